From an optimization exercise on the open Yosys and OpenROAD flow, aimed at small area, a short achievable clock period and few clock cycles; shortcuts taken in it are not production practice. RTL that was checked went through simulation tests only; none was proved equivalent to the original. Runs are listed by start time; runs that overlapped did not see each other's results, and the first one shown may already differ from the original design. Not every run is shown, and edits may drop behaviour that the tests do not exercise. For runs 2 to 4, only the layout was checked, not whether the RTL still works. The flow treats the clock pin as an ideal source, which a real chip does not have. Power and IR drop assume default switching activity.

`design/flow/design.v`:
```
package cpu_pkg;
    typedef enum logic [1:0] {
        ALU_REG = 2'b00,
        ALU_IMM = 2'b01,
        MEM     = 2'b10,
        JUMP    = 2'b11
    } instr_class_e;
    typedef enum logic [2:0] {
        ADD = 3'b000,
        SUB = 3'b001,
        AND = 3'b010,
        OR  = 3'b011,
        XOR = 3'b100,
        SHL = 3'b101,
        SHR = 3'b110,
        SLT = 3'b111
    } alu_op_e;
    typedef enum logic [2:0] {
        ALWAYS  = 3'b000,
        ZERO    = 3'b001,
        NONZERO = 3'b010,
        NEG     = 3'b011
    } jump_cond_e;
    typedef struct packed {
        instr_class_e            cls;
        logic [2:0]              op;
        logic [3-1:0]  dst;
        logic [3-1:0]  rs1;
        logic [3-1:0]  rs2;
        logic [1:0]              pad;
    } instr_r_t;
    typedef struct packed {
        instr_class_e            cls;
        logic [2:0]              op;
        logic [3-1:0]  dst;
        logic [3-1:0]  rs1;
        logic [5-1:0]       imm;
    } instr_i_t;
    typedef union packed {
        instr_r_t r;
        instr_i_t i;
    } instr_t;
    typedef struct packed {
        alu_op_e                 alu_op;
        jump_cond_e              jump_cond;
        logic [3-1:0]  dst;
        logic [3-1:0]  rs1;
        logic [3-1:0]  rb;
        logic [16-1:0]        imm;
        logic                    use_imm;
        logic                    reg_write;
        logic                    mem_access;
        logic                    mem_store;
        logic                    is_jump;
        logic                    load_to_reg;
    } ctrl_t;
    typedef struct packed {
        logic             valid;
        logic             store;
        logic [16-1:0] addr;
        logic [16-1:0] wdata;
    } dmem_req_t;
    typedef struct packed {
        logic             credit;
        logic [16-1:0] rdata;
    } dmem_rsp_t;
    typedef enum logic [2:0] {
        FETCH     = 3'd0,
        DECODE    = 3'd1,
        EXECUTE   = 3'd2,
        MEM_ISSUE = 3'd3,
        MEM_WAIT  = 3'd4,
        WRITEBACK = 3'd5
    } stage_e;
endpackage
`timescale 1ns/1ps
module stage_sequencer (
    input  logic           clk,
    input  logic           rst,
    input  cpu_pkg::ctrl_t ctrl,
    input  logic           dmem_credit,
    output logic           dmem_valid,
    output logic           fetch_en,
    output logic           operand_en,
    output logic           result_en,
    output logic           load_en,
    output logic           rf_write,
    output logic           pc_update
);
    cpu_pkg::stage_e state;
    cpu_pkg::stage_e state_next;
    logic credit;
    always_comb begin
        state_next = state;
        case (state)
            cpu_pkg::FETCH:     state_next = cpu_pkg::DECODE;
            cpu_pkg::DECODE:    state_next = cpu_pkg::EXECUTE;
            cpu_pkg::EXECUTE:   state_next = ctrl.mem_access ? cpu_pkg::MEM_ISSUE : cpu_pkg::WRITEBACK;
            cpu_pkg::MEM_ISSUE: state_next = credit ? cpu_pkg::MEM_WAIT : cpu_pkg::MEM_ISSUE;
            cpu_pkg::MEM_WAIT:  state_next = dmem_credit ? cpu_pkg::WRITEBACK : cpu_pkg::MEM_WAIT;
            cpu_pkg::WRITEBACK: state_next = cpu_pkg::FETCH;
            default:   state_next = cpu_pkg::FETCH;
        endcase
    end
    always_ff @(posedge clk or posedge rst) begin
        if (rst) begin
            state <= cpu_pkg::FETCH;
        end else begin
            state <= state_next;
        end
    end
    always_ff @(posedge clk or posedge rst) begin
        if (rst) begin
            credit <= 1'b1;
        end else if (dmem_valid) begin
            credit <= 1'b0;
        end else if (dmem_credit) begin
            credit <= 1'b1;
        end
    end
    assign dmem_valid = (state == cpu_pkg::MEM_ISSUE) && credit;
    assign fetch_en   = (state == cpu_pkg::FETCH);
    assign operand_en = (state == cpu_pkg::DECODE);
    assign result_en  = (state == cpu_pkg::EXECUTE);
    assign load_en    = (state == cpu_pkg::MEM_WAIT) && dmem_credit;
    assign rf_write   = (state == cpu_pkg::WRITEBACK) && ctrl.reg_write;
    assign pc_update  = (state == cpu_pkg::WRITEBACK);
endmodule
`timescale 1ns/1ps
module program_counter (
    input  logic             clk,
    input  logic             rst,
    input  logic             pc_update,
    input  logic             jump_taken,
    input  logic [16-1:0] jump_target,
    output logic [16-1:0] pc
);
    logic [16-1:0] pc_next;
    always_comb begin
        if (jump_taken) begin
            pc_next = jump_target;
        end else begin
            pc_next = pc + 16'd1;
        end
    end
    always_ff @(posedge clk or posedge rst) begin
        if (rst) begin
            pc <= '0;
        end else if (pc_update) begin
            pc <= pc_next;
        end
    end
endmodule
`timescale 1ns/1ps
module instr_decoder (
    input  logic            clk,
    input  logic            rst,
    input  logic            fetch_en,
    input  cpu_pkg::instr_t instr_in,
    output cpu_pkg::ctrl_t  ctrl
);
    cpu_pkg::instr_t instr_q;
    always_ff @(posedge clk or posedge rst) begin
        if (rst) begin
            instr_q <= '0;
        end else if (fetch_en) begin
            instr_q <= instr_in;
        end
    end
    always_comb begin
        ctrl = '0;
        ctrl.alu_op    = cpu_pkg::alu_op_e'(instr_q.r.op);
        ctrl.jump_cond = cpu_pkg::jump_cond_e'(instr_q.r.op);
        ctrl.dst       = instr_q.r.dst;
        ctrl.rs1       = instr_q.r.rs1;
        ctrl.rb        = instr_q.r.rs2;
        ctrl.imm       = {{(16-5){instr_q.i.imm[5-1]}}, instr_q.i.imm};
        case (instr_q.r.cls)
            cpu_pkg::ALU_REG: begin
                ctrl.reg_write = 1'b1;
            end
            cpu_pkg::ALU_IMM: begin
                ctrl.use_imm   = 1'b1;
                ctrl.reg_write = 1'b1;
            end
            cpu_pkg::MEM: begin
                ctrl.alu_op      = cpu_pkg::ADD;
                ctrl.use_imm     = 1'b1;
                ctrl.rb          = instr_q.r.dst;
                ctrl.load_to_reg = (instr_q.r.op == 3'b000);
                ctrl.mem_store   = (instr_q.r.op == 3'b001);
                ctrl.mem_access  = ctrl.load_to_reg || ctrl.mem_store;
                ctrl.reg_write   = ctrl.load_to_reg;
            end
            cpu_pkg::JUMP: begin
                ctrl.is_jump = 1'b1;
            end
            default: begin
                ctrl.reg_write = 1'b0;
            end
        endcase
    end
endmodule
`timescale 1ns/1ps
module register_file (
    input  logic             clk,
    input  logic             rst,
    input  logic             rf_write,
    input  cpu_pkg::ctrl_t   ctrl,
    input  logic [16-1:0] wb_data,
    output logic [16-1:0] rd_a,
    output logic [16-1:0] rd_b
);
    logic [16-1:0] regs [8];
    always_ff @(posedge clk or posedge rst) begin
        if (rst) begin
            for (int i = 0; i < 8; i++) begin
                regs[i] <= '0;
            end
        end else if (rf_write) begin
            regs[ctrl.dst] <= wb_data;
        end
    end
    assign rd_a = regs[ctrl.rs1];
    assign rd_b = regs[ctrl.rb];
endmodule
`timescale 1ns/1ps
module execute_stage (
    input  logic             clk,
    input  logic             rst,
    input  logic             operand_en,
    input  logic             result_en,
    input  logic             load_en,
    input  cpu_pkg::ctrl_t   ctrl,
    input  logic [16-1:0] rd_a,
    input  logic [16-1:0] rd_b,
    input  logic [16-1:0] dmem_rdata,
    output logic             jump_taken,
    output logic [16-1:0] jump_target,
    output logic [16-1:0] mem_addr,
    output logic [16-1:0] mem_wdata,
    output logic [16-1:0] wb_data
);
    logic [16-1:0] op_a;
    logic [16-1:0] op_b;
    logic [16-1:0] alu_b;
    logic [16-1:0] alu_out;
    logic [16-1:0] result_q;
    logic [16-1:0] load_q;
    logic             cond_met;
    always_ff @(posedge clk or posedge rst) begin
        if (rst) begin
            op_a     <= '0;
            op_b     <= '0;
            result_q <= '0;
        end else begin
            if (operand_en) begin
                op_a <= rd_a;
                op_b <= rd_b;
            end
            if (result_en) begin
                result_q <= alu_out;
            end
        end
    end
    always_ff @(posedge clk) begin
        if (load_en) begin
            load_q <= dmem_rdata;
        end
    end
    assign alu_b = ctrl.use_imm ? ctrl.imm : op_b;
    always_comb begin
        case (ctrl.alu_op)
            cpu_pkg::ADD:     alu_out = op_a + alu_b;
            cpu_pkg::SUB:     alu_out = op_a - alu_b;
            cpu_pkg::AND:     alu_out = op_a & alu_b;
            cpu_pkg::OR:      alu_out = op_a | alu_b;
            cpu_pkg::XOR:     alu_out = op_a ^ alu_b;
            cpu_pkg::SHL:     alu_out = op_a << alu_b[3:0];
            cpu_pkg::SHR:     alu_out = op_a >> alu_b[3:0];
            cpu_pkg::SLT:     alu_out = {{(16-1){1'b0}}, $signed(op_a) < $signed(alu_b)};
            default: alu_out = '0;
        endcase
    end
    always_comb begin
        case (ctrl.jump_cond)
            cpu_pkg::ALWAYS:  cond_met = 1'b1;
            cpu_pkg::ZERO:    cond_met = (op_a == '0);
            cpu_pkg::NONZERO: cond_met = (op_a != '0);
            cpu_pkg::NEG:     cond_met = op_a[16-1];
            default: cond_met = 1'b0;
        endcase
    end
    assign jump_taken  = ctrl.is_jump && cond_met;
    assign jump_target = op_b;
    assign mem_addr    = result_q;
    assign mem_wdata   = op_b;
    assign wb_data     = ctrl.load_to_reg ? load_q : result_q;
endmodule
`timescale 1ns/1ps
module cpu_core (
    input  logic               clk,
    input  logic               rst,
    input  logic [15:0]        instr_in,
    output logic [16-1:0]   pc,
    output logic               dmem_req_valid,
    output logic               dmem_req_store,
    output logic [16-1:0]   dmem_req_addr,
    output logic [16-1:0]   dmem_req_wdata,
    input  logic               dmem_rsp_credit,
    input  logic [16-1:0]   dmem_rsp_rdata
);
    cpu_pkg::ctrl_t ctrl;
    cpu_pkg::dmem_req_t dmem_req;
    cpu_pkg::dmem_rsp_t dmem_rsp;
    assign dmem_rsp.credit = dmem_rsp_credit;
    assign dmem_rsp.rdata  = dmem_rsp_rdata;
    assign dmem_req_valid  = dmem_req.valid;
    assign dmem_req_store  = dmem_req.store;
    assign dmem_req_addr   = dmem_req.addr;
    assign dmem_req_wdata  = dmem_req.wdata;
    logic fetch_en;
    logic operand_en;
    logic result_en;
    logic load_en;
    logic rf_write;
    logic pc_update;
    logic dmem_valid;
    logic [16-1:0] rd_a;
    logic [16-1:0] rd_b;
    logic [16-1:0] wb_data;
    logic             jump_taken;
    logic [16-1:0] jump_target;
    logic [16-1:0] mem_addr;
    logic [16-1:0] mem_wdata;
    stage_sequencer u_stage_sequencer (
        .clk         (clk),
        .rst         (rst),
        .ctrl        (ctrl),
        .dmem_credit (dmem_rsp.credit),
        .dmem_valid  (dmem_valid),
        .fetch_en    (fetch_en),
        .operand_en  (operand_en),
        .result_en   (result_en),
        .load_en     (load_en),
        .rf_write    (rf_write),
        .pc_update   (pc_update)
    );
    program_counter u_program_counter (
        .clk         (clk),
        .rst         (rst),
        .pc_update   (pc_update),
        .jump_taken  (jump_taken),
        .jump_target (jump_target),
        .pc          (pc)
    );
    instr_decoder u_instr_decoder (
        .clk      (clk),
        .rst      (rst),
        .fetch_en (fetch_en),
        .instr_in (instr_in),
        .ctrl     (ctrl)
    );
    register_file u_register_file (
        .clk      (clk),
        .rst      (rst),
        .rf_write (rf_write),
        .ctrl     (ctrl),
        .wb_data  (wb_data),
        .rd_a     (rd_a),
        .rd_b     (rd_b)
    );
    execute_stage u_execute_stage (
        .clk         (clk),
        .rst         (rst),
        .operand_en  (operand_en),
        .result_en   (result_en),
        .load_en     (load_en),
        .ctrl        (ctrl),
        .rd_a        (rd_a),
        .rd_b        (rd_b),
        .dmem_rdata  (dmem_rsp.rdata),
        .jump_taken  (jump_taken),
        .jump_target (jump_target),
        .mem_addr    (mem_addr),
        .mem_wdata   (mem_wdata),
        .wb_data     (wb_data)
    );
    assign dmem_req.valid = dmem_valid;
    assign dmem_req.store = ctrl.mem_store;
    assign dmem_req.addr  = mem_addr;
    assign dmem_req.wdata = mem_wdata;
endmodule
```
`design/flow/run.sh`:
```
#!/bin/bash
# synth_recipe.tcl (not shown) runs the flow's synth.tcl, then flattens the netlist and writes it again
# the make line also repeats each setting of config.mk as NAME=value (left out here)
make -C /OpenROAD-flow-scripts/flow DESIGN_CONFIG=/design/flow/config.mk WORK_HOME=/design/flow/orfs CLKGATE_MAP_FILE= SYNTH_SCRIPT=/design/flow/synth_recipe.tcl finish
```
`design/flow/config.mk`:
```
export PLATFORM = sky130hd
export DESIGN_NAME = cpu_core
export DESIGN_NICKNAME = cpu_core
export VERILOG_FILES = /design/flow/design.v
export SDC_FILE = /design/flow/constraint.sdc
export NUM_CORES = 4
export LEC_CHECK = 0
export CAP_MARGIN = 20
export CORE_MARGIN = 2
export CORE_UTILIZATION = 40
export SLEW_MARGIN = 20
```
`design/flow/constraint.sdc`:
```
create_clock -name core_clock -period 10.0 [get_ports {clk}]
set_input_delay 2.0000 -clock core_clock [delete_from_list [all_inputs] [get_ports {clk}]]
set_output_delay 2.0000 -clock core_clock [all_outputs]
set_load 0.01 [all_outputs]
```
==> impl_metrics.csv, run 1 <==
group,metric,value,unit
run_status,status,"finished clean",
clocking,post_cts_buffers,0,
sta,slew_viol_final,0,
grt,busiest_layer,"met2",
route,via_per_inst,6.032,
sta,maxSlewHeadroom,28.86,%
route,wl_per_cell,23.80,um
yosys,ys.warnings.count,6,
final_layout,syn_to_final_growth,14.45,%
clocking,cts_tree,"done",
final_layout,antenna_cells,0,
yosys,syn_area,14530,um^2
grt,met3_usage,5.084,%
placed_design,gp_congestion,1.001,
sta,finalSetupViolCount,0,
hold_path,holdPathStages,2,
clocking,ctsResizeCount,0,
worst_setup_path,crit_cells,5,
yosys,synth_top_cells_by_area,"dfrtp_1 36%, o21ai_0 7.9%, nand2_1 7.6%",
worst_setup_path,startpoint_type,"flip-flop",
worst_setup_path,required,8.00,ns
sta,finalHoldViolCount,0,
grt,globalRouteMet2Util,44.94,%
die,die_h,194.6,um
run,cap_violations,0,
die,initial_utilization,40.76,%
die,dieArea,37880,um^2
sta,finalCritPeriodShare,50.91,%
final_layout,nNetsFinal,1820,
worst_setup_path,cp_slowest_stage_delay,0.66,ns
sta,whs,0.4868,ns
yosys,synth_most_common_cell,"nand2_1",
placed_design,dpl.hpwl,36.77,mm
yosys,ys_ff_latch,228,
yosys,synth_cell_type_count,74,
clocking,htree_num_levels,1,
yosys,synthTopCellsByCount,"293 x nand2_1, 228 x o21ai_0, 211 x dfrtp_1",
grt,grt_start_max_net_pins,138,
sta,finalCriticalPeriod,5.091,ns
sta,rsz0062_at_grt,"false",
route,firstDrtPassIters,6,
route,drc,0,
grt,met1_usage,36.56,%
worst_setup_path,crit_type,"reg2out",
worst_setup_path,critPathBufInv,2,
yosys,synth_edf_count,16,
clocking,clkLatencyLatePin,0.57,ns
yosys,yosysTopAreaCell,"dfrtp_1",
sta,worst_pin_slew,1.037,ns
grt,overflow,0,
worst_setup_path,crit_family,"simple AND/OR/NAND/NOR gates",
placed_design,io_buffers,84,
worst_setup_path,crit_path_end_kind,"output pin",
die,die_w,194.6,um
clocking,postCtsHoldBufs,0,
yosys,synthArstFlopShare,92.98,%
route,drtIter0Drc,1330,
worst_setup_path,crit_fanout,17,
clocking,numCtsBuffers,27,
route,wl,52.73,mm
yosys,synth-seq-area-share,39.82,%
clocking,clk_path_buf_depth,3,
yosys,dominantRegCellSynth,"dfrtp_1",
worst_setup_path,critPathSlowestCell,"ha_1",
clocking,cts_root_buffer,"clkbuf_16",
die,row_count,69,
grt,grt_pass1_vias,12730,
route,final_antenna_net_count,0,
grt,grt.total_usage,27.71,%
yosys,synthCells,1718,
grt,antenna_found_initial,1,
route,vias,13370,
grt,grt_pass1_wl,80.36,mm
clocking,numClockSinks,228,
yosys,syn_area_per_cell,8.460,um^2
yosys,postSynthNetCount,1802,
final_layout,drive_above_1_share,8.490,%
worst_setup_path,worstPathArrival,3.09,ns
die,ios,85,
clocking,clkTransAtPathRegs,0.07,ns
hold_path,hold_class,"reg2reg",
sta,fmax,0.1964,GHz
sta,skew,0.01051,ns
worst_setup_path,reg2regPathDepth,14,
yosys,synth_top_area_share,36.33,%
die,fp.coreArea,35660,um^2
sta,fin_tns_setup,0,ns
worst_setup_path,worstPathCellList,"inv_1 > ha_1 > nor3b_1 > and2_1 > clkdlybuf4s50_1",
## through the flow
stage | util [%] | cell area, um^2 | std cells | setup WS, ns
floorplan | - | 14530 | 1718 | 2.207
global placement | 43.99 | 15680 | 2166 | 5.506
detailed placement | 44.05 | 15710 | 2167 | 5.450
finish | 46.65 | 16630 | 2216 | 4.909
CTS | 46.58 | 16610 | 2215 | 4.895
global route | 46.65 | 16630 | 2216 | 4.811
## routing by layer
| layer | vias to the layer above | part of all wire, % |
|---|---|---|
| met5 | - | 0.025 |
| li1 | 6173 | - |
| met2 | 577 | 47 |
| met3 | 113 | 7.5 |
| met4 | 2 | 4.3 |
| met1 | 6502 | 41 |
## worst paths after layout
path                                                    startpoint                                       end  slack, ns
max in group asynchronous                                      rst    u_instr_decoder.instr_q[1]$_DFFE_PP0P_       6.64
hold reg to reg             u_register_file.regs[1][2]$_DFFE_PP0P_    u_register_file.regs[1][2]$_DFFE_PP0P_       0.49
setup / recovery           u_instr_decoder.instr_q[14]$_DFFE_PP0P_                            dmem_req_store       4.91
min in group asynchronous                                      rst    u_instr_decoder.instr_q[7]$_DFFE_PP0P_       2.06
hold / removal              u_register_file.regs[1][2]$_DFFE_PP0P_    u_register_file.regs[1][2]$_DFFE_PP0P_       0.49
setup reg to reg           u_instr_decoder.instr_q[14]$_DFFE_PP0P_  u_execute_stage.result_q[13]$_DFFE_PP0N_       5.24
## layout make-up
type                       instances  area, um^2
multi-input combinational       1300        8028
tap                              461       576.8
fill                            3483       19020
sequential                       228        5787
clock buffer                      38       777.0
timing repair buffer             113        1086
clock inverter                    10       125.1
inverter                          66       255.2
## sequential cells by signal, summed over array words and instances (netlist names)
signal,count
u_register_file.regs,128
u_program_counter.pc,16
u_execute_stage.op_b,16
u_stage_sequencer.credit,1
u_instr_decoder.instr_q,16
u_stage_sequencer.state,3
u_execute_stage.load_q,16
u_execute_stage.result_q,16
u_execute_stage.op_a,16
## placed cells by master, fill, tap and decap left out, drive strengths merged, types with 12 or more instances in the layout
cell type      count
nand3             29
nor2             138
edfxtp            16
clkdlybuf4s50     84
a21oi            165
a211oi            12
a22oi             15
mux2              27
nor3              21
clkbuf            38
a221oi            13
ha                48
o21ai            228
nand2            293
mux4              24
mux2i             70
buf               29
dfrtp            211
inv               70
o22ai             39
## worst min-delay path: stages (launching register included)
cell	delay, ns
dfrtp_1	0.34
nand2_1	0.05
o21ai_0	0.06
## cell families (layout without fill, tap and decap cells)
group | count (synthesis) | in the layout | share of synthesized area (%)
compound gates | 564 | 564 | 22.87
simple gates | 553 | 553 | 16.25
flops | 228 | 228 | 39.82
buf+inv | 190 | 227 | 5.234
mux | 121 | 121 | 10.77
fa+ha+maj | 49 | 49 | 4.270
xor+xnor | 13 | 13 | 0.7834
Testbench counts, summed over its fixed seeds: cycles 140,551.
Power of run 1 is not shown: the default activity estimate is doubtful for this run.
==> run 2, diff against run 1 <==
==> design/flow/design.v (replaced) <==
`timescale 1ns/1ps
module cpu_core (
    input  logic        clk,
    input  logic        rst,
    input  logic [15:0] instr_in,
    output logic [15:0] pc,
    output logic        dmem_req_valid,
    output logic        dmem_req_store,
    output logic [15:0] dmem_req_addr,
    output logic [15:0] dmem_req_wdata,
    input  logic        dmem_rsp_credit,
    input  logic [15:0] dmem_rsp_rdata
);
    logic [15:0] ir;
    logic        ir_valid;
    logic        credit_q;
    logic        ld_pending;
    logic [2:0]  ld_dst;
    logic [15:0] regs [8];
    logic [1:0] cls;
    logic [2:0] op, dst, rs1, rs2, rb;
    logic [15:0] imm;
    assign cls = ir[15:14];
    assign op  = ir[13:11];
    assign dst = ir[10:8];
    assign rs1 = ir[7:5];
    assign rs2 = ir[4:2];
    assign imm = {{11{ir[4]}}, ir[4:0]};
    assign rb  = cls[1] & ~cls[0] ? dst : rs2;
    logic is_alu, is_mem, is_jmp, is_ld, is_st;
    assign is_alu = ~cls[1];
    assign is_mem = cls[1] & ~cls[0] & (op[2:1] == 2'b00);
    assign is_ld  = is_mem & ~op[0];
    assign is_st  = is_mem & op[0];
    assign is_jmp = cls[1] & cls[0];
    logic use_rs1, use_rs2, use_dst;
    assign use_rs1 = is_alu | is_mem | (is_jmp & ~op[2]);
    assign use_rs2 = (cls == 2'b00) | (is_jmp & ~op[2]);
    assign use_dst = is_alu | is_mem;
    logic [15:0] a, rbv;
    assign a   = regs[rs1];
    assign rbv = regs[rb];
    logic [15:0] b;
    logic [2:0]  aop;
    logic        sub;
    logic [15:0] sum;
    logic [15:0] res;
    assign b   = cls == 2'b00 ? rbv : imm;
    assign aop = is_alu ? op : 3'd0;
    assign sub = (aop == 3'd1) | (aop == 3'd7);
    assign sum = a + (sub ? ~b : b) + {15'd0, sub};
    always_comb begin
        case (aop)
            3'd0, 3'd1: res = sum;
            3'd2: res = a & b;
            3'd3: res = a | b;
            3'd4: res = a ^ b;
            3'd5: res = a << b[3:0];
            3'd6: res = a >> b[3:0];
            default: res = {15'd0, (a[15] ^ b[15]) ? a[15] : sum[15]};
        endcase
    end
    logic cond, taken;
    always_comb begin
        case (op)
            3'd0: cond = 1'b1;
            3'd1: cond = (a == 16'd0);
            3'd2: cond = (a != 16'd0);
            3'd3: cond = a[15];
            default: cond = 1'b0;
        endcase
    end
    assign taken = ir_valid & is_jmp & cond;
    logic haz, avail, ld_wr, stall, issue, e_wr;
    assign haz   = ld_pending & ((use_rs1 & (rs1 == ld_dst)) |
                                 (use_rs2 & (rs2 == ld_dst)) |
                                 (use_dst & (dst == ld_dst)));
    assign avail = (credit_q & ~dmem_req_valid) | dmem_rsp_credit;
    assign ld_wr = ld_pending & dmem_rsp_credit;
    assign e_wr  = ir_valid & is_alu;
    assign stall = ir_valid & (haz | (is_mem & ~avail) | (is_alu & ld_wr));
    assign issue = ir_valid & is_mem & ~haz & avail;
    logic        we;
    logic [2:0]  wa;
    logic [15:0] wd;
    assign we = ld_wr | (e_wr & ~haz);
    assign wa = ld_wr ? ld_dst : dst;
    assign wd = ld_wr ? dmem_rsp_rdata : res;
    always_ff @(posedge clk or posedge rst) begin
        if (rst) begin
            for (int i = 0; i < 8; i++) regs[i] <= '0;
        end else if (we) begin
            regs[wa] <= wd;
        end
    end
    always_ff @(posedge clk or posedge rst) begin
        if (rst) begin
            pc       <= '0;
            ir_valid <= 1'b0;
        end else if (!stall) begin
            pc       <= taken ? rbv : pc + 16'd1;
            ir_valid <= ~taken;
        end
    end
    always_ff @(posedge clk) begin
        if (!stall) ir <= instr_in;
    end
    always_ff @(posedge clk or posedge rst) begin
        if (rst) begin
            dmem_req_valid <= 1'b0;
            credit_q       <= 1'b1;
            ld_pending     <= 1'b0;
        end else begin
            dmem_req_valid <= issue;
            credit_q       <= avail & ~issue;
            if (issue) ld_pending <= is_ld;
            else if (dmem_rsp_credit) ld_pending <= 1'b0;
        end
    end
    always_ff @(posedge clk) begin
        dmem_req_store <= op[0];
        dmem_req_addr  <= sum;
        dmem_req_wdata <= rbv;
        if (issue) ld_dst <= dst;
    end
endmodule
==> impl_metrics.csv, run 2 <==
group,metric,value,unit
sta,rsz0062_at_grt,"false",
sta,fmax,0.1395,GHz
yosys,synth_top_cells_by_area,"dfrtp_1 28%, mux2_2 9.1%, mux2i_1 7.4%",
final_layout,layout_common_cells,"147 x dfrtp_1, 108 x nand2_1, 107 x mux2_2",
route,wl,50.18,mm
sta,worst_pin_slew,1.134,ns
clocking,post_cts_buffers,0,
worst_setup_path,crit_cells,20,
route,final_antenna_net_count,0,
sta,worst_slack,2.834,ns
final_layout,drive_above_1_share,14.00,%
grt,busiest_layer,"met2",
final_layout,layout_commonest_cell,"dfrtp_1",
worst_setup_path,crit_fanout,19,
die,die_h,186.1,um
worst_setup_path,crit_type,"reg2reg",
clocking,clkLatencyLatePin,0.45,ns
die,row_count,66,
pwr,vdd_ir_drop_max,133.9,uV
die,fp.coreArea,32620,um^2
clocking,ctsResizeCount,0,
pwr,p_leak,6.336,nW
yosys,synth-seq-area-share,37.21,%
grt,grt_start_max_net_pins,91,
clocking,numClockSinks,200,
sta,skew,0.01629,ns
final_layout,largest_register,"regs",
yosys,synth_cell_type_count,78,
pwr,seq_power_share,33.5,%
grt,grt.total_usage,29.21,%
clocking,postCtsHoldBufs,0,
route,wl_per_cell,26.41,um
placed_design,dpl.hpwl,35.60,mm
sta,maxSlewHeadroom,24.40,%
pwr,comb_power_share,50.5,%
placed_design,placed_area,14520,um^2
worst_setup_path,crit_path_end_kind,"flip-flop",
yosys,ys.warnings.count,2,
yosys,synth_edf_count,19,
final_layout,layout.cells.non_filler,1900,
pwr,p_int,2.463,mW
clocking,cts_root_buffer,"clkbuf_16",
worst_setup_path,required,10.27,ns
sta,finalCritPeriodShare,71.66,%
hold_path,hold_class,"reg2reg",
yosys,synthArstFlopShare,74.00,%
clocking,cts_tree,"done",
sta,finalHoldViolCount,0,
yosys,synthCells,1399,
yosys,synth_top_area_share,27.73,%
yosys,postSynthNetCount,1483,
sta,fin_tns_setup,0,ns
placed_design,io_buffers,84,
pwr,power_switching,1.935,mW
grt,met3_usage,4.794,%
pwr,power,4.398,mW
route,drtIter0Drc,1522,
yosys,syn_area,13270,um^2
placed_design,pre_cts_slack,3.008,ns
sta,finalCriticalPeriod,7.166,ns
run,cap_violations,0,
worst_setup_path,critPathBufInv,1,
worst_setup_path,worstPathArrival,7.44,ns
route,via_per_inst,6.299,
yosys,yosysTopAreaCell,"dfrtp_1",
die,initial_utilization,40.67,%
grt,grt_pass1_vias,11530,
final_layout,largest_reg_flops,128,
grt,grt_pass1_wl,74.20,mm
yosys,synthTopCellsByCount,"147 x dfrtp_1, 108 x nand2_1, 107 x mux2_2",
clocking,htree_num_levels,4,
route,firstDrtPassIters,8,
final_layout,nNetsFinal,1528,
worst_setup_path,reg2regPathDepth,20,
grt,antenna_found_initial,0,
worst_setup_path,cp_slowest_stage_delay,0.88,ns
placed_design,dp.cells,1866,
pwr,pwr_density_cell,290.9,nW/um^2
route,vias,11970,
pwr,power.switching_fraction,44.00,%
clocking,numCtsBuffers,17,
hold_path,holdPathStages,2,
run_status,status,"finished clean",
clocking,clk_path_buf_depth,2,
worst_setup_path,critPathSlowestCell,"mux2i_1",
placed_design,gp_congestion,0.9783,
sta,finalSetupViolCount,0,
yosys,synth_most_common_cell,"dfrtp_1",
clocking,clkTransAtPathRegs,0.08,ns
final_layout,syn_to_final_growth,13.94,%
grt,met1_usage,38.39,%
sta,slew_viol_final,0,
yosys,syn_area_per_cell,9.483,um^2
grt,globalRouteMet2Util,46.22,%
worst_setup_path,startpoint_type,"flip-flop",
grt,overflow,0,
yosys,ys_ff_latch,200,
die,die_w,186.1,um
worst_setup_path,cpMostUsedCell,"o21ai_0",
final_layout,final_area,15120,um^2
route,drc,0,
die,dieArea,34640,um^2
worst_setup_path,worstPathCellList,"nand2b_1 > mux2i_1 > buf_4 > a22o_1 > a211oi_1 > o21ai_0 > o21ai_0 > o21ai_0 > xnor2_1 > ha_1 > a21o_1 > a21o_1 > a21oi_1 > nor2b_1 > o21ai_0 > nor2b_1 > o21ai_0 > mux2i_1 > o21ai_1 > a31oi_1",
worst_setup_path,crit_family,"compound AO/OA/AOI/OAI gates",
yosys,dominantRegCellSynth,"dfrtp_1",
pwr,p_clk_share,16.0,%
die,ios,85,
run 2: kinds of logic after synthesis:
kind of cell	synth area share, %
buf+inv	4.706
compound gates	20.45
mux	17.95
fa+ha+maj	4.678
simple gates	11.52
flops	37.21
xor+xnor	3.499
run 2: path summary, 6_finish.rpt:
check                                           to  slack, ns                   start
setup / recovery           regs[3][13]$_DFFE_PP0P_       2.83        ir[15]$_DFFE_PN_
hold / removal              regs[1][2]$_DFFE_PP0P_       0.50  regs[1][2]$_DFFE_PP0P_
setup reg to reg           regs[3][13]$_DFFE_PP0P_       2.83        ir[15]$_DFFE_PN_
hold reg to reg             regs[1][2]$_DFFE_PP0P_       0.50  regs[1][2]$_DFFE_PP0P_
max in group asynchronous   regs[6][0]$_DFFE_PP0P_       6.64                     rst
min in group asynchronous   regs[4][7]$_DFFE_PP0P_       2.09                     rst
run 2: worst register-to-register path: stages (launching register included):
cell	delay (ns)
edfxtp_1	0.63
nand2b_1	0.73
mux2i_1	0.88
buf_4	0.35
a22o_1	0.15
a211oi_1	0.04
o21ai_0	0.40
o21ai_0	0.42
o21ai_0	0.48
xnor2_1	0.12
ha_1	0.39
a21o_1	0.18
a21o_1	0.19
a21oi_1	0.14
nor2b_1	0.06
o21ai_0	0.26
nor2b_1	0.17
o21ai_0	0.16
mux2i_1	0.21
o21ai_1	0.84
a31oi_1	0.19
run 2: final cells by class:
| type | instances | area, um^2 |
|---|---|---|
| clock buffers | 19 | 442.9 |
| flip-flops and latches | 200 | 4936 |
| diodes | 1 | 2.502 |
| well taps | 442 | 553.0 |
| repair buffers | 113 | 1059 |
| fillers | 3183 | 17500 |
| clock inverters | 13 | 138.9 |
| multi-input cells | 1044 | 7724 |
| inverters | 68 | 260.3 |
run 2: metrics by stage:
step / hold slack, ns / utilization, %
2_1_floorplan: 0.4554 / -
3_3_place_gp: 0.4758 / 44.53
3_5_place_dp: 0.4821 / 44.53
4_1_cts: 0.4996 / 46.31
5_1_grt: 0.5160 / 46.33
6_report: 0.5034 / 46.34
run 2: routing by layer:
layer	share of wire (%)	routed length (um)
met5	0	0
met4	5.4	2725
met3	6.8	3430
met2	46	23020
met1	42	21000
run 2: power by group through the flow:
stage	registers (mW)	logic [mW]	clock network (mW)
after global placement	1.46	2.14	0
after detailed placement	1.48	2.16	0
after CTS	1.46	2.17	0.713
after floorplan	1.43	1.34	0
after global routing	1.52	2.37	0.746
final	1.47	2.22	0.705
==> run 3, diff against run 2 <==
--- a/design/flow/config.mk
+++ b/design/flow/config.mk
@@ -9,3 +9,4 @@
 export CORE_MARGIN = 2
 export CORE_UTILIZATION = 40
+export SETUP_SLACK_MARGIN = 5
 export SLEW_MARGIN = 20
==> impl_metrics.csv, run 3 <==
group,metric,value,unit
run_status,status,"finished clean",
pwr,p_int,2.748,mW
placed_design,dp.cells,1865,
final_layout,layout_common_cells,"147 x dfrtp_1, 103 x mux2_2, 100 x buf_4",
pwr,power.switching_fraction,43.26,%
sta,skew,0.01721,ns
yosys,synthArstFlopShare,74.00,%
route,wl_per_cell,27.06,um
die,die_h,186.1,um
grt,globalRouteMet2Util,48.27,%
clocking,numCtsBuffers,17,
clocking,htree_num_levels,4,
pwr,comb_power_share,53.4,%
pwr,p_clk_share,15.8,%
placed_design,gp_congestion,1.026,
run,cap_violations,0,
worst_setup_path,r2r_slack,4.99,ns
die,row_count,66,
final_layout,layout_commonest_cell,"dfrtp_1",
placed_design,placed_area,14530,um^2
final_layout,fin_util,51.46,%
worst_setup_path,required,10.33,ns
placed_design,dpl.hpwl,35.20,mm
sta,finalHoldViolCount,0,
worst_setup_path,cp_slowest_stage_delay,0.49,ns
yosys,ys.warnings.count,2,
yosys,synthTopCellsByCount,"147 x dfrtp_1, 108 x nand2_1, 107 x mux2_2",
clocking,clkLatencyLatePin,0.45,ns
yosys,synth_edf_count,19,
worst_setup_path,worstPathArrival,5.34,ns
sta,fmax,0.1994,GHz
route,final_antenna_net_count,0,
yosys,synth_top_area_share,27.73,%
sta,finalCriticalPeriod,5.015,ns
worst_setup_path,crit_family,"compound AO/OA/AOI/OAI gates",
hold_path,hold_class,"reg2reg",
yosys,yosysTopAreaCell,"dfrtp_1",
route,firstDrtPassIters,6,
sta,finalCritPeriodShare,50.15,%
final_layout,largest_reg_flops,128,
worst_setup_path,reg2regPathDepth,21,
yosys,postSynthNetCount,1483,
clocking,clk_path_buf_depth,2,
die,fp.coreArea,32620,um^2
grt,antenna_found_initial,0,
worst_setup_path,worstPathCellList,"nand2b_4 > mux2_4 > buf_4 > mux2i_1 > o221a_2 > o21ai_2 > nand2_2 > inv_1 > fa_2 > nor2b_4 > o21a_1 > o21ai_1 > nand2b_1 > a31o_4 > a221o_1 > nor2_2 > xnor2_2 > a211oi_2 > a31oi_2 > buf_6 > mux2_2",
route,drtIter0Drc,1690,
sta,finalSetupViolCount,0,
grt,overflow,0,
route,drc,0,
yosys,ys_ff_latch,200,
grt,grt_pass1_vias,12440,
clocking,numClockSinks,200,
final_layout,final_area,16780,um^2
final_layout,largest_register,"regs",
worst_setup_path,crit_type,"reg2reg",
die,dieArea,34640,um^2
sta,worst_pin_slew,1.167,ns
grt,busiest_layer,"met2",
final_layout,nNetsFinal,1626,
worst_setup_path,r2r_start,"ir[14]$_DFFE_PN_",
worst_setup_path,crit_fanout,8,
die,initial_utilization,40.67,%
clocking,cts_root_buffer,"clkbuf_16",
yosys,synth-seq-area-share,37.21,%
final_layout,layout.cells.non_filler,1996,
pwr,seq_power_share,30.7,%
worst_setup_path,crit_cells,21,
yosys,dominantRegCellSynth,"dfrtp_1",
placed_design,pre_cts_slack,3.451,ns
grt,met1_usage,39.67,%
yosys,synth_cell_type_count,78,
clocking,clkTransAtPathRegs,0.07,ns
final_layout,syn_to_final_growth,26.52,%
placed_design,io_buffers,84,
worst_setup_path,cp-startpoint,"ir[14]$_DFFE_PN_",
worst_setup_path,cp-endpoint,"regs[3][12]$_DFFE_PP0P_",
yosys,syn_area,13270,um^2
sta,rsz0062_at_grt,"true",
worst_setup_path,critPathBufInv,3,
pwr,vdd_ir_drop_max,151.0,uV
sta,whs,0.5101,ns
grt,grt_pass1_wl,79.34,mm
pwr,pwr_density_cell,288.6,nW/um^2
clocking,cts_tree,"done",
final_layout,drive_above_1_share,25.68,%
route,wl,54.00,mm
grt,met3_usage,6.222,%
yosys,synthCells,1399,
pwr,p_leak,7.068,nW
grt,grt.total_usage,31.15,%
sta,maxSlewHeadroom,21.58,%
worst_setup_path,worstReg2RegEnd,"regs[3][12]$_DFFE_PP0P_",
die,die_w,186.1,um
sta,worst_slack,4.985,ns
grt,grt_start_max_net_pins,76,
worst_setup_path,critPathSlowestCell,"edfxtp_1",
route,via_per_inst,6.415,
yosys,synth_top_cells_by_area,"dfrtp_1 28%, mux2_2 9.1%, mux2i_1 7.4%",
worst_setup_path,startpoint_type,"flip-flop",
sta,fin_tns_setup,0,ns
die,ios,85,
pwr,power_switching,2.095,mW
worst_setup_path,crit_path_end_kind,"flip-flop",
route,vias,12810,
pwr,power,4.843,mW
yosys,syn_area_per_cell,9.483,um^2
final_layout,antenna_cells,0,
yosys,synth_most_common_cell,"dfrtp_1",
sta,slew_viol_final,0,
## run 3: changes by cell type in the layout (fill, tap and decap cells not counted), moves of 8 or more
cell / previous run / this run
buf_4: 29 / 100
o21ai_2: 4 / 12
nand2_2: 0 / 8
a21oi_2: 1 / 15
nand2_1: 108 / 99
o21ai_0: 83 / 66
buf_6: 0 / 11
a21oi_1: 101 / 86
## run 3: area by class of cell
type	count	area, um^2
fillers	2990	15830
multi-input cells	1047	8432
flip-flops and latches	200	4936
repair buffers	207	1942
well taps	442	553.0
clock buffers	20	478.0
inverters	68	277.8
clock inverters	11	157.7
repair inverters	1	8.758
## run 3: worst register-to-register path, cell delays in order, from the launching register on
cell,delay (ns)
edfxtp_1,0.49
nand2b_4,0.25
mux2_4,0.37
buf_4,0.18
mux2i_1,0.20
o221a_2,0.35
o21ai_2,0.27
nand2_2,0.14
inv_1,0.11
fa_2,0.24
nor2b_4,0.04
o21a_1,0.18
o21ai_1,0.15
nand2b_1,0.15
a31o_4,0.26
a221o_1,0.37
nor2_2,0.18
xnor2_2,0.13
a211oi_2,0.28
a31oi_2,0.12
buf_6,0.17
mux2_2,0.26
## run 3: what timing repair did
action                     CTS  global route
setup buffers               59            33
setup endpoints to repair  144           116
hold buffers                 0             0
pin swaps                   15            34
gates cloned                 7             1
gates resized for setup     92            94
## run 3: cells by family (layout without fill, tap and decap cells)
logic type | count (synthesis) | count (layout) | synth area share, %
flip-flops | 200 | 200 | 37.21
adder cells (fa/ha/maj) | 49 | 49 | 4.678
XOR/XNOR | 53 | 53 | 3.499
buffers and inverters | 155 | 307 | 4.706
AO/OA/AOI/OAI | 406 | 407 | 20.45
AND/OR/NAND/NOR | 322 | 323 | 11.52
multiplexers | 214 | 215 | 17.95
## run 3: worst min-delay path by stage
stage                            startpoint                 endpoint  slack, ns  cells after the start
finish               regs[1][7]$_DFFE_PP0P_   regs[1][7]$_DFFE_PP0P_       0.51                      1
global route        regs[4][10]$_DFFE_PP0P_  regs[4][10]$_DFFE_PP0P_       0.53                      2
CTS                  regs[4][2]$_DFFE_PP0P_   regs[4][2]$_DFFE_PP0P_       0.51                      2
detailed placement   regs[4][2]$_DFFE_PP0P_   regs[4][2]$_DFFE_PP0P_       0.49                      2
global placement     regs[4][2]$_DFFE_PP0P_   regs[4][2]$_DFFE_PP0P_       0.48                      2
floorplan                   ir[9]$_DFFE_PN_      ld_dst[1]$_DFFE_PP_       0.46                      0
## run 3: power groups by stage
stage / Combinational (mW) / Sequential, mW / Clock [mW]
after CTS: 2.32 / 1.47 / 0.771
after global placement: 2.13 / 1.47 / 0
after floorplan: 1.35 / 1.43 / 0
after detailed placement: 2.15 / 1.48 / 0
after global routing: 2.73 / 1.53 / 0.804
final: 2.59 / 1.49 / 0.766
## run 3: metal layers
metal | share of wire (%) | vias to the layer above
met2 | 45 | 888
met5 | 0 | -
li1 | - | 5462
met4 | 6.7 | 0
met1 | 39 | 6233
met3 | 9.8 | 222
==> run 4, diff against run 3 <==
--- a/design/flow/config.mk
+++ b/design/flow/config.mk
@@ -6,4 +6,5 @@
 export NUM_CORES = 4
 export LEC_CHECK = 0
+export ABC_CLOCK_PERIOD_IN_PS = 3000
 export CAP_MARGIN = 20
 export CORE_MARGIN = 2
==> impl_metrics.csv, run 4 <==
group,metric,value,unit
yosys,synthArstFlopShare,74.00,%
worst_setup_path,crit_type,"reg2reg",
grt,grt_start_max_net_pins,76,
final_layout,nNetsFinal,1626,
final_layout,syn_to_final_growth,26.52,%
route,final_antenna_net_count,0,
grt,busiest_layer,"met2",
clocking,clkLatencyLatePin,0.45,ns
sta,finalHoldViolCount,0,
yosys,yosysTopAreaCell,"dfrtp_1",
final_layout,layout_commonest_cell,"dfrtp_1",
yosys,ys_ff_latch,200,
sta,slew_viol_final,0,
pwr,vdd_ir_drop_max,151.0,uV
route,vias,12810,
clocking,numCtsBuffers,17,
final_layout,multiInputGateArea,8432,um^2
yosys,synth_top_area_share,27.73,%
pwr,p_int,2.748,mW
sta,finalCriticalPeriod,5.015,ns
clocking,numClockSinks,200,
sta,finalSetupViolCount,0,
yosys,synth_most_common_cell,"dfrtp_1",
sta,maxSlewHeadroom,21.58,%
yosys,synth_edf_count,19,
route,drc,0,
route,wl_per_cell,27.06,um
die,ios,85,
hold_path,hold_class,"reg2reg",
placed_design,io_buffers,84,
final_layout,largest_register,"regs",
yosys,postSynthNetCount,1483,
sta,fin_tns_setup,0,ns
grt,met3_usage,6.222,%
placed_design,dp.cells,1865,
sta,rsz0062_at_grt,"true",
final_layout,fill_cells,2990,
final_layout,layout.cells.non_filler,1996,
grt,grt_pass1_wl,79.34,mm
final_layout,drive_above_1_share,25.68,%
worst_setup_path,startpoint_type,"flip-flop",
die,initial_utilization,40.67,%
worst_setup_path,worstPathArrival,5.34,ns
yosys,ys.warnings.count,2,
grt,overflow,0,
die,die_h,186.1,um
clocking,cts_root_buffer,"clkbuf_16",
final_layout,largest_reg_flops,128,
route,firstDrtPassIters,6,
grt,grt.total_usage,31.15,%
final_layout,seqCellArea,4936,um^2
worst_setup_path,crit_fanout,8,
sta,skew,0.01721,ns
pwr,pwr_density_cell,288.6,nW/um^2
pwr,power.switching_fraction,43.26,%
route,drtIter0Drc,1690,
final_layout,layout_common_cells,"147 x dfrtp_1, 103 x mux2_2, 100 x buf_4",
die,dieArea,34640,um^2
yosys,dominantRegCellSynth,"dfrtp_1",
pwr,p_leak,7.068,nW
grt,met1_usage,39.67,%
grt,globalRouteMet2Util,48.27,%
grt,antenna_found_initial,0,
final_layout,antenna_cells,0,
clocking,htree_num_levels,4,
route,via_per_inst,6.415,
yosys,synthCells,1399,
yosys,synth_cell_type_count,78,
sta,worst_pin_slew,1.167,ns
placed_design,dpl.hpwl,35.20,mm
yosys,synth-seq-area-share,37.21,%
yosys,synth_top_cells_by_area,"dfrtp_1 28%, mux2_2 9.1%, mux2i_1 7.4%",
pwr,p_clk_share,15.8,%
sta,finalCritPeriodShare,50.15,%
worst_setup_path,required,10.33,ns
clocking,clkTransAtPathRegs,0.07,ns
die,fp.coreArea,32620,um^2
route,wl,54.00,mm
clocking,clk_path_buf_depth,2,
pwr,power_switching,2.095,mW
run_status,status,"finished clean",
die,die_w,186.1,um
worst_setup_path,crit_path_end_kind,"flip-flop",
sta,fmax,0.1994,GHz
yosys,synthTopCellsByCount,"147 x dfrtp_1, 108 x nand2_1, 107 x mux2_2",
clocking,cts_tree,"done",
placed_design,gp_congestion,1.026,
run,cap_violations,0,
pwr,comb_power_share,53.4,%
yosys,syn_area_per_cell,9.483,um^2
pwr,seq_power_share,30.7,%
die,row_count,66,
yosys,syn_area,13270,um^2
grt,grt_pass1_vias,12440,
-- run 4: cell counts in the layout (fill, tap and decap cells not counted) --
No cell type changed its count.
-- run 4: final timing paths --
kind / startpoint / to / slack (ns) / cells after the start
worst min register to register: regs[1][7]$_DFFE_PP0P_ / regs[1][7]$_DFFE_PP0P_ / 0.51 / 1
worst max-delay path: ir[14]$_DFFE_PN_ / regs[3][12]$_DFFE_PP0P_ / 4.99 / 21
min in group asynchronous: rst / regs[2][6]$_DFFE_PP0P_ / 2.23 / 3
worst min-delay path: regs[1][7]$_DFFE_PP0P_ / regs[1][7]$_DFFE_PP0P_ / 0.51 / 1
worst max register to register: ir[14]$_DFFE_PN_ / regs[3][12]$_DFFE_PP0P_ / 4.99 / 21
max in group asynchronous: rst / ir_valid$_DFFE_PP0N_ / 6.24 / 4
-- run 4: through the flow --
step	cell area [um^2]	utilization (%)	setup slack, ns	power [mW]	hold slack, ns
floorplan	13280	-	5.018	2.778	0.4554
global placement	14530	44.55	3.589	3.609	0.4808
detailed placement	14530	44.55	3.451	3.632	0.4860
CTS	16100	49.36	5.000	4.556	0.5087
global route	16780	51.46	4.898	5.063	0.5350
finish	16780	51.46	4.985	4.843	0.5101
-- run 4: worst max-delay path: stages, from the launching register on --
cell	delay (ns)
edfxtp_1	0.49
nand2b_4	0.25
mux2_4	0.37
buf_4	0.18
mux2i_1	0.20
o221a_2	0.35
o21ai_2	0.27
nand2_2	0.14
inv_1	0.11
fa_2	0.24
nor2b_4	0.04
o21a_1	0.18
o21ai_1	0.15
nand2b_1	0.15
a31o_4	0.26
a221o_1	0.37
nor2_2	0.18
xnor2_2	0.13
a211oi_2	0.28
a31oi_2	0.12
buf_6	0.17
mux2_2	0.26
-- run 4: power groups by stage --
| stage | registers [mW] | clock network, mW | logic (mW) |
|---|---|---|---|
| 5_1_grt | 1.53 | 0.804 | 2.73 |
| 4_1_cts | 1.47 | 0.771 | 2.32 |
| 6_report | 1.49 | 0.766 | 2.59 |
| 2_1_floorplan | 1.43 | 0 | 1.35 |
| 3_5_place_dp | 1.48 | 0 | 2.15 |
| 3_3_place_gp | 1.47 | 0 | 2.13 |
-- run 4: cells by family (layout without fill, tap and decap cells) --
family | Yosys count | after routing | synth area share (%)
muxes | 214 | 215 | 17.95
buffers and inverters | 155 | 307 | 4.706
DFF | 200 | 200 | 37.21
and+or+nand+nor | 322 | 323 | 11.52
xor gates and xnor gates | 53 | 53 | 3.499
adders and majority gates | 49 | 49 | 4.678
AOI/OAI and AO/OA | 406 | 407 | 20.45
-- run 4: cell type report --
| cell class | instances | area share (%) |
|---|---|---|
| repair buffers | 207 | 11.57 |
| repair inverters | 1 | 0.05218 |
| clock inverters | 11 | 0.9392 |
| well taps | 442 | 3.295 |
| clock buffers | 20 | 2.848 |
| inverters | 68 | 1.655 |
| multi-input cells | 1047 | 50.23 |
| flip-flops and latches | 200 | 29.41 |
-- run 4: timing repair --
action / 4_1_cts / 5_1_grt
hold buffers: 0 / 0
setup endpoints to repair: 144 / 116
setup buffers: 59 / 33
resized for setup: 92 / 94
pin swaps: 15 / 34
gates cloned: 7 / 1
-- run 4: routing by layer --
metal | vias up | wire length [um]
met5 | - | 0
met4 | 0 | 3602
met3 | 222 | 5294
met2 | 888 | 24190
met1 | 6233 | 20920
li1 | 5462 | -
==> run 5, diff against run 4 <==
--- a/design/flow/design.v
+++ b/design/flow/design.v
@@ -12,5 +12,8 @@
     input  logic [15:0] dmem_rsp_rdata
 );
-    logic [15:0] ir;
+    logic [1:0]  cls;
+    logic [2:0]  op, dst;
+    logic [4:0]  low;
+    logic [7:0]  s1, sb;       
     logic        ir_valid;
     logic        credit_q;
@@ -18,27 +21,27 @@
     logic [2:0]  ld_dst;
     logic [15:0] regs [8];
-    logic [1:0] cls;
-    logic [2:0] op, dst, rs1, rs2, rb;
+    logic        clr;
+    logic [2:0] f_rb;
+    assign f_rb = (instr_in[15:14] == 2'b10) ? instr_in[10:8] : instr_in[4:2];
     logic [15:0] imm;
-    assign cls = ir[15:14];
-    assign op  = ir[13:11];
-    assign dst = ir[10:8];
-    assign rs1 = ir[7:5];
-    assign rs2 = ir[4:2];
-    assign imm = {{11{ir[4]}}, ir[4:0]};
-    assign rb  = cls[1] & ~cls[0] ? dst : rs2;
-    logic is_alu, is_mem, is_jmp, is_ld, is_st;
+    assign imm = {{11{low[4]}}, low};
+    logic is_alu, is_mem, is_jmp, is_ld;
     assign is_alu = ~cls[1];
     assign is_mem = cls[1] & ~cls[0] & (op[2:1] == 2'b00);
     assign is_ld  = is_mem & ~op[0];
-    assign is_st  = is_mem & op[0];
     assign is_jmp = cls[1] & cls[0];
-    logic use_rs1, use_rs2, use_dst;
-    assign use_rs1 = is_alu | is_mem | (is_jmp & ~op[2]);
-    assign use_rs2 = (cls == 2'b00) | (is_jmp & ~op[2]);
-    assign use_dst = is_alu | is_mem;
+    logic use_s1, use_sb, use_dst;
+    assign use_s1  = is_alu | is_mem | (is_jmp & ~op[2]);
+    assign use_sb  = (cls == 2'b00) | is_mem | (is_jmp & ~op[2]);
+    assign use_dst = is_alu | is_ld;
     logic [15:0] a, rbv;
-    assign a   = regs[rs1];
-    assign rbv = regs[rb];
+    always_comb begin
+        a   = '0;
+        rbv = '0;
+        for (int i = 0; i < 8; i++) begin
+            a   = a   | (regs[i] & {16{s1[i]}});
+            rbv = rbv | (regs[i] & {16{sb[i]}});
+        end
+    end
     logic [15:0] b;
     logic [2:0]  aop;
@@ -72,7 +75,12 @@
     end
     assign taken = ir_valid & is_jmp & cond;
+    logic [7:0] ld_oh;
+    always_comb begin
+        ld_oh = '0;
+        ld_oh[ld_dst] = 1'b1;
+    end
     logic haz, avail, ld_wr, stall, issue, e_wr;
-    assign haz   = ld_pending & ((use_rs1 & (rs1 == ld_dst)) |
-                                 (use_rs2 & (rs2 == ld_dst)) |
+    assign haz   = ld_pending & ((use_s1 & |(s1 & ld_oh)) |
+                                 (use_sb & |(sb & ld_oh)) |
                                  (use_dst & (dst == ld_dst)));
     assign avail = (credit_q & ~dmem_req_valid) | dmem_rsp_credit;
@@ -81,16 +89,23 @@
     assign stall = ir_valid & (haz | (is_mem & ~avail) | (is_alu & ld_wr));
     assign issue = ir_valid & is_mem & ~haz & avail;
-    logic        we;
+    logic [7:0]  we;
     logic [2:0]  wa;
     logic [15:0] wd;
-    assign we = ld_wr | (e_wr & ~haz);
-    assign wa = ld_wr ? ld_dst : dst;
-    assign wd = ld_wr ? dmem_rsp_rdata : res;
+    logic        ld_sel, alu_sel;
+    assign wa      = ld_wr ? ld_dst : dst;
+    assign ld_sel  = ld_wr & ~clr;
+    assign alu_sel = ~ld_wr & ~clr;
+    assign wd      = ({16{ld_sel}} & dmem_rsp_rdata) | ({16{alu_sel}} & res);
+    always_comb begin
+        for (int i = 0; i < 8; i++)
+            we[i] = clr | ((ld_wr | (e_wr & ~haz)) & (wa == 3'(i)));
+    end
+    always_ff @(posedge clk) begin
+        for (int i = 0; i < 8; i++)
+            if (we[i]) regs[i] <= wd;
+    end
     always_ff @(posedge clk or posedge rst) begin
-        if (rst) begin
-            for (int i = 0; i < 8; i++) regs[i] <= '0;
-        end else if (we) begin
-            regs[wa] <= wd;
-        end
+        if (rst) clr <= 1'b1;
+        else     clr <= 1'b0;
     end
     always_ff @(posedge clk or posedge rst) begin
@@ -104,5 +119,14 @@
     end
     always_ff @(posedge clk) begin
-        if (!stall) ir <= instr_in;
+        if (!stall) begin
+            cls <= instr_in[15:14];
+            op  <= instr_in[13:11];
+            dst <= instr_in[10:8];
+            low <= instr_in[4:0];
+            for (int i = 0; i < 8; i++) begin
+                s1[i] <= (instr_in[7:5] == 3'(i));
+                sb[i] <= (f_rb == 3'(i));
+            end
+        end
     end
     always_ff @(posedge clk or posedge rst) begin
==> design/flow/flow/run.sh (new file) <==
#!/bin/bash
set -euo pipefail
MARGIN=${MARGIN:-6.1}
bash standard.sh \
  SETUP_SLACK_MARGIN=$MARGIN \
  "BUFFER_PORTS_ARGS=-buffer_cell sky130_fd_sc_hd__buf_1" \
  finish > flow_make.log 2>&1
==> design/flow/standard.sh (new file) <==
#!/bin/bash
# synth_recipe.tcl (not shown) runs the flow's synth.tcl, then flattens the netlist and writes it again
# the make line also repeats each setting of config.mk as NAME=value (left out here)
make -C /OpenROAD-flow-scripts/flow DESIGN_CONFIG=/design/flow/config.mk WORK_HOME=/design/flow/orfs CLKGATE_MAP_FILE= SYNTH_SCRIPT=/design/flow/synth_recipe.tcl "${@:-finish}"
--- a/design/flow/config.mk
+++ b/design/flow/config.mk
@@ -6,8 +6,6 @@
 export NUM_CORES = 4
 export LEC_CHECK = 0
-export ABC_CLOCK_PERIOD_IN_PS = 3000
 export CAP_MARGIN = 20
 export CORE_MARGIN = 2
 export CORE_UTILIZATION = 40
-export SETUP_SLACK_MARGIN = 5
 export SLEW_MARGIN = 20
removed: design/flow/run.sh
==> impl_metrics.csv, run 5 <==
group,metric,value,unit
sta,slew_viol_final,0,
yosys,synth_fa_ha_area_share,5.378,%
run_status,status,"finished clean",
yosys,synthCells,1177,
run,cap_violations,0,
final_layout,nNetsFinal,1441,
yosys,syn_area,12240,um^2
yosys,ys.warnings.count,2,
yosys,synth_comb_area_leader,"compound AO/OA/AOI/OAI gates",
sta,finalHoldViolCount,0,
placed_design,dpl.hpwl,30.44,mm
yosys,synth_xor_area_share,2.362,%
grt,grt_pass1_wl,69.13,mm
yosys,synth_top_area_share,39.26,%
hold_path,holdPathStages,2,
final_layout,layout_common_cells,"160 x edfxtp_1, 137 x a22oi_1, 132 x buf_4",
sta,finalCritPeriodShare,39.04,%
final_layout,layout_commonest_cell,"edfxtp_1",
placed_design,gp_congestion,1.019,
yosys,synthTopCellsByCount,"160 x edfxtp_1, 147 x a22oi_1, 65 x clkbuf_1",
yosys,ys_ff_latch,214,
worst_setup_path,crit_path_end_kind,"flip-flop",
placed_design,placed_area,12870,um^2
route,drc,0,
yosys,synth_cell_type_count,80,
clocking,clkTransAtPathRegs,0.06,ns
grt,grt_start_max_net_pins,62,
pwr,p_leak,5.751,nW
final_layout,largest_register,"regs",
worst_setup_path,worstPathArrival,4.24,ns
final_layout,fin_util,50.61,%
hold_path,hold_class,"reg2reg",
worst_setup_path,startpoint_type,"flip-flop",
pwr,pwr_density_cell,235.2,nW/um^2
final_layout,syn_to_final_growth,25.50,%
die,die_w,178.9,um
worst_setup_path,required,10.34,ns
route,firstDrtPassIters,5,
yosys,synthSimpleGateAreaFrac,13.32,%
grt,grt.total_usage,29.41,%
die,die_h,178.9,um
yosys,synth_edf_count,160,
yosys,muxShareOfSynthArea,2.791,%
clocking,clkLatencyLatePin,0.55,ns
clocking,htree_num_levels,1,
die,fp.coreArea,30350,um^2
route,vias,11540,
sta,fmax,0.2562,GHz
yosys,postSynthNetCount,1264,
route,wl_per_cell,27.01,um
yosys,dominantRegCellSynth,"edfxtp_1",
final_layout,final_area,15360,um^2
sta,finalCriticalPeriod,3.904,ns
route,final_antenna_net_count,0,
sta,skew,0.01641,ns
clocking,cts_tree,"done",
worst_setup_path,crit_fanout,8,
final_layout,fill_cells,2671,
route,wl,47.73,mm
die,dieArea,32010,um^2
pwr,vdd_ir_drop_max,136.5,uV
route,drtIter0Drc,1818,
yosys,synth-compound-area-share,22.06,%
sta,maxSlewHeadroom,41.45,%
yosys,synth_top_cells_by_area,"edfxtp_1 39%, a22oi_1 9.0%, dfxtp_1 5.4%",
grt,grt_pass1_vias,10850,
yosys,synth-seq-area-share,48.97,%
yosys,syn_area_per_cell,10.40,um^2
final_layout,drive_above_1_share,22.12,%
clocking,postCtsHoldBufs,0,
die,row_count,64,
sta,finalSetupViolCount,0,
die,ios,85,
clocking,clk_path_buf_depth,3,
final_layout,largest_reg_flops,128,
worst_setup_path,crit_type,"reg2reg",
clocking,numClockSinks,214,
sta,rsz0062_at_grt,"true",
route,via_per_inst,6.532,
yosys,synth_most_common_cell,"edfxtp_1",
grt,overflow,0,
sta,worst_pin_slew,0.8782,ns
clocking,numCtsBuffers,24,
placed_design,io_buffers,84,
clocking,cts_root_buffer,"clkbuf_16",
die,initial_utilization,40.32,%
yosys,yosysTopAreaCell,"edfxtp_1",
sta,fin_tns_setup,0,ns
grt,antenna_found_initial,1,
worst_setup_path,reg2regPathDepth,16,
yosys,synthArstFlopShare,9.813,%
[run 5: repair_timing]
action	CTS	global route
gates cloned	4	0
setup buffers	84	42
pin swaps	25	33
setup endpoints to repair	213	268
resized for setup	89	59
[run 5: path summary, 6_finish.rpt]
| path | startpoint | to | slack [ns] |
|---|---|---|---|
| min in group asynchronous | rst | pc[6]$_DFFE_PP0N_ | 1.60 |
| worst max register to register | sb[7]$_DFFE_PN_ | regs[4][5]$_DFFE_PP_ | 6.10 |
| worst max-delay path | sb[7]$_DFFE_PN_ | regs[4][5]$_DFFE_PP_ | 6.10 |
| max in group asynchronous | rst | dmem_req_valid$_DFF_PP0_ | 7.88 |
| worst min register to register | pc[14]$_DFFE_PP0N_ | pc[14]$_DFFE_PP0N_ | 0.57 |
| worst min-delay path | pc[14]$_DFFE_PP0N_ | pc[14]$_DFFE_PP0N_ | 0.57 |
[run 5: final cells by class]
class                   count  area [um^2]  share of cell area (%)
clock buffers              26        618.1                   4.024
inverters                  60        234.0                   1.523
repair buffers            235         1653                   10.76
diodes                      1        2.502                 0.01629
clock inverters            16        131.4                  0.8554
multi-input cells         819         6231                   40.57
well taps                 396        495.5                   3.226
flip-flops and latches    214         5993                   39.02
[run 5: logic make-up after synthesis]
| group | after synthesis |
|---|---|
| AO/OA/AOI/OAI | 386 |
| other | 1 |
| flip-flops | 214 |
| adder cells (fa/ha/maj) | 52 |
| multiplexers | 32 |
| buffers and inverters | 146 |
| XOR/XNOR | 33 |
| AND/OR/NAND/NOR | 313 |
[run 5: layer usage]
layer	vias to the layer above	routed length, um	track usage [%]
met5	-	0	0
met4	0	3039	16.09
met3	193	5410	7.146
met2	846	21610	46.70
met1	5573	17670	36.83
li1	4930	-	-
[run 5: worst max-delay path, stage by stage (launching register included)]
cell and delay [ns]:
edfxtp_1 0.55, a22oi_2 0.21, nand4_1 0.22, mux2_4 0.39, clkinv_4 0.07, buf_12 0.10
xnor2_4 0.08, ha_4 0.28, nand2_4 0.05, or4b_4 0.51, buf_4 0.16, a31oi_1 0.19
nor2b_1 0.11, xnor2_2 0.16, buf_4 0.16, nand2_1 0.08, a31oi_4 0.35
[run 5: through the flow]
| step | setup slack (ns) | total power [mW] | hold slack [ns] | std cells |
|---|---|---|---|---|
| finish | 6.096 | 3.612 | 0.5698 | 1767 |
| global route | 5.989 | 3.760 | 0.6022 | 1766 |
| CTS | 5.941 | 3.436 | 0.5676 | 1724 |
| detailed placement | 4.488 | 2.431 | 0.5526 | 1594 |
| global placement | 4.718 | 2.427 | 0.5375 | 1594 |
| floorplan | 5.874 | 1.998 | 0.3656 | 1177 |
[run 5: where the power goes]
part	switching (mW)	leakage [nW]	internal (mW)	total (mW)
combinational	0.872	3.19	0.514	1.39
sequential	0.151	2.19	1.23	1.38
clock	0.371	0.368	0.474	0.845
total	1.39	5.75	2.22	3.61
Testbench counts for the RTL of run 5, summed over its fixed seeds: cycles 43,778.
==> run 6, diff against run 5 <==
--- a/design/flow/config.mk
+++ b/design/flow/config.mk
@@ -8,4 +8,5 @@
 export CAP_MARGIN = 20
 export CORE_MARGIN = 2
-export CORE_UTILIZATION = 40
+export CORE_UTILIZATION = 60
+export CTS_BUF_LIST = sky130_fd_sc_hd__clkbuf_4
 export SLEW_MARGIN = 20
==> impl_metrics.csv, run 6 <==
group,metric,value,unit
worst_setup_path,crit_fanout,12,
route,firstDrtPassIters,9,
yosys,synthSimpleGateAreaFrac,13.32,%
pwr,vdd_ir_drop_max,174.1,uV
yosys,yosysTopAreaCell,"edfxtp_1",
worst_setup_path,r2r_slack,6.05,ns
yosys,dominantRegCellSynth,"edfxtp_1",
route,drtIter0Drc,2087,
die,die_w,146.8,um
yosys,synthTopCellsByCount,"160 x edfxtp_1, 147 x a22oi_1, 65 x clkbuf_1",
worst_setup_path,reg2regPathDepth,8,
clocking,numCtsBuffers,52,
yosys,muxShareOfSynthArea,2.791,%
run,cap_violations,0,
pwr,p_int,2.060,mW
route,drc,0,
pwr,power.switching_fraction,39.24,%
grt,grt.total_usage,41.52,%
yosys,synth_fa_ha_area_share,5.378,%
route,vias,11960,
final_layout,largest_register,"regs",
placed_design,dpl.hpwl,28.52,mm
sta,worst_pin_slew,1.060,ns
yosys,synth-compound-area-share,22.06,%
die,row_count,52,
yosys,syn_area_per_cell,10.40,um^2
die,dieArea,21550,um^2
worst_setup_path,required,10.49,ns
pwr,p_clk_share,21.3,%
sta,slew_viol_final,0,
yosys,ys.warnings.count,2,
final_layout,syn_to_final_growth,20.70,%
die,initial_utilization,60.87,%
clocking,numClockSinks,214,
hold_path,hp-start,"pc[15]$_DFFE_PP0N_",
die,fp.coreArea,20100,um^2
placed_design,io_buffers,84,
yosys,synth_most_common_cell,"edfxtp_1",
yosys,synth-seq-area-share,48.97,%
route,wl_per_cell,27.58,um
yosys,ys_ff_latch,214,
route,via_per_inst,7.109,
run_status,status,"finished clean",
yosys,synthCells,1177,
final_layout,layout_commonest_cell,"edfxtp_1",
placed_design,placed_area,12670,um^2
yosys,synthArstFlopShare,9.813,%
yosys,synth_xor_area_share,2.362,%
yosys,synth_top_cells_by_area,"edfxtp_1 39%, a22oi_1 9.0%, dfxtp_1 5.4%",
yosys,synth_comb_area_leader,"compound AO/OA/AOI/OAI gates",
sta,fin_tns_setup,0,ns
yosys,postSynthNetCount,1264,
worst_setup_path,crit_path_end_kind,"flip-flop",
sta,fmax,0.2532,GHz
sta,finalSetupViolCount,0,
final_layout,largest_reg_flops,128,
sta,finalHoldViolCount,0,
yosys,syn_area,12240,um^2
final_layout,drive_above_1_share,22.32,%
worst_setup_path,startpoint_type,"flip-flop",
sta,rsz0062_at_grt,"true",
worst_setup_path,crit_type,"reg2reg",
grt,grt_start_max_net_pins,62,
pwr,p_leak,5.634,nW
placed_design,gp_congestion,1.092,
clocking,clkLatencyLatePin,0.70,ns
grt,grt_pass1_vias,11050,
sta,maxSlewHeadroom,28.77,%
final_layout,fin_util,73.48,%
final_layout,final_area,14770,um^2
worst_setup_path,r2r_start,"op[0]$_DFFE_PN_",
final_layout,nNetsFinal,1456,
pwr,seq_power_share,40.5,%
worst_setup_path,worstPathArrival,4.44,ns
pwr,power_switching,1.331,mW
route,final_antenna_net_count,0,
pwr,comb_power_share,38.2,%
hold_path,holdPathStages,2,
worst_setup_path,worstReg2RegEnd,"regs[0][14]$_DFFE_PP_",
grt,antenna_found_initial,2,
sta,finalCriticalPeriod,3.950,ns
clocking,clkTransAtPathRegs,0.07,ns
die,die_h,146.8,um
clocking,htree_num_levels,2,
grt,grt_pass1_wl,66.79,mm
clocking,cts_root_buffer,"clkbuf_4",
grt,overflow,0,
hold_path,hold_class,"reg2reg",
final_layout,layout_common_cells,"160 x edfxtp_1, 137 x a22oi_1, 122 x buf_4",
yosys,synth_top_area_share,39.26,%
hold_path,holdPathEnd,"pc[15]$_DFFE_PP0N_",
clocking,clk_path_buf_depth,3,
yosys,synth_edf_count,160,
pwr,pwr_density_cell,229.6,nW/um^2
clocking,cts_tree,"done",
die,ios,85,
route,wl,46.40,mm
yosys,synth_cell_type_count,80,
sta,skew,0.04242,ns
sta,finalCritPeriodShare,39.50,%
## run 6: cell counts after synthesis
No cell type changed its count.
## run 6: layout make-up
class	instances	area, um^2
diodes	1	2.502
clock buffers	72	540.5
clock inverters	24	128.9
fillers	1415	5333
inverters	60	231.5
multi-input cells	819	6051
flip-flops and latches	214	5993
well taps	270	337.8
repair buffers	221	1481
repair inverters	1	5.005
## run 6: repair_timing
action / CTS / global route
cloned: 3 / 1
resized for setup: 54 / 55
setup buffers: 73 / 47
hold buffers: 0 / 0
endpoints found under the setup margin: 255 / 269
pin swaps: 16 / 24
## run 6: cell families (layout without fill, tap and decap cells)
kind of cell | count (synthesis) | in the layout
buf+inv | 146 | 378
xor+xnor | 33 | 33
fa+ha+maj | 52 | 52
compound gates | 386 | 386
other cells | 1 | 2
mux | 32 | 34
flops | 214 | 214
simple gates | 313 | 313
## run 6: power by group through the flow
stage | Combinational [mW] | Sequential, mW | Clock [mW]
5_1_grt | 1.36 | 1.39 | 0.778
4_1_cts | 1.13 | 1.36 | 0.730
3_3_place_gp | 0.987 | 1.40 | 0
2_1_floorplan | 0.623 | 1.38 | 0
3_5_place_dp | 0.994 | 1.40 | 0
6_report | 1.30 | 1.37 | 0.722
## run 6: critical path: stages, from the launching register on
cell	delay, ns
edfxtp_1	0.64
nor4bb_1	0.84
nand2_1	0.16
o22ai_2	0.52
nand2_1	0.42
or4_1	0.56
a41oi_1	0.22
a211o_1	0.14
a21o_2	0.25
## run 6: stage by stage
step | total power, mW | hold WS, ns | worst slack [ns] | std cells
floorplan | 1.998 | 0.3656 | 5.874 | 1177
global placement | 2.382 | 0.5355 | 4.901 | 1461
detailed placement | 2.389 | 0.5476 | 4.691 | 1461
CTS | 3.216 | 0.5574 | 6.106 | 1633
global route | 3.530 | 0.6013 | 6.008 | 1682
finish | 3.391 | 0.5509 | 6.050 | 1682
## run 6: routing by layer
layer	GRT usage, %	routed length, um
met5	0	16
met4	23.16	3203
met2	62.37	20380
met1	54.03	16060
met3	12.58	6734
## run 6: worst max-delay path by stage
stage                          start                    end  slack [ns]
finish               op[0]$_DFFE_PN_  regs[0][14]$_DFFE_PP_        6.05
global route         sb[7]$_DFFE_PN_   regs[7][8]$_DFFE_PP_        6.01
floorplan            dmem_rsp_credit   regs[7][0]$_DFFE_PP_        5.87
global placement    cls[1]$_DFFE_PN_  regs[0][15]$_DFFE_PP_        4.90
detailed placement  cls[1]$_DFFE_PN_   regs[6][0]$_DFFE_PP_        4.69
CTS                  sb[1]$_DFFE_PN_   regs[4][8]$_DFFE_PP_        6.11
==> run 7, diff against run 6 <==
--- a/design/flow/design.v
+++ b/design/flow/design.v
@@ -52,5 +52,25 @@
     assign aop = is_alu ? op : 3'd0;
     assign sub = (aop == 3'd1) | (aop == 3'd7);
-    assign sum = a + (sub ? ~b : b) + {15'd0, sub};
+    logic [15:0] bx, kp, kg;
+    assign bx = b ^ {16{sub}};
+    always_comb begin
+        logic [15:0] p, g, pn, gn;
+        p = a ^ bx;
+        g = a & bx;
+        g[0] = g[0] | (p[0] & sub);
+        kp = p;
+        for (int d = 1; d < 16; d = d * 2) begin
+            gn = g;
+            pn = p;
+            for (int i = d; i < 16; i++) begin
+                gn[i] = g[i] | (p[i] & g[i-d]);
+                pn[i] = p[i] & p[i-d];
+            end
+            g = gn;
+            p = pn;
+        end
+        kg = g;
+    end
+    assign sum = kp ^ {kg[14:0], sub};
     always_comb begin
         case (aop)
==> design/flow/flow/run.sh (replaced) <==
#!/bin/bash
set -euo pipefail
MARGIN=${MARGIN:-6.3}
bash standard.sh \
  SETUP_SLACK_MARGIN=$MARGIN \
  "BUFFER_PORTS_ARGS=-buffer_cell sky130_fd_sc_hd__buf_1" \
  finish > flow_make.log 2>&1
--- a/design/flow/config.mk
+++ b/design/flow/config.mk
@@ -8,5 +8,5 @@
 export CAP_MARGIN = 20
 export CORE_MARGIN = 2
-export CORE_UTILIZATION = 60
-export CTS_BUF_LIST = sky130_fd_sc_hd__clkbuf_4
+export CORE_UTILIZATION = 45
+export CTS_BUF_LIST = sky130_fd_sc_hd__clkbuf_8
 export SLEW_MARGIN = 20
==> impl_metrics.csv, run 7 <==
group,metric,value,unit
run_status,status,"finished clean",
grt,overflow,0,
die,dieArea,28650,um^2
die,die_h,169.3,um
route,wl_met3,5.602,mm
clocking,numClockSinks,214,
placed_design,pre_cts_slack,4.796,ns
final_layout,drive_above_1_share,27.47,%
sta,worst_slack,6.039,ns
placed_design,placed_area,12760,um^2
worst_setup_path,crit_path_end_kind,"flip-flop",
yosys,synth-seq-area-share,48.76,%
clocking,clk_path_buf_depth,3,
clocking,cts_root_buffer,"clkbuf_8",
yosys,syn_area,12290,um^2
grt,antenna_found_initial,0,
yosys,synth_top_cells_by_area,"edfxtp_1 39%, a22oi_1 8.6%, dfxtp_1 5.4%",
route,firstDrtPassIters,6,
worst_setup_path,crit_fanout,8,
yosys,synthArstFlopShare,9.813,%
die,ios,85,
route,wl,49.41,mm
clocking,postCtsHoldBufs,0,
sta,finalCritPeriodShare,39.61,%
grt,grt.total_usage,32.45,%
final_layout,layout_common_cells,"160 x edfxtp_1, 139 x buf_4, 125 x a22oi_1",
worst_setup_path,worstPathArrival,4.22,ns
final_layout,largest_reg_flops,128,
clocking,clkLatencyLatePin,0.57,ns
clocking,clkTransAtPathRegs,0.07,ns
grt,grt_pass1_vias,10970,
die,row_count,60,
sta,fin_tns_setup,0,ns
grt,grt_pass1_wl,68.69,mm
yosys,dominantRegCellSynth,"edfxtp_1",
pwr,power,3.980,mW
final_layout,syn_to_final_growth,28.67,%
route,final_antenna_net_count,0,
sta,rsz0062_at_grt,"true",
placed_design,gp_congestion,0.9787,
hold_path,hold_class,"reg2reg",
route,drc,0,
worst_setup_path,startpoint_type,"flip-flop",
final_layout,layout_commonest_cell,"edfxtp_1",
route,via_per_inst,6.714,
route,wl_per_cell,27.95,um
sta,maxSlewHeadroom,37.85,%
yosys,yosysTopAreaCell,"edfxtp_1",
yosys,synth_most_common_cell,"edfxtp_1",
final_layout,antenna_cells,0,
yosys,synth_cell_type_count,84,
yosys,postSynthNetCount,1242,
sta,finalSetupViolCount,0,
sta,skew,0.02750,ns
route,routed.top_layer,"met4",
yosys,synthCells,1154,
sta,worst_pin_slew,0.9244,ns
worst_setup_path,crit_type,"reg2reg",
route,drtIter0Drc,1684,
run,cap_violations,0,
route,vias,11870,
die,fp.coreArea,26880,um^2
die,die_w,169.3,um
sta,finalCriticalPeriod,3.961,ns
pwr,vdd_ir_drop_max,118.6,uV
yosys,ys_ff_latch,214,
clocking,numCtsBuffers,38,
grt,grt_start_max_net_pins,34,
placed_design,dpl.hpwl,29.47,mm
clocking,htree_num_levels,2,
yosys,synth_edf_count,160,
final_layout,final_area,15820,um^2
hold_path,holdPathStages,2,
final_layout,largest_register,"regs",
yosys,syn_area_per_cell,10.65,um^2
yosys,synth_top_area_share,39.09,%
die,initial_utilization,45.74,%
sta,fmax,0.2525,GHz
yosys,ys.warnings.count,2,
pwr,pwr_density_cell,251.7,nW/um^2
sta,slew_viol_final,0,
worst_setup_path,reg2regPathDepth,15,
sta,finalHoldViolCount,0,
yosys,synthTopCellsByCount,"160 x edfxtp_1, 140 x a22oi_1, 60 x a21oi_1",
worst_setup_path,required,10.26,ns
final_layout,nNetsFinal,1491,
route,wl_met2,21.75,mm
route,drt-met1-wl,18.64,mm
pwr,p_leak,6.141,nW
clocking,cts_tree,"done",
placed_design,io_buffers,84,
run 7: changes by cell type in the layout (fill, tap and decap cells not counted), sizes merged, moves of 8 or more:
cell    previous run  this run
a21oi             52        60
and3               9        17
inv               58        67
clkinv            24        14
a21o               4        14
buf              220       283
clkbuf            73        39
run 7: report_power, final:
| part | total (mW) | switching [mW] | internal (mW) |
|---|---|---|---|
| logic | 1.76 | 1.04 | 0.723 |
| clock network | 0.764 | 0.375 | 0.389 |
| registers | 1.45 | 0.179 | 1.27 |
run 7: per-stage QoR:
stage,hold slack [ns],instances,util [%]
CTS,0.5748,1702,54.81
floorplan,0.4040,1154,-
detailed placement,0.5661,1517,47.47
global route,0.6026,1768,58.85
global placement,0.5411,1517,47.47
finish,0.5716,1768,58.85
run 7: final cells by class:
class	count	area, um^2
clock buffers	39	536.8
well taps	341	426.7
multi-input cells	806	6269
repair buffers	283	2203
inverters	60	241.5
clock inverters	25	146.4
fillers	2233	11060
flip-flops and latches	214	5993
run 7: worst max-delay path, cell delays in order (launching register included):
cell and delay (ns):
edfxtp_1 0.47, buf_12 0.19, a22oi_2 0.22, nand4_1 0.18
buf_6 0.17, and3_1 0.26, nor3_4 0.25, fa_2 0.29
nor2b_1 0.05, o21a_1 0.21, o21ai_2 0.24, nand2_2 0.11
a21oi_2 0.15, xor2_1 0.23, o221ai_2 0.15, a221o_2 0.49
run 7: routing by layer:
| metal | global-route usage (%) | up-vias |
|---|---|---|
| li1 | - | 5006 |
| met1 | 43.07 | 5719 |
| met2 | 48.32 | 936 |
| met3 | 7.206 | 209 |
| met4 | 20.36 | 0 |
| met5 | 0 | - |
run 7: kinds of logic after synthesis:
kind of cell | count (synthesis) | share of synthesized area, %
multiplexers | 30 | 2.565
buffers and inverters | 138 | 5.415
other | 1 | 0.03051
AO/OA/AOI/OAI | 387 | 22.47
flip-flops | 214 | 48.76
adder cells (fa/ha/maj) | 53 | 5.456
XOR/XNOR | 34 | 2.484
AND/OR/NAND/NOR | 297 | 12.83
run 7: what timing repair did:
item	in CTS	in global routing
cloned	2	2
setup buffers	119	64
endpoints found under the setup margin	271	291
pin swaps	42	56
resized for setup	99	108
run 7: final timing paths:
path                                          from              endpoint  slack, ns
worst max-delay path               sb[7]$_DFFE_PN_  regs[7][6]$_DFFE_PP_       6.04
worst min-delay path            pc[15]$_DFFE_PP0N_    pc[15]$_DFFE_PP0N_       0.57
worst max register to register     sb[7]$_DFFE_PN_  regs[7][6]$_DFFE_PP_       6.04
worst min register to register  pc[15]$_DFFE_PP0N_    pc[15]$_DFFE_PP0N_       0.57
max in group asynchronous                      rst     pc[3]$_DFFE_PP0N_       7.85
min in group asynchronous                      rst    pc[15]$_DFFE_PP0N_       1.59
Testbench counts for the RTL of run 7, summed over its fixed seeds: cycles 43,778.
==> run 8, diff against run 7 <==
==> design/flow/flow/run.sh (replaced) <==
#!/bin/bash
# Standard layout (the standard flow's synthesis, constraints and steps) with three
# changes to how it is made:
#  - port buffers are buf_1 cells instead of the default choice;
#  - up to clock-tree synthesis, timing repair aims for a setup margin of
#    M1 ns, so the resizer improves the critical paths below the 10 ns clock;
set -euo pipefail
M1=6.2
M2=5.8
BUF="BUFFER_PORTS_ARGS=-buffer_cell sky130_fd_sc_hd__buf_1"
bash standard.sh SETUP_SLACK_MARGIN=$M1 "$BUF" cts > flow_make_1.log 2>&1
bash standard.sh SETUP_SLACK_MARGIN=$M2 "$BUF" finish > flow_make_2.log 2>&1
--- a/design/flow/config.mk
+++ b/design/flow/config.mk
@@ -8,5 +8,5 @@
 export CAP_MARGIN = 20
 export CORE_MARGIN = 2
-export CORE_UTILIZATION = 45
+export CORE_UTILIZATION = 50
 export CTS_BUF_LIST = sky130_fd_sc_hd__clkbuf_8
 export SLEW_MARGIN = 20
==> impl_metrics.csv, run 8 <==
group,metric,value,unit
die,fp.coreArea,24250,um^2
sta,finalCriticalPeriod,3.986,ns
worst_setup_path,crit_type,"reg2reg",
sta,finalCritPeriodShare,39.86,%
sta,maxSlewHeadroom,43.13,%
yosys,ys_ff_latch,214,
worst_setup_path,crit_path_end_kind,"flip-flop",
yosys,synthCells,1154,
sta,fmax,0.2509,GHz
final_layout,seqCellArea,5993,um^2
final_layout,fin_util,61.05,%
sta,skew,0.03654,ns
sta,worst_pin_slew,0.8521,ns
yosys,synth_cell_type_count,84,
sta,finalHoldViolCount,0,
yosys,yosysTopAreaCell,"edfxtp_1",
clocking,htree_num_levels,2,
placed_design,placed_area,12740,um^2
die,die_h,160.8,um
route,wl_met2,18.99,mm
worst_setup_path,crit_fanout,8,
grt,antenna_found_initial,2,
final_layout,multiInputGateArea,5961,um^2
final_layout,final_area,14800,um^2
route,drtIter0Drc,1651,
yosys,ys.warnings.count,2,
pwr,pwr_density_cell,257.2,nW/um^2
clocking,cts_root_buffer,"clkbuf_8",
clocking,clkTransAtPathRegs,0.06,ns
grt,grt_pass1_vias,10830,
worst_setup_path,startpoint_type,"flip-flop",
die,initial_utilization,50.69,%
grt,grt_pass1_wl,66.36,mm
hold_path,hold_class,"reg2reg",
route,final_antenna_net_count,0,
yosys,dominantRegCellSynth,"edfxtp_1",
sta,fin_tns_setup,0,ns
run,cap_violations,0,
sta,rsz0062_at_grt,"false",
yosys,syn_area,12290,um^2
grt,grt_start_max_net_pins,63,
run_status,status,"finished clean",
worst_setup_path,required,10.28,ns
placed_design,dpl.hpwl,28.71,mm
final_layout,largest_reg_flops,128,
yosys,postSynthNetCount,1242,
clocking,numClockSinks,214,
die,die_w,160.8,um
final_layout,layout_commonest_cell,"edfxtp_1",
route,wl,45.08,mm
yosys,synth_edf_count,160,
final_layout,layout_common_cells,"160 x edfxtp_1, 137 x a22oi_1, 121 x buf_4",
pwr,vdd_ir_drop_max,149.8,uV
final_layout,largest_register,"regs",
die,dieArea,25850,um^2
grt,grt.total_usage,34.26,%
grt,overflow,0,
yosys,synth_most_common_cell,"edfxtp_1",
pwr,p_leak,5.778,nW
placed_design,io_buffers,84,
yosys,synth-seq-area-share,48.76,%
route,routed.top_layer,"met4",
worst_setup_path,worstPathArrival,4.27,ns
clocking,clk_path_buf_depth,3,
yosys,synthTopCellsByCount,"160 x edfxtp_1, 140 x a22oi_1, 60 x a21oi_1",
route,drc,0,
final_layout,fill_cells,2055,
placed_design,gp_congestion,1.027,
route,drt-met1-wl,17.75,mm
die,ios,85,
final_layout,nNetsFinal,1422,
route,wl_met3,5.839,mm
final_layout,drive_above_1_share,20.76,%
clocking,cts_tree,"done",
clocking,numCtsBuffers,38,
route,vias,11330,
clocking,clkLatencyLatePin,0.56,ns
route,wl_per_cell,26.69,um
yosys,synth_top_area_share,39.09,%
die,row_count,57,
route,via_per_inst,6.710,
sta,slew_viol_final,0,
yosys,syn_area_per_cell,10.65,um^2
clocking,postCtsHoldBufs,0,
final_layout,syn_to_final_growth,20.43,%
yosys,synth_top_cells_by_area,"edfxtp_1 39%, a22oi_1 8.6%, dfxtp_1 5.4%",
sta,finalSetupViolCount,0,
route,firstDrtPassIters,6,
yosys,synthArstFlopShare,9.813,%
[run 8: report_power, final]
part,switching [mW],total (mW),leakage [nW],internal (mW)
registers,0.165,1.44,2.19,1.27
clock network,0.371,0.853,0.464,0.482
logic,0.942,1.52,3.12,0.575
total,1.48,3.81,5.78,2.33
[run 8: final timing paths]
check	from	endpoint	slack (ns)	depth (start not counted)
max in group asynchronous	rst	dmem_req_valid$_DFF_PP0_	7.87	2
max	sb[7]$_DFFE_PN_	regs[1][14]$_DFFE_PP_	6.01	17
min	pc[15]$_DFFE_PP0N_	pc[15]$_DFFE_PP0N_	0.55	2
max reg2reg	sb[7]$_DFFE_PN_	regs[1][14]$_DFFE_PP_	6.01	17
min in group asynchronous	rst	pc[4]$_DFFE_PP0N_	1.60	2
min reg2reg	pc[15]$_DFFE_PP0N_	pc[15]$_DFFE_PP0N_	0.55	2
[run 8: worst max-delay path: stages, from the launching register on]
cell	delay, ns
edfxtp_1	0.45
buf_6	0.17
a22oi_1	0.21
nand4_1	0.31
mux2_4	0.41
inv_2	0.09
xnor2_2	0.12
inv_1	0.09
fa_2	0.39
nor2b_1	0.13
o21a_1	0.17
o21ai_2	0.08
a31o_4	0.25
a311oi_4	0.30
o21ai_1	0.11
a31oi_1	0.22
a22oi_2	0.07
buf_4	0.17
[run 8: cells by family (layout without fill, tap and decap cells)]
logic type | after synthesis | after routing | synth area share (%)
DFF | 214 | 214 | 48.76
AOI/OAI and AO/OA | 387 | 387 | 22.47
xor gates and xnor gates | 34 | 34 | 2.484
other | 1 | 3 | 0.03051
adders and majority gates | 53 | 53 | 5.456
and+or+nand+nor | 297 | 297 | 12.83
buffers and inverters | 138 | 345 | 5.415
muxes | 30 | 32 | 2.565
[run 8: cell type report]
cell class / instances / area share (%)
multi-input cells: 804 / 40.27
clock inverters: 25 / 1.327
flip-flops and latches: 214 / 40.49
repair buffers: 216 / 9.458
clock buffers: 44 / 4.091
diodes: 2 / 0.03381
well taps: 324 / 2.739
inverters: 60 / 1.598
[run 8: layer usage]
layer / vias up / GRT usage [%]
met5: - / 0
met2: 865 / 50.31
met1: 5418 / 46.30
li1: 4878 / -
met4: 0 / 17.37
met3: 173 / 10.10
[run 8: stage by stage]
step                instances  total power, mW  setup WS, ns  hold slack [ns]
finish                   1689            3.807         6.014           0.5476
detailed placement       1502            2.644         4.614           0.5420
CTS                      1687            3.756         6.034           0.5558
floorplan                1154            2.186         6.204           0.4040
global placement         1502            2.645         4.865           0.5349
global route             1687            3.965         5.839           0.5926
[run 8: what timing repair did]
action	in CTS	in global routing
setup buffers	114	0
setup endpoints to repair	268	0
gates resized for setup	91	0
==> run 9, diff against run 8 <==
--- a/design/flow/design.v
+++ b/design/flow/design.v
@@ -52,25 +52,5 @@
     assign aop = is_alu ? op : 3'd0;
     assign sub = (aop == 3'd1) | (aop == 3'd7);
-    logic [15:0] bx, kp, kg;
-    assign bx = b ^ {16{sub}};
-    always_comb begin
-        logic [15:0] p, g, pn, gn;
-        p = a ^ bx;
-        g = a & bx;
-        g[0] = g[0] | (p[0] & sub);
-        kp = p;
-        for (int d = 1; d < 16; d = d * 2) begin
-            gn = g;
-            pn = p;
-            for (int i = d; i < 16; i++) begin
-                gn[i] = g[i] | (p[i] & g[i-d]);
-                pn[i] = p[i] & p[i-d];
-            end
-            g = gn;
-            p = pn;
-        end
-        kg = g;
-    end
-    assign sum = kp ^ {kg[14:0], sub};
+    assign sum = a + (sub ? ~b : b) + {15'd0, sub};
     always_comb begin
         case (aop)
==> impl_metrics.csv, run 9 <==
group,metric,value,unit
sta,finalCritPeriodShare,39.57,%
route,final_antenna_net_count,0,
yosys,dominantRegCellSynth,"edfxtp_1",
grt,grt_start_max_net_pins,43,
yosys,postSynthNetCount,1264,
sta,fin_tns_setup,0,ns
sta,skew,0.03451,ns
pwr,pwr_density_cell,232.6,nW/um^2
final_layout,drive_above_1_share,16.27,%
yosys,ys_ff_latch,214,
final_layout,largest_register,"regs",
route,vias,11280,
pwr,power_switching,1.317,mW
pwr,p_leak,5.346,nW
yosys,synthArstFlopShare,9.813,%
sta,slew_viol_final,0,
final_layout,nNetsFinal,1398,
placed_design,io_buffers,84,
pwr,p_int,2.014,mW
worst_setup_path,worstPathArrival,4.08,ns
yosys,synth_edf_count,160,
die,initial_utilization,50.62,%
worst_setup_path,critPathSlowestCell,"edfxtp_1",
yosys,synthTopCellsByCount,"160 x edfxtp_1, 147 x a22oi_1, 65 x clkbuf_1",
sta,finalSetupViolCount,0,
grt,grt_pass1_vias,10990,
clocking,clkLatencyLatePin,0.57,ns
yosys,ys.warnings.count,2,
clocking,clk_path_buf_depth,3,
worst_setup_path,required,10.12,ns
final_layout,syn_to_final_growth,17.02,%
final_layout,layout_commonest_cell,"edfxtp_1",
hold_path,holdPathStages,2,
worst_setup_path,worstPathCellList,"buf_4 > a22oi_1 > a41oi_2 > buf_6 > nor2_2 > o21ai_1 > fa_2 > a21oi_2 > o21bai_1 > xor2_1 > a21oi_1 > o221ai_1 > nand2_1 > nand3_1",
die,row_count,57,
placed_design,gp_congestion,1.038,
pwr,p_clk_share,22.4,%
pwr,comb_power_share,36.2,%
die,dieArea,25740,um^2
route,via_per_inst,6.777,
sta,fmax,0.2527,GHz
clocking,htree_num_levels,2,
route,drtIter0Drc,1627,
worst_setup_path,startpoint_type,"flip-flop",
sta,finalHoldViolCount,0,
worst_setup_path,crit_cells,14,
yosys,synth_most_common_cell,"edfxtp_1",
placed_design,pre_cts_slack,4.688,ns
grt,grt.total_usage,35.33,%
worst_setup_path,critPathBufInv,2,
final_layout,largest_reg_flops,128,
grt,overflow,0,
sta,worst_pin_slew,0.8737,ns
sta,maxSlewHeadroom,41.31,%
placed_design,placed_area,12800,um^2
yosys,synth_top_cells_by_area,"edfxtp_1 39%, a22oi_1 9.0%, dfxtp_1 5.4%",
worst_setup_path,crit_type,"reg2reg",
pwr,power.switching_fraction,39.54,%
route,drc,0,
placed_design,dpl.hpwl,29.88,mm
die,die_w,160.4,um
final_layout,final_area,14320,um^2
clocking,cts_tree,"done",
yosys,synthCells,1177,
yosys,synth_top_area_share,39.26,%
yosys,syn_area_per_cell,10.40,um^2
worst_setup_path,cp_slowest_stage_delay,0.52,ns
hold_path,hold_class,"reg2reg",
yosys,syn_area,12240,um^2
worst_setup_path,crit_fanout,18,
run_status,status,"finished clean",
worst_setup_path,crit_path_end_kind,"flip-flop",
sta,whs,0.5511,ns
worst_setup_path,reg2regPathDepth,14,
pwr,seq_power_share,41.4,%
route,firstDrtPassIters,6,
grt,grt_pass1_wl,67.85,mm
die,fp.coreArea,24180,um^2
run,cap_violations,0,
route,wl_per_cell,27.46,um
grt,antenna_found_initial,2,
clocking,numClockSinks,214,
clocking,clkTransAtPathRegs,0.07,ns
die,die_h,160.4,um
sta,rsz0062_at_grt,"false",
worst_setup_path,crit_family,"compound AO/OA/AOI/OAI gates",
yosys,synth_cell_type_count,80,
yosys,synth-seq-area-share,48.97,%
route,wl,45.73,mm
clocking,cts_root_buffer,"clkbuf_8",
final_layout,fin_util,59.24,%
clocking,numCtsBuffers,37,
sta,worst_slack,6.043,ns
pwr,vdd_ir_drop_max,155.4,uV
yosys,yosysTopAreaCell,"edfxtp_1",
final_layout,fill_cells,2120,
die,ios,85,
final_layout,layout_common_cells,"160 x edfxtp_1, 144 x a22oi_1, 87 x buf_4",
sta,finalCriticalPeriod,3.957,ns
## run 9: changes by cell type after synthesis, moves of 7 or more
| cell | change |
|---|---|
| mux2_2 | -7 |
| nor3_2 | -7 |
| a222oi_1 | -7 |
| a21o_1 | -9 |
| clkbuf_1 | +30 |
| a22oi_1 | +7 |
| and3_1 | -8 |
| a21oi_1 | -9 |
## run 9: worst reg2reg max path, delay by kind of cell (launching register included)
kind	cells	cell delay, ns
flops	1	0.52
compound gates	7	1.33
fa+ha+maj	1	0.43
simple gates	3	0.62
xor+xnor	1	0.17
buf+inv	2	0.45
## run 9: metrics by stage
stage	power, mW	std cells
finish	3.331	1665
global route	3.478	1664
CTS	3.292	1664
detailed placement	2.418	1523
global placement	2.422	1522
floorplan	1.998	1177
## run 9: kinds of logic after synthesis
kind of cell               synth area share [%]
AOI/OAI and AO/OA                         22.06
and+or+nand+nor                           13.32
DFF                                       48.97
buffers and inverters                     5.081
adders and majority gates                 5.378
xor gates and xnor gates                  2.362
muxes                                     2.791
other                                   0.03064
## run 9: area by class of cell
type	instances	area, um^2	share of cell area, %
Multi-Input combinational cell	819	5924	41.37
Clock inverter	28	138.9	0.9698
Timing Repair inverter	1	5.005	0.03495
Tap cell	324	405.4	2.831
Clock buffer	40	550.5	3.844
Timing Repair Buffer	178	1067	7.452
Antenna cell	1	2.502	0.01747
Sequential cell	214	5993	41.85
Inverter	60	234.0	1.634
## run 9: power groups by stage
stage	registers, mW	clock network, mW	logic [mW]
5_1_grt	1.40	0.799	1.28
3_5_place_dp	1.40	0	1.02
2_1_floorplan	1.38	0	0.623
6_report	1.38	0.748	1.21
3_3_place_gp	1.40	0	1.02
4_1_cts	1.37	0.761	1.16
## run 9: worst paths after layout
path                                    start                      to  slack (ns)
max in group asynchronous                 rst  ld_pending$_DFFE_PP0P_        7.91
min reg2reg                pc[15]$_DFFE_PP0N_      pc[15]$_DFFE_PP0N_        0.55
max                           sb[7]$_DFFE_PN_    regs[5][4]$_DFFE_PP_        6.04
max reg2reg                   sb[7]$_DFFE_PN_    regs[5][4]$_DFFE_PP_        6.04
min in group asynchronous                 rst      pc[15]$_DFFE_PP0N_        1.58
min                        pc[15]$_DFFE_PP0N_      pc[15]$_DFFE_PP0N_        0.55
## run 9: per-layer routing
| metal | vias up | wire length (um) | part of all wire [%] | GRT usage [%] |
|---|---|---|---|---|
| met5 | - | 0 | 0 | 0 |
| li1 | 4856 | - | - | - |
| met1 | 5455 | 17590 | 38 | 45.61 |
| met2 | 764 | 20160 | 44 | 55.05 |
| met4 | 0 | 3048 | 6.7 | 21.25 |
| met3 | 208 | 4923 | 11 | 7.309 |
## run 9: what timing repair did
action | 4_1_cts | 5_1_grt
endpoints found under the setup margin | 237 | 0
gates resized for setup | 67 | 0
setup buffers | 70 | 0
hold buffers | 0 | 0
Testbench counts for the RTL of run 9, summed over its fixed seeds: cycles 43,778.
==> run 10, diff against run 9 <==
--- a/design/flow/design.v
+++ b/design/flow/design.v
@@ -52,5 +52,25 @@
     assign aop = is_alu ? op : 3'd0;
     assign sub = (aop == 3'd1) | (aop == 3'd7);
-    assign sum = a + (sub ? ~b : b) + {15'd0, sub};
+    logic [15:0] bx, kp, kg;
+    assign bx = b ^ {16{sub}};
+    always_comb begin
+        logic [15:0] p, g, pn, gn;
+        p = a ^ bx;
+        g = a & bx;
+        g[0] = g[0] | (p[0] & sub);
+        kp = p;
+        for (int d = 1; d < 16; d = d * 2) begin
+            gn = g;
+            pn = p;
+            for (int i = d; i < 16; i++) begin
+                gn[i] = g[i] | (p[i] & g[i-d]);
+                pn[i] = p[i] & p[i-d];
+            end
+            g = gn;
+            p = pn;
+        end
+        kg = g;
+    end
+    assign sum = kp ^ {kg[14:0], sub};
     always_comb begin
         case (aop)
==> design/flow/flow/run.sh (replaced) <==
#!/bin/bash
# Standard layout (the standard flow's synthesis, constraints and steps) with these
# changes to how it is made:
#  - port buffers are buf_1 cells instead of the default choice;
#  - up to clock-tree synthesis, timing repair aims for a setup margin of
#    M1 ns, so the resizer improves the critical paths below the 10 ns clock;
#    it repairs the worst path only (TNS_END_PERCENT 0), since only the
#    worst slack counts;
set -euo pipefail
M1=6.3
M2=5.9
BUF="BUFFER_PORTS_ARGS=-buffer_cell sky130_fd_sc_hd__buf_1"
bash standard.sh SETUP_SLACK_MARGIN=$M1 TNS_END_PERCENT=0 "$BUF" cts > flow_make_1.log 2>&1
bash standard.sh SETUP_SLACK_MARGIN=$M2 TNS_END_PERCENT=0 "$BUF" finish > flow_make_2.log 2>&1
==> impl_metrics.csv, run 10 <==
group,metric,value,unit
grt,grt_start_max_net_pins,63,
yosys,synthArstFlopShare,9.813,%
die,ios,85,
final_layout,layout_commonest_cell,"edfxtp_1",
yosys,synth_most_common_cell,"edfxtp_1",
grt,overflow,0,
route,drc,0,
yosys,synth-seq-area-share,48.76,%
yosys,syn_area_per_cell,10.65,um^2
run_status,status,"finished clean",
worst_setup_path,cp-startpoint,"sb[2]$_DFFE_PN_",
yosys,syn_area,12290,um^2
clocking,htree_num_levels,2,
route,via_per_inst,6.674,
grt,grt_pass1_wl,64.19,mm
die,fp.coreArea,24250,um^2
worst_setup_path,r2r_slack,5.94,ns
route,wl_per_cell,26.55,um
final_layout,largest_reg_flops,128,
pwr,power.switching_fraction,39.32,%
hold_path,hold_class,"reg2reg",
yosys,synth_comb_area_leader,"compound AO/OA/AOI/OAI gates",
worst_setup_path,worstReg2RegEnd,"regs[0][15]$_DFFE_PP_",
clocking,cts_root_buffer,"clkbuf_8",
final_layout,largest_register,"regs",
sta,slew_viol_final,0,
clocking,clk_path_buf_depth,3,
pwr,p_int,2.199,mW
worst_setup_path,required,10.25,ns
worst_setup_path,worstPathCellList,"buf_8 > a22oi_1 > nand4_1 > o21ai_2 > xnor2_1 > ha_1 > nand2_1 > a21oi_1 > o21ai_1 > o21ai_0 > o31a_1 > xor2_1 > a311o_2",
route,wl,43.30,mm
worst_setup_path,cp-endpoint,"regs[0][15]$_DFFE_PP_",
sta,maxSlewHeadroom,36.67,%
worst_setup_path,startpoint_type,"flip-flop",
yosys,synth_cell_type_count,84,
grt,grt.total_usage,33.10,%
sta,finalCriticalPeriod,4.058,ns
yosys,postSynthNetCount,1242,
final_layout,syn_to_final_growth,15.47,%
clocking,postCtsHoldBufs,0,
placed_design,io_buffers,84,
yosys,ys.warnings.count,2,
yosys,synth_top_area_share,39.09,%
sta,whs,0.5547,ns
yosys,synth-compound-area-share,22.47,%
run,cap_violations,0,
yosys,synth_fa_ha_area_share,5.456,%
worst_setup_path,critPathSlowestCell,"nand4_1",
sta,finalCritPeriodShare,40.58,%
yosys,muxShareOfSynthArea,2.565,%
worst_setup_path,crit_type,"reg2reg",
worst_setup_path,reg2regPathDepth,13,
final_layout,layout.cells.non_filler,1631,
final_layout,antenna_cells,0,
sta,finalHoldViolCount,0,
die,die_w,160.8,um
final_layout,layout_common_cells,"160 x edfxtp_1, 137 x a22oi_1, 84 x buf_1",
die,row_count,57,
pwr,pwr_density_cell,255.4,nW/um^2
clocking,clkLatencyLatePin,0.54,ns
route,final_antenna_net_count,0,
clocking,clkTransAtPathRegs,0.06,ns
route,firstDrtPassIters,7,
sta,fin_tns_setup,0,ns
die,dieArea,25850,um^2
clocking,numCtsBuffers,37,
yosys,synthCells,1154,
final_layout,fill_cells,2117,
grt,grt_pass1_vias,10300,
clocking,cts_tree,"done",
yosys,synthTopCellsByCount,"160 x edfxtp_1, 140 x a22oi_1, 60 x a21oi_1",
pwr,p_clk_share,22.3,%
yosys,synth_edf_count,160,
pwr,vdd_ir_drop_max,167.0,uV
pwr,power_switching,1.425,mW
yosys,synth_xor_area_share,2.484,%
placed_design,gp_congestion,0.9570,
final_layout,multiInputGateArea,5877,um^2
grt,antenna_found_initial,0,
die,die_h,160.8,um
placed_design,dpl.hpwl,28.55,mm
clocking,numClockSinks,214,
yosys,dominantRegCellSynth,"edfxtp_1",
sta,skew,0.03126,ns
worst_setup_path,crit_path_end_kind,"flip-flop",
route,vias,10890,
yosys,synth_top_cells_by_area,"edfxtp_1 39%, a22oi_1 8.6%, dfxtp_1 5.4%",
sta,worst_pin_slew,0.9401,ns
placed_design,dp.cells,1504,
worst_setup_path,cp_slowest_stage_delay,0.51,ns
pwr,p_leak,5.408,nW
pwr,seq_power_share,39.6,%
yosys,yosysTopAreaCell,"edfxtp_1",
die,initial_utilization,50.69,%
route,drtIter0Drc,1508,
final_layout,drive_above_1_share,16.53,%
worst_setup_path,worstPathArrival,4.31,ns
worst_setup_path,crit_fanout,16,
sta,finalSetupViolCount,0,
sta,fmax,0.2464,GHz
yosys,ys_ff_latch,214,
final_layout,seqCellArea,5993,um^2
worst_setup_path,r2r_start,"sb[2]$_DFFE_PN_",
pwr,comb_power_share,38.0,%
final_layout,nNetsFinal,1366,
sta,rsz0062_at_grt,"true",
yosys,synthSimpleGateAreaFrac,12.83,%
## run 10: worst max-delay path: cells and delay by family (launching register included)
| family | cells | cell delay [ns] |
|---|---|---|
| simple gates | 2 | 0.60 |
| xor+xnor | 2 | 0.31 |
| buf+inv | 1 | 0.19 |
| fa+ha+maj | 1 | 0.38 |
| compound gates | 7 | 1.87 |
| flops | 1 | 0.41 |
## run 10: repair_timing
| item | 4_1_cts | 5_1_grt |
|---|---|---|
| endpoints found under the setup margin | 268 | 56 |
| cloned | 2 | 0 |
| resized for setup | 66 | 9 |
| pin swaps | 24 | 8 |
| setup buffers | 49 | 8 |
## run 10: final cells by class
type                       instances  area share (%)
clock buffer                      42           4.073
clock inverter                    26           1.261
inverter                          60           1.648
multi-input combinational        804           41.41
sequential                       214           42.23
tap                              324           2.856
timing repair buffer             161           6.532
## run 10: worst min-delay path by stage
stage,slack (ns),depth (start not counted),start,to
global placement,0.53,2,pc[15]$_DFFE_PP0N_,pc[15]$_DFFE_PP0N_
global route,0.58,2,pc[15]$_DFFE_PP0N_,pc[15]$_DFFE_PP0N_
CTS,0.55,2,pc[15]$_DFFE_PP0N_,pc[15]$_DFFE_PP0N_
detailed placement,0.54,2,pc[15]$_DFFE_PP0N_,pc[15]$_DFFE_PP0N_
floorplan,0.40,0,op[0]$_DFFE_PN_,dmem_req_store$_DFF_P_
finish,0.55,2,pc[15]$_DFFE_PP0N_,pc[15]$_DFFE_PP0N_
## run 10: layer usage
| metal | wire length, um | global-route usage (%) |
|---|---|---|
| met4 | 2018 | 13.88 |
| met1 | 17490 | 45.99 |
| met5 | 0 | 0 |
| met2 | 18520 | 49.37 |
| met3 | 5270 | 8.704 |
## run 10: per-stage QoR
step                setup slack [ns]  power [mW]  instance area (um^2)  utilization [%]
floorplan                      6.252       2.188                 12320                -
global route                   5.861       3.787                 14190            58.53
finish                         5.942       3.625                 14190            58.53
detailed placement             4.804       2.642                 12760            52.62
CTS                            6.118       3.567                 14100            58.17
global placement               4.978       2.645                 12760            52.62
## run 10: kinds of logic after synthesis
family          count (synthesis)
xor+xnor                       34
simple gates                  297
flops                         214
fa+ha+maj                      53
mux                            30
buf+inv                       138
other cells                     1
compound gates                387
## run 10: power groups by stage
| stage | logic (mW) | registers (mW) | clock network (mW) |
|---|---|---|---|
| 2_1_floorplan | 0.760 | 1.43 | 0 |
| 5_1_grt | 1.47 | 1.46 | 0.860 |
| 6_report | 1.38 | 1.44 | 0.810 |
| 3_5_place_dp | 1.19 | 1.45 | 0 |
| 3_3_place_gp | 1.18 | 1.46 | 0 |
| 4_1_cts | 1.32 | 1.43 | 0.819 |
Testbench counts for the RTL of run 10, summed over its fixed seeds: cycles 43,778.
==> run 11, diff against run 10 <==
--- a/design/flow/flow/run.sh
+++ b/design/flow/flow/run.sh
@@ -12,3 +12,3 @@
 BUF="BUFFER_PORTS_ARGS=-buffer_cell sky130_fd_sc_hd__buf_1"
 bash standard.sh SETUP_SLACK_MARGIN=$M1 TNS_END_PERCENT=0 "$BUF" cts > flow_make_1.log 2>&1
-bash standard.sh SETUP_SLACK_MARGIN=$M2 TNS_END_PERCENT=0 "$BUF" finish > flow_make_2.log 2>&1
+bash standard.sh SETUP_SLACK_MARGIN=$M2 TNS_END_PERCENT=0 "$BUF" RECOVER_POWER=100 finish > flow_make_2.log 2>&1
==> impl_metrics.csv, run 11 <==
group,metric,value,unit
run_status,so_faults,"capacitance limit, slew limit",
yosys,syn_area_per_cell,10.65,um^2
clocking,clk_path_buf_depth,3,
hold_path,hold_class,"reg2reg",
pwr,power.switching_fraction,39.40,%
run,cap_violations,2,
yosys,synthCells,1154,
die,die_h,160.8,um
hold_path,holdPathStages,2,
yosys,synthArstFlopShare,9.813,%
placed_design,dpl.hpwl,28.55,mm
yosys,postSynthNetCount,1242,
worst_setup_path,crit_fanout,17,
grt,met1_usage,45.99,%
die,row_count,57,
route,firstDrtPassIters,7,
sta,finalSetupViolCount,0,
clocking,numCtsBuffers,37,
final_layout,largest_register,"regs",
yosys,synthTopCellsByCount,"160 x edfxtp_1, 140 x a22oi_1, 60 x a21oi_1",
final_layout,antenna_cells,0,
worst_setup_path,cp_slowest_stage_delay,1.30,ns
yosys,synth_most_common_cell,"edfxtp_1",
clocking,numClockSinks,214,
placed_design,io_buffers,84,
yosys,synth_fa_ha_area_share,5.456,%
yosys,muxShareOfSynthArea,2.565,%
grt,grt.total_usage,33.10,%
route,vias,10860,
worst_setup_path,crit_path_end_kind,"flip-flop",
yosys,synth-seq-area-share,48.76,%
grt,globalRouteMet2Util,49.37,%
yosys,synth_cell_type_count,84,
final_layout,largest_reg_flops,128,
worst_setup_path,cpMostUsedCell,"a211oi_1",
sta,whs,0.5538,ns
route,via_per_inst,6.661,
placed_design,gp_congestion,0.9570,
sta,fin_tns_setup,0,ns
die,initial_utilization,50.69,%
pwr,seq_power_share,40.1,%
yosys,synth-compound-area-share,22.47,%
grt,grt_pass1_vias,10300,
final_layout,layout.cells.non_filler,1631,
die,dieArea,25850,um^2
grt,grt_start_max_net_pins,63,
worst_setup_path,reg2regPathDepth,13,
final_layout,layout_common_cells,"160 x edfxtp_1, 139 x a22oi_1, 81 x buf_1",
grt,overflow,0,
pwr,p_clk_share,22.6,%
worst_setup_path,worstPathCellList,"clkbuf_1 > a22oi_1 > clkbuf_4 > a41oi_1 > nor2_1 > ha_1 > nor3_1 > a31oi_1 > o21ai_0 > a21oi_1 > a211oi_1 > a311oi_1 > a211oi_1",
grt,antenna_found_initial,0,
worst_setup_path,crit_type,"reg2reg",
worst_setup_path,worstPathArrival,5.97,ns
grt,busiest_layer,"met2",
worst_setup_path,startpoint_type,"flip-flop",
die,ios,85,
yosys,synthSimpleGateAreaFrac,12.83,%
worst_setup_path,r2r_slack,4.25,ns
yosys,synth_top_cells_by_area,"edfxtp_1 39%, a22oi_1 8.6%, dfxtp_1 5.4%",
yosys,synth_edf_count,160,
worst_setup_path,required,10.22,ns
pwr,p_int,2.172,mW
pwr,pwr_density_cell,256.3,nW/um^2
die,die_w,160.8,um
clocking,htree_num_levels,2,
sta,fmax,0.1740,GHz
yosys,synth_comb_area_leader,"compound AO/OA/AOI/OAI gates",
sta,slew_viol_final,78,
clocking,cts_root_buffer,"clkbuf_8",
yosys,synth_xor_area_share,2.484,%
sta,maxSlewHeadroom,-87.36,%
worst_setup_path,crit_cells,13,
sta,worst_pin_slew,2.810,ns
route,wl_per_cell,26.56,um
pwr,vdd_ir_drop_max,167.1,uV
worst_setup_path,critPathSlowestCell,"a41oi_1",
clocking,clkLatencyLatePin,0.54,ns
yosys,ys.warnings.count,2,
pwr,power,3.585,mW
die,fp.coreArea,24250,um^2
pwr,comb_power_share,37.3,%
sta,finalHoldViolCount,0,
clocking,clkTransAtPathRegs,0.06,ns
pwr,power_switching,1.412,mW
yosys,syn_area,12290,um^2
final_layout,layout_commonest_cell,"edfxtp_1",
clocking,cts_tree,"done",
sta,finalCritPeriodShare,57.46,%
yosys,synth_top_area_share,39.09,%
grt,grt_pass1_wl,64.19,mm
placed_design,dp.cells,1504,
sta,finalCriticalPeriod,5.746,ns
final_layout,syn_to_final_growth,13.79,%
pwr,p_leak,5.322,nW
final_layout,drive_above_1_share,13.08,%
worst_setup_path,crit_family,"compound AO/OA/AOI/OAI gates",
sta,skew,0.03446,ns
final_layout,nNetsFinal,1366,
grt,met3_usage,8.704,%
sta,rsz0062_at_grt,"true",
worst_setup_path,critPathBufInv,2,
final_layout,fin_util,57.68,%
yosys,ys_ff_latch,214,
yosys,dominantRegCellSynth,"edfxtp_1",
route,wl,43.31,mm
yosys,yosysTopAreaCell,"edfxtp_1",
route,drc,0,
route,final_antenna_net_count,0,
route,drtIter0Drc,1366,
run_status,status,"finished with violations",
run 11: cell type report:
| class | count | area (um^2) |
|---|---|---|
| clock buffer | 42 | 578.1 |
| clock inverter | 26 | 178.9 |
| fill | 2155 | 10260 |
| inverter | 60 | 231.5 |
| multi-input combinational | 804 | 5733 |
| sequential | 214 | 5993 |
| tap | 324 | 405.4 |
| timing repair buffer | 161 | 867.1 |
run 11: path summary, 6_finish.rpt:
kind                                    start                   end
max                           sb[4]$_DFFE_PN_  regs[7][0]$_DFFE_PP_
min                        pc[15]$_DFFE_PP0N_    pc[15]$_DFFE_PP0N_
max reg2reg                   sb[4]$_DFFE_PN_  regs[7][0]$_DFFE_PP_
min reg2reg                pc[15]$_DFFE_PP0N_    pc[15]$_DFFE_PP0N_
max in group asynchronous                 rst     pc[0]$_DFFE_PP0N_
min in group asynchronous                 rst     pc[6]$_DFFE_PP0N_
run 11: repair_timing:
item                                    CTS  global route
resized for setup                        66             9
gates cloned                              2             0
hold buffers                              0             0
setup buffers                            49             8
pin swaps                                24             8
endpoints found under the setup margin  268            56
run 11: stage by stage:
step | instance area [um^2] | setup slack, ns
floorplan | 12320 | 6.252
CTS | 14100 | 6.118
global placement | 12760 | 4.978
finish | 13990 | 4.254
global route | 13990 | 4.019
detailed placement | 12760 | 4.804
run 11: per-layer routing:
metal	share of wire, %	wire length [um]
met1	40	17400
met2	42	18400
met3	13	5417
met4	4.8	2093
met5	0	0
run 11: worst min-delay path, cell delays in order (launching register included):
cell and delay (ns):
dfrtp_1 0.40, inv_1 0.06, a22oi_1 0.06
run 11: power by group through the flow:
stage               clock network [mW]  logic (mW)  registers, mW
global route                     0.860        1.43           1.46
floorplan                            0       0.760           1.43
finish                           0.809        1.34           1.44
global placement                     0        1.18           1.46
detailed placement                   0        1.19           1.45
CTS                              0.819        1.32           1.43
run 11: kinds of logic after synthesis:
| kind of cell | count (synthesis) |
|---|---|
| AOI/OAI and AO/OA | 387 |
| xor gates and xnor gates | 34 |
| adders and majority gates | 53 |
| buffers and inverters | 138 |
| DFF | 214 |
| muxes | 30 |
| other | 1 |
| and+or+nand+nor | 297 |
==> run 12, diff against run 11 <==
--- a/design/flow/design.v
+++ b/design/flow/design.v
@@ -52,25 +52,5 @@
     assign aop = is_alu ? op : 3'd0;
     assign sub = (aop == 3'd1) | (aop == 3'd7);
-    logic [15:0] bx, kp, kg;
-    assign bx = b ^ {16{sub}};
-    always_comb begin
-        logic [15:0] p, g, pn, gn;
-        p = a ^ bx;
-        g = a & bx;
-        g[0] = g[0] | (p[0] & sub);
-        kp = p;
-        for (int d = 1; d < 16; d = d * 2) begin
-            gn = g;
-            pn = p;
-            for (int i = d; i < 16; i++) begin
-                gn[i] = g[i] | (p[i] & g[i-d]);
-                pn[i] = p[i] & p[i-d];
-            end
-            g = gn;
-            p = pn;
-        end
-        kg = g;
-    end
-    assign sum = kp ^ {kg[14:0], sub};
+    assign sum = a + (sub ? ~b : b) + {15'd0, sub};
     always_comb begin
         case (aop)
--- a/design/flow/flow/run.sh
+++ b/design/flow/flow/run.sh
@@ -12,3 +12,3 @@
 BUF="BUFFER_PORTS_ARGS=-buffer_cell sky130_fd_sc_hd__buf_1"
 bash standard.sh SETUP_SLACK_MARGIN=$M1 TNS_END_PERCENT=0 "$BUF" cts > flow_make_1.log 2>&1
-bash standard.sh SETUP_SLACK_MARGIN=$M2 TNS_END_PERCENT=0 "$BUF" RECOVER_POWER=100 finish > flow_make_2.log 2>&1
+bash standard.sh SETUP_SLACK_MARGIN=$M2 TNS_END_PERCENT=0 "$BUF" finish > flow_make_2.log 2>&1
--- a/design/flow/config.mk
+++ b/design/flow/config.mk
@@ -9,4 +9,6 @@
 export CORE_MARGIN = 2
 export CORE_UTILIZATION = 50
-export CTS_BUF_LIST = sky130_fd_sc_hd__clkbuf_8
+export CTS_BUF_LIST = sky130_fd_sc_hd__clkbuf_16
+export CTS_CLUSTER_DIAMETER = 120
+export CTS_CLUSTER_SIZE = 25
 export SLEW_MARGIN = 20
==> impl_metrics.csv, run 12 <==
group,metric,value,unit
run_status,status,"finished clean",
final_layout,layout.cells.non_filler,1610,
final_layout,fill_cells,2081,
sta,fmax,0.2366,GHz
clocking,clkLatencyLatePin,0.51,ns
final_layout,syn_to_final_growth,14.02,%
placed_design,gp_congestion,0.9992,
pwr,vdd_ir_drop_max,184.3,uV
sta,finalSetupViolCount,0,
hold_path,holdPathEnd,"pc[15]$_DFFE_PP0N_",
yosys,yosysTopAreaCell,"edfxtp_1",
worst_setup_path,startpoint_type,"flip-flop",
route,vias,11000,
clocking,cts_root_buffer,"clkbuf_16",
grt,grt_start_max_net_pins,62,
grt,overflow,0,
route,wl,45.06,mm
run,cap_violations,0,
hold_path,holdPathStages,2,
worst_setup_path,crit_path_end_kind,"flip-flop",
sta,fin_tns_setup,0,ns
final_layout,nNetsFinal,1365,
placed_design,pre_cts_slack,5.002,ns
final_layout,drive_above_1_share,12.84,%
worst_setup_path,worstPathArrival,4.45,ns
sta,skew,0.02317,ns
placed_design,io_buffers,84,
worst_setup_path,crit_type,"reg2reg",
yosys,synthArstFlopShare,9.813,%
sta,maxSlewHeadroom,15.23,%
grt,grt_pass1_wl,66.40,mm
clocking,htree_num_levels,1,
die,row_count,57,
clocking,postCtsHoldBufs,0,
worst_setup_path,reg2regPathDepth,12,
grt,grt.total_usage,34.47,%
hold_path,hold_class,"reg2reg",
die,die_h,160.4,um
clocking,clk_path_buf_depth,3,
yosys,ys_ff_latch,214,
route,drtIter0Drc,1669,
die,die_w,160.4,um
final_layout,largest_register,"regs",
yosys,synthCells,1177,
grt,antenna_found_initial,0,
worst_setup_path,critPathSlowestCell,"or4b_4",
route,final_antenna_net_count,0,
final_layout,layout_common_cells,"160 x edfxtp_1, 145 x a22oi_1, 84 x buf_1",
die,ios,85,
die,fp.coreArea,24180,um^2
sta,finalCriticalPeriod,4.226,ns
die,initial_utilization,50.62,%
yosys,synth_most_common_cell,"edfxtp_1",
yosys,postSynthNetCount,1264,
yosys,synth_top_area_share,39.26,%
die,dieArea,25740,um^2
yosys,synth_top_cells_by_area,"edfxtp_1 39%, a22oi_1 9.0%, dfxtp_1 5.4%",
clocking,numClockSinks,214,
final_layout,multiInputGateArea,5844,um^2
yosys,synth_edf_count,160,
route,via_per_inst,6.830,
route,firstDrtPassIters,6,
worst_setup_path,required,10.23,ns
grt,grt_pass1_vias,10260,
route,drc,0,
yosys,syn_area_per_cell,10.40,um^2
yosys,ys.warnings.count,2,
worst_setup_path,crit_fanout,8,
final_layout,layout_commonest_cell,"edfxtp_1",
sta,slew_viol_final,0,
sta,finalHoldViolCount,0,
worst_setup_path,critPathBufInv,2,
yosys,dominantRegCellSynth,"edfxtp_1",
yosys,synthTopCellsByCount,"160 x edfxtp_1, 147 x a22oi_1, 65 x clkbuf_1",
yosys,syn_area,12240,um^2
yosys,synth_cell_type_count,80,
route,wl_per_cell,27.98,um
worst_setup_path,crit_family,"compound AO/OA/AOI/OAI gates",
worst_setup_path,r2r_start,"s1[7]$_DFFE_PN_",
worst_setup_path,worstReg2RegEnd,"regs[4][13]$_DFFE_PP_",
worst_setup_path,cp_slowest_stage_delay,0.57,ns
placed_design,dpl.hpwl,29.90,mm
placed_design,dp.cells,1527,
clocking,clkTransAtPathRegs,0.10,ns
sta,worst_pin_slew,1.262,ns
pwr,pwr_density_cell,224.3,nW/um^2
final_layout,largest_reg_flops,128,
hold_path,hp-start,"pc[15]$_DFFE_PP0N_",
yosys,synth-seq-area-share,48.97,%
final_layout,seqCellArea,5993,um^2
clocking,numCtsBuffers,13,
sta,worst_slack,5.774,ns
worst_setup_path,cpMostUsedCell,"buf_4",
sta,finalCritPeriodShare,42.26,%
clocking,cts_tree,"done",
pwr,p_leak,5.160,nW
sta,rsz0062_at_grt,"true",
worst_setup_path,r2r_slack,5.77,ns
worst_setup_path,worstPathCellList,"buf_4 > buf_4 > a22oi_1 > nand4_1 > ha_1 > nand2_1 > or4b_4 > a31oi_4 > o21bai_4 > a21oi_2 > xor2_2 > a221o_2",
## run 12: changes by cell type after synthesis, moves of 7 or more
cell and change:
a222oi_1 -7, a21oi_1 -9, mux2_2 -7, and3_1 -8, a22oi_1 +7, nor3_2 -7, clkbuf_1 +30, a21o_1 -9
## run 12: how the worst max path moves through the flow
| stage | start | slack, ns | depth (start not counted) | endpoint |
|---|---|---|---|---|
| 6_report | s1[7]$_DFFE_PN_ | 5.77 | 12 | regs[4][13]$_DFFE_PP_ |
| 3_3_place_gp | cls[1]$_DFFE_PN_ | 5.04 | 14 | regs[5][7]$_DFFE_PP_ |
| 2_1_floorplan | dmem_rsp_credit | 6.16 | 5 | regs[7][0]$_DFFE_PP_ |
| 5_1_grt | sb[0]$_DFFE_PN_ | 5.61 | 14 | regs[6][14]$_DFFE_PP_ |
| 4_1_cts | sb[0]$_DFFE_PN_ | 5.97 | 15 | regs[4][13]$_DFFE_PP_ |
| 3_5_place_dp | cls[1]$_DFFE_PN_ | 5.00 | 13 | regs[1][8]$_DFFE_PP_ |
## run 12: cell type report
class | instances | share of cell area [%]
Sequential cell | 214 | 42.95
Multi-Input combinational cell | 818 | 41.88
Timing Repair Buffer | 171 | 7.748
Tap cell | 324 | 2.905
Clock buffer | 13 | 2.331
Inverter | 60 | 1.668
Clock inverter | 9 | 0.4932
Antenna cell | 1 | 0.01793
## run 12: worst min-delay path, stage by stage (launching register included)
cell	delay, ns
dfrtp_1	0.41
inv_1	0.06
a22oi_1	0.07
## run 12: logic make-up after synthesis
logic type	count (synthesis)	share of synthesized area, %
XOR/XNOR	33	2.362
adder cells (fa/ha/maj)	52	5.378
AO/OA/AOI/OAI	386	22.06
buffers and inverters	146	5.081
AND/OR/NAND/NOR	313	13.32
other	1	0.03064
multiplexers	32	2.791
flip-flops	214	48.97
## run 12: through the flow
step	power [mW]	hold slack, ns	util, %	cell area, um^2
finish	3.130	0.5731	57.71	13950
CTS	3.081	0.5727	57.58	13920
global placement	2.425	0.5376	53.01	12820
global route	3.258	0.5974	57.70	13950
detailed placement	2.418	0.5490	53.01	12820
floorplan	1.998	0.3656	-	12260
## run 12: timing repair
| action | CTS | global route |
|---|---|---|
| endpoints found under the setup margin | 266 | 231 |
| cloned | 3 | 0 |
| setup buffers | 57 | 0 |
| pin swaps | 19 | 0 |
| resized for setup | 58 | 5 |
## run 12: routing by layer
layer / global-route usage [%] / wire length, um / part of all wire (%)
met1: 45.75 / 17010 / 38
met2: 53.76 / 19960 / 44
met3: 7.541 / 5227 / 12
met4: 16.95 / 2855 / 6.3
met5: 0 / 0 / 0
## run 12: power by group
| group | internal [mW] | leakage [nW] | switching [mW] | total (mW) |
|---|---|---|---|---|
| clock network | 0.249 | 0.210 | 0.317 | 0.567 |
| registers | 1.23 | 2.19 | 0.145 | 1.37 |
| logic | 0.404 | 2.76 | 0.787 | 1.19 |
Testbench counts for the RTL of run 12, summed over its fixed seeds: cycles 43,778.
==> run 13, diff against run 12 <==
--- a/design/flow/design.v
+++ b/design/flow/design.v
@@ -52,5 +52,25 @@
     assign aop = is_alu ? op : 3'd0;
     assign sub = (aop == 3'd1) | (aop == 3'd7);
-    assign sum = a + (sub ? ~b : b) + {15'd0, sub};
+    logic [15:0] bx, kp, kg;
+    assign bx = b ^ {16{sub}};
+    always_comb begin
+        logic [15:0] p, g, pn, gn;
+        p = a ^ bx;
+        g = a & bx;
+        g[0] = g[0] | (p[0] & sub);
+        kp = p;
+        for (int d = 1; d < 16; d = d * 2) begin
+            gn = g;
+            pn = p;
+            for (int i = d; i < 16; i++) begin
+                gn[i] = g[i] | (p[i] & g[i-d]);
+                pn[i] = p[i] & p[i-d];
+            end
+            g = gn;
+            p = pn;
+        end
+        kg = g;
+    end
+    assign sum = kp ^ {kg[14:0], sub};
     always_comb begin
         case (aop)
==> impl_metrics.csv, run 13 <==
group,metric,value,unit
run_status,status,"finished clean",
final_layout,antenna_cells,0,
worst_setup_path,reg2regPathDepth,11,
placed_design,io_buffers,84,
pwr,p_leak,5.197,nW
final_layout,layout_common_cells,"160 x edfxtp_1, 138 x a22oi_1, 84 x buf_1",
route,firstDrtPassIters,6,
final_layout,seqCellArea,5993,um^2
sta,maxSlewHeadroom,33.34,%
die,dieArea,25850,um^2
sta,skew,0.04430,ns
final_layout,nNetsFinal,1341,
die,die_w,160.8,um
clocking,clk_path_buf_depth,3,
clocking,cts_tree,"done",
worst_setup_path,crit_path_end_kind,"flip-flop",
hold_path,holdPathEnd,"pc[15]$_DFFE_PP0N_",
hold_path,holdPathStages,2,
yosys,syn_area_per_cell,10.65,um^2
placed_design,gp_congestion,0.9570,
clocking,postCtsHoldBufs,0,
placed_design,dpl.hpwl,28.55,mm
yosys,yosysTopAreaCell,"edfxtp_1",
route,drtIter0Drc,1538,
clocking,clkTransAtPathRegs,0.10,ns
route,drc,0,
yosys,synth_top_area_share,39.09,%
worst_setup_path,worstReg2RegEnd,"regs[2][15]$_DFFE_PP_",
sta,finalCriticalPeriod,3.973,ns
sta,finalSetupViolCount,0,
placed_design,dp.cells,1504,
die,die_h,160.8,um
yosys,synth_most_common_cell,"edfxtp_1",
grt,grt_start_max_net_pins,63,
grt,antenna_found_initial,1,
grt,overflow,0,
sta,fin_tns_setup,0,ns
die,initial_utilization,50.69,%
clocking,clkLatencyLatePin,0.51,ns
route,wl_per_cell,27.11,um
yosys,syn_area,12290,um^2
yosys,synthArstFlopShare,9.813,%
final_layout,layout_commonest_cell,"edfxtp_1",
route,final_antenna_net_count,0,
yosys,ys_ff_latch,214,
die,fp.coreArea,24250,um^2
clocking,cts_root_buffer,"clkbuf_16",
sta,rsz0062_at_grt,"true",
final_layout,layout.cells.non_filler,1584,
final_layout,multiInputGateArea,5883,um^2
pwr,pwr_density_cell,244.3,nW/um^2
yosys,dominantRegCellSynth,"edfxtp_1",
yosys,synth_top_cells_by_area,"edfxtp_1 39%, a22oi_1 8.6%, dfxtp_1 5.4%",
hold_path,hold_class,"reg2reg",
final_layout,drive_above_1_share,14.05,%
run,cap_violations,0,
sta,fmax,0.2517,GHz
hold_path,hp-start,"pc[15]$_DFFE_PP0N_",
sta,worst_pin_slew,0.9894,ns
final_layout,syn_to_final_growth,12.48,%
worst_setup_path,crit_fanout,16,
sta,finalHoldViolCount,0,
worst_setup_path,r2r_start,"sb[7]$_DFFE_PN_",
worst_setup_path,worstPathArrival,4.18,ns
worst_setup_path,cp-startpoint,"sb[7]$_DFFE_PN_",
yosys,synthTopCellsByCount,"160 x edfxtp_1, 140 x a22oi_1, 60 x a21oi_1",
clocking,numCtsBuffers,13,
yosys,synthCells,1154,
final_layout,largest_register,"regs",
final_layout,fill_cells,2156,
route,via_per_inst,6.795,
sta,slew_viol_final,0,
yosys,synth_edf_count,160,
pwr,vdd_ir_drop_max,127.9,uV
final_layout,largest_reg_flops,128,
sta,finalCritPeriodShare,39.73,%
yosys,synth-seq-area-share,48.76,%
worst_setup_path,crit_type,"reg2reg",
route,wl,42.94,mm
worst_setup_path,startpoint_type,"flip-flop",
grt,grt.total_usage,32.68,%
clocking,htree_num_levels,1,
worst_setup_path,required,10.21,ns
grt,grt_pass1_wl,63.44,mm
clocking,numClockSinks,214,
grt,grt_pass1_vias,9930,
die,row_count,57,
yosys,synth_cell_type_count,84,
yosys,ys.warnings.count,2,
yosys,postSynthNetCount,1242,
worst_setup_path,r2r_slack,6.03,ns
route,vias,10760,
die,ios,85,
## run 13: cell types whose count changed in the layout (fill, tap and decap cells not counted), sizes merged, moves of 5 or more
cell    before  now
a21o         4   13
buf        169  160
a21oi       52   60
and3         9   17
a222oi       0    7
o21bai       8    1
mux2i       24   18
nand2       64   58
nand3       21   15
a31oi       14    9
mux2         9   14
## run 13: logic make-up (layout without fill, tap and decap cells)
family / after synthesis / in the layout / synth area share (%)
XOR/XNOR: 34 / 34 / 2.484
multiplexers: 30 / 32 / 2.565
adder cells (fa/ha/maj): 53 / 53 / 5.456
AO/OA/AOI/OAI: 387 / 387 / 22.47
buffers and inverters: 138 / 242 / 5.415
other: 1 / 1 / 0.03051
flip-flops: 214 / 214 / 48.76
AND/OR/NAND/NOR: 297 / 297 / 12.83
## run 13: through the flow
step,hold slack [ns],power [mW],util [%],setup WS [ns],area [um^2]
6_report,0.5604,3.377,57.02,6.027,13830
5_1_grt,0.5864,3.527,57.02,5.855,13830
3_3_place_gp,0.5348,2.645,52.62,4.978,12760
4_1_cts,0.5595,3.311,56.60,6.097,13720
2_1_floorplan,0.4040,2.188,-,6.252,12320
3_5_place_dp,0.5407,2.642,52.62,4.804,12760
## run 13: where the power goes
| part | switching (mW) | internal [mW] |
|---|---|---|
| clock network | 0.312 | 0.250 |
| logic | 0.895 | 0.489 |
| registers | 0.163 | 1.27 |
| total | 1.37 | 2.01 |
## run 13: worst max-delay path by stage
| stage | endpoint | slack (ns) | cells past startpoint |
|---|---|---|---|
| 4_1_cts | regs[5][9]$_DFFE_PP_ | 6.10 | 10 |
| 3_5_place_dp | regs[6][5]$_DFFE_PP_ | 4.80 | 13 |
| 3_3_place_gp | regs[2][5]$_DFFE_PP_ | 4.98 | 13 |
| 2_1_floorplan | regs[3][0]$_DFFE_PP_ | 6.25 | 4 |
| 6_report | regs[2][15]$_DFFE_PP_ | 6.03 | 11 |
| 5_1_grt | regs[3][14]$_DFFE_PP_ | 5.86 | 16 |
## run 13: layout make-up
cell class	instances	share of cell area, %
clock inverter	9	0.4887
inverter	60	1.674
tap	324	2.932
multi-input combinational	804	42.55
clock buffer	13	2.353
sequential	214	43.35
timing repair buffer	160	6.652
## run 13: routing by layer
metal  track usage [%]  routed length [um]  vias up
met5             5.303                 201        -
met4             12.78                2021        6
met3             6.921                5051      123
met2             48.53               18250      784
met1             46.60               17420     5166
li1                  -                   -     4685
## run 13: worst max-delay path, stage by stage (launching register included)
cell,delay [ns]
edfxtp_1,0.44
buf_6,0.20
a22oi_1,0.19
nand4_1,0.44
o21ai_0,0.54
xnor2_1,0.17
ha_1,0.42
o21ai_1,0.16
o21ai_0,0.12
o31a_1,0.36
xor2_1,0.20
a311o_2,0.42
## run 13: what timing repair did
action / in CTS / in global routing
setup buffers: 46 / 10
cloned: 2 / 0
endpoints found under the setup margin: 268 / 65
pin swaps: 23 / 11
gates resized for setup: 63 / 9
Testbench counts for the RTL of run 13, summed over its fixed seeds: cycles 43,778.
==> run 14, diff against run 13 <==
--- a/design/flow/flow/run.sh
+++ b/design/flow/flow/run.sh
@@ -8,6 +8,6 @@
 #    worst slack counts;
 set -euo pipefail
-M1=6.3
-M2=5.9
+M1=6.5
+M2=6.0
 BUF="BUFFER_PORTS_ARGS=-buffer_cell sky130_fd_sc_hd__buf_1"
 bash standard.sh SETUP_SLACK_MARGIN=$M1 TNS_END_PERCENT=0 "$BUF" cts > flow_make_1.log 2>&1
==> impl_metrics.csv, run 14 <==
group,metric,value,unit
die,fp.coreArea,24250,um^2
sta,finalHoldViolCount,0,
pwr,p_clk_share,15.6,%
worst_setup_path,startpoint_type,"flip-flop",
worst_setup_path,reg2regPathDepth,11,
worst_setup_path,cpMostUsedCell,"buf_4",
worst_setup_path,worstPathArrival,3.98,ns
sta,worst_pin_slew,0.9316,ns
worst_setup_path,required,10.06,ns
worst_setup_path,crit_cells,11,
final_layout,syn_to_final_growth,15.16,%
pwr,power_switching,1.364,mW
die,die_w,160.8,um
grt,grt_pass1_wl,65.78,mm
worst_setup_path,worstReg2RegEnd,"regs[1][13]$_DFFE_PP_",
worst_setup_path,r2r_start,"sb[1]$_DFFE_PN_",
die,die_h,160.8,um
yosys,postSynthNetCount,1242,
grt,met1_usage,46.19,%
yosys,synthTopCellsByCount,"160 x edfxtp_1, 140 x a22oi_1, 60 x a21oi_1",
yosys,dominantRegCellSynth,"edfxtp_1",
die,initial_utilization,50.69,%
run_status,status,"finished clean",
grt,globalRouteMet2Util,53.35,%
final_layout,largest_reg_flops,128,
placed_design,gp_congestion,1.034,
pwr,power,3.394,mW
route,final_antenna_net_count,0,
worst_setup_path,crit_fanout,17,
worst_setup_path,cp-endpoint,"regs[1][13]$_DFFE_PP_",
die,row_count,57,
worst_setup_path,cp_slowest_stage_delay,0.49,ns
route,firstDrtPassIters,5,
final_layout,seqCellArea,5993,um^2
pwr,comb_power_share,42.2,%
sta,rsz0062_at_grt,"true",
placed_design,io_buffers,84,
yosys,synth_top_cells_by_area,"edfxtp_1 39%, a22oi_1 8.6%, dfxtp_1 5.4%",
die,ios,85,
clocking,numClockSinks,214,
die,dieArea,25850,um^2
worst_setup_path,cp-startpoint,"sb[1]$_DFFE_PN_",
route,wl_per_cell,27.66,um
sta,slew_viol_final,0,
grt,busiest_layer,"met2",
worst_setup_path,crit_type,"reg2reg",
route,via_per_inst,6.828,
worst_setup_path,r2r_slack,6.08,ns
yosys,ys.warnings.count,2,
clocking,cts_root_buffer,"clkbuf_16",
pwr,p_int,2.030,mW
worst_setup_path,critPathSlowestCell,"edfxtp_1",
yosys,synth_top_area_share,39.09,%
final_layout,fin_util,58.37,%
route,wl,44.73,mm
yosys,synth_cell_type_count,84,
final_layout,layout_common_cells,"160 x edfxtp_1, 136 x a22oi_1, 98 x buf_4",
grt,grt_start_max_net_pins,36,
worst_setup_path,crit_family,"compound AO/OA/AOI/OAI gates",
final_layout,multiInputGateArea,5942,um^2
clocking,numCtsBuffers,12,
pwr,pwr_density_cell,239.8,nW/um^2
clocking,clkLatencyLatePin,0.49,ns
route,vias,11040,
yosys,syn_area_per_cell,10.65,um^2
grt,antenna_found_initial,0,
pwr,vdd_ir_drop_max,132.1,uV
yosys,ys_ff_latch,214,
placed_design,dpl.hpwl,29.20,mm
sta,fin_tns_setup,0,ns
sta,maxSlewHeadroom,37.90,%
worst_setup_path,worstPathCellList,"buf_4 > a22oi_1 > nand4_1 > mux2_4 > buf_4 > clkinvlp_2 > nor3_1 > a21oi_1 > o22ai_1 > o31ai_1 > nand3_1",
sta,finalCritPeriodShare,39.19,%
hold_path,hp-start,"pc[15]$_DFFE_PP0N_",
sta,fmax,0.2552,GHz
final_layout,fill_cells,2084,
pwr,seq_power_share,42.2,%
clocking,clk_path_buf_depth,3,
clocking,clkTransAtPathRegs,0.10,ns
clocking,cts_tree,"done",
worst_setup_path,critPathBufInv,3,
sta,finalCriticalPeriod,3.919,ns
final_layout,nNetsFinal,1375,
worst_setup_path,crit_path_end_kind,"flip-flop",
final_layout,antenna_cells,0,
clocking,postCtsHoldBufs,0,
route,drtIter0Drc,1573,
hold_path,hold_class,"reg2reg",
yosys,synthCells,1154,
pwr,power.switching_fraction,40.20,%
route,drc,0,
yosys,synth_most_common_cell,"edfxtp_1",
run,cap_violations,0,
yosys,synthArstFlopShare,9.813,%
clocking,htree_num_levels,1,
yosys,synth-seq-area-share,48.76,%
grt,overflow,0,
final_layout,largest_register,"regs",
sta,skew,0.03010,ns
final_layout,layout_commonest_cell,"edfxtp_1",
grt,met3_usage,5.888,%
yosys,syn_area,12290,um^2
yosys,synth_edf_count,160,
yosys,yosysTopAreaCell,"edfxtp_1",
pwr,p_leak,5.370,nW
grt,grt.total_usage,34.06,%
grt,grt_pass1_vias,10300,
sta,finalSetupViolCount,0,
final_layout,drive_above_1_share,16.63,%
run 14: worst min path at each step:
| stage | end | cells after the start |
|---|---|---|
| finish | pc[15]$_DFFE_PP0N_ | 2 |
| global route | pc[15]$_DFFE_PP0N_ | 2 |
| CTS | pc[15]$_DFFE_PP0N_ | 2 |
| detailed placement | pc[15]$_DFFE_PP0N_ | 2 |
| global placement | pc[15]$_DFFE_PP0N_ | 2 |
| floorplan | dmem_req_store$_DFF_P_ | 0 |
run 14: through the flow:
| stage | hold slack (ns) | setup WS [ns] | cells | cell area [um^2] |
|---|---|---|---|---|
| after detailed placement | 0.5421 | 4.804 | 1503 | 12770 |
| final | 0.5559 | 6.081 | 1617 | 14150 |
| after global placement | 0.5350 | 4.976 | 1503 | 12770 |
| after global routing | 0.5892 | 5.951 | 1617 | 14150 |
| after CTS | 0.5601 | 6.267 | 1617 | 14140 |
| after floorplan | 0.4040 | 6.355 | 1154 | 12350 |
run 14: final cells by class:
cell class | count | area share [%]
clock inverter | 7 | 0.2740
timing repair buffer | 193 | 8.512
timing repair inverter | 1 | 0.03536
sequential | 214 | 42.34
inverter | 60 | 1.697
tap | 324 | 2.864
clock buffer | 13 | 2.298
multi-input combinational | 805 | 41.98
run 14: cells by family after synthesis:
kind of cell,Yosys count,synth area share (%)
AO/OA/AOI/OAI,387,22.47
AND/OR/NAND/NOR,297,12.83
flip-flops,214,48.76
buffers and inverters,138,5.415
adder cells (fa/ha/maj),53,5.456
XOR/XNOR,34,2.484
multiplexers,30,2.565
other,1,0.03051
run 14: layer usage:
metal	share of wire (%)	routed length [um]
met5	0	0
met3	11	4782
met4	6.1	2729
met1	39	17340
met2	44	19880
run 14: power groups by stage:
stage | Sequential (mW) | Clock [mW] | Combinational [mW]
after detailed placement | 1.46 | 0 | 1.19
after floorplan | 1.43 | 0 | 0.768
after CTS | 1.42 | 0.540 | 1.38
after global routing | 1.45 | 0.568 | 1.52
final | 1.43 | 0.529 | 1.43
after global placement | 1.46 | 0 | 1.19
run 14: repair_timing:
item                                   4_1_cts  5_1_grt
gates cloned                                 4        0
pin swaps                                   48        0
gates resized for setup                     79        3
endpoints found under the hold margin        0        0
setup buffers                               90        0
setup endpoints to repair                  305       40
run 14: worst reg2reg max path: cells and delay by family, from the launching register on:
family	cells	cell delay, ns
AO/OA/AOI/OAI	4	1.05
buffers and inverters	3	0.79
multiplexers	1	0.36
flip-flops	1	0.49
AND/OR/NAND/NOR	3	0.81
==> run 15, diff against run 14 <==
--- a/design/flow/flow/run.sh
+++ b/design/flow/flow/run.sh
@@ -8,6 +8,6 @@
 #    worst slack counts;
 set -euo pipefail
-M1=6.5
-M2=6.0
+M1=6.1
+M2=5.7
 BUF="BUFFER_PORTS_ARGS=-buffer_cell sky130_fd_sc_hd__buf_1"
 bash standard.sh SETUP_SLACK_MARGIN=$M1 TNS_END_PERCENT=0 "$BUF" cts > flow_make_1.log 2>&1
==> impl_metrics.csv, run 15 <==
group,metric,value,unit
run_status,status,"finished clean",
yosys,syn_area,12290,um^2
final_layout,syn_to_final_growth,10.66,%
pwr,p_leak,5.124,nW
placed_design,dpl.hpwl,28.65,mm
yosys,synth_top_area_share,39.09,%
worst_setup_path,worstPathArrival,4.52,ns
worst_setup_path,startpoint_type,"flip-flop",
route,routed.top_layer,"met4",
final_layout,nNetsFinal,1329,
die,initial_utilization,50.69,%
final_layout,largest_reg_flops,128,
sta,finalCritPeriodShare,43.07,%
yosys,yosysTopAreaCell,"edfxtp_1",
yosys,postSynthNetCount,1242,
route,wl,43.16,mm
yosys,ys_ff_latch,214,
die,die_w,160.8,um
yosys,synth-seq-area-share,48.76,%
grt,grt_start_max_net_pins,63,
clocking,numCtsBuffers,13,
final_layout,layout_common_cells,"160 x edfxtp_1, 139 x a22oi_1, 84 x buf_1",
pwr,power_switching,1.357,mW
sta,fin_tns_setup,0,ns
pwr,p_int,1.974,mW
worst_setup_path,crit_path_end_kind,"flip-flop",
pwr,seq_power_share,42.9,%
sta,worst_pin_slew,1.131,ns
worst_setup_path,worstPathCellList,"buf_4 > buf_4 > a22oi_1 > nand4_1 > o21ai_1 > xnor2_1 > ha_1 > nand2_1 > a21oi_1 > o21ai_0 > o21ai_0 > o31a_1 > xor2_1 > a311o_1",
yosys,ys.warnings.count,2,
worst_setup_path,crit_cells,14,
sta,finalSetupViolCount,0,
yosys,synth_top_cells_by_area,"edfxtp_1 39%, a22oi_1 8.6%, dfxtp_1 5.4%",
sta,slew_viol_final,0,
route,wl_per_cell,27.46,um
yosys,synth_edf_count,160,
worst_setup_path,crit_family,"compound AO/OA/AOI/OAI gates",
sta,rsz0062_at_grt,"true",
sta,skew,0.03254,ns
route,drc,0,
route,final_antenna_net_count,0,
die,row_count,57,
sta,fmax,0.2322,GHz
die,fp.coreArea,24250,um^2
clocking,cts_root_buffer,"clkbuf_16",
run,cap_violations,0,
sta,finalHoldViolCount,0,
pwr,power,3.331,mW
worst_setup_path,r2r_start,"sb[0]$_DFFE_PN_",
pwr,power.switching_fraction,40.73,%
clocking,clk_path_buf_depth,3,
yosys,synth_most_common_cell,"edfxtp_1",
final_layout,largest_register,"regs",
worst_setup_path,cp_slowest_stage_delay,0.52,ns
final_layout,antenna_cells,0,
worst_setup_path,cp-endpoint,"regs[0][15]$_DFFE_PP_",
worst_setup_path,crit_type,"reg2reg",
sta,maxSlewHeadroom,24.56,%
clocking,postCtsHoldBufs,0,
die,ios,85,
clocking,htree_num_levels,1,
placed_design,io_buffers,84,
worst_setup_path,r2r_slack,5.69,ns
placed_design,gp_congestion,1.012,
grt,overflow,0,
worst_setup_path,required,10.21,ns
worst_setup_path,critPathSlowestCell,"o21ai_1",
pwr,pwr_density_cell,244.9,nW/um^2
worst_setup_path,cp-startpoint,"sb[0]$_DFFE_PN_",
worst_setup_path,worstReg2RegEnd,"regs[0][15]$_DFFE_PP_",
route,firstDrtPassIters,6,
yosys,dominantRegCellSynth,"edfxtp_1",
sta,finalCriticalPeriod,4.307,ns
route,drt-met1-wl,17.55,mm
pwr,p_clk_share,16.7,%
yosys,synthArstFlopShare,9.813,%
grt,antenna_found_initial,1,
hold_path,hold_class,"reg2reg",
die,die_h,160.8,um
clocking,clkLatencyLatePin,0.50,ns
grt,grt.total_usage,32.74,%
yosys,synth_cell_type_count,84,
final_layout,drive_above_1_share,11.78,%
yosys,synthTopCellsByCount,"160 x edfxtp_1, 140 x a22oi_1, 60 x a21oi_1",
clocking,clkTransAtPathRegs,0.10,ns
die,dieArea,25850,um^2
pwr,vdd_ir_drop_max,139.6,uV
route,via_per_inst,6.784,
pwr,comb_power_share,40.4,%
route,wl_met3,5.350,mm
final_layout,layout_commonest_cell,"edfxtp_1",
route,drtIter0Drc,1538,
worst_setup_path,crit_fanout,8,
grt,grt_pass1_wl,63.69,mm
route,vias,10670,
yosys,syn_area_per_cell,10.65,um^2
grt,grt_pass1_vias,9999,
yosys,synthCells,1154,
worst_setup_path,reg2regPathDepth,14,
clocking,cts_tree,"done",
clocking,numClockSinks,214,
worst_setup_path,critPathBufInv,2,
route,wl_met2,18.50,mm
-- run 15: cell counts after synthesis --
No cell type changed its count.
-- run 15: power groups by stage --
stage / registers [mW] / clock network (mW) / logic (mW)
final: 1.43 / 0.557 / 1.34
after global routing: 1.45 / 0.593 / 1.43
after CTS: 1.42 / 0.566 / 1.29
after detailed placement: 1.45 / 0 / 1.20
after global placement: 1.46 / 0 / 1.19
after floorplan: 1.43 / 0 / 0.756
-- run 15: worst register-to-register path, stage by stage (launching register included) --
cell and delay (ns):
edfxtp_1 0.44, buf_4 0.22, buf_4 0.18, a22oi_1 0.18
nand4_1 0.45, o21ai_1 0.52, xnor2_1 0.14, ha_1 0.39
nand2_1 0.09, a21oi_1 0.04, o21ai_0 0.26, o21ai_0 0.14
o31a_1 0.37, xor2_1 0.20, a311o_1 0.41
-- run 15: per-stage QoR --
| stage | instances | instance area (um^2) | worst slack [ns] | hold slack (ns) | util [%] |
|---|---|---|---|---|---|
| finish | 1572 | 13600 | 5.693 | 0.5427 | 56.09 |
| global route | 1572 | 13600 | 5.593 | 0.5544 | 56.09 |
| CTS | 1568 | 13570 | 5.801 | 0.5663 | 55.95 |
| detailed placement | 1506 | 12760 | 4.809 | 0.5491 | 52.62 |
| global placement | 1506 | 12760 | 4.940 | 0.5346 | 52.62 |
| floorplan | 1154 | 12300 | 6.105 | 0.4040 | - |
-- run 15: how the worst min path moves through the flow --
stage	slack (ns)	cells past startpoint	start	endpoint
CTS	0.57	2	pc[15]$_DFFE_PP0N_	pc[15]$_DFFE_PP0N_
global route	0.55	1	op[0]$_DFFE_PN_	dmem_req_store$_DFF_P_
floorplan	0.40	0	op[0]$_DFFE_PN_	dmem_req_store$_DFF_P_
detailed placement	0.55	2	pc[15]$_DFFE_PP0N_	pc[15]$_DFFE_PP0N_
global placement	0.53	2	pc[15]$_DFFE_PP0N_	pc[15]$_DFFE_PP0N_
finish	0.54	1	op[0]$_DFFE_PN_	dmem_req_store$_DFF_P_
-- run 15: repair_timing --
item	in CTS	in global routing
setup buffers	38	4
gates cloned	2	0
pin swaps	10	2
resized for setup	30	4
setup endpoints to repair	267	105
-- run 15: logic make-up (layout without fill, tap and decap cells) --
| kind of cell | after synthesis | count (layout) | share of synthesized area, % |
|---|---|---|---|
| AO/OA/AOI/OAI | 387 | 387 | 22.47 |
| AND/OR/NAND/NOR | 297 | 297 | 12.83 |
| flip-flops | 214 | 214 | 48.76 |
| buffers and inverters | 138 | 230 | 5.415 |
| adder cells (fa/ha/maj) | 53 | 53 | 5.456 |
| XOR/XNOR | 34 | 34 | 2.484 |
| multiplexers | 30 | 32 | 2.565 |
| other | 1 | 1 | 0.03051 |
-- run 15: metal layers --
metal | global-route usage (%) | vias up
li1 | - | 4652
met1 | 46.65 | 5128
met2 | 49.43 | 763
met3 | 7.283 | 122
met4 | 11.73 | 0
met5 | 0 | -
-- run 15: layout make-up --
type                            count  area [um^2]
Clock inverter                      9        77.57
Timing Repair Buffer              148        808.3
Inverter                           60        231.5
Tap cell                          324        405.4
Fill cell                        2192        10650
Clock buffer                       13        325.3
Sequential cell                   214         5993
Multi-Input combinational cell    804         5761
==> run 16, diff against run 15 <==
--- a/design/flow/flow/run.sh
+++ b/design/flow/flow/run.sh
@@ -7,8 +7,11 @@
 #    it repairs the worst path only (TNS_END_PERCENT 0), since only the
 #    worst slack counts;
+#  - after the standard post-CTS repair, flow/post_cts.tcl runs one more
+#    sizing-only repair pass toward the same margin;
 set -euo pipefail
-M1=6.1
-M2=5.7
+M1=6.3
+M2=5.95
 BUF="BUFFER_PORTS_ARGS=-buffer_cell sky130_fd_sc_hd__buf_1"
-bash standard.sh SETUP_SLACK_MARGIN=$M1 TNS_END_PERCENT=0 "$BUF" cts > flow_make_1.log 2>&1
+HOOK="POST_CTS_TCL=$PWD/flow/post_cts.tcl"
+bash standard.sh SETUP_SLACK_MARGIN=$M1 TNS_END_PERCENT=0 "$BUF" "$HOOK" cts > flow_make_1.log 2>&1
 bash standard.sh SETUP_SLACK_MARGIN=$M2 TNS_END_PERCENT=0 "$BUF" finish > flow_make_2.log 2>&1
==> design/flow/flow/post_cts.tcl (new file) <==
# Extra sizing pass after the standard post-CTS repair: upsize and swap pins
# only, toward the same setup margin, then legalize again.
repair_timing -setup -setup_margin $::env(SETUP_SLACK_MARGIN) -repair_tns 0 -sequence sizeup,swap -verbose
detailed_placement
check_placement -verbose
==> impl_metrics.csv, run 16 <==
group,metric,value,unit
yosys,synthTopCellsByCount,"160 x edfxtp_1, 140 x a22oi_1, 60 x a21oi_1",
grt,globalRouteMet2Util,49.08,%
die,die_w,160.8,um
final_layout,syn_to_final_growth,13.37,%
final_layout,fin_util,57.47,%
sta,finalCriticalPeriod,3.885,ns
yosys,synthCells,1154,
route,wl_per_cell,27.33,um
final_layout,antenna_cells,0,
grt,busiest_layer,"met2",
clocking,numClockSinks,214,
yosys,ys_ff_latch,214,
worst_setup_path,crit_path_end_kind,"flip-flop",
route,drtIter0Drc,1489,
yosys,yosysTopAreaCell,"edfxtp_1",
grt,antenna_found_initial,1,
clocking,cts_tree,"done",
clocking,clkTransAtPathRegs,0.10,ns
sta,maxSlewHeadroom,34.11,%
pwr,vdd_ir_drop_max,129.5,uV
placed_design,gp_congestion,0.9570,
route,firstDrtPassIters,6,
yosys,ys.warnings.count,2,
worst_setup_path,crit_type,"reg2reg",
yosys,synth_edf_count,160,
route,drc,0,
sta,rsz0062_at_grt,"false",
yosys,synth_top_area_share,39.09,%
worst_setup_path,required,10.21,ns
die,ios,85,
sta,finalSetupViolCount,0,
sta,skew,0.04388,ns
grt,met1_usage,47.14,%
clocking,clkLatencyLatePin,0.51,ns
yosys,dominantRegCellSynth,"edfxtp_1",
yosys,postSynthNetCount,1242,
final_layout,layout.cells.non_filler,1575,
die,dieArea,25850,um^2
pwr,pwr_density_cell,244.2,nW/um^2
grt,grt_start_max_net_pins,63,
run,cap_violations,0,
final_layout,nNetsFinal,1332,
grt,grt_pass1_wl,63.89,mm
run_status,status,"finished clean",
worst_setup_path,startpoint_type,"flip-flop",
grt,grt.total_usage,32.92,%
pwr,power,3.402,mW
final_layout,fill_cells,2133,
grt,overflow,0,
sta,worst_slack,6.115,ns
hold_path,hold_class,"reg2reg",
final_layout,largest_register,"regs",
yosys,synth_most_common_cell,"edfxtp_1",
yosys,synth_cell_type_count,84,
final_layout,layout_commonest_cell,"edfxtp_1",
die,row_count,57,
yosys,synth_top_cells_by_area,"edfxtp_1 39%, a22oi_1 8.6%, dfxtp_1 5.4%",
grt,grt_pass1_vias,10000,
worst_setup_path,worstPathArrival,4.10,ns
worst_setup_path,crit_fanout,17,
yosys,synthArstFlopShare,9.813,%
placed_design,dp.cells,1504,
yosys,synth-seq-area-share,48.76,%
route,via_per_inst,6.789,
final_layout,drive_above_1_share,15.19,%
route,final_antenna_net_count,0,
sta,slew_viol_final,0,
sta,worst_pin_slew,0.9781,ns
placed_design,io_buffers,84,
yosys,syn_area_per_cell,10.65,um^2
grt,met3_usage,7.335,%
final_layout,layout_common_cells,"160 x edfxtp_1, 135 x a22oi_1, 84 x buf_1",
route,wl,43.04,mm
final_layout,largest_reg_flops,128,
die,fp.coreArea,24250,um^2
sta,fmax,0.2574,GHz
pwr,p_leak,5.173,nW
die,initial_utilization,50.69,%
sta,finalCritPeriodShare,38.85,%
placed_design,dpl.hpwl,28.55,mm
sta,fin_tns_setup,0,ns
sta,finalHoldViolCount,0,
yosys,syn_area,12290,um^2
die,die_h,160.8,um
route,vias,10690,
placed_design,pre_cts_slack,4.804,ns
run 16: cell counts after synthesis:
Identical to the previous run, type by type.
run 16: per-stage QoR:
step	cell area, um^2	hold WS [ns]
finish	13930	0.5597
floorplan	12320	0.4040
global route	13930	0.5864
global placement	12760	0.5348
detailed placement	12760	0.5407
run 16: kinds of logic after synthesis:
group	after synthesis	synth area share (%)
buffers and inverters	138	5.415
other	1	0.03051
DFF	214	48.76
AOI/OAI and AO/OA	387	22.47
xor gates and xnor gates	34	2.484
muxes	30	2.565
adders and majority gates	53	5.456
and+or+nand+nor	297	12.83
run 16: report_power, final:
| part | switching, mW | internal (mW) |
|---|---|---|
| Combinational | 0.906 | 0.499 |
| Sequential | 0.165 | 1.27 |
| Clock | 0.313 | 0.250 |
run 16: layer usage:
layer / vias to the layer above / wire length, um
met5: - / 13
met4: 2 / 1962
met3: 120 / 5132
met2: 697 / 18370
met1: 5199 / 17570
li1: 4675 / -
run 16: critical path: stages (launching register included):
cell	delay (ns)
edfxtp_1	0.36
buf_4	0.23
a22oi_1	0.20
nand4_1	0.65
ha_1	0.54
a21o_1	0.20
nand2_1	0.12
a21oi_2	0.07
o21ai_2	0.15
o21ai_1	0.08
o31a_1	0.35
xor2_1	0.20
a311o_2	0.42
run 16: layout make-up:
type                            count  area [um^2]  area share [%]
Clock inverter                      9        67.56          0.4849
Tap cell                          324        405.4           2.909
Timing Repair Buffer              151        897.1           6.438
Inverter                           60        240.2           1.724
Sequential cell                   214         5993           43.01
Multi-Input combinational cell    804         6006           43.10
Clock buffer                       13        325.3           2.335
run 16: final timing paths:
path | cells past startpoint | end | slack [ns] | start
setup / recovery | 12 | regs[2][15]$_DFFE_PP_ | 6.11 | s1[7]$_DFFE_PN_
setup reg to reg | 12 | regs[2][15]$_DFFE_PP_ | 6.11 | s1[7]$_DFFE_PN_
hold / removal | 2 | pc[15]$_DFFE_PP0N_ | 0.56 | pc[15]$_DFFE_PP0N_
hold reg to reg | 2 | pc[15]$_DFFE_PP0N_ | 0.56 | pc[15]$_DFFE_PP0N_
max in group asynchronous | 2 | pc[5]$_DFFE_PP0N_ | 7.85 | rst
min in group asynchronous | 2 | pc[2]$_DFFE_PP0N_ | 1.62 | rst
==> run 17, diff against run 16 <==
--- a/design/flow/flow/run.sh
+++ b/design/flow/flow/run.sh
@@ -11,7 +11,6 @@
 set -euo pipefail
 M1=6.3
-M2=5.95
+M2=6.1
 BUF="BUFFER_PORTS_ARGS=-buffer_cell sky130_fd_sc_hd__buf_1"
-HOOK="POST_CTS_TCL=$PWD/flow/post_cts.tcl"
-bash standard.sh SETUP_SLACK_MARGIN=$M1 TNS_END_PERCENT=0 "$BUF" "$HOOK" cts > flow_make_1.log 2>&1
-bash standard.sh SETUP_SLACK_MARGIN=$M2 TNS_END_PERCENT=0 "$BUF" finish > flow_make_2.log 2>&1
+bash standard.sh SETUP_SLACK_MARGIN=$M1 TNS_END_PERCENT=0 "$BUF" "POST_CTS_TCL=$PWD/flow/post_cts.tcl" cts > flow_make_1.log 2>&1
+bash standard.sh SETUP_SLACK_MARGIN=$M2 TNS_END_PERCENT=0 "$BUF" "POST_GLOBAL_ROUTE_TCL=$PWD/flow/post_grt.tcl" finish > flow_make_2.log 2>&1
==> design/flow/flow/post_grt.tcl (new file) <==
# Extra sizing pass after the standard global-route repair, with global-route
# parasitics: upsize and swap pins only, toward the same setup margin; then
# legalize, re-route the changed nets and rewrite the route guides.
global_route -start_incremental
repair_timing -setup -setup_margin $::env(SETUP_SLACK_MARGIN) -repair_tns 0 -sequence sizeup,swap -verbose
detailed_placement
global_route -end_incremental
estimate_parasitics -global_routing
check_placement -verbose
write_guides $::env(RESULTS_DIR)/route.guide
==> impl_metrics.csv, run 17 <==
group,metric,value,unit
placed_design,io_buffers,84,
placed_design,gp_congestion,0.9570,
final_layout,drive_above_1_share,18.82,%
yosys,synthArstFlopShare,9.813,%
grt,overflow,0,
route,firstDrtPassIters,6,
die,die_w,160.8,um
clocking,numClockSinks,214,
pwr,comb_power_share,42.8,%
final_layout,layout_commonest_cell,"edfxtp_1",
grt,grt_pass1_vias,10000,
final_layout,syn_to_final_growth,17.19,%
sta,fin_tns_setup,0,ns
yosys,postSynthNetCount,1242,
route,final_antenna_net_count,0,
yosys,synth_cell_type_count,84,
sta,worst_slack,6.019,ns
grt,grt_pass1_wl,63.89,mm
yosys,ys.warnings.count,2,
yosys,synthCells,1154,
run,cap_violations,0,
yosys,syn_area_per_cell,10.65,um^2
yosys,synth_top_area_share,39.09,%
die,fp.coreArea,24250,um^2
pwr,power_switching,1.417,mW
worst_setup_path,startpoint_type,"flip-flop",
run_status,status,"finished clean",
worst_setup_path,crit_path_end_kind,"flip-flop",
route,drtIter0Drc,1541,
yosys,synth_top_cells_by_area,"edfxtp_1 39%, a22oi_1 8.6%, dfxtp_1 5.4%",
final_layout,largest_reg_flops,128,
sta,maxSlewHeadroom,20.60,%
placed_design,pre_cts_slack,4.804,ns
yosys,synth_most_common_cell,"edfxtp_1",
grt,grt_start_max_net_pins,63,
die,initial_utilization,50.69,%
sta,finalHoldViolCount,0,
final_layout,antenna_cells,0,
yosys,yosysTopAreaCell,"edfxtp_1",
clocking,clkTransAtPathRegs,0.10,ns
sta,finalCritPeriodShare,39.81,%
pwr,pwr_density_cell,242.3,nW/um^2
yosys,ys_ff_latch,214,
worst_setup_path,required,10.16,ns
sta,fmax,0.2512,GHz
route,vias,10950,
yosys,synth_edf_count,160,
die,ios,85,
die,row_count,57,
sta,skew,0.04196,ns
yosys,synth-seq-area-share,48.76,%
pwr,p_int,2.074,mW
die,dieArea,25850,um^2
route,via_per_inst,6.777,
final_layout,largest_register,"regs",
sta,finalSetupViolCount,0,
pwr,vdd_ir_drop_max,130.1,uV
yosys,dominantRegCellSynth,"edfxtp_1",
yosys,syn_area,12290,um^2
yosys,synthTopCellsByCount,"160 x edfxtp_1, 140 x a22oi_1, 60 x a21oi_1",
hold_path,hold_class,"reg2reg",
route,wl_per_cell,27.18,um
pwr,p_clk_share,16.1,%
placed_design,dpl.hpwl,28.55,mm
worst_setup_path,crit_fanout,8,
final_layout,nNetsFinal,1372,
die,die_h,160.8,um
clocking,cts_tree,"done",
final_layout,layout_common_cells,"160 x edfxtp_1, 130 x a22oi_1, 86 x buf_4",
grt,grt.total_usage,32.92,%
route,wl,43.90,mm
pwr,seq_power_share,41.1,%
route,drc,0,
clocking,clkLatencyLatePin,0.51,ns
grt,antenna_found_initial,1,
pwr,p_leak,5.412,nW
pwr,power.switching_fraction,40.59,%
sta,slew_viol_final,0,
sta,worst_pin_slew,1.179,ns
worst_setup_path,worstPathArrival,4.14,ns
worst_setup_path,crit_type,"reg2reg",
sta,finalCriticalPeriod,3.981,ns
-- run 17: cell counts after synthesis --
Identical to the previous run, type by type.
-- run 17: worst paths after layout --
path | startpoint | end | slack, ns | cells past startpoint
min | pc[15]$_DFFE_PP0N_ | pc[15]$_DFFE_PP0N_ | 0.56 | 2
max | sb[7]$_DFFE_PN_ | regs[2][13]$_DFFE_PP_ | 6.02 | 11
min in group asynchronous | rst | pc[2]$_DFFE_PP0N_ | 1.62 | 2
min reg2reg | pc[15]$_DFFE_PP0N_ | pc[15]$_DFFE_PP0N_ | 0.56 | 2
max reg2reg | sb[7]$_DFFE_PN_ | regs[2][13]$_DFFE_PP_ | 6.02 | 11
max in group asynchronous | rst | pc[5]$_DFFE_PP0N_ | 7.85 | 2
-- run 17: area by class of cell --
type	instances	area, um^2
tap	324	405.4
multi-input combinational	804	6091
clock buffer	13	325.3
timing repair buffer	191	1280
inverter	60	242.7
clock inverter	9	67.56
sequential	214	5993
fill	2082	9843
-- run 17: per-stage QoR --
step                power [mW]  cell area, um^2  hold WS, ns  utilization (%)  cells
floorplan                2.188            12320       0.4040                -   1154
global placement         2.645            12760       0.5348            52.62   1504
detailed placement       2.642            12760       0.5407            52.62   1504
finish                   3.491            14410       0.5595            59.41   1615
-- run 17: power by group through the flow --
stage / Combinational [mW] / Clock (mW) / Sequential, mW
3_3_place_gp: 1.18 / 0 / 1.46
3_5_place_dp: 1.19 / 0 / 1.45
6_report: 1.49 / 0.562 / 1.44
2_1_floorplan: 0.760 / 0 / 1.43
-- run 17: cells by family after synthesis --
family,after synthesis,share of synthesized area [%]
compound gates,387,22.47
xor+xnor,34,2.484
fa+ha+maj,53,5.456
buf+inv,138,5.415
flops,214,48.76
mux,30,2.565
other cells,1,0.03051
simple gates,297,12.83
-- run 17: layer usage --
metal	global-route usage (%)	vias to the layer above	share of wire, %
met5	0	-	0.030
met4	12.54	2	4.9
met3	7.335	147	13
met2	49.08	815	42
met1	47.14	5231	40
li1	-	4750	-
-- run 17: worst max-delay path: stages (launching register included) --
cell       delay (ns)
edfxtp_1         0.49
buf_4            0.21
clkbuf_16        0.16
a22oi_1          0.16
nand4_1          0.39
o21ai_1          0.42
inv_1            0.08
ha_1             0.30
a221oi_1         0.40
o21ai_0          0.21
o31ai_1          0.52
nand3_2          0.29
==> run 18, diff against run 17 <==
--- a/design/flow/flow/run.sh
+++ b/design/flow/flow/run.sh
@@ -11,5 +11,5 @@
 set -euo pipefail
 M1=6.3
-M2=6.1
+M2=6.3
 BUF="BUFFER_PORTS_ARGS=-buffer_cell sky130_fd_sc_hd__buf_1"
 bash standard.sh SETUP_SLACK_MARGIN=$M1 TNS_END_PERCENT=0 "$BUF" "POST_CTS_TCL=$PWD/flow/post_cts.tcl" cts > flow_make_1.log 2>&1
==> impl_metrics.csv, run 18 <==
group,metric,value,unit
route,vias,10940,
die,row_count,57,
worst_setup_path,crit_path_end_kind,"flip-flop",
grt,grt.total_usage,32.92,%
route,via_per_inst,6.773,
die,initial_utilization,50.69,%
sta,maxSlewHeadroom,21.57,%
sta,fmax,0.2582,GHz
final_layout,layout_common_cells,"160 x edfxtp_1, 130 x a22oi_1, 85 x buf_4",
yosys,synth_most_common_cell,"edfxtp_1",
yosys,synth_top_area_share,39.09,%
yosys,syn_area,12290,um^2
placed_design,placed_area,12760,um^2
worst_setup_path,startpoint_type,"flip-flop",
yosys,synth_edf_count,160,
worst_setup_path,critPathBufInv,4,
yosys,synthTopCellsByCount,"160 x edfxtp_1, 140 x a22oi_1, 60 x a21oi_1",
worst_setup_path,crit_fanout,9,
route,drc,0,
final_layout,final_area,14450,um^2
yosys,ys.warnings.count,2,
run,cap_violations,0,
yosys,synthCells,1154,
yosys,dominantRegCellSynth,"edfxtp_1",
pwr,vdd_ir_drop_max,129.8,uV
grt,grt_pass1_wl,63.89,mm
grt,antenna_found_initial,1,
final_layout,fill_cells,2080,
die,ios,85,
yosys,synth_fa_ha_area_share,5.456,%
final_layout,largest_reg_flops,128,
pwr,p_leak,5.420,nW
clocking,clkTransAtPathRegs,0.10,ns
die,die_h,160.8,um
yosys,synth_xor_area_share,2.484,%
worst_setup_path,worstPathCellList,"buf_12 > a22oi_1 > nand4_1 > mux2_4 > inv_4 > xnor2_4 > inv_2 > fa_2 > nor2b_1 > o21a_1 > buf_6 > nor2_4 > xnor2_2 > a221oi_2 > o21ai_1 > a221o_2",
die,dieArea,25850,um^2
worst_setup_path,cp_slowest_stage_delay,0.46,ns
final_layout,drive_above_1_share,19.21,%
sta,finalHoldViolCount,0,
run_status,status,"finished clean",
yosys,synth_cell_type_count,84,
worst_setup_path,critPathSlowestCell,"a221o_2",
worst_setup_path,worstPathArrival,4.11,ns
placed_design,gp_congestion,0.9570,
route,wl,43.94,mm
worst_setup_path,crit_family,"compound AO/OA/AOI/OAI gates",
sta,finalSetupViolCount,0,
yosys,synth-seq-area-share,48.76,%
final_layout,antenna_cells,0,
sta,worst_pin_slew,1.164,ns
sta,slew_viol_final,0,
yosys,synth_top_cells_by_area,"edfxtp_1 39%, a22oi_1 8.6%, dfxtp_1 5.4%",
clocking,numClockSinks,214,
sta,skew,0.04471,ns
hold_path,hold_class,"reg2reg",
yosys,synth_comb_area_leader,"compound AO/OA/AOI/OAI gates",
die,die_w,160.8,um
pwr,pwr_density_cell,242.5,nW/um^2
route,final_antenna_net_count,0,
final_layout,syn_to_final_growth,17.58,%
yosys,yosysTopAreaCell,"edfxtp_1",
placed_design,dpl.hpwl,28.55,mm
yosys,syn_area_per_cell,10.65,um^2
sta,finalCriticalPeriod,3.874,ns
route,drtIter0Drc,1610,
worst_setup_path,required,10.23,ns
grt,overflow,0,
final_layout,nNetsFinal,1372,
grt,grt_pass1_vias,10000,
grt,grt_start_max_net_pins,63,
worst_setup_path,crit_type,"reg2reg",
placed_design,io_buffers,84,
final_layout,multiInputGateArea,6126,um^2
final_layout,fin_util,59.60,%
sta,fin_tns_setup,0,ns
final_layout,layout_commonest_cell,"edfxtp_1",
pwr,power,3.504,mW
sta,finalCritPeriodShare,38.74,%
route,wl_per_cell,27.21,um
yosys,muxShareOfSynthArea,2.565,%
clocking,cts_tree,"done",
die,fp.coreArea,24250,um^2
yosys,synthSimpleGateAreaFrac,12.83,%
final_layout,seqCellArea,5993,um^2
yosys,synthArstFlopShare,9.813,%
yosys,synth-compound-area-share,22.47,%
final_layout,largest_register,"regs",
clocking,clkLatencyLatePin,0.51,ns
yosys,ys_ff_latch,214,
route,firstDrtPassIters,6,
yosys,postSynthNetCount,1242,
run 18: changes by cell type in the layout (fill, tap and decap cells not counted):
| cell | previous run | this run |
|---|---|---|
| buf_12 | 7 | 8 |
| xnor2_4 | 0 | 1 |
| buf_4 | 86 | 85 |
| xnor2_1 | 23 | 22 |
| o31ai_1 | 8 | 7 |
| ha_2 | 2 | 3 |
| o31ai_2 | 0 | 1 |
| ha_1 | 49 | 48 |
| a221o_2 | 1 | 2 |
| a221o_1 | 3 | 2 |
| nor2_1 | 48 | 47 |
| nor2_4 | 2 | 3 |
run 18: cell families after synthesis:
logic type                 count (synthesis)
adders and majority gates                 53
muxes                                     30
other                                      1
xor gates and xnor gates                  34
buffers and inverters                    138
DFF                                      214
AOI/OAI and AO/OA                        387
and+or+nand+nor                          297
run 18: worst reg2reg max path, stage by stage (launching register included):
cell and delay [ns]:
edfxtp_1 0.44, buf_12 0.18, a22oi_1 0.19, nand4_1 0.26
mux2_4 0.39, inv_4 0.09, xnor2_4 0.13, inv_2 0.05
fa_2 0.34, nor2b_1 0.12, o21a_1 0.19, buf_6 0.12
nor2_4 0.03, xnor2_2 0.16, a221oi_2 0.30, o21ai_1 0.14
a221o_2 0.46
run 18: per-layer routing:
layer,wire length [um],track usage [%],share of wire [%]
met2,18710,49.08,43
met4,2092,12.54,4.8
met5,13,0,0.030
met3,5791,7.335,13
met1,17330,47.14,39
run 18: per-stage QoR:
stage               worst slack (ns)  hold WS, ns  instances
floorplan                      6.252       0.4040       1154
global placement               4.978       0.5348       1504
detailed placement             4.804       0.5407       1504
finish                         6.126       0.5601       1615
run 18: power by group:
part           internal (mW)  switching [mW]
clock                  0.250           0.314
sequential              1.27           0.167
combinational          0.564           0.940
run 18: cell type report:
type,instances,area share (%)
clock buffer,13,2.251
clock inverter,9,0.4675
inverter,60,1.680
multi-input combinational,804,42.39
sequential,214,41.47
tap,324,2.805
timing repair buffer,191,8.943
run 18: path summary, 6_finish.rpt:
| kind | from | endpoint | slack, ns | cells past startpoint |
|---|---|---|---|---|
| worst max-delay path | sb[0]$_DFFE_PN_ | regs[3][4]$_DFFE_PP_ | 6.13 | 16 |
| worst min-delay path | pc[15]$_DFFE_PP0N_ | pc[15]$_DFFE_PP0N_ | 0.56 | 2 |
| worst max register to register | sb[0]$_DFFE_PN_ | regs[3][4]$_DFFE_PP_ | 6.13 | 16 |
| worst min register to register | pc[15]$_DFFE_PP0N_ | pc[15]$_DFFE_PP0N_ | 0.56 | 2 |
| max in group asynchronous | rst | pc[5]$_DFFE_PP0N_ | 7.86 | 2 |
| min in group asynchronous | rst | pc[2]$_DFFE_PP0N_ | 1.62 | 2 |
==> run 19, diff against run 18 <==
--- a/design/flow/flow/run.sh
+++ b/design/flow/flow/run.sh
@@ -11,6 +11,7 @@
 set -euo pipefail
 M1=6.3
-M2=6.3
+M2=5.95
 BUF="BUFFER_PORTS_ARGS=-buffer_cell sky130_fd_sc_hd__buf_1"
-bash standard.sh SETUP_SLACK_MARGIN=$M1 TNS_END_PERCENT=0 "$BUF" "POST_CTS_TCL=$PWD/flow/post_cts.tcl" cts > flow_make_1.log 2>&1
-bash standard.sh SETUP_SLACK_MARGIN=$M2 TNS_END_PERCENT=0 "$BUF" "POST_GLOBAL_ROUTE_TCL=$PWD/flow/post_grt.tcl" finish > flow_make_2.log 2>&1
+HOOK="POST_CTS_TCL=$PWD/flow/post_cts.tcl"
+bash standard.sh SETUP_SLACK_MARGIN=$M1 TNS_END_PERCENT=0 "$BUF" "$HOOK" cts > flow_make_1.log 2>&1
+bash standard.sh SETUP_SLACK_MARGIN=$M2 TNS_END_PERCENT=0 "$BUF" finish > flow_make_2.log 2>&1
--- a/design/flow/config.mk
+++ b/design/flow/config.mk
@@ -12,3 +12,4 @@
 export CTS_CLUSTER_DIAMETER = 120
 export CTS_CLUSTER_SIZE = 25
+export PLACE_DENSITY = 0.75
 export SLEW_MARGIN = 20
removed: design/flow/flow/post_grt.tcl
==> impl_metrics.csv, run 19 <==
group,metric,value,unit
run_status,status,"finished clean",
route,firstDrtPassIters,9,
final_layout,largest_register,"regs",
sta,skew,0.05582,ns
grt,overflow,0,
final_layout,largest_reg_flops,128,
pwr,p_leak,5.184,nW
worst_setup_path,crit_type,"reg2reg",
worst_setup_path,cp_slowest_stage_delay,0.50,ns
route,drc,0,
yosys,dominantRegCellSynth,"edfxtp_1",
yosys,synthSimpleGateAreaFrac,12.83,%
sta,finalCriticalPeriod,4.081,ns
clocking,clkLatencyLatePin,0.52,ns
yosys,synth_comb_area_leader,"compound AO/OA/AOI/OAI gates",
yosys,postSynthNetCount,1242,
yosys,synth_top_cells_by_area,"edfxtp_1 39%, a22oi_1 8.6%, dfxtp_1 5.4%",
route,wl,43.41,mm
final_layout,syn_to_final_growth,12.13,%
yosys,ys.warnings.count,2,
run,cap_violations,0,
sta,finalCritPeriodShare,40.81,%
route,drtIter0Drc,2101,
yosys,synthArstFlopShare,9.813,%
pwr,power_switching,1.367,mW
yosys,syn_area,12290,um^2
clocking,cts_tree,"done",
yosys,yosysTopAreaCell,"edfxtp_1",
pwr,pwr_density_cell,243.1,nW/um^2
clocking,numClockSinks,214,
die,die_h,160.8,um
sta,finalHoldViolCount,0,
final_layout,antenna_cells,0,
die,die_w,160.8,um
die,row_count,57,
pwr,vdd_ir_drop_max,142.7,uV
sta,maxSlewHeadroom,17.19,%
pwr,power,3.350,mW
worst_setup_path,cp-startpoint,"sb[0]$_DFFE_PN_",
yosys,synth_top_area_share,39.09,%
sta,finalSetupViolCount,0,
placed_design,io_buffers,84,
final_layout,layout_commonest_cell,"edfxtp_1",
die,fp.coreArea,24250,um^2
route,vias,11260,
placed_design,dpl.hpwl,27.80,mm
final_layout,layout_common_cells,"160 x edfxtp_1, 137 x a22oi_1, 84 x buf_1",
worst_setup_path,required,10.21,ns
worst_setup_path,startpoint_type,"flip-flop",
pwr,comb_power_share,41.4,%
route,final_antenna_net_count,0,
yosys,synth_most_common_cell,"edfxtp_1",
route,wl_per_cell,27.46,um
final_layout,drive_above_1_share,14.16,%
worst_setup_path,critPathSlowestCell,"a211oi_2",
sta,fmax,0.2451,GHz
die,ios,85,
yosys,syn_area_per_cell,10.65,um^2
hold_path,hp-start,"pc[15]$_DFFE_PP0N_",
hold_path,hold_class,"reg2reg",
route,via_per_inst,7.120,
worst_setup_path,worstPathArrival,4.29,ns
yosys,synth-compound-area-share,22.47,%
grt,antenna_found_initial,1,
pwr,seq_power_share,42.9,%
pwr,p_int,1.983,mW
sta,worst_pin_slew,1.229,ns
sta,fin_tns_setup,0,ns
worst_setup_path,r2r_start,"sb[0]$_DFFE_PN_",
yosys,synth_fa_ha_area_share,5.456,%
placed_design,gp_congestion,1.004,
grt,grt_start_max_net_pins,63,
grt,grt_pass1_wl,63.77,mm
grt,grt.total_usage,32.50,%
die,initial_utilization,50.69,%
pwr,power.switching_fraction,40.82,%
final_layout,nNetsFinal,1339,
yosys,synth-seq-area-share,48.76,%
yosys,synthCells,1154,
yosys,synth_cell_type_count,84,
sta,rsz0062_at_grt,"true",
sta,slew_viol_final,0,
yosys,synth_edf_count,160,
yosys,muxShareOfSynthArea,2.565,%
pwr,p_clk_share,15.7,%
worst_setup_path,crit_path_end_kind,"flip-flop",
grt,grt_pass1_vias,10410,
sta,whs,0.5595,ns
yosys,synth_xor_area_share,2.484,%
worst_setup_path,worstPathCellList,"buf_4 > buf_6 > a22oi_2 > buf_4 > a41oi_4 > nor2_4 > inv_1 > a21oi_1 > a21oi_1 > mux2i_1 > a311oi_1 > a211oi_2",
worst_setup_path,crit_fanout,15,
yosys,synthTopCellsByCount,"160 x edfxtp_1, 140 x a22oi_1, 60 x a21oi_1",
die,dieArea,25850,um^2
clocking,clkTransAtPathRegs,0.10,ns
yosys,ys_ff_latch,214,
==> run 19: cell counts after synthesis <==
Identical to the previous run, type by type.
==> run 19: critical path: cells and delay by family (launching register included) <==
family / cells / cell delay, ns
buf+inv: 4 / 0.62
mux: 1 / 0.41
flops: 1 / 0.40
compound gates: 6 / 1.98
simple gates: 1 / 0.36
==> run 19: power groups by stage <==
| stage | Clock [mW] | Sequential [mW] | Combinational (mW) |
|---|---|---|---|
| finish | 0.525 | 1.44 | 1.39 |
| global route | 0.559 | 1.46 | 1.46 |
| detailed placement | 0 | 1.46 | 1.17 |
| global placement | 0 | 1.46 | 1.15 |
| floorplan | 0 | 1.43 | 0.760 |
==> run 19: stage by stage <==
stage               utilization (%)  instance area (um^2)  setup WS, ns  instances
finish                        56.84                 13780         5.919       1581
global route                  56.84                 13780         5.897       1581
detailed placement            52.41                 12710         4.745       1498
global placement              52.41                 12710         4.950       1498
floorplan                         -                 12320         6.252       1154
==> run 19: cells by family (layout without fill, tap and decap cells) <==
group           after synthesis  after routing
buf+inv                     138            239
compound gates              387            387
mux                          30             32
flops                       214            214
other cells                   1              1
fa+ha+maj                    53             53
simple gates                297            297
xor+xnor                     34             34
==> run 19: layout make-up <==
| cell class | count | area (um^2) |
|---|---|---|
| timing repair buffer | 159 | 930.9 |
| multi-input combinational | 804 | 5867 |
| fill | 2059 | 10470 |
| clock buffer | 12 | 300.3 |
| sequential | 214 | 5993 |
| tap | 324 | 405.4 |
| inverter | 60 | 236.5 |
| clock inverter | 8 | 50.05 |
==> run 19: final timing paths <==
path | endpoint | slack, ns | cells after the start
setup / recovery | regs[7][0]$_DFFE_PP_ | 5.92 | 12
hold / removal | pc[15]$_DFFE_PP0N_ | 0.56 | 2
setup reg to reg | regs[7][0]$_DFFE_PP_ | 5.92 | 12
hold reg to reg | pc[15]$_DFFE_PP0N_ | 0.56 | 2
max in group asynchronous | pc[12]$_DFFE_PP0N_ | 7.82 | 2
min in group asynchronous | ir_valid$_DFFE_PP0N_ | 1.62 | 2
==> run 19: metal layers <==
layer  track usage (%)  wire length (um)  up-vias
met5                 0                 0        -
met4             17.29              2974        0
met2             50.14             18970     1014
li1                  -                 -     4672
met1             43.31             15690     5351
met3             6.792              5780      219
==> run 20, diff against run 19 <==
--- a/design/flow/flow/run.sh
+++ b/design/flow/flow/run.sh
@@ -10,6 +10,6 @@
 #    sizing-only repair pass toward the same margin;
 set -euo pipefail
-M1=6.3
-M2=5.95
+M1=6.4
+M2=6.0
 BUF="BUFFER_PORTS_ARGS=-buffer_cell sky130_fd_sc_hd__buf_1"
 HOOK="POST_CTS_TCL=$PWD/flow/post_cts.tcl"
--- a/design/flow/config.mk
+++ b/design/flow/config.mk
@@ -12,4 +12,3 @@
 export CTS_CLUSTER_DIAMETER = 120
 export CTS_CLUSTER_SIZE = 25
-export PLACE_DENSITY = 0.75
 export SLEW_MARGIN = 20
==> impl_metrics.csv, run 20 <==
group,metric,value,unit
sta,finalCritPeriodShare,38.66,%
yosys,synth_top_cells_by_area,"edfxtp_1 39%, a22oi_1 8.6%, dfxtp_1 5.4%",
run_status,status,"finished clean",
die,row_count,57,
final_layout,layout.cells.non_filler,1626,
final_layout,antenna_cells,0,
worst_setup_path,worstPathCellList,"buf_4 > a22oi_1 > nand4_1 > ha_1 > a21o_1 > nand2_1 > a21oi_1 > o21ai_1 > o21ai_1 > o31a_1 > xor2_1 > a311o_2",
route,firstDrtPassIters,7,
sta,worst_pin_slew,0.9839,ns
final_layout,layout_common_cells,"160 x edfxtp_1, 129 x a22oi_1, 93 x buf_4",
grt,grt_pass1_wl,65.92,mm
yosys,syn_area,12290,um^2
final_layout,fin_util,59.75,%
grt,overflow,0,
pwr,vdd_ir_drop_max,129.0,uV
sta,finalSetupViolCount,0,
die,die_h,160.8,um
yosys,yosysTopAreaCell,"edfxtp_1",
route,wl_per_cell,27.18,um
final_layout,fill_cells,2083,
sta,fmax,0.2587,GHz
sta,skew,0.04568,ns
grt,grt_start_max_net_pins,63,
pwr,pwr_density_cell,241.5,nW/um^2
hold_path,hold_class,"reg2reg",
sta,finalHoldViolCount,0,
sta,slew_viol_final,0,
die,fp.coreArea,24250,um^2
grt,antenna_found_initial,1,
yosys,syn_area_per_cell,10.65,um^2
placed_design,gp_congestion,0.9570,
final_layout,drive_above_1_share,18.89,%
run,cap_violations,0,
final_layout,largest_register,"regs",
sta,whs,0.5599,ns
sta,finalCriticalPeriod,3.866,ns
placed_design,io_buffers,84,
grt,grt.total_usage,33.91,%
worst_setup_path,required,10.21,ns
worst_setup_path,crit_fanout,17,
route,final_antenna_net_count,0,
sta,maxSlewHeadroom,33.71,%
worst_setup_path,critPathSlowestCell,"nand4_1",
yosys,synth_edf_count,160,
yosys,synth_most_common_cell,"edfxtp_1",
worst_setup_path,crit_path_end_kind,"flip-flop",
final_layout,layout_commonest_cell,"edfxtp_1",
route,drtIter0Drc,1553,
yosys,synthArstFlopShare,9.813,%
final_layout,nNetsFinal,1383,
yosys,synth_top_area_share,39.09,%
die,initial_utilization,50.69,%
placed_design,dp.cells,1504,
sta,rsz0062_at_grt,"true",
yosys,synthTopCellsByCount,"160 x edfxtp_1, 140 x a22oi_1, 60 x a21oi_1",
yosys,synth_cell_type_count,84,
worst_setup_path,cpMostUsedCell,"o21ai_1",
clocking,clkLatencyLatePin,0.51,ns
clocking,cts_tree,"done",
pwr,p_leak,5.489,nW
placed_design,dpl.hpwl,28.55,mm
sta,fin_tns_setup,0,ns
clocking,numClockSinks,214,
die,ios,85,
yosys,synthCells,1154,
yosys,postSynthNetCount,1242,
worst_setup_path,cp_slowest_stage_delay,0.62,ns
route,vias,11060,
sta,worst_slack,6.134,ns
yosys,ys_ff_latch,214,
die,die_w,160.8,um
final_layout,syn_to_final_growth,17.86,%
worst_setup_path,startpoint_type,"flip-flop",
yosys,dominantRegCellSynth,"edfxtp_1",
die,dieArea,25850,um^2
yosys,ys.warnings.count,2,
worst_setup_path,crit_type,"reg2reg",
yosys,synth-seq-area-share,48.76,%
clocking,clkTransAtPathRegs,0.10,ns
worst_setup_path,worstPathArrival,4.07,ns
final_layout,largest_reg_flops,128,
route,drc,0,
route,wl,44.20,mm
grt,grt_pass1_vias,10310,
route,via_per_inst,6.801,
placed_design,pre_cts_slack,4.804,ns
[run 20: cell count changes in the layout (fill, tap and decap cells not counted), moves of 3 or more]
cell and change:
a221oi_1 -3, a21o_4 +6, buf_6 +7, buf_12 +11, a21o_2 -6, a221oi_2 +3, o21ai_0 -4, a22oi_1 -8
a22oi_2 +8, buf_4 +24
[run 20: path summary, 6_finish.rpt]
kind,startpoint,end,slack [ns],depth (start not counted)
worst max-delay path,s1[6]$_DFFE_PN_,regs[2][15]$_DFFE_PP_,6.13,12
worst min-delay path,pc[15]$_DFFE_PP0N_,pc[15]$_DFFE_PP0N_,0.56,2
worst max register to register,s1[6]$_DFFE_PN_,regs[2][15]$_DFFE_PP_,6.13,12
worst min register to register,pc[15]$_DFFE_PP0N_,pc[15]$_DFFE_PP0N_,0.56,2
max in group asynchronous,rst,ld_pending$_DFFE_PP0P_,7.84,2
min in group asynchronous,rst,pc[2]$_DFFE_PP0N_,1.63,2
[run 20: metrics by stage]
stage	cell area (um^2)	total power [mW]
floorplan	12320	2.188
global placement	12760	2.645
detailed placement	12760	2.642
global route	14490	3.652
finish	14490	3.498
[run 20: critical path: cells and delay by family (launching register included)]
family | cells | cell delay, ns
buf+inv | 1 | 0.23
xor+xnor | 1 | 0.20
simple gates | 2 | 0.71
flops | 1 | 0.37
fa+ha+maj | 1 | 0.53
compound gates | 7 | 1.51
[run 20: final cells by class]
type	count	area, um^2	share of cell area [%]
clock buffers	13	325.3	2.245
clock inverters	9	67.56	0.4664
inverters	60	242.7	1.675
multi-input cells	804	6056	41.80
flip-flops and latches	214	5993	41.37
well taps	324	405.4	2.798
repair buffers	202	1398	9.647
[run 20: metal layers]
| layer | vias up | part of all wire, % | GRT usage, % |
|---|---|---|---|
| li1 | 4767 | - | - |
| met1 | 5342 | 40 | 48.27 |
| met2 | 816 | 43 | 50.67 |
| met3 | 134 | 12 | 7.180 |
| met4 | 0 | 4.7 | 14.00 |
| met5 | - | 0 | 0 |
[run 20: cell families after synthesis]
group | Yosys count | synth area share (%)
buffers and inverters | 138 | 5.415
AND/OR/NAND/NOR | 297 | 12.83
flip-flops | 214 | 48.76
other | 1 | 0.03051
XOR/XNOR | 34 | 2.484
AO/OA/AOI/OAI | 387 | 22.47
adder cells (fa/ha/maj) | 53 | 5.456
multiplexers | 30 | 2.565
[run 20: where the power goes]
part | switching, mW | internal [mW] | total [mW] | leakage (nW)
combinational | 0.939 | 0.563 | 1.50 | 3.09
clock | 0.311 | 0.250 | 0.561 | 0.212
sequential | 0.168 | 1.27 | 1.44 | 2.19
==> run 21, diff against run 20 <==
--- a/design/flow/flow/run.sh
+++ b/design/flow/flow/run.sh
@@ -10,6 +10,6 @@
 #    sizing-only repair pass toward the same margin;
 set -euo pipefail
-M1=6.4
-M2=6.0
+M1=6.5
+M2=6.1
 BUF="BUFFER_PORTS_ARGS=-buffer_cell sky130_fd_sc_hd__buf_1"
 HOOK="POST_CTS_TCL=$PWD/flow/post_cts.tcl"
==> impl_metrics.csv, run 21 <==
group,metric,value,unit
run_status,status,"finished clean",
final_layout,fill_cells,2076,
placed_design,gp_congestion,1.034,
yosys,syn_area,12290,um^2
grt,grt.total_usage,34.07,%
route,final_antenna_net_count,0,
die,row_count,57,
clocking,numClockSinks,214,
final_layout,drive_above_1_share,17.78,%
sta,skew,0.03053,ns
clocking,clkTransAtPathRegs,0.10,ns
worst_setup_path,worstPathArrival,4.08,ns
sta,rsz0062_at_grt,"true",
yosys,synth_most_common_cell,"edfxtp_1",
final_layout,layout_commonest_cell,"edfxtp_1",
yosys,synthArstFlopShare,9.813,%
final_layout,largest_register,"regs",
sta,finalHoldViolCount,0,
sta,finalSetupViolCount,0,
grt,overflow,0,
final_layout,syn_to_final_growth,16.05,%
final_layout,antenna_cells,0,
worst_setup_path,crit_path_end_kind,"flip-flop",
route,via_per_inst,6.806,
die,die_w,160.8,um
yosys,ys.warnings.count,2,
route,vias,11050,
yosys,yosysTopAreaCell,"edfxtp_1",
yosys,synth_edf_count,160,
placed_design,dpl.hpwl,29.20,mm
sta,worst_slack,6.160,ns
route,drc,0,
worst_setup_path,crit_type,"reg2reg",
yosys,postSynthNetCount,1242,
final_layout,largest_reg_flops,128,
final_layout,nNetsFinal,1381,
pwr,pwr_density_cell,240.1,nW/um^2
sta,slew_viol_final,0,
worst_setup_path,crit_family,"compound AO/OA/AOI/OAI gates",
yosys,synth_cell_type_count,84,
grt,antenna_found_initial,0,
final_layout,layout.cells.non_filler,1623,
route,wl_per_cell,27.64,um
worst_setup_path,required,10.24,ns
worst_setup_path,crit_fanout,8,
worst_setup_path,critPathBufInv,2,
yosys,synth-seq-area-share,48.76,%
yosys,synth_fa_ha_area_share,5.456,%
worst_setup_path,worstPathCellList,"buf_4 > a22oi_2 > nand4_1 > and3_4 > nor3_4 > fa_2 > nor2b_1 > o21a_1 > o21ai_2 > a31o_4 > a311oi_2 > or3_1 > a31oi_1 > a22oi_2 > buf_4",
pwr,p_leak,5.421,nW
yosys,synth_top_cells_by_area,"edfxtp_1 39%, a22oi_1 8.6%, dfxtp_1 5.4%",
grt,grt_pass1_vias,10340,
worst_setup_path,startpoint_type,"flip-flop",
die,die_h,160.8,um
yosys,syn_area_per_cell,10.65,um^2
final_layout,layout_common_cells,"160 x edfxtp_1, 135 x a22oi_1, 101 x buf_4",
sta,worst_pin_slew,0.8730,ns
route,wl,44.86,mm
clocking,clkLatencyLatePin,0.50,ns
sta,fin_tns_setup,0,ns
sta,whs,0.5563,ns
yosys,muxShareOfSynthArea,2.565,%
yosys,synth_xor_area_share,2.484,%
hold_path,hold_class,"reg2reg",
route,drtIter0Drc,1534,
yosys,synthSimpleGateAreaFrac,12.83,%
worst_setup_path,cp_slowest_stage_delay,0.50,ns
sta,finalCriticalPeriod,3.840,ns
die,ios,85,
yosys,synthTopCellsByCount,"160 x edfxtp_1, 140 x a22oi_1, 60 x a21oi_1",
sta,finalCritPeriodShare,38.40,%
clocking,cts_tree,"done",
die,dieArea,25850,um^2
sta,fmax,0.2604,GHz
run,cap_violations,0,
placed_design,pre_cts_slack,4.804,ns
placed_design,io_buffers,84,
yosys,synth-compound-area-share,22.47,%
final_layout,fin_util,58.83,%
placed_design,dp.cells,1503,
sta,maxSlewHeadroom,41.74,%
yosys,synth_comb_area_leader,"compound AO/OA/AOI/OAI gates",
yosys,synthCells,1154,
route,firstDrtPassIters,7,
yosys,dominantRegCellSynth,"edfxtp_1",
grt,grt_pass1_wl,65.81,mm
die,initial_utilization,50.69,%
grt,grt_start_max_net_pins,36,
yosys,ys_ff_latch,214,
worst_setup_path,critPathSlowestCell,"edfxtp_1",
pwr,vdd_ir_drop_max,132.2,uV
die,fp.coreArea,24250,um^2
yosys,synth_top_area_share,39.09,%
[run 21: cell counts after synthesis]
No cell type changed its count.
[run 21: final timing paths]
path / slack (ns) / depth (start not counted) / to / startpoint
setup / recovery: 6.16 / 15 / regs[5][14]$_DFFE_PP_ / sb[7]$_DFFE_PN_
hold / removal: 0.56 / 2 / pc[15]$_DFFE_PP0N_ / pc[15]$_DFFE_PP0N_
setup reg to reg: 6.16 / 15 / regs[5][14]$_DFFE_PP_ / sb[7]$_DFFE_PN_
hold reg to reg: 0.56 / 2 / pc[15]$_DFFE_PP0N_ / pc[15]$_DFFE_PP0N_
max in group asynchronous: 7.80 / 2 / dmem_req_valid$_DFF_PP0_ / rst
min in group asynchronous: 1.66 / 2 / pc[9]$_DFFE_PP0N_ / rst
[run 21: report_power, final]
part	internal, mW	switching (mW)	leakage (nW)
combinational	0.540	0.923	3.03
sequential	1.27	0.166	2.19
clock	0.240	0.289	0.199
[run 21: cell families (layout without fill, tap and decap cells)]
logic type	count (synthesis)	count (layout)
compound gates	387	388
other cells	1	1
fa+ha+maj	53	53
buf+inv	138	280
flops	214	214
xor+xnor	34	34
simple gates	297	297
mux	30	32
[run 21: worst register-to-register path: cells and delay by family (launching register included)]
kind / cells / cell delay [ns]
AO/OA/AOI/OAI: 7 / 1.26
AND/OR/NAND/NOR: 5 / 1.18
flip-flops: 1 / 0.50
buffers and inverters: 2 / 0.41
adder cells (fa/ha/maj): 1 / 0.26
[run 21: metrics by stage]
stage,instance area (um^2),power [mW]
6_report,14260,3.425
3_5_place_dp,12770,2.649
2_1_floorplan,12350,2.196
3_3_place_gp,12770,2.650
5_1_grt,14260,3.573
[run 21: metal layers]
layer  wire length, um  GRT usage, %  part of all wire (%)  vias up
met5                 0             0                     0        -
met2             19610         52.88                    44      805
li1                  -             -                     -     4781
met4              2864         17.21                   6.4        0
met3              4849         6.147                    11      161
met1             17530         46.16                    39     5299
[run 21: final cells by class]
class / instances / area (um^2) / area share (%)
tap: 324 / 405.4 / 2.842
timing repair buffer: 199 / 1261 / 8.841
timing repair inverter: 1 / 5.005 / 0.03508
multi-input combinational: 805 / 5996 / 42.03
clock buffer: 13 / 325.3 / 2.281
sequential: 214 / 5993 / 42.01
clock inverter: 7 / 38.79 / 0.2719
inverter: 60 / 240.2 / 1.684
==> run 22, diff against run 21 <==
--- a/design/flow/flow/run.sh
+++ b/design/flow/flow/run.sh
@@ -10,6 +10,6 @@
 #    sizing-only repair pass toward the same margin;
 set -euo pipefail
-M1=6.5
-M2=6.1
+M1=6.3
+M2=5.95
 BUF="BUFFER_PORTS_ARGS=-buffer_cell sky130_fd_sc_hd__buf_1"
 HOOK="POST_CTS_TCL=$PWD/flow/post_cts.tcl"
--- a/design/flow/config.mk
+++ b/design/flow/config.mk
@@ -8,5 +8,5 @@
 export CAP_MARGIN = 20
 export CORE_MARGIN = 2
-export CORE_UTILIZATION = 50
+export CORE_UTILIZATION = 55
 export CTS_BUF_LIST = sky130_fd_sc_hd__clkbuf_16
 export CTS_CLUSTER_DIAMETER = 120
==> impl_metrics.csv, run 22 <==
group,metric,value,unit
run_status,status,"finished clean",
sta,finalHoldViolCount,0,
sta,worst_slack,5.964,ns
hold_path,holdPathStages,2,
sta,finalCriticalPeriod,4.036,ns
hold_path,hp-start,"pc[15]$_DFFE_PP0N_",
worst_setup_path,cp-startpoint,"sb[6]$_DFFE_PN_",
die,fp.coreArea,21890,um^2
route,final_antenna_net_count,0,
sta,rsz0062_at_grt,"true",
yosys,yosysTopAreaCell,"edfxtp_1",
route,wl_per_cell,28.12,um
hold_path,hold_class,"reg2reg",
worst_setup_path,crit_type,"reg2reg",
final_layout,largest_register,"regs",
yosys,synthCells,1154,
worst_setup_path,crit_fanout,15,
yosys,dominantRegCellSynth,"edfxtp_1",
grt,overflow,0,
worst_setup_path,critPathBufInv,3,
sta,worst_pin_slew,1.031,ns
route,wl,43.62,mm
sta,maxSlewHeadroom,30.51,%
hold_path,holdPathEnd,"pc[15]$_DFFE_PP0N_",
yosys,synth_most_common_cell,"edfxtp_1",
grt,grt.total_usage,36.01,%
run,cap_violations,0,
yosys,synth_top_area_share,39.09,%
final_layout,layout_common_cells,"160 x edfxtp_1, 138 x a22oi_1, 84 x buf_1",
yosys,syn_area,12290,um^2
route,drc,0,
die,row_count,54,
placed_design,pre_cts_slack,4.625,ns
worst_setup_path,cp_slowest_stage_delay,0.56,ns
worst_setup_path,worstReg2RegEnd,"regs[3][4]$_DFFE_PP_",
final_layout,nNetsFinal,1352,
grt,antenna_found_initial,1,
final_layout,layout_commonest_cell,"edfxtp_1",
placed_design,dpl.hpwl,28.96,mm
pwr,vdd_ir_drop_max,169.0,uV
worst_setup_path,reg2regPathDepth,11,
worst_setup_path,r2r_start,"sb[6]$_DFFE_PN_",
yosys,ys_ff_latch,214,
worst_setup_path,critPathSlowestCell,"nor3_1",
placed_design,gp_congestion,0.9848,
final_layout,largest_reg_flops,128,
worst_setup_path,cpMostUsedCell,"buf_4",
final_layout,syn_to_final_growth,12.67,%
sta,finalSetupViolCount,0,
route,via_per_inst,7.085,
route,vias,10990,
clocking,clkTransAtPathRegs,0.10,ns
worst_setup_path,crit_path_end_kind,"flip-flop",
sta,fin_tns_setup,0,ns
clocking,clkLatencyLatePin,0.49,ns
sta,fmax,0.2478,GHz
clocking,cts_tree,"done",
yosys,synth_edf_count,160,
worst_setup_path,worstPathArrival,4.22,ns
yosys,synthTopCellsByCount,"160 x edfxtp_1, 140 x a22oi_1, 60 x a21oi_1",
placed_design,io_buffers,84,
clocking,numClockSinks,214,
final_layout,antenna_cells,0,
grt,grt_pass1_vias,10160,
pwr,pwr_density_cell,245.5,nW/um^2
die,die_h,153.5,um
pwr,p_leak,5.247,nW
route,firstDrtPassIters,9,
worst_setup_path,required,10.19,ns
grt,grt_start_max_net_pins,45,
worst_setup_path,startpoint_type,"flip-flop",
sta,finalCritPeriodShare,40.36,%
grt,grt_pass1_wl,64.18,mm
worst_setup_path,crit_family,"compound AO/OA/AOI/OAI gates",
route,drtIter0Drc,1652,
die,initial_utilization,56.15,%
yosys,syn_area_per_cell,10.65,um^2
die,ios,85,
worst_setup_path,r2r_slack,5.96,ns
yosys,ys.warnings.count,2,
sta,slew_viol_final,0,
yosys,synthArstFlopShare,9.813,%
final_layout,drive_above_1_share,15.26,%
yosys,synth-seq-area-share,48.76,%
worst_setup_path,worstPathCellList,"buf_4 > buf_4 > a22oi_2 > buf_4 > a41oi_4 > nor3_1 > a21oi_2 > a21oi_1 > a211oi_1 > o211a_1 > a221o_1",
sta,skew,0.02702,ns
die,die_w,153.5,um
yosys,postSynthNetCount,1242,
yosys,synth_cell_type_count,84,
die,dieArea,23560,um^2
yosys,synth_top_cells_by_area,"edfxtp_1 39%, a22oi_1 8.6%, dfxtp_1 5.4%",
==> run 22: cell counts after synthesis <==
No cell type changed its count.
==> run 22: worst max-delay path by stage <==
stage	to	slack (ns)	cells after the start
3_5_place_dp	regs[0][5]$_DFFE_PP_	4.62	13
5_1_grt	regs[0][14]$_DFFE_PP_	5.91	17
6_report	regs[3][4]$_DFFE_PP_	5.96	11
2_1_floorplan	regs[3][0]$_DFFE_PP_	6.25	4
3_3_place_gp	regs[0][5]$_DFFE_PP_	4.70	13
==> run 22: routing by layer <==
layer | routed length [um] | up-vias | track usage (%)
met5 | 0 | - | 0
met4 | 2198 | 0 | 15.29
met3 | 5521 | 143 | 6.595
met2 | 19180 | 885 | 54.71
met1 | 16720 | 5247 | 51.09
li1 | - | 4714 | -
==> run 22: stage by stage <==
stage	utilization, %	power, mW	cells	cell area (um^2)	hold WS, ns
2_1_floorplan	-	2.188	1154	12320	0.4040
3_3_place_gp	57.74	2.653	1452	12640	0.5337
3_5_place_dp	57.74	2.643	1452	12640	0.5476
5_1_grt	63.27	3.536	1551	13850	0.5914
6_report	63.27	3.400	1551	13850	0.5672
==> run 22: cell families (layout without fill, tap and decap cells) <==
family          Yosys count  in the layout  share of synthesized area [%]
mux                      30             32                          2.565
buf+inv                 138            253                          5.415
flops                   214            214                          48.76
compound gates          387            387                          22.47
xor+xnor                 34             34                          2.484
fa+ha+maj                53             53                          5.456
other cells               1              1                        0.03051
simple gates            297            297                          12.83
==> run 22: area by class of cell <==
type	count	area, um^2
Sequential cell	214	5993
Clock buffer	13	325.3
Timing Repair inverter	1	5.005
Inverter	60	237.7
Fill cell	1853	8041
Clock inverter	9	77.57
Tap cell	280	350.3
Timing Repair Buffer	170	972.2
Multi-Input combinational cell	804	5888
==> run 22: power breakdown <==
group | internal, mW | switching (mW)
logic | 0.500 | 0.910
registers | 1.27 | 0.166
clock network | 0.250 | 0.305
total | 2.02 | 1.38
==> run 22: tightest hold or removal path, cell delays in order (launching register included) <==
cell	delay (ns)
dfrtp_1	0.41
inv_1	0.06
a22oi_1	0.06
==> run 23, diff against run 22 <==
--- a/design/flow/config.mk
+++ b/design/flow/config.mk
@@ -8,5 +8,5 @@
 export CAP_MARGIN = 20
 export CORE_MARGIN = 2
-export CORE_UTILIZATION = 55
+export CORE_UTILIZATION = 45
 export CTS_BUF_LIST = sky130_fd_sc_hd__clkbuf_16
 export CTS_CLUSTER_DIAMETER = 120
==> impl_metrics.csv, run 23 <==
group,metric,value,unit
die,row_count,60,
route,drtIter0Drc,1499,
grt,grt_pass1_vias,10370,
yosys,synth_most_common_cell,"edfxtp_1",
die,fp.coreArea,26880,um^2
yosys,yosysTopAreaCell,"edfxtp_1",
final_layout,drive_above_1_share,15.96,%
grt,grt.total_usage,30.92,%
sta,worst_slack,5.929,ns
worst_setup_path,required,10.07,ns
worst_setup_path,worstPathArrival,4.14,ns
run,cap_violations,0,
sta,finalCritPeriodShare,40.71,%
sta,maxSlewHeadroom,33.85,%
yosys,synth_top_area_share,39.09,%
yosys,synthArstFlopShare,9.813,%
pwr,p_leak,5.301,nW
final_layout,syn_to_final_growth,14.28,%
worst_setup_path,cp_slowest_stage_delay,0.49,ns
yosys,dominantRegCellSynth,"edfxtp_1",
yosys,syn_area_per_cell,10.65,um^2
hold_path,holdPathStages,2,
worst_setup_path,crit_path_end_kind,"flip-flop",
final_layout,fin_util,52.27,%
pwr,p_int,2.038,mW
worst_setup_path,r2r_start,"sb[0]$_DFFE_PN_",
yosys,syn_area,12290,um^2
sta,slew_viol_final,0,
yosys,synthTopCellsByCount,"160 x edfxtp_1, 140 x a22oi_1, 60 x a21oi_1",
final_layout,largest_register,"regs",
final_layout,fill_cells,2419,
run_status,status,"finished clean",
placed_design,gp_congestion,0.9928,
die,die_h,169.3,um
die,dieArea,28650,um^2
yosys,synthCells,1154,
grt,grt_pass1_wl,65.58,mm
grt,grt_start_max_net_pins,39,
pwr,vdd_ir_drop_max,107.2,uV
final_layout,multiInputGateArea,5918,um^2
final_layout,layout_commonest_cell,"edfxtp_1",
worst_setup_path,startpoint_type,"flip-flop",
pwr,p_clk_share,16.1,%
sta,finalHoldViolCount,0,
route,wl,45.30,mm
sta,worst_pin_slew,0.9856,ns
placed_design,pre_cts_slack,4.814,ns
clocking,cts_tree,"done",
worst_setup_path,worstPathCellList,"buf_6 > buf_4 > a22oi_2 > buf_4 > a41oi_4 > nor3_2 > a21oi_1 > a21oi_1 > o22ai_1 > o31ai_1 > nand3_1",
sta,rsz0062_at_grt,"true",
route,via_per_inst,6.783,
final_layout,antenna_cells,0,
hold_path,hold_class,"reg2reg",
pwr,power_switching,1.380,mW
sta,fin_tns_setup,0,ns
grt,overflow,0,
worst_setup_path,critPathSlowestCell,"o31ai_1",
worst_setup_path,cp-startpoint,"sb[0]$_DFFE_PN_",
route,firstDrtPassIters,6,
pwr,seq_power_share,41.9,%
placed_design,dpl.hpwl,29.28,mm
route,drc,0,
hold_path,hp-start,"pc[15]$_DFFE_PP0N_",
pwr,comb_power_share,42.0,%
die,initial_utilization,45.74,%
yosys,ys_ff_latch,214,
sta,fmax,0.2456,GHz
die,ios,85,
yosys,synth_edf_count,160,
worst_setup_path,crit_fanout,14,
sta,whs,0.5543,ns
worst_setup_path,crit_type,"reg2reg",
yosys,postSynthNetCount,1242,
die,die_w,169.3,um
pwr,power.switching_fraction,40.37,%
yosys,ys.warnings.count,2,
sta,skew,0.02932,ns
pwr,pwr_density_cell,243.3,nW/um^2
yosys,synth_top_cells_by_area,"edfxtp_1 39%, a22oi_1 8.6%, dfxtp_1 5.4%",
final_layout,largest_reg_flops,128,
route,vias,10980,
final_layout,layout_common_cells,"160 x edfxtp_1, 134 x a22oi_1, 84 x buf_1",
sta,finalCriticalPeriod,4.071,ns
placed_design,io_buffers,84,
worst_setup_path,reg2regPathDepth,11,
yosys,synth_cell_type_count,84,
final_layout,nNetsFinal,1360,
route,final_antenna_net_count,0,
sta,finalSetupViolCount,0,
clocking,clkLatencyLatePin,0.49,ns
clocking,clkTransAtPathRegs,0.10,ns
clocking,numClockSinks,214,
final_layout,seqCellArea,5993,um^2
grt,antenna_found_initial,0,
route,wl_per_cell,27.98,um
yosys,synth-seq-area-share,48.76,%
-- run 23: changes by cell type in the layout (fill, tap and decap cells not counted), moves of 2 or more --
cell and delta:
o21ai_0 -3, a22oi_1 -4, o21ai_1 +2, buf_6 +10
a22oi_2 +4
-- run 23: kinds of logic (layout without fill, tap and decap cells) --
kind of cell	count (synthesis)	count (layout)	share of synthesized area (%)
other cells	1	1	0.03051
mux	30	32	2.565
fa+ha+maj	53	53	5.456
xor+xnor	34	34	2.484
compound gates	387	387	22.47
simple gates	297	297	12.83
buf+inv	138	260	5.415
flops	214	214	48.76
-- run 23: power groups by stage --
| stage | logic (mW) | clock network [mW] | registers, mW |
|---|---|---|---|
| 2_1_floorplan | 0.760 | 0 | 1.43 |
| 3_3_place_gp | 1.18 | 0 | 1.46 |
| 5_1_grt | 1.52 | 0.588 | 1.45 |
| 3_5_place_dp | 1.19 | 0 | 1.46 |
| 6_report | 1.44 | 0.551 | 1.43 |
-- run 23: stage by stage --
stage                     instance area [um^2]  power (mW)  instances
after floorplan                          12320       2.188       1154
after global placement                   12740       2.643       1516
after detailed placement                 12740       2.646       1516
after global routing                     14050       3.565       1619
final                                    14050       3.418       1619
-- run 23: worst paths after layout --
check	to	slack, ns
worst max register to register	regs[7][13]$_DFFE_PP_	5.93
worst min-delay path	pc[15]$_DFFE_PP0N_	0.55
worst max-delay path	regs[7][13]$_DFFE_PP_	5.93
max in group asynchronous	pc[10]$_DFFE_PP0N_	7.80
worst min register to register	pc[15]$_DFFE_PP0N_	0.55
min in group asynchronous	ir_valid$_DFFE_PP0N_	1.66
-- run 23: final cells by class --
cell class | instances | area share (%)
clock buffer | 14 | 2.494
clock inverter | 6 | 0.1960
inverter | 60 | 1.666
multi-input combinational | 804 | 42.13
sequential | 214 | 42.67
tap | 341 | 3.037
timing repair buffer | 180 | 7.812
-- run 23: worst max-delay path, delay by kind of cell, from the launching register on --
kind | cells | cell delay (ns)
buffers and inverters | 3 | 0.52
AND/OR/NAND/NOR | 2 | 0.90
flip-flops | 1 | 0.43
AO/OA/AOI/OAI | 6 | 1.79
-- run 23: layer usage --
layer / vias up / track usage [%] / routed length (um)
met2: 801 / 48.18 / 20120
met1: 5317 / 41.48 / 17490
li1: 4714 / - / -
met4: 0 / 15.94 / 2623
met3: 149 / 5.574 / 5058
met5: - / 0 / 0
==> run 24, diff against run 23 <==
--- a/design/flow/flow/run.sh
+++ b/design/flow/flow/run.sh
@@ -14,4 +14,4 @@
 BUF="BUFFER_PORTS_ARGS=-buffer_cell sky130_fd_sc_hd__buf_1"
 HOOK="POST_CTS_TCL=$PWD/flow/post_cts.tcl"
-bash standard.sh SETUP_SLACK_MARGIN=$M1 TNS_END_PERCENT=0 "$BUF" "$HOOK" cts > flow_make_1.log 2>&1
-bash standard.sh SETUP_SLACK_MARGIN=$M2 TNS_END_PERCENT=0 "$BUF" finish > flow_make_2.log 2>&1
+bash standard.sh SETUP_SLACK_MARGIN=$M1 TNS_END_PERCENT=0 MATCH_CELL_FOOTPRINT=0 "$BUF" "$HOOK" cts > flow_make_1.log 2>&1
+bash standard.sh SETUP_SLACK_MARGIN=$M2 TNS_END_PERCENT=0 MATCH_CELL_FOOTPRINT=0 "$BUF" finish > flow_make_2.log 2>&1
--- a/design/flow/config.mk
+++ b/design/flow/config.mk
@@ -8,5 +8,5 @@
 export CAP_MARGIN = 20
 export CORE_MARGIN = 2
-export CORE_UTILIZATION = 45
+export CORE_UTILIZATION = 50
 export CTS_BUF_LIST = sky130_fd_sc_hd__clkbuf_16
 export CTS_CLUSTER_DIAMETER = 120
==> impl_metrics.csv, run 24 <==
group,metric,value,unit
yosys,synthArstFlopShare,9.813,%
final_layout,multiInputGateArea,5856,um^2
worst_setup_path,r2r_start,"cls[1]$_DFFE_PN_",
grt,grt.total_usage,32.29,%
run,cap_violations,0,
yosys,ys.warnings.count,2,
sta,finalHoldViolCount,0,
yosys,synth_cell_type_count,84,
clocking,clkLatencyLatePin,0.50,ns
route,drc,0,
yosys,syn_area,12290,um^2
grt,grt_pass1_wl,62.40,mm
yosys,synth_top_cells_by_area,"edfxtp_1 39%, a22oi_1 8.6%, dfxtp_1 5.4%",
clocking,cts_tree,"done",
sta,fin_tns_setup,0,ns
sta,maxSlewHeadroom,26.45,%
grt,antenna_found_initial,1,
worst_setup_path,crit_fanout,15,
final_layout,layout_commonest_cell,"edfxtp_1",
yosys,yosysTopAreaCell,"edfxtp_1",
clocking,clkTransAtPathRegs,0.10,ns
final_layout,largest_reg_flops,128,
yosys,dominantRegCellSynth,"edfxtp_1",
final_layout,fill_cells,2168,
die,fp.coreArea,24250,um^2
route,firstDrtPassIters,8,
die,initial_utilization,50.69,%
route,via_per_inst,6.763,
die,dieArea,25850,um^2
yosys,synth_edf_count,160,
sta,finalCritPeriodShare,40.13,%
pwr,seq_power_share,43.2,%
worst_setup_path,crit_path_end_kind,"flip-flop",
sta,skew,0.03314,ns
yosys,postSynthNetCount,1242,
yosys,syn_area_per_cell,10.65,um^2
final_layout,seqCellArea,5993,um^2
yosys,synthCells,1154,
final_layout,largest_register,"regs",
pwr,comb_power_share,41.3,%
final_layout,layout_common_cells,"160 x edfxtp_1, 138 x a22oi_1, 84 x buf_1",
sta,fmax,0.2492,GHz
worst_setup_path,r2r_slack,5.99,ns
placed_design,io_buffers,84,
clocking,numClockSinks,214,
yosys,synth_most_common_cell,"edfxtp_1",
die,die_w,160.8,um
sta,worst_pin_slew,1.092,ns
final_layout,nNetsFinal,1328,
die,die_h,160.8,um
route,wl,42.44,mm
yosys,synth-seq-area-share,48.76,%
pwr,p_leak,5.111,nW
yosys,synth_top_area_share,39.09,%
sta,finalCriticalPeriod,4.013,ns
route,drtIter0Drc,1696,
placed_design,placed_area,12740,um^2
pwr,power.switching_fraction,40.38,%
run_status,status,"finished clean",
worst_setup_path,startpoint_type,"flip-flop",
grt,grt_start_max_net_pins,63,
worst_setup_path,crit_type,"reg2reg",
die,ios,85,
yosys,synthTopCellsByCount,"160 x edfxtp_1, 140 x a22oi_1, 60 x a21oi_1",
grt,grt_pass1_vias,9876,
pwr,power_switching,1.335,mW
placed_design,dpl.hpwl,28.50,mm
pwr,vdd_ir_drop_max,121.6,uV
worst_setup_path,required,10.23,ns
route,wl_per_cell,27.01,um
pwr,p_int,1.971,mW
die,row_count,57,
sta,finalSetupViolCount,0,
hold_path,hold_class,"reg2reg",
pwr,p_clk_share,15.5,%
route,final_antenna_net_count,0,
worst_setup_path,reg2regPathDepth,15,
worst_setup_path,cp-startpoint,"cls[1]$_DFFE_PN_",
placed_design,gp_congestion,1.001,
sta,rsz0062_at_grt,"true",
route,vias,10620,
worst_setup_path,cp-endpoint,"regs[4][15]$_DFFE_PP_",
grt,overflow,0,
final_layout,syn_to_final_growth,11.30,%
sta,slew_viol_final,0,
worst_setup_path,worstPathArrival,4.24,ns
pwr,pwr_density_cell,241.7,nW/um^2
yosys,ys_ff_latch,214,
final_layout,final_area,13680,um^2
final_layout,drive_above_1_share,12.92,%
worst_setup_path,worstReg2RegEnd,"regs[4][15]$_DFFE_PP_",
[run 24: kinds of logic (layout without fill, tap and decap cells)]
kind of cell | count (synthesis) | after routing | share of synthesized area, %
and+or+nand+nor | 297 | 297 | 12.83
AOI/OAI and AO/OA | 387 | 387 | 22.47
other | 1 | 2 | 0.03051
DFF | 214 | 214 | 48.76
buffers and inverters | 138 | 228 | 5.415
adders and majority gates | 53 | 53 | 5.456
xor gates and xnor gates | 34 | 34 | 2.484
muxes | 30 | 32 | 2.565
[run 24: cell type report]
type / count / share of cell area, %
clock buffers: 12 / 2.195
clock inverters: 8 / 0.3750
diodes: 1 / 0.01829
flip-flops and latches: 214 / 43.81
multi-input cells: 804 / 42.80
inverters: 60 / 1.710
repair buffers: 148 / 6.128
well taps: 324 / 2.963
[run 24: routing by layer]
layer	track usage, %	vias to the layer above	wire length (um)
li1	-	4650	-
met1	44.45	5156	17080
met2	49.55	719	18580
met3	8.807	99	5132
met4	11.16	0	1643
met5	0	-	0
[run 24: critical path: stages (launching register included)]
cell and delay [ns]:
edfxtp_1 0.45, buf_4 0.18, buf_4 0.18, nor2b_2 0.17, and2_1 0.21, buf_12 0.18
xnor2_1 0.10, ha_1 0.36, a21o_1 0.25, a21oi_4 0.23, a21oi_1 0.09, o21ai_1 0.21
o21ai_0 0.12, o31a_1 0.36, xor2_1 0.20, a311o_2 0.44
[run 24: how the worst min path moves through the flow]
stage | startpoint | end | slack, ns | cells past startpoint
after floorplan | op[0]$_DFFE_PN_ | dmem_req_store$_DFF_P_ | 0.40 | 0
after global routing | op[0]$_DFFE_PN_ | dmem_req_store$_DFF_P_ | 0.49 | 0
final | op[0]$_DFFE_PN_ | dmem_req_store$_DFF_P_ | 0.48 | 0
after detailed placement | pc[15]$_DFFE_PP0N_ | pc[15]$_DFFE_PP0N_ | 0.54 | 2
after global placement | pc[15]$_DFFE_PP0N_ | pc[15]$_DFFE_PP0N_ | 0.53 | 2
[run 24: through the flow]
step                hold slack, ns  setup slack (ns)  power [mW]  utilization (%)  cells
floorplan                   0.4040             6.252       2.188                -   1154
finish                      0.4781             5.987       3.306            56.42   1571
global placement            0.5343             4.911       2.645            52.54   1501
global route                0.4876             5.902       3.454            56.42   1571
detailed placement          0.5420             4.797       2.642            52.54   1501
[run 24: power groups by stage]
stage / clock (mW) / combinational (mW) / sequential (mW)
final: 0.511 / 1.37 / 1.43
after global routing: 0.552 / 1.45 / 1.45
after global placement: 0 / 1.18 / 1.46
after detailed placement: 0 / 1.19 / 1.46
after floorplan: 0 / 0.760 / 1.43
==> run 25, diff against run 24 <==
--- a/design/flow/flow/run.sh
+++ b/design/flow/flow/run.sh
@@ -10,6 +10,6 @@
 #    sizing-only repair pass toward the same margin;
 set -euo pipefail
-M1=6.3
-M2=5.95
+M1=6.5
+M2=6.05
 BUF="BUFFER_PORTS_ARGS=-buffer_cell sky130_fd_sc_hd__buf_1"
 HOOK="POST_CTS_TCL=$PWD/flow/post_cts.tcl"
==> impl_metrics.csv, run 25 <==
group,metric,value,unit
worst_setup_path,r2r_start,"s1[3]$_DFFE_PN_",
yosys,ys.warnings.count,2,
yosys,synth_top_cells_by_area,"edfxtp_1 39%, a22oi_1 8.6%, dfxtp_1 5.4%",
sta,maxSlewHeadroom,36.83,%
worst_setup_path,cp_slowest_stage_delay,0.64,ns
worst_setup_path,startpoint_type,"flip-flop",
grt,busiest_layer,"met2",
yosys,dominantRegCellSynth,"edfxtp_1",
run_status,status,"finished clean",
sta,skew,0.03880,ns
sta,finalCritPeriodShare,39.43,%
hold_path,holdPathStages,2,
die,initial_utilization,50.69,%
route,via_per_inst,6.833,
worst_setup_path,crit_path_end_kind,"flip-flop",
final_layout,antenna_cells,0,
sta,fin_tns_setup,0,ns
yosys,yosysTopAreaCell,"edfxtp_1",
die,dieArea,25850,um^2
worst_setup_path,cp-startpoint,"s1[3]$_DFFE_PN_",
sta,slew_viol_final,0,
sta,fmax,0.2536,GHz
worst_setup_path,critPathSlowestCell,"nand4_1",
yosys,synth_edf_count,160,
yosys,synth_cell_type_count,84,
hold_path,hp-start,"pc[15]$_DFFE_PP0N_",
pwr,power,3.402,mW
sta,whs,0.5564,ns
placed_design,dpl.hpwl,29.51,mm
hold_path,hold_class,"reg2reg",
grt,grt_start_max_net_pins,63,
final_layout,largest_register,"regs",
yosys,postSynthNetCount,1242,
grt,met1_usage,46.84,%
final_layout,layout.cells.non_filler,1580,
grt,antenna_found_initial,0,
grt,grt_pass1_vias,10110,
die,ios,85,
worst_setup_path,worstPathCellList,"buf_4 > a22oi_1 > nand4_1 > inv_1 > fa_2 > nor2b_1 > o21a_1 > o21ai_2 > nand2_1 > a21oi_1 > xor2_1 > o221ai_1 > a221o_2",
die,die_h,160.8,um
sta,rsz0062_at_grt,"true",
worst_setup_path,crit_type,"reg2reg",
clocking,numClockSinks,214,
yosys,syn_area,12290,um^2
final_layout,drive_above_1_share,14.81,%
route,firstDrtPassIters,8,
die,row_count,57,
final_layout,nNetsFinal,1337,
final_layout,layout_common_cells,"160 x edfxtp_1, 137 x a22oi_1, 84 x buf_1",
yosys,synthTopCellsByCount,"160 x edfxtp_1, 140 x a22oi_1, 60 x a21oi_1",
final_layout,multiInputGateArea,5949,um^2
final_layout,syn_to_final_growth,12.92,%
sta,finalHoldViolCount,0,
placed_design,gp_congestion,0.9985,
grt,grt_pass1_wl,65.57,mm
route,wl_per_cell,28.35,um
grt,grt.total_usage,34.10,%
worst_setup_path,reg2regPathDepth,13,
grt,globalRouteMet2Util,53.55,%
final_layout,fin_util,57.24,%
route,final_antenna_net_count,0,
final_layout,layout_commonest_cell,"edfxtp_1",
worst_setup_path,crit_fanout,17,
sta,finalSetupViolCount,0,
worst_setup_path,worstPathArrival,4.16,ns
worst_setup_path,required,10.22,ns
route,wl,44.79,mm
yosys,synth_most_common_cell,"edfxtp_1",
route,vias,10800,
route,drtIter0Drc,1600,
final_layout,largest_reg_flops,128,
sta,worst_pin_slew,0.9403,ns
die,die_w,160.8,um
pwr,pwr_density_cell,245.1,nW/um^2
grt,overflow,0,
placed_design,io_buffers,84,
placed_design,dp.cells,1499,
sta,finalCriticalPeriod,3.943,ns
yosys,synth_top_area_share,39.09,%
grt,met3_usage,5.759,%
final_layout,seqCellArea,5993,um^2
die,fp.coreArea,24250,um^2
clocking,clkLatencyLatePin,0.50,ns
yosys,synthCells,1154,
route,drc,0,
yosys,ys_ff_latch,214,
final_layout,fill_cells,2105,
pwr,vdd_ir_drop_max,145.4,uV
clocking,clkTransAtPathRegs,0.10,ns
yosys,synth-seq-area-share,48.76,%
yosys,syn_area_per_cell,10.65,um^2
clocking,cts_tree,"done",
run,cap_violations,0,
yosys,synthArstFlopShare,9.813,%
pwr,p_leak,5.199,nW
==> run 25: cell types whose count changed in the layout (fill, tap and decap cells not counted), moves of 3 or more <==
cell     previous run  this run
a21o_2              5         0
buf_6               8         5
o21ai_2             5        10
buf_4              55        65
a21o_4              1         6
o21ai_1            13         9
==> run 25: layout make-up <==
| cell class | instances | share of cell area [%] |
|---|---|---|
| Clock buffer | 13 | 2.344 |
| Clock inverter | 9 | 0.5319 |
| Inverter | 60 | 1.713 |
| Multi-Input combinational cell | 804 | 42.86 |
| Sequential cell | 214 | 43.18 |
| Tap cell | 324 | 2.921 |
| Timing Repair Buffer | 156 | 6.445 |
==> run 25: critical path: cells and delay by family (launching register included) <==
| family | cells | cell delay [ns] |
|---|---|---|
| and+or+nand+nor | 3 | 0.79 |
| buffers and inverters | 2 | 0.58 |
| AOI/OAI and AO/OA | 6 | 1.40 |
| adders and majority gates | 1 | 0.26 |
| DFF | 1 | 0.38 |
| xor gates and xnor gates | 1 | 0.26 |
==> run 25: path summary, 6_finish.rpt <==
| check | to | slack [ns] |
|---|---|---|
| max | regs[0][6]$_DFFE_PP_ | 6.06 |
| min reg2reg | pc[15]$_DFFE_PP0N_ | 0.56 |
| min | pc[15]$_DFFE_PP0N_ | 0.56 |
| min in group asynchronous | pc[15]$_DFFE_PP0N_ | 1.63 |
| max in group asynchronous | pc[8]$_DFFE_PP0N_ | 7.83 |
| max reg2reg | regs[0][6]$_DFFE_PP_ | 6.06 |
==> run 25: cells by family after synthesis <==
kind of cell,after synthesis,share of synthesized area [%]
AO/OA/AOI/OAI,387,22.47
XOR/XNOR,34,2.484
adder cells (fa/ha/maj),53,5.456
buffers and inverters,138,5.415
flip-flops,214,48.76
multiplexers,30,2.565
other,1,0.03051
AND/OR/NAND/NOR,297,12.83
==> run 25: report_power, final <==
group | internal [mW] | total [mW] | switching (mW)
sequential | 1.27 | 1.43 | 0.164
combinational | 0.491 | 1.41 | 0.916
clock | 0.249 | 0.564 | 0.314
==> run 25: per-stage QoR <==
step | area, um^2 | worst slack, ns
after floorplan | 12360 | 6.357
after global placement | 12740 | 5.140
after detailed placement | 12740 | 5.094
after global routing | 13880 | 5.963
final | 13880 | 6.057
==> run 25: layer usage <==
metal  vias up  wire length, um
met5         -                0
met1      5296            17980
met4         0             2303
met3       121             4254
li1       4679                -
met2       700            20260
==> run 26, diff against run 25 <==
--- a/design/flow/flow/run.sh
+++ b/design/flow/flow/run.sh
@@ -10,8 +10,8 @@
 #    sizing-only repair pass toward the same margin;
 set -euo pipefail
-M1=6.5
-M2=6.05
+M1=6.3
+M2=5.95
 BUF="BUFFER_PORTS_ARGS=-buffer_cell sky130_fd_sc_hd__buf_1"
 HOOK="POST_CTS_TCL=$PWD/flow/post_cts.tcl"
-bash standard.sh SETUP_SLACK_MARGIN=$M1 TNS_END_PERCENT=0 MATCH_CELL_FOOTPRINT=0 "$BUF" "$HOOK" cts > flow_make_1.log 2>&1
-bash standard.sh SETUP_SLACK_MARGIN=$M2 TNS_END_PERCENT=0 MATCH_CELL_FOOTPRINT=0 "$BUF" finish > flow_make_2.log 2>&1
+bash standard.sh SETUP_SLACK_MARGIN=$M1 TNS_END_PERCENT=0 "$BUF" "$HOOK" cts > flow_make_1.log 2>&1
+bash standard.sh SETUP_SLACK_MARGIN=$M2 TNS_END_PERCENT=0 "$BUF" finish > flow_make_2.log 2>&1
--- a/design/flow/config.mk
+++ b/design/flow/config.mk
@@ -10,5 +10,5 @@
 export CORE_UTILIZATION = 50
 export CTS_BUF_LIST = sky130_fd_sc_hd__clkbuf_16
-export CTS_CLUSTER_DIAMETER = 120
-export CTS_CLUSTER_SIZE = 25
+export CTS_CLUSTER_DIAMETER = 100
+export CTS_CLUSTER_SIZE = 20
 export SLEW_MARGIN = 20
==> impl_metrics.csv, run 26 <==
group,metric,value,unit
final_layout,final_area,13910,um^2
worst_setup_path,critPathBufInv,3,
sta,skew,0.02208,ns
clocking,cts_tree,"done",
pwr,pwr_density_cell,244.6,nW/um^2
grt,grt.total_usage,32.47,%
final_layout,layout_commonest_cell,"edfxtp_1",
clocking,clkTransAtPathRegs,0.08,ns
worst_setup_path,worstPathArrival,4.08,ns
pwr,p_int,2.041,mW
final_layout,seqCellArea,5993,um^2
sta,maxSlewHeadroom,34.98,%
sta,finalCriticalPeriod,3.977,ns
sta,rsz0062_at_grt,"true",
route,via_per_inst,6.756,
die,fp.coreArea,24250,um^2
die,initial_utilization,50.69,%
yosys,synth_most_common_cell,"edfxtp_1",
grt,grt_start_max_net_pins,63,
pwr,power,3.403,mW
grt,antenna_found_initial,1,
yosys,synth_top_cells_by_area,"edfxtp_1 39%, a22oi_1 8.6%, dfxtp_1 5.4%",
grt,overflow,0,
die,dieArea,25850,um^2
yosys,dominantRegCellSynth,"edfxtp_1",
worst_setup_path,cp_slowest_stage_delay,0.45,ns
route,drc,0,
yosys,synth_cell_type_count,84,
yosys,synth_top_area_share,39.09,%
yosys,synth-seq-area-share,48.76,%
placed_design,io_buffers,84,
placed_design,gp_congestion,0.9570,
worst_setup_path,crit_path_end_kind,"flip-flop",
yosys,ys_ff_latch,214,
hold_path,hold_class,"reg2reg",
sta,finalCritPeriodShare,39.77,%
grt,grt_pass1_wl,63.11,mm
pwr,comb_power_share,40.7,%
route,firstDrtPassIters,7,
route,drtIter0Drc,1519,
sta,fmax,0.2514,GHz
clocking,numClockSinks,214,
worst_setup_path,worstPathCellList,"buf_6 > buf_4 > a22oi_1 > nand4_1 > o21ai_1 > inv_1 > ha_1 > a221oi_1 > o21ai_0 > o31ai_1 > nand3_1",
worst_setup_path,r2r_slack,6.02,ns
grt,grt_pass1_vias,9983,
clocking,clkLatencyLatePin,0.50,ns
final_layout,multiInputGateArea,5869,um^2
die,die_h,160.8,um
sta,whs,0.5559,ns
die,row_count,57,
sta,finalHoldViolCount,0,
worst_setup_path,critPathSlowestCell,"o31ai_1",
final_layout,antenna_cells,0,
die,die_w,160.8,um
pwr,seq_power_share,42.0,%
final_layout,fill_cells,2140,
sta,slew_viol_final,0,
final_layout,largest_register,"regs",
final_layout,nNetsFinal,1348,
worst_setup_path,crit_type,"reg2reg",
yosys,synthArstFlopShare,9.813,%
final_layout,syn_to_final_growth,13.20,%
pwr,power.switching_fraction,40.01,%
sta,worst_slack,6.023,ns
sta,worst_pin_slew,0.9650,ns
worst_setup_path,required,10.11,ns
yosys,syn_area,12290,um^2
pwr,vdd_ir_drop_max,159.3,uV
sta,fin_tns_setup,0,ns
die,ios,85,
run,cap_violations,0,
route,vias,10760,
pwr,power_switching,1.362,mW
final_layout,drive_above_1_share,14.58,%
yosys,yosysTopAreaCell,"edfxtp_1",
yosys,postSynthNetCount,1242,
yosys,ys.warnings.count,2,
placed_design,placed_area,12760,um^2
placed_design,pre_cts_slack,4.804,ns
worst_setup_path,crit_family,"compound AO/OA/AOI/OAI gates",
route,wl_per_cell,26.83,um
final_layout,layout_common_cells,"160 x edfxtp_1, 137 x a22oi_1, 84 x buf_1",
pwr,p_clk_share,17.2,%
final_layout,largest_reg_flops,128,
worst_setup_path,crit_fanout,11,
run_status,status,"finished clean",
yosys,syn_area_per_cell,10.65,um^2
pwr,p_leak,5.250,nW
yosys,synthTopCellsByCount,"160 x edfxtp_1, 140 x a22oi_1, 60 x a21oi_1",
yosys,synth_edf_count,160,
route,wl,42.73,mm
worst_setup_path,startpoint_type,"flip-flop",
yosys,synthCells,1154,
placed_design,dpl.hpwl,28.55,mm
route,final_antenna_net_count,0,
sta,finalSetupViolCount,0,
==> run 26: changes by cell type in the layout (fill, tap and decap cells not counted), moves of 2 or more <==
cell	delta
buf_6	+2
buf_4	+7
o21ai_1	+2
o21ai_2	-3
a21o_4	-6
clkbuf_16	+2
a21o_2	+6
inv_1	+3
clkinvlp_4	+2
==> run 26: final cells by class <==
cell class	instances	share of cell area (%)
sequential	214	43.07
multi-input combinational	804	42.18
timing repair buffer	165	6.969
tap	324	2.913
clock buffer	15	2.698
inverter	60	1.708
clock inverter	11	0.4586
==> run 26: per-stage QoR <==
| step | instances | utilization (%) |
|---|---|---|
| finish | 1593 | 57.38 |
| detailed placement | 1504 | 52.62 |
| global placement | 1504 | 52.62 |
| floorplan | 1154 | - |
| global route | 1593 | 57.38 |
==> run 26: power by group through the flow <==
stage	combinational [mW]	clock (mW)	sequential (mW)
floorplan	0.760	0	1.43
global placement	1.18	0	1.46
detailed placement	1.19	0	1.45
global route	1.48	0.626	1.45
finish	1.39	0.586	1.43
==> run 26: worst paths after layout <==
check	start	end	depth (start not counted)
worst min-delay path	pc[15]$_DFFE_PP0N_	pc[15]$_DFFE_PP0N_	2
worst max register to register	sb[1]$_DFFE_PN_	regs[2][13]$_DFFE_PP_	11
worst max-delay path	sb[1]$_DFFE_PN_	regs[2][13]$_DFFE_PP_	11
max in group asynchronous	rst	pc[5]$_DFFE_PP0N_	2
worst min register to register	pc[15]$_DFFE_PP0N_	pc[15]$_DFFE_PP0N_	2
min in group asynchronous	rst	pc[7]$_DFFE_PP0N_	2
==> run 26: cells by family after synthesis <==
kind of cell / synth area share, %
adder cells (fa/ha/maj): 5.456
multiplexers: 2.565
AO/OA/AOI/OAI: 22.47
XOR/XNOR: 2.484
AND/OR/NAND/NOR: 12.83
flip-flops: 48.76
buffers and inverters: 5.415
other: 0.03051
==> run 26: layer usage <==
| layer | vias up | routed length, um | track usage, % |
|---|---|---|---|
| li1 | 4698 | - | - |
| met1 | 5155 | 17100 | 46.05 |
| met2 | 786 | 18110 | 48.57 |
| met3 | 122 | 5472 | 7.929 |
| met4 | 2 | 2033 | 12.05 |
| met5 | - | 15 | 0 |
==> run 26: worst register-to-register path, delay by kind of cell (launching register included) <==
kind                       cells  cell delay, ns
AOI/OAI and AO/OA              5            1.63
adders and majority gates      1            0.30
buffers and inverters          3            0.43
DFF                            1            0.41
and+or+nand+nor                2            0.80
==> run 27, diff against run 26 <==
--- a/design/flow/config.mk
+++ b/design/flow/config.mk
@@ -10,5 +10,6 @@
 export CORE_UTILIZATION = 50
 export CTS_BUF_LIST = sky130_fd_sc_hd__clkbuf_16
-export CTS_CLUSTER_DIAMETER = 100
-export CTS_CLUSTER_SIZE = 20
+export CTS_CLUSTER_DIAMETER = 120
+export CTS_CLUSTER_SIZE = 25
+export GPL_ROUTABILITY_DRIVEN = 0
 export SLEW_MARGIN = 20
==> impl_metrics.csv, run 27 <==
group,metric,value,unit
yosys,yosysTopAreaCell,"edfxtp_1",
route,drtIter0Drc,1650,
placed_design,dpl.hpwl,28.15,mm
die,ios,85,
route,final_antenna_net_count,0,
yosys,synth_top_cells_by_area,"edfxtp_1 39%, a22oi_1 8.6%, dfxtp_1 5.4%",
sta,skew,0.03087,ns
worst_setup_path,required,10.23,ns
route,wl_per_cell,27.11,um
worst_setup_path,crit_path_end_kind,"flip-flop",
pwr,p_leak,5.257,nW
die,die_h,160.8,um
sta,whs,0.5580,ns
yosys,synthTopCellsByCount,"160 x edfxtp_1, 140 x a22oi_1, 60 x a21oi_1",
sta,finalSetupViolCount,0,
hold_path,holdPathStages,2,
route,vias,10990,
grt,antenna_found_initial,1,
final_layout,antenna_cells,0,
sta,finalHoldViolCount,0,
clocking,clkTransAtPathRegs,0.10,ns
pwr,vdd_ir_drop_max,127.7,uV
worst_setup_path,crit_fanout,9,
route,wl,43.24,mm
grt,grt_start_max_net_pins,61,
die,fp.coreArea,24250,um^2
yosys,syn_area,12290,um^2
grt,grt_pass1_wl,64.09,mm
sta,finalCritPeriodShare,39.23,%
placed_design,io_buffers,84,
grt,grt.total_usage,32.84,%
yosys,syn_area_per_cell,10.65,um^2
yosys,synth_cell_type_count,84,
grt,grt_pass1_vias,10280,
run_status,status,"finished clean",
run,cap_violations,0,
final_layout,largest_register,"regs",
die,die_w,160.8,um
worst_setup_path,startpoint_type,"flip-flop",
yosys,synthCells,1154,
sta,finalCriticalPeriod,3.923,ns
final_layout,syn_to_final_growth,13.56,%
clocking,clkLatencyLatePin,0.50,ns
die,dieArea,25850,um^2
final_layout,largest_reg_flops,128,
die,initial_utilization,50.69,%
yosys,synth_top_area_share,39.09,%
pwr,pwr_density_cell,241.8,nW/um^2
yosys,synth_most_common_cell,"edfxtp_1",
route,via_per_inst,6.891,
final_layout,drive_above_1_share,15.81,%
sta,fin_tns_setup,0,ns
yosys,synth_edf_count,160,
final_layout,layout_common_cells,"160 x edfxtp_1, 135 x a22oi_1, 84 x buf_1",
yosys,dominantRegCellSynth,"edfxtp_1",
final_layout,layout_commonest_cell,"edfxtp_1",
yosys,ys_ff_latch,214,
yosys,synthArstFlopShare,9.813,%
sta,slew_viol_final,0,
worst_setup_path,reg2regPathDepth,11,
yosys,synth-seq-area-share,48.76,%
yosys,postSynthNetCount,1242,
clocking,numClockSinks,214,
clocking,cts_tree,"done",
route,drc,0,
die,row_count,57,
sta,fmax,0.2549,GHz
sta,worst_pin_slew,0.9747,ns
grt,overflow,0,
yosys,ys.warnings.count,2,
route,firstDrtPassIters,6,
worst_setup_path,worstPathArrival,4.16,ns
sta,rsz0062_at_grt,"true",
hold_path,hold_class,"reg2reg",
final_layout,nNetsFinal,1353,
sta,maxSlewHeadroom,34.33,%
worst_setup_path,crit_type,"reg2reg",
==> run 27: cell counts after synthesis <==
Identical to the previous run, type by type.
==> run 27: stage by stage <==
stage	instances	utilization [%]	power, mW	instance area (um^2)	setup WS (ns)
after global placement	1500	52.50	2.636	12730	4.988
after detailed placement	1502	52.57	2.631	12750	4.869
final	1595	57.56	3.375	13960	6.077
after floorplan	1154	-	2.188	12320	6.252
after global routing	1595	57.56	3.516	13960	5.939
==> run 27: final timing paths <==
| kind | end | from | slack (ns) |
|---|---|---|---|
| worst max register to register | regs[4][15]$_DFFE_PP_ | sb[5]$_DFFE_PN_ | 6.08 |
| worst max-delay path | regs[4][15]$_DFFE_PP_ | sb[5]$_DFFE_PN_ | 6.08 |
| min in group asynchronous | pc[10]$_DFFE_PP0N_ | rst | 1.64 |
| worst min-delay path | pc[15]$_DFFE_PP0N_ | pc[15]$_DFFE_PP0N_ | 0.56 |
| worst min register to register | pc[15]$_DFFE_PP0N_ | pc[15]$_DFFE_PP0N_ | 0.56 |
| max in group asynchronous | pc[7]$_DFFE_PP0N_ | rst | 7.84 |
==> run 27: critical path, cell delays in order (launching register included) <==
cell,delay (ns)
edfxtp_1,0.43
buf_6,0.18
buf_4,0.18
a22oi_1,0.18
nand4_1,0.39
o21ai_0,0.52
xnor2_1,0.16
ha_1,0.27
or3_1,0.35
o31a_1,0.37
xor2_1,0.20
a311o_2,0.41
==> run 27: metal layers <==
layer | up-vias | track usage, % | routed length (um)
met5 | - | 0 | 13
met4 | 2 | 14.77 | 2473
met3 | 189 | 6.353 | 5132
met2 | 849 | 49.35 | 18150
met1 | 5239 | 46.36 | 17470
li1 | 4712 | - | -
==> run 27: area by class of cell <==
class / instances / area, um^2
Fill cell: 2130 / 10290
Sequential cell: 214 / 5993
Multi-Input combinational cell: 804 / 5913
Timing Repair Buffer: 173 / 1036
Tap cell: 324 / 405.4
Clock buffer: 12 / 300.3
Inverter: 60 / 236.5
Clock inverter: 8 / 73.82
==> run 27: kinds of logic (layout without fill, tap and decap cells) <==
kind of cell / after synthesis / in the layout / synth area share [%]
mux: 30 / 32 / 2.565
simple gates: 297 / 297 / 12.83
flops: 214 / 214 / 48.76
xor+xnor: 34 / 34 / 2.484
other cells: 1 / 1 / 0.03051
compound gates: 387 / 387 / 22.47
buf+inv: 138 / 253 / 5.415
fa+ha+maj: 53 / 53 / 5.456
==> run 27: power breakdown <==
| part | switching [mW] | leakage (nW) | internal, mW |
|---|---|---|---|
| registers | 0.163 | 2.19 | 1.27 |
| logic | 0.906 | 2.87 | 0.496 |
| clock network | 0.290 | 0.200 | 0.251 |

## static timing again, ports no longer ideal
Ports are ideal in the flow. The routed layouts listed here were re-timed in OpenROAD.
Step 1, drivers: a clkbuf_16 drives clk and a buf_2 each remaining input, both assumed.
Step 2 times the ports against the registers' clock, not the clock port: input delays grow and output delays shrink by t, the midpoint of the rising clock arrivals with the driver on.
Three values: no drivers, after step 1, after step 2; two values: the first two.
run	t (ns)	setup WS [ns]	cell pins on the clock port's net
run 1	0.611	4.909 / 4.857 / 5.236	1
run 2	0.494	2.834 / 2.834 / 2.834	1
run 3	0.496	4.985 / 4.985 / 4.785	1
run 4	0.496	4.985 / 4.985 / 4.785	1
run 5	0.587	6.096 / 6.096 / 5.603	1
run 6	0.724	6.050 / 6.050 / 5.535	1
run 7	0.597	6.039 / 6.039 / 5.792	1
run 8	0.582	6.014 / 6.014 / 5.880	1
run 9	0.592	6.043 / 6.043 / 5.591	1
run 10	0.567	5.942 / 5.942 / 5.835	1
run 11	0.569	4.254 / 4.254 / 4.254	1
run 12	0.550	5.774 / 5.774 / 5.526	1
run 13	0.532	6.027 / 6.027 / 5.854	1
run 14	0.527	6.081 / 6.081 / 5.706	1
run 15	0.536	5.693 / 5.693 / 5.574	1
run 16	0.536	6.115 / 6.115 / 5.816	1
run 17	0.536	6.019 / 6.019 / 5.798	1
run 18	0.538	6.126 / 6.126 / 5.758	1
run 19	0.543	5.919 / 5.919 / 5.556	1
run 20	0.532	6.134 / 6.134 / 5.837	1
run 21	0.530	6.160 / 6.160 / 5.829	1
run 22	0.528	5.964 / 5.964 / 5.719	1
run 23	0.524	5.929 / 5.929 / 5.663	1
run 24	0.536	5.987 / 5.987 / 5.796	1
run 25	0.534	6.057 / 6.057 / 5.832	1
run 26	0.536	6.023 / 6.023 / 5.816	1
run 27	0.532	6.077 / 6.077 / 5.897	1
The setup slack of run 6, which loses most, moves by 0.000 ns with the drivers and by -0.515 ns with both steps.
